Context: an optimization exercise on an open-source flow, tuned for small area. The choices shown serve that exercise and are no tape-out recipe. At most, simulation tests tie the RTL to the original design; equivalence was not proved. The runs stand in the order in which they began. Some may have run side by side, so a run need not build on the results above it, and the first need not be the original design. The series may have gaps, and a smaller design here may also do less where the tests do not look. Only the layout flow was run in runs 14 and 17; the RTL was not checked for function there. No activity file was given, so power comes from the tool's default toggle rates.

**run.sh**
```bash
#!/bin/bash
# synth_recipe.tcl (not shown) runs the flow's synth.tcl, then flattens the netlist and writes it again
# the make line also repeats each setting of config.mk as NAME=value (left out here)
make -C /OpenROAD-flow-scripts/flow DESIGN_CONFIG=/design/flow/config.mk WORK_HOME=/design/flow/orfs CLKGATE_MAP_FILE= SYNTH_SCRIPT=/design/flow/synth_recipe.tcl finish
```
**config.mk**
```make
export PLATFORM = sky130hd
export DESIGN_NAME = simdCore
export DESIGN_NICKNAME = simdCore
export VERILOG_FILES = /design/flow/design.v
export SDC_FILE = /design/flow/constraint.sdc
export NUM_CORES = 4
export LEC_CHECK = 0
export CAP_MARGIN = 20
export CORE_MARGIN = 2
export CORE_UTILIZATION = 40
export SLEW_MARGIN = 20
```
**constraint.sdc**
```tcl
create_clock -name core_clock -period 8.0 [get_ports {clk}]
set_input_delay 1.6000 -clock core_clock [delete_from_list [all_inputs] [get_ports {clk}]]
set_output_delay 1.6000 -clock core_clock [all_outputs]
set_load 0.01 [all_outputs]
```
**design.v**
```verilog
`timescale 1ns/1ns
`default_nettype none
package simdPkg;
    typedef enum logic [6-1:0] {
        opAddRegH = 6'd0, opAddRegO, opAddRegQ,
        opAddImmH = 6'd3, opAddImmO, opAddImmQ,
        opSubRegH = 6'd6, opSubRegO, opSubRegQ,
        opSubImmH = 6'd9, opSubImmO, opSubImmQ,
        opMulRegH = 6'd12, opMulRegO, opMulRegQ,
        opMulImmH = 6'd15, opMulImmO, opMulImmQ,
        opAndH = 6'd27, opAndO, opAndQ,
        opOrH = 6'd30, opOrO, opOrQ,
        opNotH = 6'd33, opNotO, opNotQ,
        opLoadH = 6'd38, opLoadO, opLoadQ,
        opStoreH = 6'd41, opStoreO, opStoreQ,
        opSetH = 6'd44, opSetO, opSetQ,
        opHalt = 6'd63
    } opcodeT;
    typedef enum logic [1:0] {laneH, laneO, laneQ} laneModeT;
    typedef enum logic [2:0] {aluAdd, aluSub, aluMul, aluAnd, aluOr, aluNot, aluSet} aluOpT;
    typedef enum logic [2:0] {classAlu, classLoad, classStore, classHalt, classNop} instrClassT;
    typedef enum logic [2:0] {
        stIdle, stFetch, stDecode, stExecute, stMemory, stWriteBack, stHalt
    } coreStateT;
    typedef logic [$clog2(4)-1:0] regIdxT;
    typedef struct packed {
        instrClassT instrClass;
        aluOpT aluOp;
        laneModeT mode;
        regIdxT srcA;
        regIdxT srcB;
        regIdxT dest;
        logic writesReg;
        logic useImm;                           
        logic [16-1:0] immValue;
    } decodedInstT;
    typedef struct packed {
        logic [10-1:0] addr;
        logic write;
        logic [16-1:0] wdata;
    } memReqT;
endpackage
`default_nettype wire
`timescale 1ns/1ns
`default_nettype none
module simdDecoder (
    input wire [18-1:0] instr,
    output simdPkg::decodedInstT dec
);
    simdPkg::opcodeT op;
    simdPkg::regIdxT r0;
    simdPkg::regIdxT r2;
    simdPkg::regIdxT r3;
    logic [10-1:0] imm;
    logic [16-1:0] zeroImm;
    logic [16-1:0] repImm;
    simdPkg::laneModeT mode;
    simdPkg::aluOpT aluOp;
    assign op = simdPkg::opcodeT'(instr[18-1 -: 6]);
    assign r0 = instr[11:10];
    assign r2 = instr[3:2];
    assign r3 = instr[1:0];
    assign imm = instr[10-1:0];
    assign zeroImm = {{(16 - 10){1'b0}}, imm};
    always_comb
    begin
        case (op)
            simdPkg::opAddRegO, simdPkg::opAddImmO, simdPkg::opSubRegO, simdPkg::opSubImmO, simdPkg::opMulRegO, simdPkg::opMulImmO,
            simdPkg::opAndO, simdPkg::opOrO, simdPkg::opNotO, simdPkg::opLoadO, simdPkg::opStoreO, simdPkg::opSetO: mode = simdPkg::laneO;
            simdPkg::opAddRegQ, simdPkg::opAddImmQ, simdPkg::opSubRegQ, simdPkg::opSubImmQ, simdPkg::opMulRegQ, simdPkg::opMulImmQ,
            simdPkg::opAndQ, simdPkg::opOrQ, simdPkg::opNotQ, simdPkg::opLoadQ, simdPkg::opStoreQ, simdPkg::opSetQ: mode = simdPkg::laneQ;
            default: mode = simdPkg::laneH;
        endcase
        case (op)
            simdPkg::opSubRegH, simdPkg::opSubRegO, simdPkg::opSubRegQ, simdPkg::opSubImmH, simdPkg::opSubImmO, simdPkg::opSubImmQ: aluOp = simdPkg::aluSub;
            simdPkg::opMulRegH, simdPkg::opMulRegO, simdPkg::opMulRegQ, simdPkg::opMulImmH, simdPkg::opMulImmO, simdPkg::opMulImmQ: aluOp = simdPkg::aluMul;
            simdPkg::opAndH, simdPkg::opAndO, simdPkg::opAndQ: aluOp = simdPkg::aluAnd;
            simdPkg::opOrH, simdPkg::opOrO, simdPkg::opOrQ: aluOp = simdPkg::aluOr;
            simdPkg::opNotH, simdPkg::opNotO, simdPkg::opNotQ: aluOp = simdPkg::aluNot;
            simdPkg::opSetH, simdPkg::opSetO, simdPkg::opSetQ: aluOp = simdPkg::aluSet;
            default: aluOp = simdPkg::aluAdd;
        endcase
    end
    always_comb
    begin
        case (mode)
            simdPkg::laneO: repImm = {2{imm[7:0]}};
            simdPkg::laneQ: repImm = {4{imm[3:0]}};
            default: repImm = zeroImm;
        endcase
    end
    always_comb
    begin
        dec = '0;
        dec.instrClass = simdPkg::classNop;
        dec.aluOp = aluOp;
        dec.mode = mode;
        dec.srcA = r2;
        dec.srcB = r3;
        dec.dest = r2;
        dec.immValue = repImm;
        case (op)
            simdPkg::opAddRegH, simdPkg::opAddRegO, simdPkg::opAddRegQ, simdPkg::opSubRegH, simdPkg::opSubRegO, simdPkg::opSubRegQ,
            simdPkg::opMulRegH, simdPkg::opMulRegO, simdPkg::opMulRegQ, simdPkg::opAndH, simdPkg::opAndO, simdPkg::opAndQ,
            simdPkg::opOrH, simdPkg::opOrO, simdPkg::opOrQ:
            begin
                dec.instrClass = simdPkg::classAlu;
                dec.writesReg = 1'b1;           
            end
            simdPkg::opAddImmH, simdPkg::opAddImmO, simdPkg::opAddImmQ, simdPkg::opSubImmH, simdPkg::opSubImmO, simdPkg::opSubImmQ,
            simdPkg::opMulImmH, simdPkg::opMulImmO, simdPkg::opMulImmQ, simdPkg::opSetH, simdPkg::opSetO, simdPkg::opSetQ:
            begin
                dec.instrClass = simdPkg::classAlu;
                dec.srcA = r0;
                dec.dest = r0;
                dec.useImm = 1'b1;
                dec.writesReg = 1'b1;
            end
            simdPkg::opNotH, simdPkg::opNotO, simdPkg::opNotQ:
            begin
                dec.instrClass = simdPkg::classAlu;
                dec.srcA = r3;
                dec.dest = r3;
                dec.writesReg = 1'b1;
            end
            simdPkg::opLoadH, simdPkg::opLoadO, simdPkg::opLoadQ:
            begin
                dec.instrClass = simdPkg::classLoad;
                dec.dest = r0;
                dec.writesReg = 1'b1;
                dec.immValue = zeroImm;         
            end
            simdPkg::opStoreH, simdPkg::opStoreO, simdPkg::opStoreQ:
            begin
                dec.instrClass = simdPkg::classStore;
                dec.srcA = r0;
                dec.immValue = zeroImm;
            end
            simdPkg::opHalt: dec.instrClass = simdPkg::classHalt;
            default: dec.instrClass = simdPkg::classNop;
        endcase
    end
endmodule
`default_nettype wire
`timescale 1ns/1ns
`default_nettype none
module laneAlu (
    input wire [16-1:0] a,
    input wire [16-1:0] b,
    input simdPkg::aluOpT op,
    input simdPkg::laneModeT mode,
    output logic [16-1:0] result
);
    localparam int octW = 16 / 2;
    localparam int quadW = 16 / 4;
    logic [16-1:0] sum;
    logic [16-1:0] diff;
    logic [16-1:0] prod;
    always_comb
    begin
        sum = a + b;
        diff = a - b;
        prod = a * b;                           
        if (mode == simdPkg::laneO)
        begin
            for (int i = 0; i < 2; i++)
            begin
                sum[i*octW +: octW] = a[i*octW +: octW] + b[i*octW +: octW];
                diff[i*octW +: octW] = a[i*octW +: octW] - b[i*octW +: octW];
                prod[i*octW +: octW] = a[i*octW +: octW] * b[i*octW +: octW];
            end
        end
        else if (mode == simdPkg::laneQ)
        begin
            for (int i = 0; i < 4; i++)
            begin
                sum[i*quadW +: quadW] = a[i*quadW +: quadW] + b[i*quadW +: quadW];
                diff[i*quadW +: quadW] = a[i*quadW +: quadW] - b[i*quadW +: quadW];
                prod[i*quadW +: quadW] = a[i*quadW +: quadW] * b[i*quadW +: quadW];
            end
        end
    end
    always_comb
    begin
        case (op)
            simdPkg::aluAdd: result = sum;
            simdPkg::aluSub: result = diff;
            simdPkg::aluMul: result = prod;
            simdPkg::aluAnd: result = a & b;
            simdPkg::aluOr: result = a | b;
            simdPkg::aluNot: result = ~a;                
            simdPkg::aluSet: result = b;                 
            default: result = '0;
        endcase
    end
endmodule
`default_nettype wire
`timescale 1ns/1ns
`default_nettype none
module registerBanks (
    input wire clk,
    input wire rst,
    input simdPkg::laneModeT mode,
    input simdPkg::regIdxT rdIdxA,
    input simdPkg::regIdxT rdIdxB,
    input wire wrEn,
    input simdPkg::regIdxT wrIdx,
    input wire [16-1:0] wrData,
    output logic [16-1:0] rdA,
    output logic [16-1:0] rdB
);
    logic [16-1:0] banks [0:2][0:4-1];
    logic [1:0] bankSel;
    always_comb
    begin
        case (mode)
            simdPkg::laneO: bankSel = 2'd1;
            simdPkg::laneQ: bankSel = 2'd2;
            default: bankSel = 2'd0;            
        endcase
    end
    assign rdA = banks[bankSel][rdIdxA];
    assign rdB = banks[bankSel][rdIdxB];
    always_ff @(posedge clk)
    begin
        if (rst)
        begin
            for (int bk = 0; bk < 3; bk++)
            begin
                for (int r = 0; r < 4; r++)
                begin
                    banks[bk][r] <= '0;
                end
            end
        end
        else if (wrEn)
        begin
            banks[bankSel][wrIdx] <= wrData;
        end
    end
endmodule
`default_nettype wire
`timescale 1ns/1ns
`default_nettype none
module memPort (
    input wire clk,
    input wire rst,
    input wire start,
    input simdPkg::memReqT request,
    input wire ack,
    input wire [16-1:0] rdata,
    output logic req,
    output simdPkg::memReqT memReq,
    output logic [16-1:0] loadData,
    output logic finished
);
    typedef enum logic [1:0] {mpIdle, mpWaitAck, mpRelease, mpDone} portStateT;
    portStateT state;
    logic launch;
    assign launch = (state == mpIdle) && start && !ack;
    assign finished = (state == mpDone);
    always_ff @(posedge clk)
    begin
        if (rst)
        begin
            state <= mpIdle;
            req <= 1'b0;
        end
        else
        begin
            case (state)
                mpIdle:
                begin
                    if (launch)
                    begin
                        req <= 1'b1;
                        state <= mpWaitAck;
                    end
                end
                mpWaitAck:
                begin
                    if (ack)
                    begin
                        req <= 1'b0;
                        state <= mpRelease;
                    end
                end
                mpRelease: if (!ack) state <= mpDone;
                default: state <= mpIdle;       
            endcase
        end
    end
    always_ff @(posedge clk)
    begin
        if (launch)
            memReq <= request;                  
        if (state == mpWaitAck && ack && !memReq.write)
            loadData <= rdata;
    end
endmodule
`default_nettype wire
`timescale 1ns/1ns
`default_nettype none
module simdCore (
    input wire clk,
    input wire rst,
    input wire [18-1:0] instr,
    input wire ack,
    input wire [16-1:0] rdata,
    output logic [10-1:0] instrAddr,
    output logic req,
    output logic [10+16:0] memReq,
    output logic done
);
    simdPkg::coreStateT state;
    logic [10-1:0] pc;
    simdPkg::decodedInstT dec;
    simdPkg::decodedInstT decReg;
    logic [16-1:0] rdA;
    logic [16-1:0] rdB;
    logic [16-1:0] aluB;
    logic [16-1:0] aluResult;
    logic [16-1:0] resultReg;
    logic [16-1:0] loadData;
    logic [16-1:0] wbData;
    logic isMem;
    logic memStart;
    logic memFinished;
    logic regWrite;
    simdPkg::memReqT memRequest;
    assign instrAddr = pc;
    assign done = (state == simdPkg::stHalt);
    assign isMem = (decReg.instrClass == simdPkg::classLoad) || (decReg.instrClass == simdPkg::classStore);
    assign memStart = (state == simdPkg::stMemory) && isMem;
    assign aluB = decReg.useImm ? decReg.immValue : rdB;
    assign regWrite = (state == simdPkg::stWriteBack) && decReg.writesReg;
    assign wbData = (decReg.instrClass == simdPkg::classLoad) ? loadData : resultReg;
    assign memRequest.addr = decReg.immValue[10-1:0];
    assign memRequest.write = (decReg.instrClass == simdPkg::classStore);
    assign memRequest.wdata = rdA;
    simdDecoder decoder (
        .instr(instr),
        .dec(dec)
    );
    registerBanks banks (
        .clk(clk),
        .rst(rst),
        .mode(decReg.mode),
        .rdIdxA(decReg.srcA),
        .rdIdxB(decReg.srcB),
        .wrEn(regWrite),
        .wrIdx(decReg.dest),
        .wrData(wbData),
        .rdA(rdA),
        .rdB(rdB)
    );
    laneAlu alu (
        .a(rdA),
        .b(aluB),
        .op(decReg.aluOp),
        .mode(decReg.mode),
        .result(aluResult)
    );
    memPort port (
        .clk(clk),
        .rst(rst),
        .start(memStart),
        .request(memRequest),
        .ack(ack),
        .rdata(rdata),
        .req(req),
        .memReq(memReq),
        .loadData(loadData),
        .finished(memFinished)
    );
    always_ff @(posedge clk)
    begin
        if (rst)
        begin
            state <= simdPkg::stIdle;
            pc <= '0;
        end
        else
        begin
            case (state)
                simdPkg::stIdle: state <= simdPkg::stFetch;
                simdPkg::stFetch: state <= simdPkg::stDecode;     
                simdPkg::stDecode: state <= (dec.instrClass == simdPkg::classHalt) ? simdPkg::stHalt : simdPkg::stExecute;
                simdPkg::stExecute: state <= simdPkg::stMemory;
                simdPkg::stMemory: if (!isMem || memFinished) state <= simdPkg::stWriteBack;
                simdPkg::stWriteBack:
                begin
                    pc <= pc + 1'b1;
                    state <= simdPkg::stFetch;
                end
                simdPkg::stHalt: state <= simdPkg::stHalt;        
                default: state <= simdPkg::stIdle;
            endcase
        end
    end
    always_ff @(posedge clk)
    begin
        if (state == simdPkg::stDecode)
            decReg <= dec;
        if (state == simdPkg::stExecute)
            resultReg <= aluResult;
    end
endmodule
`default_nettype wire
```
==> reports/metrics.csv, run 1 <==
stage,metric,value,unit
cts,TritonCTS clock tree,built,
setup_path,Crit Path Max Fanout,25,
timing,final hold violation count,0,
timing,fin crit share,0.949,
synth,YS warnings,5,
setup_path,CP endpoint,resultReg[13],
power,Peak VDD IR,0.561,mV
global_route,vias in the first global route,19703,
floorplan,core area,65400,sq um
cts,CTS root buf,clkbuf_16,
setup_path,Worst Reg-to-Reg Cells,24,
global_route,met3 usage,0.0475,
floorplan,DIE WIDTH,260,um
route,drt wl/cell,26.4,um
synth,Synth Flop Type,edfxtp_1,
synth,Synthesized Nets,2646,
setup_path,startpoint types,flip-flop,
setup_path,Worst Path Required,8.33,ns
synth,cell count after synthesis,2341,
setup_path,Critical R2R Launch,decReg[22],
setup_path,WP data arrival,7.92,ns
placement,port bufs,75,
floorplan,Die Ht,260,um
status,status,finished clean,
cts,"Hold-fix buffers, CTS",0,
global_route,met2 Usage GRT,0.433,
timing,worst slew pin tran,1.16,ns
cts,Post-CTS Setup Bufs,0,
setup_path,Worst setup EP type,flip-flop,
layout,fin nets,2738,
setup_path,capturing point of the worst reg2reg path,resultReg[13],
setup_path,CP startpoint,decReg[22],
placement,Final GP Congestion,0.968,
setup_path,"Worst Path Class, Setup",flip-flop to flip-flop,
cts,Max Root-Sink Buffers,3,
synth,XOR/XNOR Fraction of Synth Area,0.0369,
synth,Simple-Gate Fraction of Synth Area,0.109,
layout,"most common cell after layout, fill and taps aside",nor2_1,
route,first drt pass iteration count,5,
global_route,largest net degree at the start of global routing,43,
power,Pwr Density,350,nW/um^2
cts,CTS Buf Count,41,
layout,area of the multi-input gates,14100,sq um
layout,filler cell count,6015,
placement,pre-CTS WS,0.507,ns
synth,post-synthesis sequential area ratio,0.406,
global_route,GR Util met1,0.338,
flow_run,max-cap viol count,0,
synth,largest family of logic cells by synthesized area,adder cells,
timing,RSZ-0062 raised after global routing,no,
power,Leak Pwr,11.9,nW
synth,post-synthesis mux area share,0.149,
route,antenna violation net count after detailed routing,0,
timing,FMAX,132,MHz
timing,Slew Limit Fails,0,
setup_path,FF-to-FF setup slack,0.41,ns
route,final wirelength,87.7,mm
layout,P&R area growth vs syn,13.7,%
global_route,gr usage total,0.261,
route,drt initial violations,2198,
layout,"commonest cells after routing, fill and taps aside","nor2_1 (397), edfxtp_1 (345), inv_1 (249)",
cts,clock latency (worst-skew pair),0.58,ns
timing,crit path time final,7.59,ns
timing,final setup violation count,0,
synth,Post-synth EDFFs,345,
layout,register area,10700,sq um
global_route,grt peak-use layer,met2,
cts,htree depth,2,
synth,Synth Register Bits,361,
global_route,GRT Residual Overflow,0,
synth,synthesized area,26300,sq um
global_route,initial antenna violation count,2,
timing,final worst slack,0.406,ns
global_route,first-pass GRT wire length,130,mm
synth,Unique masters post-synth,83,
timing,setup TNS,0,ns
synth,adder-cell share of the synthesized area,0.159,
synth,Compound-Gate Fraction of Synth Area,0.0782,
placement,dpl hpwl,63.1,mm
floorplan,Cell Rows,94,
worst_hold_path,Hold Crit Class,flip-flop to flip-flop,
layout,n_diodes,0,
synth,fraction of registers with async set/reset,0,
route,vias per cell,5.84,
route,Vias,19422,
power,Total Power,0.0105,W
route,DRC,0,
synth,Mean Syn Cell Area,11.2,sq um
cts,Post-CTS Resized,0,
timing,worst rel slew slack,0.224,
cts,clk sink count,361,
layout,share of cells above drive strength 1,0.145,
floorplan,Initial Util,0.402,
floorplan,die area,67900,sq um
floorplan,Ports,76,
timing,clk_skew,0.0202,ns
timing,worst hold margin,0.460,ns
cts,"Reg clk slew, reported paths",0.07,ns
cell type report:
type / instances / share of cell area
inverters: 257 / 0.0323
clock inverters: 25 / 0.0102
well taps: 864 / 0.0361
repair buffers: 187 / 0.0578
clock buffers: 48 / 0.0359
multi-input cells: 1585 / 0.471
flip-flops and latches: 361 / 0.357
worst max-delay path, stage by stage, from the launching register on:
cell and delay (ns):
edfxtp_1 0.37, buf_12 0.21, buf_12 0.25, mux4_1 0.60, mux2_2 0.29, o21ai_2 0.40
inv_1 0.12, buf_4 0.23, nand2_1 0.10, fa_1 0.47, fa_1 0.58, fa_1 0.45
fa_1 0.55, inv_1 0.05, fa_1 0.47, inv_1 0.05, fa_1 0.47, inv_1 0.04
ha_1 0.31, o21ai_0 0.18, a21oi_1 0.08, nor2_1 0.14, xor2_1 0.27, a221oi_1 0.16
a2111o_1 0.45
logic make-up after synthesis:
kind of cell	after synthesis
and+or+nand+nor	697
buffers and inverters	395
DFF	361
AOI/OAI and AO/OA	305
adders and majority gates	268
muxes	205
xor gates and xnor gates	110
how the worst min path moves through the flow:
| stage | startpoint | end | slack (ns) | cells past startpoint |
|---|---|---|---|---|
| after floorplan | decReg[7] | port.memReq[24] | 0.42 | 0 |
| after global placement | decReg[7] | port.memReq[24] | 0.43 | 0 |
| after detailed placement | decReg[7] | port.memReq[24] | 0.45 | 0 |
| after CTS | decReg[7] | port.memReq[24] | 0.46 | 0 |
| after global routing | decReg[7] | port.memReq[24] | 0.48 | 0 |
| final | decReg[7] | port.memReq[24] | 0.46 | 0 |
registers in the layout, indices dropped and copies added (netlist names):
register / cells
port.state: 2
port.memReq: 27
decReg: 30
state: 3
port.loadData: 16
banks.banks: 256
resultReg: 16
port.req: 1
pc: 10
cells in the mapped netlist, drive strengths merged (6+ instances only):
cell type,count,area [sq um]
nand3,25,125
and3,6,37.5
xnor2,87,769
dfxtp,16,320
a21o,13,97.6
mux2,10,120
edfxtp,345,10400
buf,51,339
a31oi,9,56.3
nand2b,21,131
a22oi,11,82.6
a211oi,10,75.1
xor2,23,201
mux4,141,3240
o21ai,62,322
nor2b,13,81.3
a221oi,7,78.8
o21bai,11,82.6
nor2,401,1510
nor3,14,70.1
nor3b,7,52.6
ha,157,1960
o221ai,17,179
and2,8,50.1
a21oi,88,448
nand2,186,698
clkbuf,87,334
o22ai,12,75.1
mux2i,54,557
fa,111,2220
o211ai,17,128
inv,253,950
routing by layer:
| layer | vias up | part of all wire |
|---|---|---|
| met2 | 988 | 0.48 |
| li1 | 8425 | - |
| met1 | 9820 | 0.39 |
| met4 | 2 | 0.044 |
| met5 | - | 0.00011 |
| met3 | 187 | 0.086 |
metrics by stage:
step / utilization / std cells / instance area (sq um)
detailed placement: 0.436 / 3253 / 28500
CTS: 0.457 / 3326 / 29900
global placement: 0.436 / 3253 / 28500
floorplan: - / 2341 / 26300
global route: 0.458 / 3327 / 29900
finish: 0.458 / 3327 / 29900
power by group:
group | internal, W | total, W | leakage, nW | switching (W)
Combinational | 0.00261 | 0.00629 | 7.78 | 0.00368
Sequential | 0.00217 | 0.00222 | 3.50 | 0.0000481
Clock | 0.00116 | 0.00196 | 0.667 | 0.000797
==> inputs of run 2 (changes only) <==
==> design.v (replaced) <==
`timescale 1ns/1ns
`default_nettype none
package simdPkg;
    typedef enum logic [6-1:0] {
        opAddRegH = 6'd0, opAddRegO, opAddRegQ,
        opAddImmH = 6'd3, opAddImmO, opAddImmQ,
        opSubRegH = 6'd6, opSubRegO, opSubRegQ,
        opSubImmH = 6'd9, opSubImmO, opSubImmQ,
        opMulRegH = 6'd12, opMulRegO, opMulRegQ,
        opMulImmH = 6'd15, opMulImmO, opMulImmQ,
        opAndH = 6'd27, opAndO, opAndQ,
        opOrH = 6'd30, opOrO, opOrQ,
        opNotH = 6'd33, opNotO, opNotQ,
        opLoadH = 6'd38, opLoadO, opLoadQ,
        opStoreH = 6'd41, opStoreO, opStoreQ,
        opSetH = 6'd44, opSetO, opSetQ,
        opHalt = 6'd63
    } opcodeT;
    typedef enum logic [1:0] {laneH, laneO, laneQ} laneModeT;
    typedef enum logic [2:0] {aluAdd, aluSub, aluMul, aluAnd, aluOr, aluNot, aluSet} aluOpT;
    typedef enum logic [2:0] {classAlu, classLoad, classStore, classHalt, classNop} instrClassT;
    typedef enum logic [2:0] {
        stIdle, stFetch, stDecode, stExecute, stMemory, stWriteBack, stHalt
    } coreStateT;
    typedef logic [$clog2(4)-1:0] regIdxT;
    typedef struct packed {
        instrClassT instrClass;
        aluOpT aluOp;
        laneModeT mode;
        regIdxT srcA;
        regIdxT srcB;
        regIdxT dest;
        logic writesReg;
        logic useImm;                           
        logic [16-1:0] immValue;
    } decodedInstT;
    typedef struct packed {
        logic [10-1:0] addr;
        logic write;
        logic [16-1:0] wdata;
    } memReqT;
endpackage
`default_nettype wire
`timescale 1ns/1ns
`timescale 1ns/1ns
`timescale 1ns/1ns
`timescale 1ns/1ns
`timescale 1ns/1ns
`default_nettype none
module simdCore (
    input wire clk,
    input wire rst,
    input wire [18-1:0] instr,
    input wire ack,
    input wire [16-1:0] rdata,
    output logic [10-1:0] instrAddr,
    output logic req,
    output logic [10+16:0] memReq,
    output logic done
);
    localparam logic [1:0] sClr = 2'd0;        
    localparam logic [1:0] sRun = 2'd1;        
    localparam logic [1:0] sMem = 2'd2;        
    localparam logic [1:0] sDone = 2'd3;
    logic [1:0] state;
    logic [3:0] k;                              
    logic [3:0] cnt;                            
    logic [9:0] pc;
    logic memDone;
    logic [15:0] rf [0:11];                     
    logic [15:0] t;
    logic d1, d2;                               
    logic a1;                                   
    logic prevB;                                
    logic [1:0] dig;                            
    logic [1:0] cur;                            
    logic [1:0] carry;
    logic [5:0] op;
    logic [1:0] mode;
    logic isAdd, isSub, isMul, isAnd, isOr, isNot, isLoad, isStore, isSet, isHalt;
    logic useImm;
    logic [1:0] ai;                             
    logic [1:0] bi;                             
    assign op = instr[17:12];
    always_comb
    begin
        mode = 2'd0;
        isAdd = 1'b0; isSub = 1'b0; isMul = 1'b0; isAnd = 1'b0; isOr = 1'b0;
        isNot = 1'b0; isLoad = 1'b0; isStore = 1'b0; isSet = 1'b0; isHalt = 1'b0;
        useImm = 1'b0;
        if (op < 6'd18)
        begin
            mode = 2'(op % 6'd3);
            case (op / 6'd3)
                6'd0: isAdd = 1'b1;
                6'd1: begin isAdd = 1'b1; useImm = 1'b1; end
                6'd2: isSub = 1'b1;
                6'd3: begin isSub = 1'b1; useImm = 1'b1; end
                6'd4: isMul = 1'b1;
                default: begin isMul = 1'b1; useImm = 1'b1; end
            endcase
        end
        else if (op >= 6'd27 && op < 6'd36)
        begin
            mode = 2'((op - 6'd27) % 6'd3);
            case ((op - 6'd27) / 6'd3)
                6'd0: isAnd = 1'b1;
                6'd1: isOr = 1'b1;
                default: isNot = 1'b1;
            endcase
        end
        else if (op >= 6'd38 && op < 6'd47)
        begin
            mode = 2'((op - 6'd38) % 6'd3);
            case ((op - 6'd38) / 6'd3)
                6'd0: isLoad = 1'b1;
                6'd1: isStore = 1'b1;
                default: begin isSet = 1'b1; useImm = 1'b1; end
            endcase
        end
        else if (op == 6'd63)
            isHalt = 1'b1;
    end
    always_comb
    begin
        if (useImm || isLoad || isStore)
            ai = instr[11:10];
        else if (isNot)
            ai = instr[1:0];
        else
            ai = instr[3:2];
    end
    assign bi = instr[1:0];
    logic laneStart;                            
    logic laneLow2;                             
    logic immBit;
    always_comb
    begin
        case (mode)
            2'd1:
            begin
                laneStart = (k[2:0] == 3'd0);
                laneLow2 = (k[2:1] == 2'd0);
                immBit = instr[k[2:0]];
            end
            2'd2:
            begin
                laneStart = (k[1:0] == 2'd0);
                laneLow2 = ~k[1];
                immBit = instr[k[1:0]];
            end
            default:
            begin
                laneStart = (k == 4'd0);
                laneLow2 = (k[3:1] == 3'd0);
                immBit = (k < 4'd10) ? instr[k] : 1'b0;
            end
        endcase
    end
    logic aBit, bBit, bOp;
    always_comb
    begin
        case (mode)
            2'd1:
            begin
                aBit = rf[4 + ai][0];
                bBit = rf[4 + bi][0];
            end
            2'd2:
            begin
                aBit = rf[8 + ai][0];
                bBit = rf[8 + bi][0];
            end
            default:
            begin
                aBit = rf[ai][0];
                bBit = rf[bi][0];
            end
        endcase
    end
    assign bOp = useImm ? immBit : bBit;
    logic [2:0] di;
    logic mulPre, mulWin, mulFirst, mulLast;
    logic [3:0] cntDec;
    logic capNow;
    logic [1:0] digNext;
    logic [2:0] mSum;
    assign di = cnt[2:0];
    assign mulPre = cnt[3];
    assign cntDec = cnt - 4'd1;
    assign capNow = k[0] && (k[3:1] == cntDec[2:0]);
    assign digNext = capNow ? {bOp, prevB} : dig;
    always_comb
    begin
        case (mode)
            2'd1:
            begin
                mulWin = (k[3] == di[2]);
                mulFirst = (di[1:0] == 2'd3);
                mulLast = (di[1:0] == 2'd0);
            end
            2'd2:
            begin
                mulWin = (k[3:2] == di[2:1]);
                mulFirst = di[0];
                mulLast = ~di[0];
            end
            default:
            begin
                mulWin = 1'b1;
                mulFirst = (di == 3'd7);
                mulLast = (di == 3'd0);
            end
        endcase
    end
    assign mSum = {2'b0, (mulFirst || laneLow2) ? 1'b0 : d2}
                + {2'b0, cur[1] && a1 && !laneStart}
                + {2'b0, cur[0] && aBit}
                + {1'b0, laneStart ? 2'b0 : carry};
    logic bAdd;
    logic cIn;
    logic [1:0] aSum;
    assign bAdd = isSub ? ~bOp : bOp;
    assign cIn = laneStart ? isSub : carry[0];
    assign aSum = {1'b0, aBit} + {1'b0, bAdd} + {1'b0, cIn};
    logic res;
    logic wen;
    always_comb
    begin
        if (isMul)
            res = mSum[0];
        else if (isAnd)
            res = aBit & bOp;
        else if (isOr)
            res = aBit | bOp;
        else if (isNot)
            res = ~aBit;
        else if (isSet)
            res = bOp;
        else if (isLoad)
            res = t[0];
        else
            res = aSum[0];
    end
    always_comb
    begin
        wen = 1'b0;
        if (state == sRun)
        begin
            if (isAdd || isSub || isAnd || isOr || isNot || isSet)
                wen = 1'b1;
            if (isMul && !mulPre && mulWin && mulLast)
                wen = 1'b1;
            if (isLoad && memDone)
                wen = 1'b1;
        end
    end
    always_ff @(posedge clk)
    begin
        for (int n = 0; n < 12; n++)
        begin
            if (state == sClr)
                rf[n] <= {1'b0, rf[n][15:1]};
            else if (wen && (n / 4 == int'(mode)) && (n % 4 == int'(ai)))
                rf[n] <= {res, rf[n][15:1]};
            else
                rf[n] <= {rf[n][0], rf[n][15:1]};
        end
    end
    logic tIn;
    assign tIn = isMul ? (mulWin ? mSum[0] : t[0]) : aBit;
    always_ff @(posedge clk)
    begin
        if (state == sMem)
        begin
            if (req && ack && !isStore)
                t <= rdata;
        end
        else
            t <= {tIn, t[15:1]};
        d1 <= t[0];
        d2 <= d1;
        a1 <= aBit;
        prevB <= bOp;
        dig <= digNext;
        if (k == 4'd15)
            cur <= digNext;
        carry <= isMul ? mSum[2:1] : {1'b0, aSum[1]};
    end
    always_ff @(posedge clk)
    begin
        if (rst)
        begin
            state <= sClr;
            k <= 4'd0;
            cnt <= 4'd8;
            pc <= '0;
            memDone <= 1'b0;
            req <= 1'b0;
        end
        else
        begin
            k <= k + 4'd1;
            case (state)
                sClr: if (k == 4'd15) state <= sRun;
                sRun:
                begin
                    if (isHalt)
                        state <= sDone;
                    else if (k == 4'd15)
                    begin
                        if ((isLoad || isStore) && !memDone)
                            state <= sMem;
                        else if (isMul && cnt != 4'd0)
                            cnt <= cntDec;
                        else
                        begin
                            pc <= pc + 1'b1;
                            memDone <= 1'b0;
                            cnt <= 4'd8;
                        end
                    end
                end
                sMem:
                begin
                    if (!memDone)
                    begin
                        if (!req && !ack)
                            req <= 1'b1;         
                        if (req && ack)
                        begin
                            req <= 1'b0;
                            memDone <= 1'b1;
                        end
                    end
                    else if (k == 4'd15)
                        state <= sRun;
                end
                default: ;                       
            endcase
        end
    end
    assign instrAddr = pc;
    assign done = (state == sDone);
    assign memReq = {instr[9:0], isStore, t};
endmodule
`default_nettype wire
==> reports/metrics.csv, run 2 <==
stage,metric,value,unit
timing,crit path time final,8.43,ns
placement,dpl cell area,11300,sq um
setup_path,Worst setup EP type,flip-flop,
cts,TritonCTS clock tree,built,
route,antenna violation net count after detailed routing,0,
synth,YS warnings,2,
synth,Post-synth EDFFs,18,
floorplan,die area,24600,sq um
power,internal power,0.00233,W
cts,clk sink count,240,
cts,"Hold-fix buffers, CTS",0,
setup_path,Worst Path Required,8.40,ns
power,Peak VDD IR,0.207,mV
synth,cell count after synthesis,824,
route,met3 routed WL,578,um
worst_hold_path,Hold Crit Class,flip-flop to flip-flop,
synth,Unique masters post-synth,102,
setup_path,FF-to-FF setup slack,4.09,ns
layout,fin nets,1125,
setup_path,critical path's largest stage delay,0.51,ns
layout,n_diodes,0,
cts,CTS root buf,clkbuf_16,
route,vias per cell,4.89,
timing,clk_skew,0.0157,ns
setup_path,capturing point of the worst reg2reg path,rf[3][15],
layout,max reg flops,192,
timing,RSZ-0062 raised after global routing,yes,
route,Vias,6720,
floorplan,Cell Rows,55,
route,DRC,0,
power,Clk pwr share,0.355,
placement,port bufs,75,
layout,"commonest cells after routing, fill and taps aside","dfxtp_1 (222), buf_4 (158), clkdlybuf4s50_1 (69)",
floorplan,Die Ht,157,um
setup_path,Critical R2R Launch,k[0],
timing,Slew Limit Fails,0,
timing,FMAX,119,MHz
floorplan,DIE WIDTH,157,um
layout,Layout Cells excl Fill,1374,
setup_path,Worst Reg-to-Reg Cells,13,
synth,cell taking the most area after synthesis,dfxtp_1,
power,Pwr Density,246,nW/um^2
status,status,"complete, but fails checks",
synth,fraction of registers with async set/reset,0,
status,Failed Checks,negative setup slack,
setup_path,WP data arrival,8.83,ns
synth,Mean Syn Cell Area,11.3,sq um
cts,CTS Buf Count,22,
global_route,gr usage total,0.173,
layout,share of cells above drive strength 1,0.308,
global_route,initial antenna violation count,0,
route,drt initial violations,336,
layout,area of the multi-input gates,4310,sq um
route,drt wl/cell,15.5,um
synth,Synth area leaders,"dfxtp_1 (48%), edfxtp_1 (5.8%), ha_1 (5.2%)",
global_route,first-pass GRT wire length,34.0,mm
cts,"Reg clk slew, reported paths",0.06,ns
route,first drt pass iteration count,5,
layout,Largest regs,"rf x192, t x16, pc x10",
setup_path,"Worst Path Class, Setup",input port to flip-flop,
synth,Synthesized Nets,903,
placement,Final GP Congestion,0.896,
layout,P&R area growth vs syn,35.5,%
worst_hold_path,hold_sp,rf[4][4],
cts,htree depth,1,
timing,final worst slack,-0.428,ns
setup_path,Crit Path Max Fanout,6,
layout,filler cell count,1970,
synth,Synth top cells by count,"dfxtp_1 (222), nor2_1 (51), nand2_1 (41)",
worst_hold_path,Worst Hold Endpoint,rf[4][3],
layout,Biggest register,rf,
layout,register area,4980,sq um
placement,Placed Cells,1308,
floorplan,Ports,76,
synth,Synth Flop Type,dfxtp_1,
global_route,vias in the first global route,6647,
power,Logic pwr share,0.231,
timing,final setup violation count,12,
power,switching share of power,0.251,
timing,worst rel slew slack,0.481,
route,met2 WL post-DR,10.6,mm
cts,Max Root-Sink Buffers,3,
cts,clock latency (worst-skew pair),0.49,ns
synth,post-synth top area share,0.476,
power,Leak Pwr,5.16,nW
route,max layer used,met4,
power,sequential share of power,0.414,
timing,worst slew pin tran,0.775,ns
setup_path,slowest cell on the critical path,or4_4,
power,switching power,0.000781,W
layout,final instance area,12700,sq um
timing,fin crit share,1.05,
setup_path,startpoint types,input port,
synth,Synth Register Bits,240,
layout,"most common cell after layout, fill and taps aside",dfxtp_1,
placement,dpl hpwl,15.2,mm
floorplan,Initial Util,0.410,
power,Total Power,0.00311,W
worst_hold_path,hold depth,0,
floorplan,core area,22800,sq um
timing,final hold violation count,0,
route,final wirelength,21.4,mm
global_route,largest net degree at the start of global routing,21,
flow_run,max-cap viol count,0,
route,M1 WL,9.80,mm
global_route,GRT Residual Overflow,0,
synth,synthesized area,9340,sq um
synth,post-synthesis sequential area ratio,0.534,
synth,most frequent cell after synthesis,dfxtp_1,
[run 2: cell types whose count changed in the layout (fill, tap and decap cells not counted), moves of 126 or more]
cell / previous run / this run
dfxtp_1: 16 / 222
edfxtp_1: 345 / 18
ha_1: 155 / 29
inv_1: 249 / 29
nand2_1: 186 / 40
nor2_1: 397 / 45
[run 2: area by class of cell]
class                   count  area share
clock buffers              32      0.0538
clock inverters             7     0.00900
repair buffers            240       0.161
well taps                 313      0.0310
flip-flops and latches    240       0.394
inverters                  34      0.0109
multi-input cells         508       0.341
[run 2: metal layers]
layer  track usage  up-vias
met3        0.0194       27
met4        0.0485        0
met1         0.228     3216
met5             0        -
met2         0.299       91
li1              -     3386
[run 2: per-stage QoR]
| step | hold slack (ns) | utilization | TNS, ns | setup WS [ns] |
|---|---|---|---|---|
| CTS | 0.322 | 0.542 | -8.22 | -0.700 |
| global placement | 0.311 | 0.498 | -17.05 | -1.25 |
| finish | 0.318 | 0.556 | -4.77 | -0.428 |
| global route | 0.326 | 0.556 | -8.37 | -0.715 |
| detailed placement | 0.312 | 0.498 | -19.27 | -1.41 |
| floorplan | 0.310 | - | -10.88 | -0.891 |
[run 2: timing repair]
action                                 4_1_cts  5_1_grt
setup buffers                               10       17
setup endpoints to repair                   16       15
gates cloned                                 1        0
pin swaps                                   29       33
resized for setup                           36       45
endpoints found under the hold margin        0        0
[run 2: worst max-delay path: cells and delay by family]
kind                       cells  cell delay (ns)
buffers and inverters          3             0.43
adders and majority gates      5             1.37
muxes                          3             0.70
and+or+nand+nor                9             1.21
xor gates and xnor gates       2             0.31
AOI/OAI and AO/OA             15             3.20
[run 2: power groups by stage]
stage                     combinational, W  sequential [W]  clock (W)
final                             0.000719         0.00129    0.00111
after global routing              0.000776         0.00129    0.00118
after CTS                         0.000689         0.00129    0.00113
after detailed placement          0.000663         0.00131          0
after global placement            0.000660         0.00131          0
after floorplan                   0.000343         0.00132          0
[run 2: logic make-up after synthesis]
group           after synthesis  share of synthesized area
fa+ha+maj                    42                     0.0587
simple gates                207                      0.120
xor+xnor                     35                     0.0379
mux                          39                     0.0514
buf+inv                      77                     0.0438
compound gates              184                      0.154
flops                       240                      0.534
[run 2: how the worst max path moves through the flow]
stage,to,depth (start not counted),slack [ns],startpoint
after global placement,rf[1][15],39,-1.25,instr[14]
after detailed placement,rf[2][15],39,-1.41,instr[14]
after floorplan,rf[1][15],39,-0.89,instr[14]
final,rf[3][15],37,-0.43,instr[13]
after CTS,rf[3][15],39,-0.70,instr[14]
after global routing,rf[3][15],38,-0.72,instr[13]
==> inputs of run 3 (changes only) <==
--- a/design.v
+++ b/design.v
@@ -90,34 +90,24 @@
         useImm = 1'b0;
-        if (op < 6'd18)
-        begin
-            mode = 2'(op % 6'd3);
-            case (op / 6'd3)
-                6'd0: isAdd = 1'b1;
-                6'd1: begin isAdd = 1'b1; useImm = 1'b1; end
-                6'd2: isSub = 1'b1;
-                6'd3: begin isSub = 1'b1; useImm = 1'b1; end
-                6'd4: isMul = 1'b1;
-                default: begin isMul = 1'b1; useImm = 1'b1; end
-            endcase
-        end
-        else if (op >= 6'd27 && op < 6'd36)
-        begin
-            mode = 2'((op - 6'd27) % 6'd3);
-            case ((op - 6'd27) / 6'd3)
-                6'd0: isAnd = 1'b1;
-                6'd1: isOr = 1'b1;
-                default: isNot = 1'b1;
-            endcase
-        end
-        else if (op >= 6'd38 && op < 6'd47)
-        begin
-            mode = 2'((op - 6'd38) % 6'd3);
-            case ((op - 6'd38) / 6'd3)
-                6'd0: isLoad = 1'b1;
-                6'd1: isStore = 1'b1;
-                default: begin isSet = 1'b1; useImm = 1'b1; end
-            endcase
-        end
-        else if (op == 6'd63)
-            isHalt = 1'b1;
+        case (op)
+            6'd0, 6'd3, 6'd6, 6'd9, 6'd12, 6'd15, 6'd27, 6'd30, 6'd33, 6'd38, 6'd41, 6'd44: mode = 2'd0;
+            6'd1, 6'd4, 6'd7, 6'd10, 6'd13, 6'd16, 6'd28, 6'd31, 6'd34, 6'd39, 6'd42, 6'd45: mode = 2'd1;
+            6'd2, 6'd5, 6'd8, 6'd11, 6'd14, 6'd17, 6'd29, 6'd32, 6'd35, 6'd40, 6'd43, 6'd46: mode = 2'd2;
+            default: mode = 2'd0;
+        endcase
+        case (op)
+            6'd0, 6'd1, 6'd2: isAdd = 1'b1;
+            6'd3, 6'd4, 6'd5: begin isAdd = 1'b1; useImm = 1'b1; end
+            6'd6, 6'd7, 6'd8: isSub = 1'b1;
+            6'd9, 6'd10, 6'd11: begin isSub = 1'b1; useImm = 1'b1; end
+            6'd12, 6'd13, 6'd14: isMul = 1'b1;
+            6'd15, 6'd16, 6'd17: begin isMul = 1'b1; useImm = 1'b1; end
+            6'd27, 6'd28, 6'd29: isAnd = 1'b1;
+            6'd30, 6'd31, 6'd32: isOr = 1'b1;
+            6'd33, 6'd34, 6'd35: isNot = 1'b1;
+            6'd38, 6'd39, 6'd40: isLoad = 1'b1;
+            6'd41, 6'd42, 6'd43: isStore = 1'b1;
+            6'd44, 6'd45, 6'd46: begin isSet = 1'b1; useImm = 1'b1; end
+            6'd63: isHalt = 1'b1;
+            default: ;
+        endcase
     end
==> reports/metrics.csv, run 3 <==
stage,metric,value,unit
layout,max reg flops,192,
setup_path,capturing point of the worst reg2reg path,rf[11][15],
layout,fin nets,746,
timing,FMAX,151,MHz
synth,Post-synth EDFFs,18,
timing,crit path time final,6.61,ns
cts,"Reg clk slew, reported paths",0.07,ns
synth,cell count after synthesis,619,
layout,Largest regs,"rf x192, t x16, pc x10",
synth,Synth top cells by count,"dfxtp_1 (222), nor2_1 (48), o21ai_0 (34)",
global_route,vias in the first global route,4566,
cts,htree depth,1,
route,first drt pass iteration count,5,
timing,RSZ-0062 raised after global routing,no,
cts,clock latency (worst-skew pair),0.51,ns
setup_path,Worst setup EP type,flip-flop,
synth,Synth Register Bits,240,
power,Peak VDD IR,0.196,mV
power,Pwr Density,276,nW/um^2
power,Total Power,0.00259,W
synth,YS warnings,2,
route,final wirelength,14.5,mm
global_route,first-pass GRT wire length,23.1,mm
synth,Unique masters post-synth,67,
timing,setup TNS,0,ns
worst_hold_path,hold depth,0,
setup_path,slowest cell on the critical path,a222oi_1,
setup_path,"Worst Path Class, Setup",input port to flip-flop,
layout,"most common cell after layout, fill and taps aside",dfxtp_1,
setup_path,Critical R2R Launch,k[0],
global_route,GR Util met1,0.199,
timing,Slew Limit Fails,0,
layout,"commonest cells after routing, fill and taps aside","dfxtp_1 (222), clkdlybuf4s50_1 (75), nor2_1 (48)",
global_route,largest net degree at the start of global routing,21,
route,DRC,0,
timing,clk_skew,0.0105,ns
setup_path,Crit path max-delay family,compound AO/OA/AOI/OAI gates,
timing,final setup violation count,0,
setup_path,crit-path cells,"clkdlybuf4s50_1, inv_1, ha_1, or2_1, nor3_1, nor2_2, nand2_4, mux2i_1, o221ai_1, a222oi_1, inv_2, fa_1, nor2b_1, a211oi_1, a21oi_1, a21o_1, o21ai_1, buf_4, a31oi_1",
setup_path,Worst Path Required,8.36,ns
global_route,met3 usage,0.0293,
layout,Biggest register,rf,
global_route,met2 Usage GRT,0.223,
layout,share of cells above drive strength 1,0.135,
route,Vias,4601,
cts,Post-CTS Setup Bufs,0,
cts,CTS root buf,clkbuf_16,
synth,Synth Flop Type,dfxtp_1,
global_route,gr usage total,0.143,
synth,Synth area leaders,"dfxtp_1 (58%), edfxtp_1 (7.1%), mux2_2 (3.1%)",
cts,"Hold-fix buffers, CTS",0,
timing,worst hold margin,0.313,ns
setup_path,critical path's largest stage delay,0.64,ns
status,status,finished clean,
cts,clk sink count,240,
global_route,grt peak-use layer,met2,
floorplan,Ports,76,
route,antenna violation net count after detailed routing,0,
layout,filler cell count,1650,
timing,final hold violation count,0,
placement,pre-CTS WS,1.00,ns
floorplan,die area,20300,sq um
timing,fin crit share,0.826,
synth,fraction of registers with async set/reset,0,
worst_hold_path,hold_sp,rf[6][11],
synth,Synthesized Nets,676,
setup_path,FF-to-FF setup slack,4.42,ns
placement,port bufs,75,
floorplan,DIE WIDTH,142,um
timing,final worst slack,1.39,ns
layout,P&R area growth vs syn,22.4,%
cts,Post-CTS Resized,0,
synth,post-synthesis sequential area ratio,0.651,
worst_hold_path,Worst Hold Endpoint,rf[6][10],
worst_hold_path,Hold Crit Class,flip-flop to flip-flop,
route,vias per cell,4.89,
setup_path,Crit Path Max Fanout,12,
layout,n_diodes,0,
synth,post-synth top area share,0.580,
synth,synthesized area,7660,sq um
timing,worst rel slew slack,0.389,
timing,worst slew pin tran,0.913,ns
placement,dpl hpwl,10.1,mm
cts,TritonCTS clock tree,built,
setup_path,Worst path depth,19,
route,drt initial violations,232,
power,Leak Pwr,3.62,nW
flow_run,max-cap viol count,0,
setup_path,Worst Reg-to-Reg Cells,14,
synth,most frequent cell after synthesis,dfxtp_1,
setup_path,WP data arrival,6.97,ns
floorplan,Cell Rows,50,
synth,cell taking the most area after synthesis,dfxtp_1,
route,drt wl/cell,15.5,um
setup_path,startpoint types,input port,
floorplan,Die Ht,142,um
placement,Final GP Congestion,0.867,
floorplan,core area,18800,sq um
global_route,initial antenna violation count,0,
cts,Max Root-Sink Buffers,3,
cts,CTS Buf Count,24,
global_route,GRT Residual Overflow,0,
setup_path,Bufs and invs on worst path,4,
floorplan,Initial Util,0.408,
synth,Mean Syn Cell Area,12.4,sq um
run 3: worst max path at each step:
stage | start | to
2_1_floorplan | instr[14] | rf[10][15]
3_3_place_gp | instr[14] | rf[8][15]
3_5_place_dp | instr[13] | rf[9][15]
4_1_cts | instr[13] | rf[11][15]
5_1_grt | instr[13] | rf[11][15]
6_report | instr[13] | rf[11][15]
run 3: final cells by class:
cell class | instances | area, sq um | area share
flip-flops and latches | 240 | 4980 | 0.532
multi-input cells | 322 | 2390 | 0.255
repair buffers | 77 | 766 | 0.0817
clock buffers | 28 | 636 | 0.0678
well taps | 234 | 293 | 0.0312
clock inverters | 15 | 211 | 0.0226
inverters | 24 | 92.6 | 0.00988
run 3: power breakdown:
group	switching, W	internal (W)
Sequential	0.0000119	0.00123
Combinational	0.0000923	0.0000885
Clock	0.000462	0.000708
Total	0.000567	0.00202
run 3: cell families (layout without fill, tap and decap cells):
logic type                 Yosys count  count (layout)  synth area share
DFF                                240             240             0.651
muxes                               37              37            0.0613
AOI/OAI and AO/OA                  106             106             0.102
buffers and inverters               57             144            0.0371
adders and majority gates           20              20            0.0356
and+or+nand+nor                    140             140            0.0913
xor gates and xnor gates            19              19            0.0217
run 3: worst reg2reg max path: stages (launching register included):
cell	delay [ns]
dfxtp_1	0.56
mux4_2	0.59
nand4_1	0.12
o41ai_1	0.08
a31oi_1	0.19
mux2_2	0.24
xor2_1	0.18
fa_1	0.42
nor2b_1	0.14
a211oi_1	0.18
a21oi_1	0.07
a21o_1	0.19
o21ai_1	0.13
buf_4	0.24
a31oi_1	0.12
run 3: metal layers:
layer,vias up,part of all wire
met5,-,0
met4,0,0.023
met3,24,0.049
met2,112,0.46
met1,2197,0.47
li1,2268,-
run 3: stage by stage:
step            util  cell area [sq um]  std cells
2_1_floorplan      -               7660        619
3_3_place_gp   0.454               8530        897
3_5_place_dp   0.454               8530        897
4_1_cts        0.499               9370        940
5_1_grt        0.499               9370        940
6_report       0.499               9370        940
==> inputs of run 4 (changes only) <==
--- a/config.mk
+++ b/config.mk
@@ -7,2 +7,3 @@
 export LEC_CHECK = 0
+export ABC_AREA = 1
 export CAP_MARGIN = 20
==> reports/metrics.csv, run 4 <==
stage,metric,value,unit
synth,YS warnings,2,
cts,Post-CTS Resized,0,
floorplan,core area,18800,sq um
synth,cell count after synthesis,766,
cts,"Hold-fix buffers, CTS",0,
placement,pre-CTS WS,1.93,ns
timing,worst slew pin tran,0.736,ns
layout,P&R area growth vs syn,22.8,%
placement,port bufs,75,
cts,"Reg clk slew, reported paths",0.06,ns
setup_path,startpoint types,input port,
setup_path,Bufs and invs on worst path,5,
route,drt initial violations,253,
route,Vias,4989,
global_route,first-pass GRT wire length,23.7,mm
setup_path,Crit Path Max Fanout,12,
setup_path,WP data arrival,6.01,ns
timing,worst rel slew slack,0.508,
cts,TritonCTS clock tree,built,
setup_path,Worst path depth,24,
timing,final hold violation count,0,
status,status,finished clean,
synth,Synth Register Bits,240,
cts,htree depth,1,
timing,clk_skew,0.0104,ns
layout,final instance area,9500,sq um
timing,final setup violation count,0,
setup_path,crit-path cells,"clkdlybuf4s50_1, inv_1, ha_1, a21oi_1, o32ai_1, a22oi_1, inv_1, ha_1, inv_1, a21oi_1, a21oi_1, nand3_1, nand3_1, nand2_1, xor2_1, fa_1, o21bai_1, nand2_1, a21oi_1, nand2_1, nand2_2, nand3_2, nand2_1, inv_1",
synth,Synth area leaders,"dfxtp_1 (57%), nand2_1 (7.5%), edfxtp_1 (7.0%)",
route,vias per cell,4.44,
placement,dpl cell area,8680,sq um
synth,Unique masters post-synth,49,
synth,Synthesized Nets,823,
floorplan,die area,20500,sq um
layout,"commonest cells after routing, fill and taps aside","dfxtp_1 (222), nand2_1 (154), inv_1 (100)",
flow_run,max-cap viol count,0,
layout,Biggest register,rf,
cts,clk sink count,240,
layout,n_diodes,0,
global_route,largest net degree at the start of global routing,20,
synth,fraction of registers with async set/reset,0,
power,Leak Pwr,4.06,nW
layout,Layout Utilization,0.505,
timing,FMAX,179,MHz
setup_path,Worst Reg-to-Reg Cells,16,
route,final wirelength,14.5,mm
cts,Post-CTS Setup Bufs,0,
setup_path,"Worst Path Class, Setup",input port to flip-flop,
global_route,GRT Residual Overflow,0,
power,Pwr Density,274,nW/um^2
setup_path,Worst Path Required,8.42,ns
route,drt wl/cell,12.9,um
setup_path,critical path's largest stage delay,0.58,ns
timing,setup TNS,0,ns
worst_hold_path,Hold Crit Class,flip-flop to flip-flop,
cts,Max Root-Sink Buffers,3,
layout,Largest regs,"rf x192, t x16, pc x10",
timing,crit path time final,5.59,ns
synth,most frequent cell after synthesis,dfxtp_1,
layout,"most common cell after layout, fill and taps aside",dfxtp_1,
power,Total Power,0.00260,W
synth,Synth Flop Type,dfxtp_1,
timing,Slew Limit Fails,0,
power,Peak VDD IR,0.193,mV
cts,CTS Buf Count,24,
synth,synthesized area,7740,sq um
synth,post-synthesis sequential area ratio,0.644,
floorplan,Initial Util,0.411,
cts,clock latency (worst-skew pair),0.52,ns
global_route,gr usage total,0.145,
worst_hold_path,hold depth,0,
floorplan,Ports,76,
global_route,vias in the first global route,4772,
synth,Synth top cells by count,"dfxtp_1 (222), nand2_1 (154), inv_1 (100)",
route,antenna violation net count after detailed routing,0,
synth,Mean Syn Cell Area,10.1,sq um
synth,Post-synth EDFFs,18,
layout,fin nets,904,
floorplan,DIE WIDTH,143,um
layout,share of cells above drive strength 1,0.108,
route,DRC,0,
setup_path,Crit path max-delay family,adder cells,
floorplan,Cell Rows,50,
layout,max reg flops,192,
synth,post-synth top area share,0.574,
timing,fin crit share,0.699,
global_route,initial antenna violation count,0,
floorplan,Die Ht,143,um
setup_path,slowest cell on the critical path,clkdlybuf4s50_1,
timing,final worst slack,2.41,ns
cts,CTS root buf,clkbuf_16,
setup_path,Worst setup EP type,flip-flop,
synth,cell taking the most area after synthesis,dfxtp_1,
placement,Final GP Congestion,0.867,
placement,dpl hpwl,10.3,mm
timing,RSZ-0062 raised after global routing,no,
route,first drt pass iteration count,5,
run 4: stage by stage:
| step | hold slack, ns | std cells |
|---|---|---|
| 6_report | 0.322 | 1124 |
| 5_1_grt | 0.326 | 1124 |
| 4_1_cts | 0.324 | 1124 |
| 3_5_place_dp | 0.312 | 1081 |
| 3_3_place_gp | 0.310 | 1081 |
| 2_1_floorplan | 0.310 | 766 |
run 4: kinds of logic after synthesis:
logic type      Yosys count  synth area share
simple gates            275             0.168
flops                   240             0.644
buf+inv                 130            0.0719
compound gates           97            0.0753
fa+ha+maj                20            0.0352
xor+xnor                  3           0.00340
mux                       1           0.00146
run 4: worst reg2reg max path, cell delays in order, from the launching register on:
cell and delay (ns):
dfxtp_1 0.57, inv_1 0.19, o21ai_0 0.20, o22ai_1 0.11, a31oi_1 0.17, nand3_1 0.10, nand2_1 0.12, xor2_1 0.18
fa_1 0.45, o21bai_1 0.15, nand2_1 0.07, a21oi_1 0.12, nand2_1 0.09, nand2_2 0.27, nand3_2 0.09, nand2_1 0.11
inv_1 0.05
run 4: final timing paths:
kind                                 from  slack [ns]        end
worst max-delay path            instr[13]        2.41  rf[1][15]
worst min-delay path             rf[6][9]        0.32   rf[6][8]
worst max register to register       k[0]        4.85  rf[1][15]
worst min register to register   rf[6][9]        0.32   rf[6][8]
run 4: area by class of cell:
type | count | area [sq um]
repair buffers | 76 | 758
clock inverters | 14 | 186
flip-flops and latches | 240 | 4980
fillers | 1720 | 9330
clock buffers | 29 | 639
well taps | 260 | 325
inverters | 109 | 412
multi-input cells | 396 | 2200
run 4: layer usage:
metal,global-route usage,wire length (um)
met5,0,0
met4,0.0474,384
met3,0.0315,782
met2,0.227,6290
met1,0.199,7060
run 4: power by group:
part / switching [W] / total (W) / internal (W)
logic: 0.000115 / 0.000207 / 0.0000919
clock network: 0.000459 / 0.00114 / 0.000677
registers: 0.0000179 / 0.00126 / 0.00124
total: 0.000592 / 0.00260 / 0.00201
==> inputs of run 5 (changes only) <==
--- a/config.mk
+++ b/config.mk
@@ -7,3 +7,2 @@
 export LEC_CHECK = 0
-export ABC_AREA = 1
 export CAP_MARGIN = 20
@@ -11,2 +10,4 @@
 export CORE_UTILIZATION = 40
+export CTS_BUF_LIST = sky130_fd_sc_hd__clkbuf_8
+export CTS_CLUSTER_SIZE = 40
 export SLEW_MARGIN = 20
==> reports/metrics.csv, run 5 <==
stage,metric,value,unit
status,status,finished clean,
cts,clock latency (worst-skew pair),0.52,ns
layout,share of cells above drive strength 1,0.147,
global_route,initial antenna violation count,0,
worst_hold_path,Hold Crit Class,flip-flop to flip-flop,
placement,Placed Cells,897,
synth,synthesized area,7660,sq um
synth,Synthesized Nets,676,
cts,CTS root buf,clkbuf_8,
cts,"Hold-fix buffers, CTS",0,
synth,post-synth top area share,0.580,
placement,dpl hpwl,10.1,mm
layout,fin nets,761,
synth,Synth top cells by count,"dfxtp_1 (222), nor2_1 (48), o21ai_0 (34)",
layout,Layout Cells excl Fill,962,
synth,fraction of registers with async set/reset,0,
timing,clk_skew,0.0213,ns
setup_path,Worst Reg-to-Reg Cells,14,
synth,cell count after synthesis,619,
worst_hold_path,hold depth,0,
route,Vias,4614,
layout,max reg flops,192,
setup_path,startpoint types,input port,
setup_path,"Worst Path Class, Setup",input port to flip-flop,
route,vias per cell,4.80,
route,DRC,0,
floorplan,core area,18800,sq um
layout,Biggest register,rf,
cts,htree depth,2,
timing,Slew Limit Fails,0,
timing,crit path time final,6.59,ns
placement,dpl cell area,8530,sq um
floorplan,DIE WIDTH,142,um
layout,"most common cell after layout, fill and taps aside",dfxtp_1,
cts,clk sink count,240,
timing,final setup violation count,0,
layout,"commonest cells after routing, fill and taps aside","dfxtp_1 (222), clkdlybuf4s50_1 (75), nor2_1 (48)",
cts,Max Root-Sink Buffers,3,
floorplan,die area,20300,sq um
layout,Layout Utilization,0.493,
route,final wirelength,14.6,mm
cts,"Reg clk slew, reported paths",0.06,ns
placement,Final GP Congestion,0.867,
setup_path,WP data arrival,6.95,ns
timing,RSZ-0062 raised after global routing,no,
cts,TritonCTS clock tree,built,
cts,Post-CTS Resized,0,
synth,Post-synth EDFFs,18,
layout,final instance area,9260,sq um
route,drt initial violations,227,
floorplan,Die Ht,142,um
synth,cell taking the most area after synthesis,dfxtp_1,
route,antenna violation net count after detailed routing,0,
layout,n_diodes,0,
timing,worst hold margin,0.309,ns
placement,port bufs,75,
synth,Synth area leaders,"dfxtp_1 (58%), edfxtp_1 (7.1%), mux2_2 (3.1%)",
global_route,GRT Residual Overflow,0,
synth,Synth Flop Type,dfxtp_1,
global_route,largest net degree at the start of global routing,21,
setup_path,Crit Path Max Fanout,12,
flow_run,max-cap viol count,0,
setup_path,Worst Path Required,8.37,ns
power,Leak Pwr,3.63,nW
layout,Largest regs,"rf x192, t x16, pc x10",
layout,P&R area growth vs syn,20.9,%
timing,fin crit share,0.824,
synth,Synth Register Bits,240,
route,first drt pass iteration count,4,
global_route,first-pass GRT wire length,23.1,mm
synth,Unique masters post-synth,67,
synth,most frequent cell after synthesis,dfxtp_1,
timing,worst slew pin tran,0.914,ns
cts,CTS Buf Count,39,
synth,YS warnings,2,
timing,final hold violation count,0,
setup_path,Worst setup EP type,flip-flop,
timing,worst rel slew slack,0.388,
global_route,gr usage total,0.145,
floorplan,Ports,76,
timing,FMAX,152,MHz
route,drt wl/cell,15.2,um
setup_path,FF-to-FF setup slack,4.42,ns
floorplan,Cell Rows,50,
cts,Post-CTS Setup Bufs,0,
global_route,vias in the first global route,4672,
floorplan,Initial Util,0.408,
power,Peak VDD IR,0.177,mV
synth,post-synthesis sequential area ratio,0.651,
timing,setup TNS,0,ns
synth,Mean Syn Cell Area,12.4,sq um
power,Pwr Density,259,nW/um^2
run 5: cell types whose count changed after synthesis, moves of 15 or more:
cell / change
nand2_1: -123
inv_1: -78
a21oi_1: -17
nand3_1: -24
nand3_2: -15
mux2_2: +20
run 5: area by class of cell:
class                   instances  area [sq um]
fillers                      1679          9510
flip-flops and latches        240          4980
multi-input cells             322          2390
repair buffers                 77           766
clock buffers                  44           606
well taps                     234           293
clock inverters                21           126
inverters                      24          92.6
run 5: path summary, 6_finish.rpt:
path                            startpoint         to
worst max-delay path             instr[13]  rf[0][15]
worst min-delay path              rf[2][6]   rf[2][5]
worst max register to register        k[0]  rf[0][15]
worst min register to register    rf[2][6]   rf[2][5]
run 5: power breakdown:
group | leakage [nW] | internal [W] | total (W) | switching (W)
Sequential | 1.99 | 0.00123 | 0.00124 | 0.0000116
Clock | 0.420 | 0.000536 | 0.000975 | 0.000439
Combinational | 1.22 | 0.0000885 | 0.000181 | 0.0000922
Total | 3.63 | 0.00185 | 0.00240 | 0.000543
run 5: logic make-up (layout without fill, tap and decap cells):
kind of cell | count (synthesis) | after routing | synth area share
AOI/OAI and AO/OA | 106 | 106 | 0.102
xor gates and xnor gates | 19 | 19 | 0.0217
adders and majority gates | 20 | 20 | 0.0356
buffers and inverters | 57 | 166 | 0.0371
DFF | 240 | 240 | 0.651
muxes | 37 | 37 | 0.0613
and+or+nand+nor | 140 | 140 | 0.0913
run 5: per-stage QoR:
step                      total power, W  setup slack (ns)
after floorplan                  0.00138              2.39
after global placement           0.00144              1.09
after detailed placement         0.00145              1.00
after CTS                        0.00244              1.52
after global routing             0.00251              1.03
final                            0.00240              1.41
run 5: layer usage:
| layer | vias up | wire length, um | GRT usage |
|---|---|---|---|
| met1 | 2157 | 6820 | 0.195 |
| li1 | 2300 | - | - |
| met4 | 0 | 309 | 0.0584 |
| met5 | - | 0 | 0 |
| met3 | 24 | 878 | 0.0377 |
| met2 | 133 | 6570 | 0.222 |
run 5: critical path, cell delays in order:
cell and delay, ns:
clkdlybuf4s50_1 0.62, inv_1 0.16, ha_1 0.23, or2_1 0.27, nor3_1 0.52, nor2_2 0.24, nand2_4 0.21, mux2i_1 0.54
o221ai_1 0.22, a222oi_1 0.64, inv_2 0.15, fa_1 0.48, nor2b_1 0.14, a211oi_1 0.18, a21oi_1 0.07, a21o_1 0.19
o21ai_1 0.13, buf_4 0.24, a31oi_1 0.11
==> inputs of run 6 (changes only) <==
==> flow/run.sh (new file) <==
#!/bin/bash
# Standard layout, with two changes: the port buffers are the smallest
# buffer cell, and clock tree synthesis inserts no dummy loads.
set -euo pipefail
export BUFFER_PORTS_ARGS="-buffer_cell sky130_fd_sc_hd__buf_1"
export CTS_ARGS="-sink_clustering_enable -repair_clock_nets -dont_use_dummy_load"
bash standard.sh finish > standard_flow.log 2>&1
==> standard.sh (new file) <==
#!/bin/bash
# synth_recipe.tcl (not shown) runs the flow's synth.tcl, then flattens the netlist and writes it again
# the make line also repeats each setting of config.mk as NAME=value (left out here)
make -C /OpenROAD-flow-scripts/flow DESIGN_CONFIG=/design/flow/config.mk WORK_HOME=/design/flow/orfs CLKGATE_MAP_FILE= SYNTH_SCRIPT=/design/flow/synth_recipe.tcl "${@:-finish}"
--- a/config.mk
+++ b/config.mk
@@ -10,4 +10,2 @@
 export CORE_UTILIZATION = 40
-export CTS_BUF_LIST = sky130_fd_sc_hd__clkbuf_8
-export CTS_CLUSTER_SIZE = 40
 export SLEW_MARGIN = 20
removed: run.sh
==> reports/metrics.csv, run 6 <==
stage,metric,value,unit
status,status,finished clean,
timing,RSZ-0062 raised after global routing,no,
cts,"Reg clk slew, reported paths",0.06,ns
global_route,largest net degree at the start of global routing,21,
setup_path,FF-to-FF setup slack,4.31,ns
global_route,first-pass GRT wire length,22.7,mm
route,Vias,4597,
cts,TritonCTS clock tree,built,
cts,htree depth,1,
synth,post-synthesis sequential area ratio,0.651,
synth,cell taking the most area after synthesis,dfxtp_1,
synth,synthesized area,7660,sq um
floorplan,DIE WIDTH,142,um
setup_path,startpoint types,input port,
flow_run,max-cap viol count,0,
layout,Layout Cells excl Fill,921,
worst_hold_path,Worst Hold Endpoint,rf[8][7],
setup_path,Critical R2R Launch,rf[10][0],
worst_hold_path,hold depth,0,
floorplan,Initial Util,0.408,
power,Peak VDD IR,0.156,mV
setup_path,WP data arrival,6.63,ns
timing,FMAX,159,MHz
route,antenna violation net count after detailed routing,0,
worst_hold_path,hold_sp,rf[8][8],
setup_path,Crit Path Max Fanout,12,
placement,Placed Cells,897,
route,first drt pass iteration count,4,
setup_path,Worst Path Required,8.33,ns
global_route,initial antenna violation count,0,
layout,final instance area,8660,sq um
timing,clk_skew,0.0420,ns
floorplan,core area,18800,sq um
placement,dpl hpwl,9.75,mm
floorplan,Ports,76,
route,DRC,0,
layout,"commonest cells after routing, fill and taps aside","dfxtp_1 (222), buf_1 (75), nor2_1 (48)",
placement,Final GP Congestion,0.888,
synth,Synth Register Bits,240,
floorplan,die area,20300,sq um
layout,P&R area growth vs syn,13.1,%
layout,Biggest register,rf,
floorplan,Die Ht,142,um
worst_hold_path,Hold Crit Class,flip-flop to flip-flop,
synth,Mean Syn Cell Area,12.4,sq um
cts,"Hold-fix buffers, CTS",0,
layout,Layout Utilization,0.461,
power,Leak Pwr,3.32,nW
layout,fin nets,746,
timing,setup TNS,0,ns
cts,Max Root-Sink Buffers,3,
power,Pwr Density,266,nW/um^2
cts,Post-CTS Resized,0,
layout,share of cells above drive strength 1,0.114,
cts,clk sink count,240,
setup_path,Worst setup EP type,flip-flop,
synth,fraction of registers with async set/reset,0,
synth,Unique masters post-synth,67,
setup_path,"Worst Path Class, Setup",input port to flip-flop,
synth,Synth top cells by count,"dfxtp_1 (222), nor2_1 (48), o21ai_0 (34)",
synth,YS warnings,2,
timing,fin crit share,0.788,
global_route,gr usage total,0.140,
route,drt wl/cell,15.4,um
timing,worst slew pin tran,0.936,ns
layout,"most common cell after layout, fill and taps aside",dfxtp_1,
synth,Synth area leaders,"dfxtp_1 (58%), edfxtp_1 (7.1%), mux2_2 (3.1%)",
synth,Post-synth EDFFs,18,
route,vias per cell,4.99,
route,final wirelength,14.2,mm
layout,Largest regs,"rf x192, t x16, pc x10",
route,drt initial violations,189,
timing,final setup violation count,0,
synth,Synthesized Nets,676,
timing,crit path time final,6.30,ns
timing,final hold violation count,0,
global_route,vias in the first global route,4392,
synth,post-synth top area share,0.580,
placement,port bufs,75,
layout,n_diodes,0,
floorplan,Cell Rows,50,
global_route,GRT Residual Overflow,0,
synth,Synth Flop Type,dfxtp_1,
cts,CTS root buf,clkbuf_16,
timing,worst rel slew slack,0.373,
cts,Post-CTS Setup Bufs,0,
timing,worst hold margin,0.303,ns
cts,clock latency (worst-skew pair),0.51,ns
synth,most frequent cell after synthesis,dfxtp_1,
timing,Slew Limit Fails,0,
setup_path,capturing point of the worst reg2reg path,rf[10][15],
cts,CTS Buf Count,24,
layout,max reg flops,192,
synth,cell count after synthesis,619,
setup_path,Worst Reg-to-Reg Cells,14,
placement,dpl cell area,8060,sq um
-- run 6: metrics by stage --
stage	power, W	setup slack (ns)
2_1_floorplan	0.00138	2.39
3_3_place_gp	0.00142	1.55
3_5_place_dp	0.00142	1.33
4_1_cts	0.00234	1.82
5_1_grt	0.00241	1.40
6_report	0.00231	1.70
-- run 6: how the worst max path moves through the flow --
| stage | from | end | slack [ns] | cells past startpoint |
|---|---|---|---|---|
| after CTS | instr[13] | rf[10][15] | 1.82 | 19 |
| after floorplan | instr[14] | rf[10][15] | 2.39 | 22 |
| after global routing | instr[13] | rf[0][15] | 1.40 | 19 |
| after global placement | instr[13] | rf[10][15] | 1.55 | 19 |
| after detailed placement | instr[13] | rf[11][15] | 1.33 | 19 |
| final | instr[13] | rf[10][15] | 1.70 | 19 |
-- run 6: power breakdown --
part	switching, W	internal (W)
Clock	0.000388	0.000524
Sequential	0.0000115	0.00123
Combinational	0.0000930	0.0000610
-- run 6: worst max-delay path: stages --
cell and delay, ns:
buf_1 0.25, inv_1 0.18, ha_1 0.23, or2_1 0.27, nor3_1 0.50, nor2_2 0.21
nand2_4 0.20, mux2i_1 0.54, o221ai_1 0.23, a222oi_1 0.64, inv_2 0.16, fa_1 0.52
nor2b_1 0.15, a211oi_1 0.19, a21oi_1 0.07, a21o_1 0.19, o21ai_1 0.13, buf_4 0.25
a31oi_2 0.11
-- run 6: layout make-up --
| cell class | instances | area, sq um |
|---|---|---|
| Timing Repair Buffer | 77 | 297 |
| Clock buffer | 24 | 601 |
| Inverter | 24 | 92.6 |
| Multi-Input combinational cell | 322 | 2390 |
| Fill cell | 1719 | 10100 |
| Tap cell | 234 | 293 |
| Sequential cell | 240 | 4980 |
-- run 6: logic make-up (layout without fill, tap and decap cells) --
logic type                 Yosys count  in the layout  share of synthesized area
AOI/OAI and AO/OA                  106            106                      0.102
xor gates and xnor gates            19             19                     0.0217
adders and majority gates           20             20                     0.0356
buffers and inverters               57            125                     0.0371
DFF                                240            240                      0.651
muxes                               37             37                     0.0613
and+or+nand+nor                    140            140                     0.0913
-- run 6: layer usage --
| metal | vias to the layer above | global-route usage | routed length, um |
|---|---|---|---|
| li1 | 2248 | - | - |
| met1 | 2221 | 0.195 | 6680 |
| met2 | 101 | 0.220 | 6470 |
| met3 | 27 | 0.0310 | 736 |
| met4 | 0 | 0.0380 | 298 |
| met5 | - | 0 | 0 |
==> inputs of run 7 (changes only) <==
==> flow/run.sh (replaced) <==
#!/bin/bash
set -euo pipefail
export BUFFER_PORTS_ARGS="-buffer_cell sky130_fd_sc_hd__buf_1"
export CTS_ARGS="-sink_clustering_enable -repair_clock_nets -dont_use_dummy_load -buf_list {sky130_fd_sc_hd__clkbuf_4 sky130_fd_sc_hd__clkbuf_8} -sink_clustering_size 12 -sink_clustering_max_diameter 40"
bash standard.sh finish > standard_flow.log 2>&1
==> reports/metrics.csv, run 7 <==
stage,metric,value,unit
timing,FMAX,161,MHz
placement,Placed Cells,897,
layout,share of cells above drive strength 1,0.121,
route,antenna violation net count after detailed routing,0,
synth,most frequent cell after synthesis,dfxtp_1,
setup_path,"Worst Path Class, Setup",input port to flip-flop,
floorplan,Initial Util,0.408,
global_route,initial antenna violation count,0,
synth,Synth area leaders,"dfxtp_1 (58%), edfxtp_1 (7.1%), mux2_2 (3.1%)",
route,vias per cell,4.97,
setup_path,startpoint types,input port,
cts,clock latency (worst-skew pair),0.55,ns
synth,cell taking the most area after synthesis,dfxtp_1,
cts,"Hold-fix buffers, CTS",0,
floorplan,core area,18800,sq um
synth,fraction of registers with async set/reset,0,
timing,worst hold margin,0.297,ns
cts,clk sink count,240,
cts,Max Root-Sink Buffers,3,
floorplan,Ports,76,
synth,synthesized area,7660,sq um
global_route,vias in the first global route,4491,
timing,RSZ-0062 raised after global routing,no,
timing,crit path time final,6.22,ns
worst_hold_path,Hold Crit Class,flip-flop to flip-flop,
setup_path,Crit Path Max Fanout,12,
layout,max reg flops,192,
timing,fin crit share,0.777,
route,drt initial violations,193,
layout,n_diodes,0,
route,first drt pass iteration count,4,
layout,"most common cell after layout, fill and taps aside",dfxtp_1,
global_route,gr usage total,0.140,
timing,final hold violation count,0,
floorplan,Die Ht,142,um
power,Peak VDD IR,0.130,mV
timing,final setup violation count,0,
synth,Synth top cells by count,"dfxtp_1 (222), nor2_1 (48), o21ai_0 (34)",
placement,dpl hpwl,9.75,mm
cts,Post-CTS Resized,0,
timing,clk_skew,0.0493,ns
placement,pre-CTS WS,1.33,ns
synth,Synth Flop Type,dfxtp_1,
cts,htree depth,1,
route,Vias,4608,
status,status,finished clean,
route,DRC,0,
setup_path,Worst setup EP type,flip-flop,
global_route,first-pass GRT wire length,22.7,mm
global_route,largest net degree at the start of global routing,21,
route,drt wl/cell,15.3,um
synth,cell count after synthesis,619,
placement,Final GP Congestion,0.888,
cts,Post-CTS Setup Bufs,0,
floorplan,die area,20300,sq um
timing,final worst slack,1.78,ns
synth,Post-synth EDFFs,18,
synth,YS warnings,2,
placement,port bufs,75,
floorplan,DIE WIDTH,142,um
layout,P&R area growth vs syn,10.6,%
timing,worst slew pin tran,0.940,ns
cts,TritonCTS clock tree,built,
setup_path,Worst Path Required,8.36,ns
synth,Mean Syn Cell Area,12.4,sq um
synth,Unique masters post-synth,67,
cts,"Reg clk slew, reported paths",0.07,ns
global_route,GRT Residual Overflow,0,
synth,Synth Register Bits,240,
synth,post-synth top area share,0.580,
power,Leak Pwr,3.23,nW
power,Pwr Density,247,nW/um^2
layout,"commonest cells after routing, fill and taps aside","dfxtp_1 (222), buf_1 (75), nor2_1 (48)",
layout,Layout Cells excl Fill,927,
floorplan,Cell Rows,50,
route,final wirelength,14.2,mm
timing,setup TNS,0,ns
setup_path,WP data arrival,6.58,ns
layout,fin nets,752,
layout,Biggest register,rf,
flow_run,max-cap viol count,0,
cts,CTS root buf,clkbuf_8,
synth,post-synthesis sequential area ratio,0.651,
timing,worst rel slew slack,0.370,
cts,CTS Buf Count,30,
timing,Slew Limit Fails,0,
synth,Synthesized Nets,676,
layout,Largest regs,"rf x192, t x16, pc x10",
[run 7: final timing paths]
| check | start | endpoint | slack, ns | cells past startpoint |
|---|---|---|---|---|
| setup / recovery | instr[13] | rf[0][15] | 1.78 | 19 |
| hold / removal | rf[3][11] | rf[3][10] | 0.30 | 0 |
| setup reg to reg | rf[10][0] | rf[0][15] | 4.29 | 14 |
| hold reg to reg | rf[3][11] | rf[3][10] | 0.30 | 0 |
[run 7: cell families after synthesis]
group           share of synthesized area
compound gates                      0.102
xor+xnor                           0.0217
fa+ha+maj                          0.0356
buf+inv                            0.0371
flops                               0.651
mux                                0.0613
simple gates                       0.0913
[run 7: area by class of cell]
type                            instances  area, sq um
Fill cell                            1733        10300
Clock buffer                           30          413
Sequential cell                       240         4980
Inverter                               24         92.6
Tap cell                              234          293
Multi-Input combinational cell        322         2390
Timing Repair Buffer                   77          297
[run 7: per-stage QoR]
stage	cell area, sq um	total power, W	util
finish	8470	0.00209	0.451
global route	8470	0.00219	0.451
CTS	8470	0.00212	0.451
detailed placement	8060	0.00142	0.429
global placement	8060	0.00142	0.429
floorplan	7660	0.00138	-
[run 7: critical path, cell delays in order]
cell,delay [ns]
buf_1,0.26
inv_1,0.18
ha_1,0.23
or2_1,0.27
nor3_1,0.48
nor2_2,0.21
nand2_4,0.19
mux2i_1,0.54
o221ai_1,0.23
a222oi_1,0.65
inv_2,0.16
fa_1,0.51
nor2b_1,0.14
a211oi_1,0.18
a21oi_1,0.07
a21o_1,0.19
o21ai_1,0.12
buf_4,0.24
a31oi_1,0.10
[run 7: per-layer routing]
layer	vias to the layer above	global-route usage	routed length [um]
li1	2254	-	-
met1	2211	0.196	6710
met2	112	0.213	6320
met3	31	0.0299	783
met4	0	0.0505	365
met5	-	0	0
[run 7: power breakdown]
group	switching, W	internal, W
Clock	0.000368	0.000329
Combinational	0.0000919	0.0000610
Sequential	0.0000115	0.00123
==> inputs of run 8 (changes only) <==
==> flow/run.sh (replaced) <==
#!/bin/bash
set -euo pipefail
export BUFFER_PORTS_ARGS="-buffer_cell sky130_fd_sc_hd__buf_1"
export CTS_ARGS="-sink_clustering_enable -repair_clock_nets -dont_use_dummy_load -buf_list {sky130_fd_sc_hd__clkbuf_8} -sink_clustering_size 20 -sink_clustering_max_diameter 60"
bash standard.sh finish > standard_flow.log 2>&1
==> reports/metrics.csv, run 8 <==
stage,metric,value,unit
timing,setup TNS,0,ns
cts,TritonCTS clock tree,built,
layout,max reg flops,192,
timing,final hold violation count,0,
setup_path,startpoint types,input port,
synth,Mean Syn Cell Area,12.4,sq um
cts,CTS Buf Count,18,
layout,share of cells above drive strength 1,0.106,
power,Pwr Density,232,nW/um^2
floorplan,Ports,76,
setup_path,crit-path cells,"buf_1, inv_1, ha_1, or2_1, nor3_1, nor2_2, nand2_4, mux2i_1, o221ai_1, a222oi_1, inv_2, fa_1, nor2b_1, a211oi_1, a21oi_1, a21o_1, o21ai_1, buf_4, a31oi_1",
layout,P&R area growth vs syn,8.46,%
global_route,vias in the first global route,4366,
timing,clk_skew,0.0588,ns
layout,filler cell count,1754,
cts,clk sink count,240,
placement,Final GP Congestion,0.888,
layout,n_diodes,0,
setup_path,"Worst Path Class, Setup",input port to flip-flop,
cts,clock latency (worst-skew pair),0.51,ns
timing,final setup violation count,0,
timing,Slew Limit Fails,0,
setup_path,critical path's largest stage delay,0.65,ns
synth,post-synth top area share,0.580,
layout,Largest regs,"rf x192, t x16, pc x10",
setup_path,Worst setup EP type,flip-flop,
synth,fraction of registers with async set/reset,0,
synth,synthesized area,7660,sq um
layout,Layout Cells excl Fill,915,
floorplan,Initial Util,0.408,
power,Leak Pwr,3.15,nW
layout,"most common cell after layout, fill and taps aside",dfxtp_1,
global_route,first-pass GRT wire length,22.2,mm
synth,Post-synth EDFFs,18,
route,antenna violation net count after detailed routing,0,
synth,cell taking the most area after synthesis,dfxtp_1,
floorplan,DIE WIDTH,142,um
floorplan,die area,20300,sq um
layout,"commonest cells after routing, fill and taps aside","dfxtp_1 (222), buf_1 (75), nor2_1 (48)",
route,vias per cell,4.97,
synth,Unique masters post-synth,67,
synth,Synth Flop Type,dfxtp_1,
synth,Synth top cells by count,"dfxtp_1 (222), nor2_1 (48), o21ai_0 (34)",
cts,Max Root-Sink Buffers,3,
timing,worst slew pin tran,0.930,ns
global_route,gr usage total,0.136,
timing,RSZ-0062 raised after global routing,no,
setup_path,Bufs and invs on worst path,4,
flow_run,max-cap viol count,0,
cts,htree depth,1,
cts,Post-CTS Resized,0,
cts,"Hold-fix buffers, CTS",0,
setup_path,slowest cell on the critical path,a222oi_1,
floorplan,Die Ht,142,um
timing,crit path time final,6.25,ns
cts,CTS root buf,clkbuf_8,
synth,Synthesized Nets,676,
route,first drt pass iteration count,4,
placement,dpl hpwl,9.75,mm
synth,most frequent cell after synthesis,dfxtp_1,
setup_path,Crit Path Max Fanout,12,
route,Vias,4544,
synth,cell count after synthesis,619,
synth,Synth Register Bits,240,
synth,Synth area leaders,"dfxtp_1 (58%), edfxtp_1 (7.1%), mux2_2 (3.1%)",
power,Peak VDD IR,0.145,mV
timing,FMAX,160,MHz
layout,fin nets,740,
route,DRC,0,
placement,port bufs,75,
timing,worst rel slew slack,0.377,
route,final wirelength,13.9,mm
floorplan,core area,18800,sq um
placement,Placed Cells,897,
global_route,largest net degree at the start of global routing,21,
global_route,GRT Residual Overflow,0,
layout,Biggest register,rf,
cts,"Reg clk slew, reported paths",0.11,ns
global_route,initial antenna violation count,0,
status,status,finished clean,
synth,post-synthesis sequential area ratio,0.651,
synth,YS warnings,2,
route,drt initial violations,215,
timing,fin crit share,0.781,
cts,Post-CTS Setup Bufs,0,
worst_hold_path,Hold Crit Class,flip-flop to flip-flop,
setup_path,Crit path max-delay family,compound AO/OA/AOI/OAI gates,
floorplan,Cell Rows,50,
setup_path,WP data arrival,6.62,ns
setup_path,Worst Path Required,8.36,ns
route,drt wl/cell,15.2,um
run 8: cell counts after synthesis:
Identical to the previous run, type by type.
run 8: layer usage:
layer	up-vias	routed length [um]	global-route usage	share of wire
li1	2233	-	-	-
met1	2203	6770	0.193	0.49
met2	89	6240	0.213	0.45
met3	19	656	0.0286	0.047
met4	0	274	0.0380	0.020
met5	-	0	0	0
run 8: kinds of logic after synthesis:
| family | synth area share |
|---|---|
| fa+ha+maj | 0.0356 |
| simple gates | 0.0913 |
| xor+xnor | 0.0217 |
| compound gates | 0.102 |
| mux | 0.0613 |
| flops | 0.651 |
| buf+inv | 0.0371 |
run 8: stage by stage:
| step | area [sq um] | power (W) | hold WS, ns | utilization | setup slack [ns] |
|---|---|---|---|---|---|
| 3_5_place_dp | 8060 | 0.00142 | 0.312 | 0.429 | 1.33 |
| 2_1_floorplan | 7660 | 0.00138 | 0.310 | - | 2.39 |
| 3_3_place_gp | 8060 | 0.00142 | 0.311 | 0.429 | 1.55 |
| 6_report | 8310 | 0.00193 | 0.326 | 0.443 | 1.75 |
| 4_1_cts | 8310 | 0.00196 | 0.329 | 0.443 | 1.85 |
| 5_1_grt | 8310 | 0.00202 | 0.340 | 0.443 | 1.46 |
run 8: cell type report:
cell class | instances | area [sq um] | area share
multi-input combinational | 322 | 2390 | 0.288
tap | 234 | 293 | 0.0353
sequential | 240 | 4980 | 0.600
clock buffer | 18 | 248 | 0.0298
inverter | 24 | 92.6 | 0.0111
timing repair buffer | 77 | 297 | 0.0357
run 8: final timing paths:
check / start / end / slack, ns / depth (start not counted)
hold / removal: rf[8][8] / rf[8][7] / 0.33 / 0
hold reg to reg: rf[8][8] / rf[8][7] / 0.33 / 0
setup reg to reg: rf[10][0] / rf[11][15] / 4.31 / 14
setup / recovery: instr[13] / rf[11][15] / 1.75 / 19
run 8: report_power, final:
group / total, W / internal (W) / switching, W / leakage [nW]
clock network: 0.000537 / 0.000203 / 0.000334 / 0.129
registers: 0.00124 / 0.00123 / 0.0000114 / 1.99
logic: 0.000153 / 0.0000610 / 0.0000923 / 1.02
total: 0.00193 / 0.00149 / 0.000438 / 3.15
==> inputs of run 9 (changes only) <==
--- a/design.v
+++ b/design.v
@@ -77,47 +77,42 @@
     logic [1:0] carry;
+    logic inClr, inRun, inMem;
+    assign inClr = (state == sClr);
+    assign inRun = (state == sRun);
+    assign inMem = (state == sMem);
     logic [5:0] op;
-    logic [1:0] mode;
-    logic isAdd, isSub, isMul, isAnd, isOr, isNot, isLoad, isStore, isSet, isHalt;
-    logic useImm;
-    logic [1:0] ai;                             
-    logic [1:0] bi;                             
+    logic [3:0] dsum;
+    logic [1:0] mode;                           
+    logic isHalt, isMem, isStore, isLoad, isMul, wr1;
+    logic isArith, isSub, isSet, isNot, isOr;
+    logic useImm, selR0, selR3;
     assign op = instr[17:12];
+    assign dsum = {2'b0, op[1:0]} + {2'b0, op[3:2]} + {2'b0, op[5:4]}
+                + {3'b0, op[5] & (op[3] | op[2])};
     always_comb
     begin
-        mode = 2'd0;
-        isAdd = 1'b0; isSub = 1'b0; isMul = 1'b0; isAnd = 1'b0; isOr = 1'b0;
-        isNot = 1'b0; isLoad = 1'b0; isStore = 1'b0; isSet = 1'b0; isHalt = 1'b0;
-        useImm = 1'b0;
-        case (op)
-            6'd0, 6'd3, 6'd6, 6'd9, 6'd12, 6'd15, 6'd27, 6'd30, 6'd33, 6'd38, 6'd41, 6'd44: mode = 2'd0;
-            6'd1, 6'd4, 6'd7, 6'd10, 6'd13, 6'd16, 6'd28, 6'd31, 6'd34, 6'd39, 6'd42, 6'd45: mode = 2'd1;
-            6'd2, 6'd5, 6'd8, 6'd11, 6'd14, 6'd17, 6'd29, 6'd32, 6'd35, 6'd40, 6'd43, 6'd46: mode = 2'd2;
-            default: mode = 2'd0;
+        case (dsum)
+            4'd0, 4'd3, 4'd6, 4'd9: mode = 2'd0;
+            4'd1, 4'd4, 4'd7, 4'd10: mode = 2'd1;
+            default: mode = 2'd2;
         endcase
-        case (op)
-            6'd0, 6'd1, 6'd2: isAdd = 1'b1;
-            6'd3, 6'd4, 6'd5: begin isAdd = 1'b1; useImm = 1'b1; end
-            6'd6, 6'd7, 6'd8: isSub = 1'b1;
-            6'd9, 6'd10, 6'd11: begin isSub = 1'b1; useImm = 1'b1; end
-            6'd12, 6'd13, 6'd14: isMul = 1'b1;
-            6'd15, 6'd16, 6'd17: begin isMul = 1'b1; useImm = 1'b1; end
-            6'd27, 6'd28, 6'd29: isAnd = 1'b1;
-            6'd30, 6'd31, 6'd32: isOr = 1'b1;
-            6'd33, 6'd34, 6'd35: isNot = 1'b1;
-            6'd38, 6'd39, 6'd40: isLoad = 1'b1;
-            6'd41, 6'd42, 6'd43: isStore = 1'b1;
-            6'd44, 6'd45, 6'd46: begin isSet = 1'b1; useImm = 1'b1; end
-            6'd63: isHalt = 1'b1;
-            default: ;
-        endcase
-    end
-    always_comb
-    begin
-        if (useImm || isLoad || isStore)
-            ai = instr[11:10];
-        else if (isNot)
-            ai = instr[1:0];
-        else
-            ai = instr[3:2];
     end
+    assign isHalt = &op;                                                       
+    assign isMem = op[5] & ~op[4] & ((~op[3] & op[2] & op[1]) | (op[3] & ~op[2]));     
+    assign isStore = op[5] & ~op[4] & op[3] & ~op[2] & (op[1] | op[0]);       
+    assign isLoad = isMem & ~isStore;
+    assign isMul = ~op[5] & ((~op[4] & op[3] & op[2]) | (op[4] & ~op[3] & ~op[2] & ~op[1]));    
+    assign isArith = ~op[5] & ~op[4] & ~(op[3] & op[2]);                       
+    assign isSet = op[5] & ~op[4] & op[3] & op[2] & ~(op[1] & op[0]);          
+    assign wr1 = isArith | isSet
+               | (~op[5] & op[4] & op[3] & (op[2] | (op[1] & op[0])))
+               | (op[5] & ~op[4] & ~op[3] & ~op[2]);
+    assign isSub = op[3] | (op[2] & op[1]);                                    
+    assign isNot = op[5] & (op[1] | op[0]);                                    
+    assign isOr = op[5] | (op[2] & op[1]);                                     
+    assign useImm = op[5] ? op[3] : (~(op[4] & op[3]) & (op[0] ^ mode[0]));
+    assign selR0 = useImm | isMem;
+    assign selR3 = op[5] & ~op[3] & ~op[2] & (op[1] | op[0]);                 
+    logic [1:0] ai;                             
+    logic [1:0] bi;                             
+    assign ai = selR0 ? instr[11:10] : (selR3 ? instr[1:0] : instr[3:2]);
     assign bi = instr[1:0];
@@ -126,2 +121,3 @@
     logic immBit;
+    logic immLo, immMid, immHi;
     always_comb
@@ -133,3 +129,2 @@
                 laneLow2 = (k[2:1] == 2'd0);
-                immBit = instr[k[2:0]];
             end
@@ -139,3 +134,2 @@
                 laneLow2 = ~k[1];
-                immBit = instr[k[1:0]];
             end
@@ -145,3 +139,2 @@
                 laneLow2 = (k[3:1] == 3'd0);
-                immBit = (k < 4'd10) ? instr[k] : 1'b0;
             end
@@ -149,2 +142,15 @@
     end
+    assign immLo = instr[k[1:0]];
+    assign immMid = instr[4 + k[1:0]];
+    assign immHi = instr[8 + k[0]];
+    always_comb
+    begin
+        if (mode[1])
+            immBit = immLo;
+        else if (!mode[0] && k[3])
+            immBit = (k[2:1] == 2'd0) ? immHi : 1'b0;
+        else
+            immBit = k[2] ? immMid : immLo;
+    end
+    logic [2:0] aBank, bBank;
     logic aBit, bBit, bOp;
@@ -152,18 +158,11 @@
     begin
+        for (int b = 0; b < 3; b++)
+        begin
+            aBank[b] = rf[b * 4 + ai][0];
+            bBank[b] = rf[b * 4 + bi][0];
+        end
         case (mode)
-            2'd1:
-            begin
-                aBit = rf[4 + ai][0];
-                bBit = rf[4 + bi][0];
-            end
-            2'd2:
-            begin
-                aBit = rf[8 + ai][0];
-                bBit = rf[8 + bi][0];
-            end
-            default:
-            begin
-                aBit = rf[ai][0];
-                bBit = rf[bi][0];
-            end
+            2'd1: begin aBit = aBank[1]; bBit = bBank[1]; end
+            2'd2: begin aBit = aBank[2]; bBit = bBank[2]; end
+            default: begin aBit = aBank[0]; bBit = bBank[0]; end
         endcase
@@ -219,30 +218,29 @@
     begin
-        if (isMul)
+        if (isArith)
+            res = aSum[0];
+        else if (isMul)
             res = mSum[0];
-        else if (isAnd)
-            res = aBit & bOp;
-        else if (isOr)
-            res = aBit | bOp;
-        else if (isNot)
-            res = ~aBit;
-        else if (isSet)
-            res = bOp;
         else if (isLoad)
             res = t[0];
+        else if (isSet)
+            res = bOp;
+        else if (isNot)
+            res = ~aBit;
+        else if (isOr)
+            res = aBit | bOp;
         else
-            res = aSum[0];
+            res = aBit & bOp;
     end
+    assign wen = inRun && (wr1 || (isMul && !mulPre && mulWin && mulLast) || (isLoad && memDone));
+    logic [2:0] wBank;
+    logic [3:0] wReg;
+    logic wBit;
     always_comb
     begin
-        wen = 1'b0;
-        if (state == sRun)
-        begin
-            if (isAdd || isSub || isAnd || isOr || isNot || isSet)
-                wen = 1'b1;
-            if (isMul && !mulPre && mulWin && mulLast)
-                wen = 1'b1;
-            if (isLoad && memDone)
-                wen = 1'b1;
-        end
+        for (int b = 0; b < 3; b++)
+            wBank[b] = wen && (mode == 2'(b));
+        for (int r = 0; r < 4; r++)
+            wReg[r] = (ai == 2'(r));
     end
+    assign wBit = res && !inClr;
     always_ff @(posedge clk)
@@ -251,6 +249,4 @@
         begin
-            if (state == sClr)
-                rf[n] <= {1'b0, rf[n][15:1]};
-            else if (wen && (n / 4 == int'(mode)) && (n % 4 == int'(ai)))
-                rf[n] <= {res, rf[n][15:1]};
+            if (inClr || (wBank[n / 4] && wReg[n % 4]))
+                rf[n] <= {wBit, rf[n][15:1]};
             else
@@ -259,13 +255,10 @@
     end
-    logic tIn;
+    logic tIn, tLoad, tShift, tHold;
     assign tIn = isMul ? (mulWin ? mSum[0] : t[0]) : aBit;
+    assign tLoad = inMem && req && ack && !isStore;
+    assign tShift = !inMem;
+    assign tHold = inMem && !(req && ack && !isStore);
     always_ff @(posedge clk)
     begin
-        if (state == sMem)
-        begin
-            if (req && ack && !isStore)
-                t <= rdata;
-        end
-        else
-            t <= {tIn, t[15:1]};
+        t <= ({16{tShift}} & {tIn, t[15:1]}) | ({16{tLoad}} & rdata) | ({16{tHold}} & t);
         d1 <= t[0];
@@ -279,2 +272,22 @@
     end
+    logic [9:0] pcInc;
+    logic [10:0] pcCarry;
+    logic pcStep;
+    always_comb
+    begin
+        pcCarry[0] = pcStep;
+        for (int i = 0; i < 10; i++)
+        begin
+            pcInc[i] = pc[i] ^ pcCarry[i];
+            pcCarry[i + 1] = pc[i] & pcCarry[i];
+        end
+    end
+    assign pcStep = inRun && !isHalt && (k == 4'd15) && !((isMem && !memDone) || (isMul && cnt != 4'd0));
+    always_ff @(posedge clk)
+    begin
+        if (rst)
+            pc <= '0;
+        else
+            pc <= pcInc;
+    end
     always_ff @(posedge clk)
@@ -286,3 +299,2 @@
             cnt <= 4'd8;
-            pc <= '0;
             memDone <= 1'b0;
@@ -301,3 +313,3 @@
                     begin
-                        if ((isLoad || isStore) && !memDone)
+                        if (isMem && !memDone)
                             state <= sMem;
@@ -307,3 +319,2 @@
                         begin
-                            pc <= pc + 1'b1;
                             memDone <= 1'b0;
==> flow/run.sh (replaced) <==
#!/bin/bash
# The standard layout (standard.sh) with three changes in how it is made:
#  - ABC maps the logic with an area-oriented script (abc_area.script in a
#    copy of the ORFS scripts folder; ABC_AREA is 1 in config.mk),
#  - the port buffers are the smallest buffer cell (every port still gets one),
#  - clock tree synthesis uses clkbuf_8 in clusters of 20 and adds no dummy loads.
set -euo pipefail
here=$(pwd)
rm -rf "$here/scripts_area"
cp -r "$FLOW_HOME/scripts" "$here/scripts_area"
cp "$here/flow/abc_area.script" "$here/scripts_area/abc_area.script"
export SCRIPTS_DIR="$here/scripts_area"
export BUFFER_PORTS_ARGS="-buffer_cell sky130_fd_sc_hd__buf_1"
export CTS_ARGS="-sink_clustering_enable -repair_clock_nets -dont_use_dummy_load -buf_list {sky130_fd_sc_hd__clkbuf_8} -sink_clustering_size 20 -sink_clustering_max_diameter 60"
bash standard.sh finish > "$here/standard_flow.log" 2>&1
==> flow/abc_area.script (new file) <==
strash
&get -n
&deepsyn -J 5 -S 7
&put
dch -f
amap
topo
--- a/config.mk
+++ b/config.mk
@@ -7,2 +7,3 @@
 export LEC_CHECK = 0
+export ABC_AREA = 1
 export CAP_MARGIN = 20
==> reports/metrics.csv, run 9 <==
stage,metric,value,unit
placement,dpl cell area,7490,sq um
route,drt wl/cell,14.3,um
synth,Unique masters post-synth,32,
synth,Synth area leaders,"dfxtp_1 (68%), ha_1 (4.5%), clkinv_1 (4.4%)",
timing,Slew Limit Fails,0,
power,Peak VDD IR,0.133,mV
floorplan,Initial Util,0.406,
layout,share of cells above drive strength 1,0.0307,
synth,post-synth top area share,0.680,
synth,Simple-Gate Fraction of Synth Area,0.0797,
layout,P&R area growth vs syn,10.6,%
placement,port bufs,75,
layout,final instance area,7750,sq um
flow_run,max-cap viol count,0,
global_route,gr usage total,0.141,
layout,Biggest register,rf,
synth,Synthesized Nets,668,
timing,fin crit share,0.905,
route,antenna violation net count after detailed routing,0,
route,DRC,0,
global_route,GRT Residual Overflow,0,
placement,Placed Cells,890,
cts,"Reg clk slew, reported paths",0.10,ns
placement,dpl hpwl,9.36,mm
cts,htree depth,1,
setup_path,startpoint types,input port,
route,final wirelength,13.0,mm
synth,post-synthesis mux area share,0,
cts,Post-CTS Setup Bufs,0,
global_route,vias in the first global route,4154,
synth,Mean Syn Cell Area,11.7,sq um
setup_path,Worst Path Required,8.41,ns
timing,RSZ-0062 raised after global routing,no,
synth,largest family of logic cells by synthesized area,compound AO/OA/AOI/OAI gates,
timing,clk_skew,0.0476,ns
synth,Synth Flop Type,dfxtp_1,
timing,worst hold margin,0.276,ns
layout,fin nets,753,
layout,Layout Cells excl Fill,908,
cts,Max Root-Sink Buffers,3,
layout,max reg flops,192,
synth,Synth Register Bits,240,
layout,Largest regs,"rf x192, t x16, pc x10",
floorplan,DIE WIDTH,136,um
setup_path,Worst setup EP type,flip-flop,
setup_path,Crit Path Max Fanout,12,
cts,clk sink count,240,
synth,cell taking the most area after synthesis,dfxtp_1,
power,Leak Pwr,2.90,nW
global_route,initial antenna violation count,0,
floorplan,Die Ht,136,um
layout,n_diodes,0,
timing,worst slew pin tran,1.00,ns
cts,clock latency (worst-skew pair),0.51,ns
cts,CTS Buf Count,18,
cts,"Hold-fix buffers, CTS",0,
timing,final hold violation count,0,
power,Total Power,0.00199,W
power,Pwr Density,257,nW/um^2
route,Vias,4430,
worst_hold_path,Hold Crit Class,flip-flop to flip-flop,
synth,synthesized area,7000,sq um
synth,YS warnings,2,
synth,adder-cell share of the synthesized area,0.0618,
synth,Compound-Gate Fraction of Synth Area,0.113,
cts,Post-CTS Resized,0,
synth,post-synthesis sequential area ratio,0.689,
route,first drt pass iteration count,6,
global_route,first-pass GRT wire length,20.7,mm
synth,fraction of registers with async set/reset,0,
cts,TritonCTS clock tree,built,
floorplan,core area,17200,sq um
timing,FMAX,138,MHz
cts,CTS root buf,clkbuf_8,
floorplan,die area,18600,sq um
status,status,finished clean,
synth,cell count after synthesis,600,
layout,"most common cell after layout, fill and taps aside",dfxtp_1,
global_route,largest net degree at the start of global routing,21,
setup_path,WP data arrival,7.65,ns
synth,Post-synth EDFFs,2,
synth,XOR/XNOR Fraction of Synth Area,0,
timing,worst rel slew slack,0.330,
timing,crit path time final,7.24,ns
placement,Final GP Congestion,0.878,
layout,"commonest cells after routing, fill and taps aside","dfxtp_1 (238), clkinv_1 (83), buf_1 (75)",
synth,most frequent cell after synthesis,dfxtp_1,
route,drt initial violations,302,
setup_path,"Worst Path Class, Setup",input port to flip-flop,
synth,Synth top cells by count,"dfxtp_1 (238), clkinv_1 (83), nor2_1 (59)",
route,vias per cell,4.88,
timing,final setup violation count,0,
floorplan,Cell Rows,48,
floorplan,Ports,76,
[run 9: cell families after synthesis]
logic type | after synthesis
flops | 240
simple gates | 125
compound gates | 110
buf+inv | 94
fa+ha+maj | 31
[run 9: final timing paths]
kind	startpoint	to	slack, ns	cells after the start
setup / recovery	instr[17]	rf[3][15]	0.76	28
hold / removal	rf[0][5]	rf[0][4]	0.28	0
setup reg to reg	state[1]	pc[9]	4.34	18
hold reg to reg	rf[0][5]	rf[0][4]	0.28	0
[run 9: layout make-up]
class / instances / area (sq um)
Clock buffer: 18 / 248
Timing Repair Buffer: 76 / 289
Inverter: 83 / 312
Tap cell: 225 / 282
Multi-Input combinational cell: 266 / 1800
Fill cell: 1616 / 9490
Sequential cell: 240 / 4820
[run 9: power by group]
| part | switching, W | leakage (nW) | internal, W | total [W] |
|---|---|---|---|---|
| Clock | 0.000337 | 0.129 | 0.000203 | 0.000540 |
| Combinational | 0.000157 | 0.836 | 0.0000787 | 0.000235 |
| Sequential | 0.00000855 | 1.94 | 0.00121 | 0.00122 |
[run 9: per-layer routing]
layer | up-vias | track usage | share of wire
li1 | 2200 | - | -
met1 | 2076 | 0.193 | 0.47
met2 | 121 | 0.218 | 0.44
met3 | 33 | 0.0283 | 0.055
met4 | 0 | 0.0579 | 0.028
met5 | - | 0 | 0
[run 9: worst max-delay path, stage by stage]
cell      delay (ns)
buf_1           0.19
a22oi_1         0.31
fa_1            0.46
clkinv_1        0.06
ha_1            0.17
clkinv_1        0.09
fa_1            0.49
clkinv_1        0.10
o21ai_0         0.26
a22oi_1         0.13
o21ai_0         0.21
clkinv_1        0.23
a22oi_1         0.23
o22ai_1         0.16
nor2_1          0.21
clkinv_1        0.11
o22ai_1         0.27
clkinv_1        0.13
nand2_1         0.20
o22ai_1         0.11
nor2_1          0.12
o22ai_1         0.09
a22oi_2         0.34
clkinv_1        0.19
fa_1            0.56
nor3_1          0.04
or3_4           0.43
o32ai_1         0.16
[run 9: stage by stage]
stage,utilization,setup WS [ns],setup TNS [ns]
after floorplan,-,1.22,0
after global placement,0.435,0.310,0
after detailed placement,0.435,-0.0468,-0.170
after CTS,0.449,0.456,0
after global routing,0.450,0.0353,0
final,0.450,0.760,0
==> inputs of run 10 (changes only) <==
--- a/config.mk
+++ b/config.mk
@@ -8,5 +8,6 @@
 export ABC_AREA = 1
-export CAP_MARGIN = 20
+export CAP_MARGIN = 10
 export CORE_MARGIN = 2
-export CORE_UTILIZATION = 40
-export SLEW_MARGIN = 20
+export CORE_UTILIZATION = 65
+export PLACE_DENSITY = 0.75
+export SLEW_MARGIN = 10
==> reports/metrics.csv, run 10 <==
stage,metric,value,unit
synth,Synth area leaders,"dfxtp_1 (68%), ha_1 (4.5%), clkinv_1 (4.4%)",
setup_path,Worst setup EP type,flip-flop,
timing,crit path time final,7.40,ns
layout,n_diodes,0,
setup_path,Crit path max-delay family,compound AO/OA/AOI/OAI gates,
floorplan,die area,11600,sq um
timing,setup TNS,0,ns
layout,max reg flops,192,
route,Vias,4379,
placement,Final GP Congestion,0.928,
synth,fraction of registers with async set/reset,0,
global_route,largest net degree at the start of global routing,21,
floorplan,Initial Util,0.672,
flow_run,max-cap viol count,0,
global_route,gr usage total,0.222,
setup_path,critical path's largest stage delay,0.55,ns
layout,Biggest register,rf,
timing,clk_skew,0.0394,ns
route,drt wl/cell,15.1,um
floorplan,Die Ht,108,um
setup_path,WP data arrival,7.78,ns
setup_path,Worst path most repeated cell,clkinv_1,
route,drt initial violations,359,
placement,port bufs,75,
power,Peak VDD IR,0.221,mV
timing,final worst slack,0.598,ns
synth,post-synthesis sequential area ratio,0.689,
synth,Post-synth EDFFs,2,
cts,CTS root buf,clkbuf_8,
timing,final hold violation count,0,
synth,Mean Syn Cell Area,11.7,sq um
floorplan,DIE WIDTH,108,um
setup_path,slowest cell on the critical path,or3_1,
cts,htree depth,1,
timing,FMAX,135,MHz
cts,clk sink count,240,
route,vias per cell,5.37,
synth,post-synth top area share,0.680,
layout,"commonest cells after routing, fill and taps aside","dfxtp_1 (238), clkinv_1 (83), buf_1 (75)",
layout,Layout Cells excl Fill,816,
cts,clock latency (worst-skew pair),0.48,ns
cts,TritonCTS clock tree,built,
route,DRC,0,
synth,Synth Register Bits,240,
global_route,GRT Residual Overflow,0,
layout,"most common cell after layout, fill and taps aside",dfxtp_1,
timing,final setup violation count,0,
floorplan,core area,10400,sq um
global_route,vias in the first global route,4249,
floorplan,Ports,76,
layout,share of cells above drive strength 1,0.0250,
placement,dpl cell area,7370,sq um
synth,Synth top cells by count,"dfxtp_1 (238), clkinv_1 (83), nor2_1 (59)",
setup_path,Crit Path Max Fanout,12,
status,status,finished clean,
setup_path,"Worst Path Class, Setup",input port to flip-flop,
layout,fin nets,750,
setup_path,Worst Path Required,8.38,ns
synth,synthesized area,7000,sq um
layout,Largest regs,"rf x192, t x16, pc x10",
placement,dpl hpwl,8.91,mm
cts,"Hold-fix buffers, CTS",0,
route,first drt pass iteration count,7,
setup_path,Bufs and invs on worst path,7,
synth,cell count after synthesis,600,
cts,CTS Buf Count,16,
layout,P&R area growth vs syn,8.49,%
global_route,initial antenna violation count,0,
global_route,first-pass GRT wire length,20.4,mm
power,Leak Pwr,2.88,nW
route,final wirelength,12.3,mm
placement,Placed Cells,800,
timing,fin crit share,0.925,
worst_hold_path,Hold Crit Class,flip-flop to flip-flop,
floorplan,Cell Rows,37,
synth,Unique masters post-synth,32,
synth,most frequent cell after synthesis,dfxtp_1,
layout,final instance area,7600,sq um
synth,YS warnings,2,
timing,Slew Limit Fails,0,
placement,pre-CTS WS,0.158,ns
timing,RSZ-0062 raised after global routing,no,
cts,"Reg clk slew, reported paths",0.11,ns
power,Pwr Density,254,nW/um^2
setup_path,startpoint types,input port,
layout,filler cell count,740,
timing,worst rel slew slack,0.343,
cts,Max Root-Sink Buffers,3,
timing,worst slew pin tran,0.982,ns
synth,Synth Flop Type,dfxtp_1,
synth,cell taking the most area after synthesis,dfxtp_1,
synth,Synthesized Nets,668,
route,antenna violation net count after detailed routing,0,
[run 10: cell counts after synthesis]
Identical to the previous run, type by type.
[run 10: path summary, 6_finish.rpt]
kind / slack, ns / depth (start not counted) / endpoint / startpoint
min reg2reg: 0.32 / 0 / rf[0][9] / rf[0][10]
max reg2reg: 4.35 / 17 / pc[8] / state[1]
min: 0.32 / 0 / rf[0][9] / rf[0][10]
max: 0.60 / 32 / rf[4][15] / instr[17]
[run 10: logic make-up after synthesis]
logic type | after synthesis | share of synthesized area
compound gates | 110 | 0.113
simple gates | 125 | 0.0797
buf+inv | 94 | 0.0563
flops | 240 | 0.689
fa+ha+maj | 31 | 0.0618
[run 10: worst register-to-register path, cell delays in order (launching register included)]
cell	delay, ns
dfxtp_1	0.34
clkinv_1	0.07
ha_1	0.28
clkinv_1	0.12
a31oi_1	0.21
o21ai_0	0.19
or3_1	0.40
a21oi_1	0.35
ha_1	0.22
ha_1	0.14
ha_1	0.14
ha_1	0.14
ha_1	0.14
ha_1	0.15
ha_1	0.15
ha_1	0.14
ha_1	0.22
nor2b_1	0.13
[run 10: power breakdown]
part / switching, W / leakage [nW] / internal [W]
clock network: 0.000316 / 0.115 / 0.000182
registers: 0.00000877 / 1.94 / 0.00121
logic: 0.000143 / 0.830 / 0.0000744
total: 0.000468 / 2.88 / 0.00146
[run 10: cell type report]
cell class | instances | area [sq um] | area share
clock buffers | 16 | 220 | 0.0290
inverters | 83 | 312 | 0.0410
repair buffers | 75 | 282 | 0.0370
well taps | 136 | 170 | 0.0224
multi-input cells | 266 | 1790 | 0.236
flip-flops and latches | 240 | 4820 | 0.635
[run 10: through the flow]
step                power [W]   util  hold WS (ns)
floorplan             0.00140      -         0.310
global placement      0.00145  0.708         0.310
detailed placement    0.00145  0.708         0.312
CTS                   0.00195  0.729         0.329
global route          0.00202  0.729         0.330
finish                0.00193  0.729         0.324
[run 10: repair_timing]
action	in CTS	in global routing
setup buffers	0	0
hold endpoints to repair	0	0
setup endpoints to repair	0	6
gates resized for setup	0	1
[run 10: metal layers]
metal | GRT usage | vias to the layer above | part of all wire
met5 | 0 | - | 0
met4 | 0.0559 | 0 | 0.020
met3 | 0.0393 | 22 | 0.065
met2 | 0.368 | 167 | 0.45
met1 | 0.303 | 2012 | 0.47
li1 | - | 2178 | -
==> inputs of run 11 (changes only) <==
--- a/design.v
+++ b/design.v
@@ -156,14 +156,13 @@
     logic aBit, bBit, bOp;
+    logic [3:0] bankOut;
     always_comb
     begin
-        for (int b = 0; b < 3; b++)
-        begin
-            aBank[b] = rf[b * 4 + ai][0];
-            bBank[b] = rf[b * 4 + bi][0];
-        end
-        case (mode)
-            2'd1: begin aBit = aBank[1]; bBit = bBank[1]; end
-            2'd2: begin aBit = aBank[2]; bBit = bBank[2]; end
-            default: begin aBit = aBank[0]; bBit = bBank[0]; end
-        endcase
+        for (int r = 0; r < 4; r++)
+            case (mode)
+                2'd1: bankOut[r] = rf[4 + r][0];
+                2'd2: bankOut[r] = rf[8 + r][0];
+                default: bankOut[r] = rf[r][0];
+            endcase
+        aBit = bankOut[ai];
+        bBit = bankOut[bi];
     end
@@ -240,5 +239,5 @@
         for (int b = 0; b < 3; b++)
-            wBank[b] = wen && (mode == 2'(b));
+            wBank[b] = inClr || (wen && (mode == 2'(b)));
         for (int r = 0; r < 4; r++)
-            wReg[r] = (ai == 2'(r));
+            wReg[r] = inClr || (ai == 2'(r));
     end
@@ -249,3 +248,3 @@
         begin
-            if (inClr || (wBank[n / 4] && wReg[n % 4]))
+            if (wBank[n / 4] && wReg[n % 4])
                 rf[n] <= {wBit, rf[n][15:1]};
--- a/config.mk
+++ b/config.mk
@@ -8,6 +8,5 @@
 export ABC_AREA = 1
-export CAP_MARGIN = 10
+export CAP_MARGIN = 20
 export CORE_MARGIN = 2
-export CORE_UTILIZATION = 65
-export PLACE_DENSITY = 0.75
-export SLEW_MARGIN = 10
+export CORE_UTILIZATION = 40
+export SLEW_MARGIN = 20
==> reports/metrics.csv, run 11 <==
stage,metric,value,unit
status,status,finished clean,
flow_run,max-cap viol count,0,
timing,final setup violation count,0,
timing,worst rel slew slack,0.313,
route,final wirelength,12.4,mm
setup_path,WP data arrival,7.88,ns
setup_path,startpoint types,input port,
cts,htree depth,1,
route,drt wl/cell,14.0,um
route,vias per cell,4.85,
floorplan,Initial Util,0.405,
synth,cell taking the most area after synthesis,dfxtp_1,
global_route,initial antenna violation count,0,
route,drt initial violations,214,
synth,Synth Flop Type,dfxtp_1,
worst_hold_path,Hold Crit Class,flip-flop to flip-flop,
synth,post-synth top area share,0.688,
synth,Synth Register Bits,240,
layout,max reg flops,192,
cts,CTS root buf,clkbuf_8,
cts,clock latency (worst-skew pair),0.49,ns
layout,Biggest register,rf,
cts,Max Root-Sink Buffers,3,
floorplan,die area,18400,sq um
timing,worst slew pin tran,1.03,ns
route,first drt pass iteration count,5,
power,sequential share of power,0.643,
setup_path,Worst Path Required,8.44,ns
cts,clk sink count,240,
synth,Synth area leaders,"dfxtp_1 (69%), ha_1 (4.5%), clkinv_1 (3.6%)",
layout,fin nets,727,
layout,filler cell count,1593,
synth,synthesized area,6930,sq um
layout,area of the multi-input gates,1770,sq um
floorplan,Ports,76,
synth,Post-synth EDFFs,2,
floorplan,Cell Rows,48,
power,Logic pwr share,0.085,
cts,Post-CTS Setup Bufs,0,
layout,share of cells above drive strength 1,0.0365,
setup_path,Crit Path Max Fanout,6,
synth,cell count after synthesis,570,
power,Total Power,0.00189,W
timing,clk_skew,0.0353,ns
synth,Unique masters post-synth,38,
global_route,vias in the first global route,4120,
timing,fin crit share,0.929,
setup_path,"Worst Path Class, Setup",input port to flip-flop,
layout,register area,4820,sq um
synth,YS warnings,2,
placement,dpl hpwl,8.90,mm
synth,most frequent cell after synthesis,dfxtp_1,
timing,final hold violation count,0,
power,switching power,0.000435,W
synth,Synth top cells by count,"dfxtp_1 (238), clkinv_1 (67), nor2_1 (49)",
route,antenna violation net count after detailed routing,0,
timing,crit path time final,7.43,ns
power,switching share of power,0.230,
floorplan,core area,17100,sq um
setup_path,critical path's largest stage delay,0.55,ns
power,Clk pwr share,0.272,
global_route,GRT Residual Overflow,0,
cts,CTS Buf Count,17,
synth,post-synthesis sequential area ratio,0.696,
floorplan,Die Ht,136,um
setup_path,Worst setup EP type,flip-flop,
global_route,gr usage total,0.136,
timing,Slew Limit Fails,0,
setup_path,Worst path most repeated cell,clkinv_1,
power,Peak VDD IR,0.189,mV
synth,Mean Syn Cell Area,12.2,sq um
cts,"Reg clk slew, reported paths",0.10,ns
layout,n_diodes,0,
power,internal power,0.00145,W
synth,Synthesized Nets,638,
layout,Layout Utilization,0.449,
synth,fraction of registers with async set/reset,0,
layout,Largest regs,"rf x192, t x16, pc x10",
floorplan,DIE WIDTH,136,um
layout,"most common cell after layout, fill and taps aside",dfxtp_1,
setup_path,slowest cell on the critical path,fa_1,
timing,RSZ-0062 raised after global routing,no,
layout,P&R area growth vs syn,11.0,%
route,DRC,0,
placement,Final GP Congestion,0.867,
power,Pwr Density,245,nW/um^2
timing,FMAX,135,MHz
global_route,largest net degree at the start of global routing,21,
timing,worst hold margin,0.306,ns
layout,"commonest cells after routing, fill and taps aside","dfxtp_1 (238), buf_1 (75), clkinv_1 (67)",
timing,setup TNS,0,ns
power,Leak Pwr,2.92,nW
cts,TritonCTS clock tree,built,
global_route,first-pass GRT wire length,20.0,mm
route,Vias,4274,
placement,port bufs,75,
-- run 11: area by class of cell --
cell class                      instances  share of cell area
Sequential cell                       240               0.627
Multi-Input combinational cell        252               0.230
Clock buffer                           17              0.0304
Inverter                               67              0.0327
Tap cell                              225              0.0366
Timing Repair Buffer                   81              0.0425
-- run 11: logic make-up after synthesis --
kind of cell | synth area share
DFF | 0.696
buffers and inverters | 0.0482
AOI/OAI and AO/OA | 0.126
and+or+nand+nor | 0.0670
adders and majority gates | 0.0625
-- run 11: repair_timing --
| action | 4_1_cts | 5_1_grt |
|---|---|---|
| hold buffers | 0 | 0 |
| setup endpoints to repair | 0 | 12 |
| resized for setup | 0 | 1 |
-- run 11: power by group through the flow --
| stage | clock (W) | combinational, W | sequential (W) |
|---|---|---|---|
| after floorplan | 0 | 0.000101 | 0.00124 |
| after global placement | 0 | 0.000156 | 0.00124 |
| after detailed placement | 0 | 0.000159 | 0.00124 |
| after CTS | 0.000545 | 0.000160 | 0.00121 |
| after global routing | 0.000591 | 0.000181 | 0.00121 |
| final | 0.000513 | 0.000160 | 0.00121 |
-- run 11: per-stage QoR --
step	worst slack [ns]	cell area [sq um]	instances
2_1_floorplan	0.550	6930	570
3_3_place_gp	0.160	7450	865
3_5_place_dp	0.0745	7450	865
4_1_cts	0.576	7690	882
5_1_grt	0.0744	7690	882
6_report	0.565	7690	882
-- run 11: final timing paths --
path | from | endpoint | slack [ns] | cells past startpoint
setup / recovery | instr[17] | rf[1][15] | 0.57 | 30
hold / removal | rf[8][7] | rf[8][6] | 0.31 | 0
setup reg to reg | state[1] | pc[9] | 4.36 | 18
hold reg to reg | rf[8][7] | rf[8][6] | 0.31 | 0
-- run 11: metal layers --
layer / GRT usage / part of all wire / vias to the layer above
met5: 0 / 0 / -
met4: 0.0613 / 0.036 / 0
met3: 0.0311 / 0.061 / 32
met2: 0.213 / 0.43 / 126
met1: 0.179 / 0.47 / 1999
li1: - / - / 2117
-- run 11: worst max-delay path, delay by kind of cell --
family / cells / cell delay, ns
and+or+nand+nor: 6 / 1.17
buffers and inverters: 11 / 1.36
adders and majority gates: 5 / 1.95
AOI/OAI and AO/OA: 8 / 1.78
==> inputs of run 12 (changes only) <==
--- a/flow/run.sh
+++ b/flow/run.sh
@@ -1,5 +1,7 @@
 #!/bin/bash
-# The standard layout (standard.sh) with three changes in how it is made:
-#  - ABC maps the logic with an area-oriented script (abc_area.script in a
-#    copy of the ORFS scripts folder; ABC_AREA is 1 in config.mk),
+# The standard layout (standard.sh) with these changes in how it is made:
+#  - synthesis maps all logic, adders included, with ABC and an area-oriented
+#    script: a copy of the ORFS scripts folder where abc_area.script is
+#    flow/abc_area.script (ABC_AREA is 1 in config.mk) and synth.tcl skips
+#    the full/half adder extraction; the registers are mapped as before,
 #  - the port buffers are the smallest buffer cell (every port still gets one),
@@ -11,2 +13,3 @@
 cp "$here/flow/abc_area.script" "$here/scripts_area/abc_area.script"
+python3 "$here/flow/skip_adders.py" "$here/scripts_area/synth.tcl" > "$here/skip_adders.log" 2>&1
 export SCRIPTS_DIR="$here/scripts_area"
==> flow/skip_adders.py (new file) <==
# Removes the full/half adder extraction and mapping from ORFS's synth.tcl,
# so that ABC maps that logic with the rest.
import sys
path = sys.argv[1]
text = open(path).read()
start = text.index("  # extract the full adders")
end = text.index("  dont_use_after_adder_step", start)
text = text[:start] + "  # adder extraction skipped: ABC maps the adders\n" + text[end:]
open(path, "w").write(text)
print("skipped adder extraction in", path)
==> reports/metrics.csv, run 12 <==
stage,metric,value,unit
setup_path,Worst setup EP type,flip-flop,
cts,htree depth,1,
floorplan,die area,17500,sq um
timing,final hold violation count,0,
power,Pwr Density,250,nW/um^2
synth,Synth Register Bits,240,
timing,worst slew pin tran,0.933,ns
placement,dpl hpwl,8.71,mm
floorplan,Ports,76,
setup_path,capturing point of the worst reg2reg path,rf[6][15],
synth,cell count after synthesis,576,
route,DRC,0,
flow_run,max-cap viol count,0,
worst_hold_path,Hold Crit Class,flip-flop to flip-flop,
layout,P&R area growth vs syn,10.9,%
power,Clk pwr share,0.285,
synth,Post-synth EDFFs,2,
synth,Synth area leaders,"dfxtp_1 (72%), nor2_1 (5.3%), clkinv_1 (3.2%)",
synth,Synth Flop Type,dfxtp_1,
global_route,first-pass GRT wire length,19.6,mm
power,internal power,0.00143,W
synth,Synthesized Nets,613,
synth,post-synth top area share,0.725,
setup_path,Crit path max-delay family,compound AO/OA/AOI/OAI gates,
power,Peak VDD IR,0.170,mV
setup_path,Bufs and invs on worst path,5,
global_route,initial antenna violation count,0,
layout,final instance area,7290,sq um
floorplan,core area,16000,sq um
timing,crit path time final,6.43,ns
setup_path,crit-path cells,"buf_1, clkinv_1, o21ai_0, nand2_1, o211a_1, a31oi_1, clkinv_1, a22oi_1, o22ai_1, nor2_1, clkinv_1, o22ai_1, nor3_1, nor4_1, clkinv_1, nor2_1, nor2_1, nor4_1, a2111oi_0, a21oi_1, o221ai_1, o211ai_1, a21oi_1",
setup_path,Crit Path Max Fanout,12,
timing,clk_skew,0.0630,ns
setup_path,Worst path most repeated cell,clkinv_1,
route,vias per cell,4.88,
route,drt initial violations,319,
power,Logic pwr share,0.049,
route,Vias,4274,
timing,Slew Limit Fails,0,
setup_path,startpoint types,input port,
timing,final setup violation count,0,
synth,YS warnings,2,
layout,n_diodes,0,
setup_path,Worst Reg-to-Reg Cells,12,
layout,Largest regs,"rf x192, t x16, pc x10",
cts,Post-CTS Resized,0,
layout,Layout Cells excl Fill,875,
setup_path,WP data arrival,6.77,ns
cts,CTS root buf,clkbuf_8,
floorplan,Cell Rows,46,
cts,Max Root-Sink Buffers,3,
synth,Unique masters post-synth,33,
synth,Synth top cells by count,"dfxtp_1 (238), nor2_1 (93), clkinv_1 (56)",
cts,"Reg clk slew, reported paths",0.11,ns
layout,max reg flops,192,
power,Leak Pwr,2.74,nW
timing,FMAX,156,MHz
worst_hold_path,hold depth,0,
setup_path,slowest cell on the critical path,nor4_1,
layout,filler cell count,1554,
cts,TritonCTS clock tree,built,
setup_path,critical path's largest stage delay,0.72,ns
layout,share of cells above drive strength 1,0.0288,
status,status,finished clean,
placement,port bufs,75,
floorplan,Initial Util,0.411,
timing,fin crit share,0.804,
placement,Final GP Congestion,0.889,
setup_path,FF-to-FF setup slack,4.53,ns
timing,worst rel slew slack,0.376,
setup_path,Critical R2R Launch,rf[1][0],
synth,most frequent cell after synthesis,dfxtp_1,
worst_hold_path,Worst Hold Endpoint,rf[11][4],
global_route,largest net degree at the start of global routing,21,
floorplan,DIE WIDTH,132,um
placement,Placed Cells,858,
synth,Mean Syn Cell Area,11.4,sq um
power,Total Power,0.00182,W
route,first drt pass iteration count,5,
timing,setup TNS,0,ns
timing,RSZ-0062 raised after global routing,no,
power,switching power,0.000394,W
placement,dpl cell area,7060,sq um
worst_hold_path,hold_sp,rf[11][5],
synth,cell taking the most area after synthesis,dfxtp_1,
power,sequential share of power,0.666,
global_route,GRT Residual Overflow,0,
route,final wirelength,12.2,mm
synth,fraction of registers with async set/reset,0,
cts,clk sink count,240,
layout,Biggest register,rf,
synth,post-synthesis sequential area ratio,0.734,
setup_path,Worst Path Required,8.34,ns
synth,synthesized area,6580,sq um
cts,clock latency (worst-skew pair),0.51,ns
setup_path,"Worst Path Class, Setup",input port to flip-flop,
cts,Post-CTS Setup Bufs,0,
layout,fin nets,698,
power,switching share of power,0.217,
floorplan,Die Ht,132,um
route,drt wl/cell,14.0,um
cts,CTS Buf Count,17,
cts,"Hold-fix buffers, CTS",0,
layout,"commonest cells after routing, fill and taps aside","dfxtp_1 (238), nor2_1 (93), buf_1 (75)",
global_route,gr usage total,0.136,
layout,"most common cell after layout, fill and taps aside",dfxtp_1,
route,antenna violation net count after detailed routing,0,
global_route,vias in the first global route,4018,
[run 12: cell count changes after synthesis, sizes merged, moves of 7 or more]
cell	previous run	this run
nor2	49	93
ha	25	0
nor2b	15	2
nor3	9	22
o22a	13	0
clkinv	67	56
a21oi	23	31
and3	0	7
[run 12: cell type report]
cell class | instances | area, sq um | share of cell area
clock buffers | 17 | 234 | 0.0321
inverters | 56 | 210 | 0.0288
multi-input cells | 269 | 1460 | 0.200
flip-flops and latches | 240 | 4820 | 0.662
well taps | 216 | 270 | 0.0371
repair buffers | 77 | 297 | 0.0407
[run 12: routing by layer]
layer  GRT usage  wire length (um)  up-vias
met5           0                 0        -
met4      0.0442               340        0
met3      0.0285               701       25
met2       0.203              5070      143
met1       0.197              6140     1975
li1            -                 -     2131
[run 12: logic make-up (layout without fill, tap and decap cells)]
kind of cell    Yosys count  count (layout)  share of synthesized area
compound gates          113             113                      0.119
buf+inv                  67             150                     0.0445
flops                   240             240                      0.734
simple gates            156             156                      0.103
[run 12: worst max-delay path by stage]
stage                     startpoint         end  cells after the start
final                      instr[16]   rf[6][15]                     23
after global routing       instr[16]   rf[1][15]                     23
after CTS                  instr[16]   rf[6][15]                     23
after detailed placement   instr[16]  rf[11][15]                     23
after global placement     instr[16]  rf[11][15]                     21
after floorplan            instr[16]  rf[11][15]                     22
[run 12: stage by stage]
stage,hold slack [ns],worst slack [ns],util
6_report,0.323,1.57,0.456
5_1_grt,0.336,0.787,0.456
4_1_cts,0.327,1.61,0.456
3_5_place_dp,0.312,1.08,0.441
3_3_place_gp,0.310,1.42,0.441
2_1_floorplan,0.310,2.44,-
[run 12: power groups by stage]
stage	Sequential (W)	Clock [W]	Combinational, W
3_3_place_gp	0.00124	0	0.0000869
5_1_grt	0.00121	0.000587	0.0000984
2_1_floorplan	0.00124	0	0.0000558
4_1_cts	0.00121	0.000547	0.0000876
3_5_place_dp	0.00124	0	0.0000871
6_report	0.00121	0.000520	0.0000887
==> inputs of run 13 (changes only) <==
==> flow/abc_area.script (replaced) <==
strash
&get -n
&deepsyn -J 10 -S 7
&put
dch -f
amap
strash
dch -f
amap
topo
==> reports/metrics.csv, run 13 <==
stage,metric,value,unit
setup_path,critical path's largest stage delay,0.46,ns
layout,fin nets,706,
cts,"Reg clk slew, reported paths",0.11,ns
cts,Post-CTS Resized,0,
global_route,initial antenna violation count,0,
timing,final hold violation count,0,
synth,Synth top cells by count,"dfxtp_1 (238), nor2_1 (99), clkinv_1 (53)",
setup_path,Crit Path Max Fanout,12,
route,drt wl/cell,13.8,um
setup_path,Bufs and invs on worst path,6,
cts,clock latency (worst-skew pair),0.50,ns
status,status,finished clean,
synth,Mean Syn Cell Area,11.3,sq um
timing,setup TNS,0,ns
layout,Layout Utilization,0.458,
layout,"commonest cells after routing, fill and taps aside","dfxtp_1 (238), nor2_1 (99), buf_1 (75)",
route,drt initial violations,299,
route,vias per cell,4.77,
route,final wirelength,12.2,mm
cts,"Hold-fix buffers, CTS",0,
layout,Biggest register,rf,
timing,Slew Limit Fails,0,
synth,synthesized area,6560,sq um
timing,fin crit share,0.740,
global_route,largest net degree at the start of global routing,21,
timing,RSZ-0062 raised after global routing,no,
worst_hold_path,Hold Crit Class,flip-flop to flip-flop,
layout,Largest regs,"rf x192, t x16, pc x10",
setup_path,WP data arrival,6.31,ns
setup_path,"Worst Path Class, Setup",input port to flip-flop,
synth,fraction of registers with async set/reset,0,
synth,Unique masters post-synth,28,
cts,Max Root-Sink Buffers,3,
setup_path,Worst setup EP type,flip-flop,
setup_path,slowest cell on the critical path,o21ai_0,
synth,most frequent cell after synthesis,dfxtp_1,
synth,Synth Flop Type,dfxtp_1,
cts,CTS root buf,clkbuf_8,
synth,post-synthesis sequential area ratio,0.735,
placement,dpl cell area,7060,sq um
global_route,first-pass GRT wire length,19.6,mm
floorplan,die area,17500,sq um
layout,P&R area growth vs syn,11.2,%
power,Leak Pwr,2.76,nW
timing,clk_skew,0.0438,ns
timing,worst slew pin tran,0.900,ns
placement,Final GP Congestion,0.851,
synth,Post-synth EDFFs,2,
floorplan,Cell Rows,46,
placement,dpl hpwl,8.76,mm
cts,Post-CTS Setup Bufs,0,
timing,crit path time final,5.92,ns
route,Vias,4216,
layout,Layout Cells excl Fill,883,
layout,max reg flops,192,
timing,worst rel slew slack,0.398,
layout,final instance area,7300,sq um
cts,TritonCTS clock tree,built,
synth,cell taking the most area after synthesis,dfxtp_1,
cts,clk sink count,240,
synth,cell count after synthesis,582,
synth,YS warnings,2,
synth,Synth area leaders,"dfxtp_1 (73%), nor2_1 (5.7%), clkinv_1 (3.0%)",
floorplan,core area,15900,sq um
flow_run,max-cap viol count,0,
placement,port bufs,75,
floorplan,Die Ht,132,um
global_route,vias in the first global route,3905,
cts,htree depth,1,
cts,CTS Buf Count,17,
timing,FMAX,169,MHz
route,DRC,0,
route,antenna violation net count after detailed routing,0,
global_route,GRT Residual Overflow,0,
setup_path,startpoint types,input port,
synth,Synth Register Bits,240,
setup_path,Worst path most repeated cell,o21ai_0,
floorplan,Initial Util,0.412,
synth,post-synth top area share,0.726,
route,first drt pass iteration count,5,
placement,Placed Cells,866,
power,Pwr Density,249,nW/um^2
setup_path,Worst Path Required,8.39,ns
global_route,gr usage total,0.137,
synth,Synthesized Nets,619,
setup_path,Crit path max-delay family,compound AO/OA/AOI/OAI gates,
power,Peak VDD IR,0.201,mV
floorplan,Ports,76,
timing,final setup violation count,0,
layout,share of cells above drive strength 1,0.0315,
layout,"most common cell after layout, fill and taps aside",dfxtp_1,
layout,n_diodes,0,
floorplan,DIE WIDTH,132,um
## run 13: report_power, final
| group | internal [W] | switching, W |
|---|---|---|
| clock | 0.000192 | 0.000324 |
| sequential | 0.00121 | 0.00000784 |
| combinational | 0.0000293 | 0.0000596 |
| total | 0.00143 | 0.000392 |
## run 13: logic make-up (layout without fill, tap and decap cells)
group	after synthesis	after routing	synth area share
compound gates	113	113	0.115
buf+inv	64	149	0.0429
flops	240	240	0.735
simple gates	165	165	0.107
## run 13: worst register-to-register path, stage by stage (launching register included)
cell and delay (ns):
dfxtp_1 0.51, clkinv_1 0.23, nor2_1 0.33, clkinv_1 0.14, nor2_1 0.18, nand2_1 0.17, nor3_1 0.55, o21a_1 0.26
and2_0 0.20, and3_1 0.21, and3_1 0.20, and3_1 0.22, and3_1 0.22, nor2_1 0.05, a211oi_1 0.15
## run 13: final cells by class
cell class	count	area (sq um)
clock buffers	17	234
inverters	53	199
well taps	216	270
flip-flops and latches	240	4820
repair buffers	79	312
multi-input cells	278	1460
fillers	1521	8650
## run 13: final timing paths
kind         cells after the start      start         end  slack (ns)
max                             25  instr[16]  rf[11][15]        2.08
min                              0   rf[9][6]    rf[9][5]        0.28
max reg2reg                     14       k[0]       pc[9]        4.25
min reg2reg                      0   rf[9][6]    rf[9][5]        0.28
## run 13: per-layer routing
layer	track usage	part of all wire	vias to the layer above
li1	-	-	2143
met1	0.199	0.50	1926
met2	0.201	0.41	123
met3	0.0311	0.054	24
met4	0.0447	0.027	0
met5	0	0	-
## run 13: through the flow
stage                     setup slack (ns)  total power, W  hold WS [ns]
after floorplan                       1.91         0.00130         0.310
after global placement                1.80         0.00133         0.310
after detailed placement              1.65         0.00133         0.312
after CTS                             2.14         0.00185         0.272
after global routing                  1.53         0.00190         0.272
final                                 2.08         0.00182         0.276
==> inputs of run 14 (changes only) <==
--- a/design.v
+++ b/design.v
@@ -71,4 +71,2 @@
     logic [15:0] t;
-    logic d1, d2;                               
-    logic a1;                                   
     logic prevB;                                
@@ -76,3 +74,3 @@
     logic [1:0] cur;                            
-    logic [1:0] carry;
+    logic [2:0] carry;                          
     logic inClr, inRun, inMem;
@@ -119,3 +117,2 @@
     logic laneStart;                            
-    logic laneLow2;                             
     logic immBit;
@@ -128,3 +125,2 @@
                 laneStart = (k[2:0] == 3'd0);
-                laneLow2 = (k[2:1] == 2'd0);
             end
@@ -133,3 +129,2 @@
                 laneStart = (k[1:0] == 2'd0);
-                laneLow2 = ~k[1];
             end
@@ -138,3 +133,2 @@
                 laneStart = (k == 4'd0);
-                laneLow2 = (k[3:1] == 3'd0);
             end
@@ -174,3 +168,3 @@
     logic [1:0] digNext;
-    logic [2:0] mSum;
+    logic [3:0] mSum;
     assign di = cnt[2:0];
@@ -203,6 +197,4 @@
     end
-    assign mSum = {2'b0, (mulFirst || laneLow2) ? 1'b0 : d2}
-                + {2'b0, cur[1] && a1 && !laneStart}
-                + {2'b0, cur[0] && aBit}
-                + {1'b0, laneStart ? 2'b0 : carry};
+    assign mSum = {1'b0, laneStart ? 3'b0 : carry}
+                + {1'b0, !mulFirst && t[0], cur[1] && aBit, cur[0] && aBit};
     logic bAdd;
@@ -262,5 +254,2 @@
         t <= ({16{tShift}} & {tIn, t[15:1]}) | ({16{tLoad}} & rdata) | ({16{tHold}} & t);
-        d1 <= t[0];
-        d2 <= d1;
-        a1 <= aBit;
         prevB <= bOp;
@@ -269,3 +258,3 @@
             cur <= digNext;
-        carry <= isMul ? mSum[2:1] : {1'b0, aSum[1]};
+        carry <= isMul ? mSum[3:1] : {2'b0, aSum[1]};
     end
==> flow/abc_area.script (replaced) <==
strash
&get -n
&deepsyn -J 5 -S 7
&put
dch -f
amap
topo
==> reports/metrics.csv, run 14 <==
stage,metric,value,unit
status,status,finished clean,
global_route,gr usage total,0.137,
timing,FMAX,140,MHz
power,Clk pwr share,0.267,
route,DRC,0,
floorplan,die area,17500,sq um
setup_path,Worst setup EP type,flip-flop,
synth,Mean Syn Cell Area,11.5,sq um
floorplan,Die Ht,132,um
floorplan,Cell Rows,46,
worst_hold_path,Hold Crit Class,flip-flop to flip-flop,
route,first drt pass iteration count,5,
floorplan,core area,16000,sq um
synth,Synthesized Nets,610,
timing,crit path time final,7.16,ns
global_route,vias in the first global route,3988,
timing,final hold violation count,0,
synth,YS warnings,2,
route,final wirelength,12.2,mm
synth,Synth Flop Type,dfxtp_1,
global_route,largest net degree at the start of global routing,23,
route,drt initial violations,270,
route,antenna violation net count after detailed routing,0,
cts,Max Root-Sink Buffers,3,
synth,Synth area leaders,"dfxtp_1 (72%), nor2_1 (3.9%), clkinv_1 (3.3%)",
setup_path,slowest cell on the critical path,a21oi_2,
layout,max reg flops,192,
timing,RSZ-0062 raised after global routing,no,
placement,Final GP Congestion,0.875,
power,Leak Pwr,2.72,nW
timing,clk_skew,0.0433,ns
route,Vias,4273,
global_route,initial antenna violation count,0,
route,drt wl/cell,14.0,um
setup_path,"Worst Path Class, Setup",input port to flip-flop,
synth,cell count after synthesis,573,
power,Peak VDD IR,0.164,mV
placement,dpl hpwl,8.69,mm
power,Logic pwr share,0.090,
power,switching share of power,0.236,
layout,fin nets,695,
timing,final setup violation count,0,
cts,clock latency (worst-skew pair),0.50,ns
global_route,GRT Residual Overflow,0,
cts,CTS root buf,clkbuf_8,
layout,n_diodes,0,
power,switching power,0.000455,W
synth,post-synth top area share,0.718,
global_route,first-pass GRT wire length,19.5,mm
synth,cell taking the most area after synthesis,dfxtp_1,
power,Pwr Density,263,nW/um^2
timing,setup TNS,0,ns
setup_path,critical path's largest stage delay,0.45,ns
synth,Post-synth EDFFs,2,
timing,fin crit share,0.895,
cts,"Hold-fix buffers, CTS",0,
placement,port bufs,75,
synth,synthesized area,6580,sq um
layout,"most common cell after layout, fill and taps aside",dfxtp_1,
cts,clk sink count,238,
timing,final worst slack,0.843,ns
power,internal power,0.00147,W
synth,fraction of registers with async set/reset,0,
cts,"Reg clk slew, reported paths",0.10,ns
layout,"commonest cells after routing, fill and taps aside","dfxtp_1 (236), buf_1 (75), nor2_1 (69)",
floorplan,Ports,76,
timing,worst rel slew slack,0.286,
setup_path,startpoint types,input port,
cts,htree depth,1,
cts,CTS Buf Count,17,
synth,Synth Register Bits,238,
synth,post-synthesis sequential area ratio,0.728,
timing,worst hold margin,0.310,ns
flow_run,max-cap viol count,0,
layout,share of cells above drive strength 1,0.0305,
timing,Slew Limit Fails,0,
floorplan,DIE WIDTH,132,um
power,sequential share of power,0.643,
setup_path,Crit Path Max Fanout,12,
synth,Synth top cells by count,"dfxtp_1 (236), nor2_1 (69), clkinv_1 (57)",
setup_path,WP data arrival,7.48,ns
timing,worst slew pin tran,1.07,ns
setup_path,Worst Path Required,8.32,ns
synth,most frequent cell after synthesis,dfxtp_1,
layout,P&R area growth vs syn,11.0,%
layout,Largest regs,"rf x192, t x16, pc x10",
cts,TritonCTS clock tree,built,
floorplan,Initial Util,0.411,
placement,pre-CTS WS,0.209,ns
power,Total Power,0.00192,W
layout,Biggest register,rf,
synth,Unique masters post-synth,36,
layout,Layout Utilization,0.456,
route,vias per cell,4.90,
run 14: cell count changes after synthesis, moves of 4 or more:
cell,before,now
a21oi_1,32,20
clkinv_1,53,57
nand2_1,17,28
nand3_1,8,1
nor2_1,99,69
o21ai_0,24,36
o41ai_1,0,13
run 14: what timing repair did:
action | CTS | global route
setup endpoints to repair | 0 | 12
setup buffers | 0 | 0
gates resized for setup | 0 | 1
run 14: layer usage:
layer | vias to the layer above | global-route usage | wire length [um]
met5 | - | 0 | 0
met4 | 0 | 0.0532 | 357
met3 | 27 | 0.0258 | 520
met2 | 117 | 0.220 | 5500
met1 | 1985 | 0.183 | 5800
li1 | 2144 | - | -
run 14: kinds of logic (layout without fill, tap and decap cells):
logic type | Yosys count | in the layout | share of synthesized area
flip-flops | 238 | 238 | 0.728
AND/OR/NAND/NOR | 142 | 142 | 0.0942
AO/OA/AOI/OAI | 125 | 125 | 0.133
buffers and inverters | 68 | 151 | 0.0451
run 14: path summary, 6_finish.rpt:
check                  from         to  slack, ns  cells past startpoint
setup / recovery  instr[17]  rf[2][15]       0.84                     31
hold / removal    rf[10][9]  rf[10][8]       0.31                      0
setup reg to reg       k[0]      pc[9]       4.11                     13
hold reg to reg   rf[10][9]  rf[10][8]       0.31                      0
run 14: stage by stage:
step / cell area, sq um / std cells
final: 7300 / 872
after global routing: 7300 / 872
after CTS: 7300 / 872
after detailed placement: 7060 / 855
after global placement: 7060 / 855
after floorplan: 6580 / 573
run 14: final cells by class:
type                            count  area [sq um]
Multi-Input combinational cell    267          1500
Inverter                           57           214
Tap cell                          216           270
Sequential cell                   238          4780
Clock buffer                       17           234
Timing Repair Buffer               77           297
Fill cell                        1573          8700
run 14: worst max-delay path, delay by kind of cell:
family | cells | cell delay (ns)
and+or+nand+nor | 8 | 1.27
buffers and inverters | 8 | 1.41
AOI/OAI and AO/OA | 15 | 3.19
run 14: power by group through the flow:
stage	registers (W)	logic, W	clock network, W
after floorplan	0.00127	0.000103	0
after global placement	0.00126	0.000169	0
after detailed placement	0.00126	0.000172	0
after CTS	0.00124	0.000173	0.000546
after global routing	0.00124	0.000196	0.000581
final	0.00124	0.000174	0.000513
==> inputs of run 15 (changes only) <==
--- a/design.v
+++ b/design.v
@@ -69,2 +69,3 @@
     logic memDone;
+    assign memDone = !cnt[3];
     logic [15:0] rf [0:11];                     
@@ -287,3 +288,2 @@
             cnt <= 4'd8;
-            memDone <= 1'b0;
             req <= 1'b0;
@@ -307,3 +307,2 @@
                         begin
-                            memDone <= 1'b0;
                             cnt <= 4'd8;
@@ -321,3 +320,3 @@
                             req <= 1'b0;
-                            memDone <= 1'b1;
+                            cnt <= 4'd0;
                         end
--- a/flow/run.sh
+++ b/flow/run.sh
@@ -16,3 +16,3 @@
 export BUFFER_PORTS_ARGS="-buffer_cell sky130_fd_sc_hd__buf_1"
-export CTS_ARGS="-sink_clustering_enable -repair_clock_nets -dont_use_dummy_load -buf_list {sky130_fd_sc_hd__clkbuf_8} -sink_clustering_size 20 -sink_clustering_max_diameter 60"
+export CTS_ARGS="-sink_clustering_enable -repair_clock_nets -dont_use_dummy_load -buf_list {sky130_fd_sc_hd__clkbuf_4 sky130_fd_sc_hd__clkbuf_8} -sink_clustering_size 20 -sink_clustering_max_diameter 60"
 bash standard.sh finish > "$here/standard_flow.log" 2>&1
==> reports/metrics.csv, run 15 <==
stage,metric,value,unit
status,status,finished clean,
cts,"Reg clk slew, reported paths",0.11,ns
global_route,vias in the first global route,3996,
floorplan,core area,15900,sq um
timing,setup TNS,0,ns
synth,Mean Syn Cell Area,11.4,sq um
timing,fin crit share,0.845,
global_route,GRT Residual Overflow,0,
setup_path,Crit Path Max Fanout,12,
global_route,largest net degree at the start of global routing,21,
cts,htree depth,1,
synth,most frequent cell after synthesis,dfxtp_1,
global_route,initial antenna violation count,0,
route,drt initial violations,304,
cts,TritonCTS clock tree,built,
global_route,first-pass GRT wire length,20.1,mm
placement,Final GP Congestion,0.858,
timing,worst slew pin tran,0.995,ns
placement,dpl cell area,7030,sq um
setup_path,Worst Reg-to-Reg Cells,12,
layout,P&R area growth vs syn,11.1,%
cts,"Hold-fix buffers, CTS",0,
setup_path,Critical R2R Launch,rf[2][0],
synth,post-synth top area share,0.720,
timing,worst rel slew slack,0.337,
power,Leak Pwr,2.73,nW
timing,FMAX,148,MHz
flow_run,max-cap viol count,0,
cts,Post-CTS Setup Bufs,0,
floorplan,Cell Rows,46,
layout,Largest regs,"rf x192, t x16, pc x10",
timing,RSZ-0062 raised after global routing,no,
setup_path,startpoint types,input port,
synth,Synth top cells by count,"dfxtp_1 (235), nor2_1 (81), clkinv_1 (59)",
power,Peak VDD IR,0.183,mV
power,Pwr Density,247,nW/um^2
worst_hold_path,hold depth,0,
route,DRC,0,
floorplan,die area,17400,sq um
layout,"commonest cells after routing, fill and taps aside","dfxtp_1 (235), nor2_1 (81), buf_1 (75)",
synth,Synth Flop Type,dfxtp_1,
synth,YS warnings,2,
layout,share of cells above drive strength 1,0.0304,
power,Logic pwr share,0.047,
timing,final setup violation count,0,
cts,clk sink count,237,
route,drt wl/cell,14.2,um
timing,Slew Limit Fails,0,
synth,cell taking the most area after synthesis,dfxtp_1,
power,Clk pwr share,0.286,
layout,n_diodes,0,
timing,final hold violation count,0,
placement,port bufs,75,
synth,Synth area leaders,"dfxtp_1 (72%), nor2_1 (4.7%), clkinv_1 (3.4%)",
setup_path,capturing point of the worst reg2reg path,rf[6][15],
timing,crit path time final,6.76,ns
power,switching share of power,0.213,
synth,cell count after synthesis,573,
floorplan,Ports,76,
synth,Post-synth EDFFs,2,
setup_path,FF-to-FF setup slack,4.23,ns
setup_path,Worst setup EP type,flip-flop,
route,final wirelength,12.4,mm
route,first drt pass iteration count,7,
layout,"most common cell after layout, fill and taps aside",dfxtp_1,
global_route,gr usage total,0.142,
setup_path,WP data arrival,7.05,ns
placement,dpl hpwl,9.00,mm
power,sequential share of power,0.667,
synth,Synthesized Nets,610,
synth,post-synthesis sequential area ratio,0.729,
layout,max reg flops,192,
cts,Post-CTS Resized,0,
route,antenna violation net count after detailed routing,0,
cts,clock latency (worst-skew pair),0.51,ns
route,Vias,4225,
floorplan,Die Ht,132,um
worst_hold_path,Hold Crit Class,flip-flop to flip-flop,
synth,Unique masters post-synth,36,
route,vias per cell,4.84,
layout,fin nets,696,
cts,Max Root-Sink Buffers,3,
cts,CTS Buf Count,17,
worst_hold_path,hold_sp,rf[1][13],
worst_hold_path,Worst Hold Endpoint,rf[1][12],
synth,synthesized area,6540,sq um
floorplan,Initial Util,0.410,
synth,Synth Register Bits,237,
setup_path,"Worst Path Class, Setup",input port to flip-flop,
synth,fraction of registers with async set/reset,0,
floorplan,DIE WIDTH,132,um
setup_path,Worst Path Required,8.29,ns
power,switching power,0.000382,W
layout,final instance area,7260,sq um
layout,Biggest register,rf,
power,internal power,0.00141,W
timing,clk_skew,0.0654,ns
cts,CTS root buf,clkbuf_8,
## run 15: cell count changes after synthesis, sizes merged, moves of 5 or more
cell and change:
a31oi +6, a21oi +10, nor2 +12, nand2 -8
o21a +5, o21ai -20, nand3 +5, o41ai -12
## run 15: how the worst max path moves through the flow
stage / start / end / slack (ns)
global route: instr[13] / rf[6][15] / 0.58
global placement: instr[13] / rf[11][15] / 0.99
finish: instr[13] / rf[6][15] / 1.24
floorplan: instr[13] / rf[11][15] / 1.46
CTS: instr[13] / rf[6][15] / 1.29
detailed placement: instr[13] / rf[6][15] / 0.82
## run 15: cell type report
class,instances,area [sq um]
clock buffers,17,234
multi-input cells,266,1470
repair buffers,78,304
inverters,59,221
flip-flops and latches,237,4760
fillers,1512,8680
well taps,216,270
## run 15: cell families after synthesis
family	count (synthesis)	synth area share
flops	237	0.729
simple gates	150	0.0994
compound gates	116	0.125
buf+inv	70	0.0465
## run 15: layer usage
metal	GRT usage	part of all wire	vias up
met5	0	0	-
met4	0.0441	0.014	0
met3	0.0296	0.058	23
met2	0.206	0.40	134
met1	0.212	0.52	1950
li1	-	-	2118
## run 15: critical path, cell delays in order
cell,delay (ns)
buf_1,0.14
clkinv_1,0.19
o32ai_1,0.40
clkinv_1,0.14
o221ai_1,0.79
clkinv_1,0.23
nand2_1,0.12
a31oi_1,0.15
nor2_1,0.24
clkinv_1,0.12
o22ai_1,0.39
nor3_1,0.11
nor4_1,0.27
buf_4,0.20
clkinv_1,0.13
nor2_1,0.16
o22ai_1,0.11
and2_0,0.18
o311a_1,0.28
o31a_1,0.23
o221ai_1,0.72
a21oi_1,0.14
## run 15: power groups by stage
stage	clock network, W	registers (W)	logic [W]
2_1_floorplan	0	0.00122	0.0000548
5_1_grt	0.000580	0.00120	0.0000950
6_report	0.000513	0.00119	0.0000841
3_5_place_dp	0	0.00122	0.0000831
3_3_place_gp	0	0.00122	0.0000831
4_1_cts	0.000539	0.00119	0.0000835
## run 15: through the flow
stage	cells	utilization	hold WS [ns]	total power, W	setup WS [ns]
2_1_floorplan	573	-	0.310	0.00128	1.46
3_3_place_gp	856	0.441	0.310	0.00130	0.993
3_5_place_dp	856	0.441	0.312	0.00131	0.816
4_1_cts	873	0.455	0.296	0.00182	1.29
5_1_grt	873	0.455	0.305	0.00187	0.583
6_report	873	0.455	0.300	0.00179	1.24
==> inputs of run 16 (changes only) <==
--- a/flow/run.sh
+++ b/flow/run.sh
@@ -16,3 +16,3 @@
 export BUFFER_PORTS_ARGS="-buffer_cell sky130_fd_sc_hd__buf_1"
-export CTS_ARGS="-sink_clustering_enable -repair_clock_nets -dont_use_dummy_load -buf_list {sky130_fd_sc_hd__clkbuf_4 sky130_fd_sc_hd__clkbuf_8} -sink_clustering_size 20 -sink_clustering_max_diameter 60"
+export CTS_ARGS="-sink_clustering_enable -repair_clock_nets -dont_use_dummy_load -buf_list {sky130_fd_sc_hd__clkbuf_8} -sink_clustering_size 20 -sink_clustering_max_diameter 60"
 bash standard.sh finish > "$here/standard_flow.log" 2>&1
==> reports/metrics.csv, run 16 <==
stage,metric,value,unit
status,status,finished clean,
power,Total Power,0.00179,W
power,Peak VDD IR,0.183,mV
layout,Largest regs,"rf x192, t x16, pc x10",
layout,"commonest cells after routing, fill and taps aside","dfxtp_1 (235), nor2_1 (81), buf_1 (75)",
cts,Post-CTS Resized,0,
global_route,first-pass GRT wire length,20.1,mm
floorplan,Ports,76,
synth,Simple-Gate Fraction of Synth Area,0.0994,
placement,pre-CTS WS,0.816,ns
layout,filler cell count,1512,
cts,htree depth,1,
timing,crit path time final,6.76,ns
timing,clk_skew,0.0654,ns
layout,n_diodes,0,
cts,clk sink count,237,
setup_path,Critical R2R Launch,rf[2][0],
power,Clk pwr share,0.286,
worst_hold_path,hold_sp,rf[1][13],
cts,"Reg clk slew, reported paths",0.11,ns
synth,Unique masters post-synth,36,
route,DRC,0,
power,switching power,0.000382,W
timing,final worst slack,1.24,ns
synth,Synth area leaders,"dfxtp_1 (72%), nor2_1 (4.7%), clkinv_1 (3.4%)",
floorplan,die area,17400,sq um
power,Leak Pwr,2.73,nW
layout,share of cells above drive strength 1,0.0304,
synth,adder-cell share of the synthesized area,0,
timing,worst slew pin tran,0.995,ns
global_route,GR Util met1,0.212,
route,antenna violation net count after detailed routing,0,
layout,"most common cell after layout, fill and taps aside",dfxtp_1,
layout,fin nets,696,
cts,"Hold-fix buffers, CTS",0,
global_route,met3 usage,0.0296,
global_route,initial antenna violation count,0,
cts,CTS Buf Count,17,
synth,YS warnings,2,
timing,fin crit share,0.845,
setup_path,CP startpoint,instr[13],
cts,CTS root buf,clkbuf_8,
cts,Post-CTS Setup Bufs,0,
global_route,vias in the first global route,3996,
synth,post-synth top area share,0.720,
synth,fraction of registers with async set/reset,0,
power,internal power,0.00141,W
timing,Slew Limit Fails,0,
worst_hold_path,Hold Crit Class,flip-flop to flip-flop,
placement,dpl hpwl,9.00,mm
synth,Synth top cells by count,"dfxtp_1 (235), nor2_1 (81), clkinv_1 (59)",
placement,Placed Cells,856,
synth,Synth Flop Type,dfxtp_1,
flow_run,max-cap viol count,0,
power,Logic pwr share,0.047,
cts,Max Root-Sink Buffers,3,
timing,worst rel slew slack,0.337,
power,sequential share of power,0.667,
synth,most frequent cell after synthesis,dfxtp_1,
global_route,largest net degree at the start of global routing,21,
floorplan,core area,15900,sq um
global_route,met2 Usage GRT,0.206,
setup_path,Worst setup EP type,flip-flop,
synth,XOR/XNOR Fraction of Synth Area,0,
layout,Layout Utilization,0.455,
layout,Biggest register,rf,
setup_path,Worst Reg-to-Reg Cells,12,
synth,post-synthesis sequential area ratio,0.729,
synth,Post-synth EDFFs,2,
timing,final setup violation count,0,
setup_path,"Worst Path Class, Setup",input port to flip-flop,
route,drt initial violations,304,
placement,port bufs,75,
layout,max reg flops,192,
route,Vias,4225,
route,vias per cell,4.84,
synth,synthesized area,6540,sq um
global_route,grt peak-use layer,met1,
route,drt wl/cell,14.2,um
cts,TritonCTS clock tree,built,
setup_path,startpoint types,input port,
setup_path,Worst Path Required,8.29,ns
setup_path,Crit Path Max Fanout,12,
synth,cell count after synthesis,573,
placement,Final GP Congestion,0.858,
floorplan,DIE WIDTH,132,um
floorplan,Die Ht,132,um
layout,Layout Cells excl Fill,873,
worst_hold_path,hold depth,0,
synth,Compound-Gate Fraction of Synth Area,0.125,
synth,Synthesized Nets,610,
cts,clock latency (worst-skew pair),0.51,ns
global_route,gr usage total,0.142,
synth,cell taking the most area after synthesis,dfxtp_1,
synth,largest family of logic cells by synthesized area,compound AO/OA/AOI/OAI gates,
floorplan,Cell Rows,46,
setup_path,WP data arrival,7.05,ns
floorplan,Initial Util,0.410,
timing,FMAX,148,MHz
synth,post-synthesis mux area share,0,
power,Pwr Density,247,nW/um^2
timing,setup TNS,0,ns
timing,final hold violation count,0,
timing,RSZ-0062 raised after global routing,no,
synth,Mean Syn Cell Area,11.4,sq um
synth,Synth Register Bits,237,
power,switching share of power,0.213,
layout,P&R area growth vs syn,11.1,%
route,first drt pass iteration count,7,
route,final wirelength,12.4,mm
global_route,GRT Residual Overflow,0,
## run 16: cell counts in the layout (fill, tap and decap cells not counted)
No cell type changed its count.
## run 16: worst paths after layout
kind | end | slack (ns)
max | rf[6][15] | 1.24
min | rf[1][12] | 0.30
max reg2reg | rf[6][15] | 4.23
min reg2reg | rf[1][12] | 0.30
## run 16: critical path, cell delays in order
cell and delay, ns:
buf_1 0.14, clkinv_1 0.19, o32ai_1 0.40, clkinv_1 0.14, o221ai_1 0.79, clkinv_1 0.23, nand2_1 0.12, a31oi_1 0.15
nor2_1 0.24, clkinv_1 0.12, o22ai_1 0.39, nor3_1 0.11, nor4_1 0.27, buf_4 0.20, clkinv_1 0.13, nor2_1 0.16
o22ai_1 0.11, and2_0 0.18, o311a_1 0.28, o31a_1 0.23, o221ai_1 0.72, a21oi_1 0.14
## run 16: area by class of cell
cell class	count	area, sq um	share of cell area
Sequential cell	237	4760	0.656
Timing Repair Buffer	78	304	0.0419
Tap cell	216	270	0.0372
Clock buffer	17	234	0.0322
Multi-Input combinational cell	266	1470	0.202
Inverter	59	221	0.0305
## run 16: power by group through the flow
stage	Clock (W)	Combinational [W]	Sequential (W)
after floorplan	0	0.0000548	0.00122
after global placement	0	0.0000831	0.00122
after detailed placement	0	0.0000831	0.00122
after CTS	0.000539	0.0000835	0.00119
after global routing	0.000580	0.0000950	0.00120
final	0.000513	0.0000841	0.00119
## run 16: logic make-up (layout without fill, tap and decap cells)
family	after synthesis	count (layout)
buffers and inverters	70	154
DFF	237	237
and+or+nand+nor	150	150
AOI/OAI and AO/OA	116	116
## run 16: per-layer routing
metal,vias to the layer above,wire length [um]
met2,134,5000
met1,1950,6460
met5,-,0
met4,0,176
met3,23,718
li1,2118,-
## run 16: metrics by stage
| step | hold WS, ns | area (sq um) |
|---|---|---|
| 2_1_floorplan | 0.310 | 6540 |
| 3_3_place_gp | 0.310 | 7030 |
| 3_5_place_dp | 0.312 | 7030 |
| 4_1_cts | 0.296 | 7260 |
| 5_1_grt | 0.305 | 7260 |
| 6_report | 0.300 | 7260 |
==> inputs of run 17 (changes only) <==
--- a/design.v
+++ b/design.v
@@ -165,3 +165,3 @@
     logic [2:0] di;
-    logic mulPre, mulWin, mulFirst, mulLast;
+    logic mulPre, mulWin, mulLast;
     logic [3:0] cntDec;
@@ -169,3 +169,2 @@
     logic [1:0] digNext;
-    logic [3:0] mSum;
     assign di = cnt[2:0];
@@ -181,3 +180,2 @@
                 mulWin = (k[3] == di[2]);
-                mulFirst = (di[1:0] == 2'd3);
                 mulLast = (di[1:0] == 2'd0);
@@ -187,3 +185,2 @@
                 mulWin = (k[3:2] == di[2:1]);
-                mulFirst = di[0];
                 mulLast = ~di[0];
@@ -193,3 +190,2 @@
                 mulWin = 1'b1;
-                mulFirst = (di == 3'd7);
                 mulLast = (di == 3'd0);
@@ -198,10 +194,11 @@
     end
-    assign mSum = {1'b0, laneStart ? 3'b0 : carry}
-                + {1'b0, !mulFirst && t[0], cur[1] && aBit, cur[0] && aBit};
-    logic bAdd;
-    logic cIn;
-    logic [1:0] aSum;
-    assign bAdd = isSub ? ~bOp : bOp;
-    assign cIn = laneStart ? isSub : carry[0];
-    assign aSum = {1'b0, aBit} + {1'b0, bAdd} + {1'b0, cIn};
+    logic [3:0] sum;
+    logic [2:0] pend;
+    logic u0, v0, u1, u2;
+    assign pend = laneStart ? {2'b0, isSub && !isMul} : carry;
+    assign u0 = aBit && (!isMul || cur[0]);
+    assign v0 = !isMul && (bOp ^ isSub);
+    assign u1 = isMul && cur[1] && aBit;
+    assign u2 = isMul && t[0];
+    assign sum = {1'b0, pend} + {3'b0, u0} + {3'b0, v0} + {2'b0, u1, 1'b0} + {1'b0, u2, 2'b0};
     logic res;
@@ -210,6 +207,4 @@
     begin
-        if (isArith)
-            res = aSum[0];
-        else if (isMul)
-            res = mSum[0];
+        if (isArith || isMul)
+            res = sum[0];
         else if (isLoad)
@@ -248,3 +243,3 @@
     logic tIn, tLoad, tShift, tHold;
-    assign tIn = isMul ? (mulWin ? mSum[0] : t[0]) : aBit;
+    assign tIn = isMul ? (!mulPre && (mulWin ? sum[0] : t[0])) : aBit;
     assign tLoad = inMem && req && ack && !isStore;
@@ -259,3 +254,3 @@
             cur <= digNext;
-        carry <= isMul ? mSum[3:1] : {2'b0, aSum[1]};
+        carry <= sum[3:1];
     end
==> reports/metrics.csv, run 17 <==
stage,metric,value,unit
timing,Slew Limit Fails,0,
timing,final setup violation count,0,
timing,RSZ-0062 raised after global routing,no,
synth,Post-synth EDFFs,2,
cts,Post-CTS Setup Bufs,0,
synth,YS warnings,2,
cts,CTS root buf,clkbuf_8,
global_route,first-pass GRT wire length,19.7,mm
layout,n_diodes,0,
cts,"Reg clk slew, reported paths",0.10,ns
synth,post-synthesis sequential area ratio,0.726,
synth,post-synth top area share,0.717,
layout,Layout Cells excl Fill,871,
cts,Max Root-Sink Buffers,3,
route,final wirelength,12.1,mm
setup_path,Crit path max-delay family,compound AO/OA/AOI/OAI gates,
power,Peak VDD IR,0.186,mV
synth,Synth Flop Type,dfxtp_1,
route,antenna violation net count after detailed routing,0,
timing,worst rel slew slack,0.328,
route,drt initial violations,260,
synth,cell count after synthesis,573,
global_route,largest net degree at the start of global routing,21,
global_route,GRT Residual Overflow,0,
global_route,initial antenna violation count,0,
timing,worst slew pin tran,1.01,ns
layout,"most common cell after layout, fill and taps aside",dfxtp_1,
synth,Synth area leaders,"dfxtp_1 (72%), nor2_1 (4.5%), clkinv_1 (3.4%)",
global_route,gr usage total,0.136,
timing,fin crit share,0.862,
synth,cell taking the most area after synthesis,dfxtp_1,
floorplan,Die Ht,132,um
synth,Mean Syn Cell Area,11.5,sq um
placement,Final GP Congestion,0.865,
setup_path,Bufs and invs on worst path,4,
cts,htree depth,1,
cts,clock latency (worst-skew pair),0.50,ns
floorplan,Ports,76,
cts,TritonCTS clock tree,built,
setup_path,Worst Path Required,8.38,ns
placement,Placed Cells,854,
setup_path,startpoint types,input port,
floorplan,die area,17500,sq um
timing,final hold violation count,0,
synth,synthesized area,6570,sq um
layout,Biggest register,rf,
layout,share of cells above drive strength 1,0.0275,
layout,Largest regs,"rf x192, t x16, pc x10",
floorplan,Cell Rows,46,
setup_path,Crit Path Max Fanout,12,
timing,crit path time final,6.89,ns
route,first drt pass iteration count,4,
timing,setup TNS,0,ns
layout,P&R area growth vs syn,10.8,%
cts,Post-CTS Resized,0,
worst_hold_path,Hold Crit Class,flip-flop to flip-flop,
layout,max reg flops,192,
timing,clk_skew,0.0617,ns
timing,FMAX,145,MHz
setup_path,Worst setup EP type,flip-flop,
layout,"commonest cells after routing, fill and taps aside","dfxtp_1 (235), nor2_1 (78), buf_1 (75)",
power,Leak Pwr,2.70,nW
flow_run,max-cap viol count,0,
cts,clk sink count,237,
synth,most frequent cell after synthesis,dfxtp_1,
setup_path,slowest cell on the critical path,o21ai_0,
setup_path,WP data arrival,7.27,ns
floorplan,Initial Util,0.412,
synth,Unique masters post-synth,33,
placement,dpl hpwl,8.68,mm
cts,CTS Buf Count,17,
power,Pwr Density,269,nW/um^2
floorplan,DIE WIDTH,132,um
route,drt wl/cell,13.9,um
cts,"Hold-fix buffers, CTS",0,
status,status,finished clean,
setup_path,Worst path most repeated cell,o21ai_0,
layout,fin nets,694,
synth,Synth Register Bits,237,
route,vias per cell,4.87,
floorplan,core area,15900,sq um
synth,fraction of registers with async set/reset,0,
synth,Synthesized Nets,610,
route,Vias,4246,
global_route,vias in the first global route,4017,
route,DRC,0,
setup_path,"Worst Path Class, Setup",input port to flip-flop,
setup_path,critical path's largest stage delay,0.55,ns
synth,Synth top cells by count,"dfxtp_1 (235), nor2_1 (78), clkinv_1 (59)",
placement,port bufs,75,
run 17: layout make-up:
type                       count  area (sq um)
fill                        1530          8670
sequential                   237          4760
multi-input combinational    266          1500
timing repair buffer          76           289
tap                          216           270
clock buffer                  17           234
inverter                      59           221
run 17: cell families (layout without fill, tap and decap cells):
logic type | Yosys count | count (layout) | synth area share
DFF | 237 | 237 | 0.726
and+or+nand+nor | 140 | 140 | 0.0905
AOI/OAI and AO/OA | 126 | 126 | 0.137
buffers and inverters | 70 | 152 | 0.0463
run 17: where the power goes:
part / internal (W) / switching [W]
Sequential: 0.00122 / 0.0000279
Clock: 0.000192 / 0.000323
Combinational: 0.0000700 / 0.000124
run 17: path summary, 6_finish.rpt:
kind | endpoint | cells after the start | start | slack (ns)
max | rf[5][15] | 26 | instr[17] | 1.11
min | rf[2][5] | 0 | rf[2][6] | 0.31
max reg2reg | pc[9] | 12 | k[0] | 4.50
min reg2reg | rf[2][5] | 0 | rf[2][6] | 0.31
run 17: stage by stage:
step | hold slack (ns) | util | area, sq um | worst slack (ns) | total power, W
floorplan | 0.310 | - | 6570 | 2.22 | 0.00140
global placement | 0.310 | 0.442 | 7040 | 0.756 | 0.00146
detailed placement | 0.312 | 0.442 | 7040 | 0.664 | 0.00147
CTS | 0.315 | 0.456 | 7280 | 1.18 | 0.00198
global route | 0.313 | 0.456 | 7280 | 0.381 | 0.00206
finish | 0.309 | 0.456 | 7280 | 1.11 | 0.00196
run 17: layer usage:
metal,vias up,GRT usage,share of wire
li1,2142,-,-
met3,24,0.0288,0.056
met2,119,0.220,0.44
met5,-,0,0
met1,1961,0.181,0.47
met4,0,0.0501,0.031
==> inputs of run 18 (changes only) <==
--- a/design.v
+++ b/design.v
@@ -165,3 +165,3 @@
     logic [2:0] di;
-    logic mulPre, mulWin, mulLast;
+    logic mulPre, mulWin, mulFirst, mulLast;
     logic [3:0] cntDec;
@@ -180,2 +180,3 @@
                 mulWin = (k[3] == di[2]);
+                mulFirst = (di[1:0] == 2'd3);
                 mulLast = (di[1:0] == 2'd0);
@@ -185,2 +186,3 @@
                 mulWin = (k[3:2] == di[2:1]);
+                mulFirst = di[0];
                 mulLast = ~di[0];
@@ -190,2 +192,3 @@
                 mulWin = 1'b1;
+                mulFirst = (di == 3'd7);
                 mulLast = (di == 3'd0);
@@ -201,3 +204,3 @@
     assign u1 = isMul && cur[1] && aBit;
-    assign u2 = isMul && t[0];
+    assign u2 = isMul && !mulFirst && t[0];
     assign sum = {1'b0, pend} + {3'b0, u0} + {3'b0, v0} + {2'b0, u1, 1'b0} + {1'b0, u2, 2'b0};
@@ -243,3 +246,3 @@
     logic tIn, tLoad, tShift, tHold;
-    assign tIn = isMul ? (!mulPre && (mulWin ? sum[0] : t[0])) : aBit;
+    assign tIn = isMul ? (mulWin ? sum[0] : t[0]) : aBit;
     assign tLoad = inMem && req && ack && !isStore;
==> reports/metrics.csv, run 18 <==
stage,metric,value,unit
setup_path,crit-path cells,"buf_1, clkinv_1, nor2b_1, o32a_1, nor2_1, a222oi_1, buf_4, clkinv_1, nor2_1, buf_4, o21ai_0, o32ai_1, nor2_1, o22ai_1, nor3_1, nor4_1, clkinv_1, a21oi_1, o21bai_1, a211oi_1, o311ai_0, o211ai_1, a21oi_1",
synth,YS warnings,2,
layout,Layout Utilization,0.454,
synth,Synth Flop Type,dfxtp_1,
route,final wirelength,12.1,mm
synth,fraction of registers with async set/reset,0,
power,Leak Pwr,2.73,nW
cts,Post-CTS Resized,0,
setup_path,startpoint types,input port,
setup_path,Worst Path Required,8.41,ns
layout,register area,4760,sq um
cts,clk sink count,237,
route,first drt pass iteration count,6,
floorplan,DIE WIDTH,131,um
timing,worst slew pin tran,1.10,ns
setup_path,"Worst Path Class, Setup",input port to flip-flop,
power,Total Power,0.00180,W
synth,Unique masters post-synth,36,
setup_path,Crit path max-delay family,compound AO/OA/AOI/OAI gates,
layout,P&R area growth vs syn,11.1,%
setup_path,Worst setup EP type,flip-flop,
floorplan,Die Ht,131,um
status,status,finished clean,
global_route,gr usage total,0.138,
layout,area of the multi-input gates,1420,sq um
floorplan,core area,15900,sq um
layout,n_diodes,0,
layout,max reg flops,192,
global_route,initial antenna violation count,0,
synth,synthesized area,6500,sq um
worst_hold_path,Hold Crit Class,flip-flop to flip-flop,
timing,clk_skew,0.0429,ns
layout,Biggest register,rf,
synth,Mean Syn Cell Area,11.3,sq um
cts,"Reg clk slew, reported paths",0.10,ns
floorplan,Ports,76,
timing,Slew Limit Fails,0,
flow_run,max-cap viol count,0,
timing,worst rel slew slack,0.266,
layout,Largest regs,"rf x192, t x16, pc x10",
layout,share of cells above drive strength 1,0.0304,
route,antenna violation net count after detailed routing,0,
route,drt initial violations,292,
cts,CTS Buf Count,16,
route,Vias,4178,
global_route,largest net degree at the start of global routing,21,
cts,htree depth,1,
synth,post-synth top area share,0.724,
timing,final hold violation count,0,
route,vias per cell,4.79,
synth,Synthesized Nets,610,
cts,TritonCTS clock tree,built,
synth,Synth area leaders,"dfxtp_1 (72%), nor2_1 (5.1%), clkinv_1 (3.5%)",
timing,final setup violation count,0,
cts,CTS root buf,clkbuf_8,
synth,cell taking the most area after synthesis,dfxtp_1,
setup_path,slowest cell on the critical path,nor4_1,
power,Peak VDD IR,0.167,mV
power,Pwr Density,250,nW/um^2
timing,RSZ-0062 raised after global routing,no,
synth,Synth Register Bits,237,
setup_path,critical path's largest stage delay,0.59,ns
synth,Synth top cells by count,"dfxtp_1 (235), nor2_1 (88), clkinv_1 (61)",
layout,"most common cell after layout, fill and taps aside",dfxtp_1,
cts,clock latency (worst-skew pair),0.50,ns
timing,crit path time final,6.64,ns
floorplan,Cell Rows,46,
global_route,GRT Residual Overflow,0,
layout,filler cell count,1501,
cts,"Hold-fix buffers, CTS",0,
timing,setup TNS,0,ns
timing,fin crit share,0.830,
cts,Max Root-Sink Buffers,3,
synth,cell count after synthesis,573,
synth,post-synthesis sequential area ratio,0.733,
route,drt wl/cell,13.8,um
setup_path,Crit Path Max Fanout,12,
placement,dpl hpwl,8.70,mm
cts,Post-CTS Setup Bufs,0,
setup_path,WP data arrival,7.06,ns
floorplan,Initial Util,0.409,
floorplan,die area,17300,sq um
timing,FMAX,151,MHz
placement,Final GP Congestion,0.917,
global_route,vias in the first global route,4023,
placement,port bufs,75,
setup_path,Bufs and invs on worst path,6,
synth,Post-synth EDFFs,2,
layout,fin nets,696,
synth,most frequent cell after synthesis,dfxtp_1,
global_route,first-pass GRT wire length,19.4,mm
layout,"commonest cells after routing, fill and taps aside","dfxtp_1 (235), nor2_1 (88), buf_1 (75)",
route,DRC,0,
==> run 18: cell types whose count changed after synthesis, moves of 5 or more <==
cell	before	now
a222oi_1	14	21
nand2_1	25	19
o221ai_1	6	0
o32a_1	12	1
a21oi_1	20	33
o22ai_1	13	8
nor2_1	78	88
a22oi_1	5	0
==> run 18: worst reg2reg max path: stages (launching register included) <==
cell and delay, ns:
dfxtp_1 0.43, clkinv_1 0.14, nor2_1 0.17, clkinv_1 0.14, nor2_1 0.23, nand2_1 0.16, nor2_1 0.12, nand2_1 0.07
or2_0 0.28, nor2_1 0.23, and2_0 0.22, and3_1 0.21, and3_1 0.21, and3_1 0.23, and3_1 0.23, nor2_1 0.06
a211oi_1 0.21
==> run 18: cells by family after synthesis <==
group / synth area share
flip-flops: 0.733
AND/OR/NAND/NOR: 0.0982
buffers and inverters: 0.0479
AO/OA/AOI/OAI: 0.121
==> run 18: power breakdown <==
group | switching, W | internal (W) | leakage, nW | total, W
sequential | 0.00000855 | 0.00119 | 1.92 | 0.00120
combinational | 0.0000657 | 0.0000351 | 0.701 | 0.000101
clock | 0.000318 | 0.000182 | 0.115 | 0.000499
total | 0.000392 | 0.00141 | 2.73 | 0.00180
==> run 18: path summary, 6_finish.rpt <==
kind | from | to | slack [ns] | depth (start not counted)
worst max register to register | k[0] | pc[9] | 4.58 | 16
worst max-delay path | instr[13] | rf[10][15] | 1.36 | 23
worst min-delay path | rf[5][2] | rf[5][1] | 0.31 | 0
worst min register to register | rf[5][2] | rf[5][1] | 0.31 | 0
==> run 18: per-layer routing <==
metal  up-vias  routed length, um  track usage
met5         -                  0            0
met2        87               5630        0.229
li1       2105                  -            -
met1      1961               5550        0.176
met3        25                546       0.0297
met4         0                344       0.0525
==> run 18: per-stage QoR <==
step / setup WS [ns] / cells / hold WS [ns] / area, sq um
final: 1.36 / 873 / 0.312 / 7220
after global routing: 0.622 / 873 / 0.316 / 7220
after CTS: 1.43 / 873 / 0.310 / 7220
after detailed placement: 0.922 / 857 / 0.312 / 7000
after global placement: 1.03 / 857 / 0.310 / 7000
after floorplan: 1.98 / 573 / 0.310 / 6500
==> run 18: layout make-up <==
type                       instances  share of cell area
timing repair buffer              79              0.0432
sequential                       237               0.660
clock buffer                      16              0.0305
inverter                          61              0.0317
tap                              216              0.0374
multi-input combinational        264               0.197
==> inputs of run 19 (changes only) <==
--- a/design.v
+++ b/design.v
@@ -72,3 +72,2 @@
     logic [15:0] t;
-    logic prevB;                                
     logic [1:0] dig;                            
@@ -167,3 +166,3 @@
     logic [3:0] cntDec;
-    logic capNow;
+    logic capAt, capLo, capHi;
     logic [1:0] digNext;
@@ -172,4 +171,6 @@
     assign cntDec = cnt - 4'd1;
-    assign capNow = k[0] && (k[3:1] == cntDec[2:0]);
-    assign digNext = capNow ? {bOp, prevB} : dig;
+    assign capAt = (k[3:1] == cntDec[2:0]);    
+    assign capLo = capAt && !k[0];
+    assign capHi = capAt && k[0];
+    assign digNext = {capHi ? bOp : dig[1], capLo ? bOp : dig[0]};
     always_comb
@@ -253,3 +254,2 @@
         t <= ({16{tShift}} & {tIn, t[15:1]}) | ({16{tLoad}} & rdata) | ({16{tHold}} & t);
-        prevB <= bOp;
         dig <= digNext;
==> reports/metrics.csv, run 19 <==
stage,metric,value,unit
status,status,finished clean,
setup_path,capturing point of the worst reg2reg path,rf[4][15],
setup_path,CP startpoint,instr[16],
timing,worst rel slew slack,0.307,
layout,max reg flops,192,
route,drt initial violations,307,
global_route,initial antenna violation count,0,
setup_path,crit-path cells,"buf_1, clkinv_1, o22ai_1, o221ai_1, o221ai_1, o22ai_1, a22oi_1, clkinv_1, nor2_1, clkinv_1, o22ai_1, nor3_1, nor4_1, o21a_1, nor2_1, a211oi_1, nor2_1, o221ai_1, a21oi_1",
setup_path,Bufs and invs on worst path,4,
route,final wirelength,11.9,mm
cts,clk sink count,236,
cts,CTS root buf,clkbuf_8,
floorplan,Initial Util,0.407,
global_route,vias in the first global route,3837,
layout,"most common cell after layout, fill and taps aside",dfxtp_1,
synth,cell taking the most area after synthesis,dfxtp_1,
power,Total Power,0.00180,W
global_route,largest net degree at the start of global routing,21,
setup_path,FF-to-FF setup slack,4.17,ns
cts,TritonCTS clock tree,built,
flow_run,max-cap viol count,0,
layout,P&R area growth vs syn,11.1,%
setup_path,Crit path max-delay family,compound AO/OA/AOI/OAI gates,
synth,Synth Register Bits,236,
synth,post-synth top area share,0.730,
layout,final instance area,7130,sq um
cts,"Reg clk slew, reported paths",0.10,ns
synth,Synth top cells by count,"dfxtp_1 (234), nor2_1 (93), clkinv_1 (54)",
setup_path,Worst Reg-to-Reg Cells,16,
synth,Mean Syn Cell Area,11.5,sq um
synth,Synth Flop Type,dfxtp_1,
synth,cell count after synthesis,560,
layout,fin nets,681,
timing,setup TNS,0,ns
cts,Max Root-Sink Buffers,3,
setup_path,"Worst Path Class, Setup",input port to flip-flop,
cts,"Hold-fix buffers, CTS",0,
cts,clock latency (worst-skew pair),0.50,ns
synth,Synth area leaders,"dfxtp_1 (73%), nor2_1 (5.4%), clkinv_1 (3.2%)",
power,Pwr Density,252,nW/um^2
timing,FMAX,147,MHz
timing,crit path time final,6.80,ns
route,DRC,0,
timing,RSZ-0062 raised after global routing,no,
global_route,first-pass GRT wire length,18.8,mm
layout,share of cells above drive strength 1,0.0280,
synth,post-synthesis sequential area ratio,0.740,
setup_path,WP data arrival,7.14,ns
setup_path,Critical R2R Launch,k[1],
floorplan,Ports,76,
placement,port bufs,75,
setup_path,startpoint types,input port,
placement,dpl cell area,6890,sq um
synth,fraction of registers with async set/reset,0,
global_route,GRT Residual Overflow,0,
layout,Biggest register,rf,
floorplan,die area,17100,sq um
synth,synthesized area,6410,sq um
timing,fin crit share,0.849,
route,Vias,4137,
setup_path,Worst Path Required,8.34,ns
floorplan,Cell Rows,46,
cts,CTS Buf Count,17,
setup_path,slowest cell on the critical path,nor4_1,
setup_path,CP endpoint,rf[4][15],
timing,final setup violation count,0,
placement,dpl hpwl,8.47,mm
worst_hold_path,Hold Crit Class,flip-flop to flip-flop,
setup_path,Worst path depth,19,
layout,"commonest cells after routing, fill and taps aside","dfxtp_1 (234), nor2_1 (93), buf_1 (75)",
setup_path,critical path's largest stage delay,0.86,ns
cts,Post-CTS Setup Bufs,0,
floorplan,core area,15800,sq um
timing,worst slew pin tran,1.04,ns
route,vias per cell,4.82,
cts,Post-CTS Resized,0,
timing,final hold violation count,0,
synth,YS warnings,2,
synth,Post-synth EDFFs,2,
setup_path,Worst setup EP type,flip-flop,
global_route,gr usage total,0.140,
timing,clk_skew,0.0802,ns
placement,Final GP Congestion,0.843,
cts,htree depth,1,
floorplan,DIE WIDTH,131,um
worst_hold_path,hold_sp,rf[2][11],
layout,n_diodes,0,
route,antenna violation net count after detailed routing,0,
power,Peak VDD IR,0.199,mV
power,Leak Pwr,2.67,nW
timing,worst hold margin,0.243,ns
setup_path,Crit Path Max Fanout,12,
layout,Largest regs,"rf x192, t x16, pc x10",
layout,filler cell count,1501,
route,drt wl/cell,13.9,um
route,first drt pass iteration count,7,
synth,most frequent cell after synthesis,dfxtp_1,
timing,Slew Limit Fails,0,
synth,Unique masters post-synth,35,
floorplan,Die Ht,131,um
synth,Synthesized Nets,597,
==> run 19: logic make-up (layout without fill, tap and decap cells) <==
logic type,count (synthesis),after routing,share of synthesized area
AND/OR/NAND/NOR,151,151,0.0991
buffers and inverters,65,147,0.0445
flip-flops,236,236,0.740
AO/OA/AOI/OAI,108,108,0.117
==> run 19: worst min-delay path by stage <==
stage | endpoint | slack, ns | cells after the start
after floorplan | rf[0][0] | 0.31 | 0
after global placement | rf[8][2] | 0.31 | 0
after detailed placement | rf[1][0] | 0.31 | 0
after CTS | rf[2][10] | 0.24 | 0
after global routing | rf[2][10] | 0.23 | 0
final | rf[2][10] | 0.24 | 0
==> run 19: metal layers <==
metal  wire, um  GRT usage
met4        351     0.0501
met1       5700      0.193
met5          0          0
met2       5240      0.220
met3        601     0.0277
==> run 19: cell type report <==
| type | instances | area, sq um | share of cell area |
|---|---|---|---|
| multi-input combinational | 259 | 1390 | 0.194 |
| tap | 216 | 270 | 0.0379 |
| inverter | 54 | 203 | 0.0284 |
| timing repair buffer | 76 | 289 | 0.0406 |
| sequential | 236 | 4740 | 0.666 |
| clock buffer | 17 | 234 | 0.0328 |
==> run 19: worst register-to-register path, cell delays in order, from the launching register on <==
cell and delay, ns:
dfxtp_1 0.40, clkinv_1 0.17, nor2_1 0.17, clkinv_1 0.15
o22ai_1 0.18, o32ai_1 0.12, o22a_1 0.22, o22ai_1 0.39
o21ai_0 0.15, a21oi_1 0.22, nand2_1 0.08, o21ai_0 0.15
nor2_1 0.07, a21oi_1 0.20, clkinv_1 0.09, o221ai_1 0.79
a21oi_1 0.16
==> run 19: metrics by stage <==
step           instances  setup WS (ns)  utilization
4_1_cts              858           1.30        0.452
6_report             858           1.20        0.452
2_1_floorplan        560           2.42            -
3_5_place_dp         841          0.744        0.437
3_3_place_gp         841           1.14        0.437
5_1_grt              858          0.579        0.452
==> run 19: power by group <==
part	leakage (nW)	internal (W)	switching, W
Combinational	0.644	0.0000316	0.0000634
Clock	0.122	0.000192	0.000316
Sequential	1.91	0.00119	0.00000798

[static timing again, ports no longer ideal]
Ports are ideal in the flow. The routed layouts listed here were re-timed in OpenROAD.
Step 1 assumes that a clkbuf_16 drives the clock port and a buf_2 every other input.
Step 2 times the ports against the registers' clock, not the clock port: input delays grow and output delays shrink by t, the midpoint of the rising clock arrivals with the driver on.
Three values: ideal ports, drivers, drivers and shift; two values: the first two.
run | shift t [ns] | setup slack, ns | latest minus earliest clock arrival (ns)
run 1 | 0.632 | 0.406 / 0.406 / 0.406 | 0.021 / 0.020
run 2 | 0.528 | -0.428 / -0.427 / -0.955 | 0.016 / 0.016
run 3 | 0.552 | 1.388 / 1.406 / 0.855 | 0.011 / 0.011
run 4 | 0.558 | 2.406 / 2.422 / 1.863 | 0.011 / 0.011
run 5 | 0.551 | 1.411 / 1.424 / 0.873 | 0.028 / 0.028
run 6 | 0.530 | 1.697 / 1.717 / 1.187 | 0.043 / 0.043
run 7 | 0.568 | 1.781 / 1.796 / 1.228 | 0.052 / 0.052
run 8 | 0.520 | 1.750 / 1.765 / 1.245 | 0.059 / 0.059
run 9 | 0.519 | 0.760 / 0.769 / 0.250 | 0.056 / 0.056
run 10 | 0.495 | 0.598 / 0.610 / 0.115 | 0.039 / 0.039
run 11 | 0.511 | 0.565 / 0.577 / 0.066 | 0.036 / 0.036
run 12 | 0.508 | 1.570 / 1.568 / 1.060 | 0.063 / 0.063
run 13 | 0.508 | 2.076 / 2.070 / 1.562 | 0.047 / 0.047
run 14 | 0.512 | 0.843 / 0.836 / 0.323 | 0.043 / 0.043
run 15 | 0.510 | 1.243 / 1.238 / 0.727 | 0.066 / 0.065
run 16 | 0.510 | 1.243 / 1.238 / 0.727 | 0.066 / 0.065
run 17 | 0.497 | 1.106 / 1.106 / 0.609 | 0.062 / 0.062
run 18 | 0.516 | 1.358 / 1.368 / 0.852 | 0.043 / 0.043
run 19 | 0.492 | 1.205 / 1.207 / 0.715 | 0.082 / 0.082
For run 7, which loses most, drivers alone change the setup slack by +0.015 ns; drivers and shift together by -0.553 ns.
